Source: an optimization exercise on an open RTL-to-GDS flow (aim: small area, a short achievable clock period and few clock cycles). Production flows keep margins and buffers that such runs may drop. Only simulation tests tie the RTL to the original design; equivalence was not proved. Runs are listed by start time; runs that overlapped did not see each other's results, and the first one shown may already differ from the original design. Not every run is shown, and edits may drop behaviour that the tests do not exercise. No activity file was given, so power comes from the tool's default toggle rates.

--- design/flow/design.v ---
package rv_exu_pkg;
  typedef struct packed {
    logic [31:0]           instr;
    logic [64-1:0]  pc;
    logic [64-1:0]  rs1_data;
    logic [64-1:0]  rs2_data;
  } exu_req_t;
  typedef struct packed {
    logic                  rs1_en;
    logic                  pc_en;
    logic                  rs2_en;
    logic                  imm_en;
    logic                  lgc_en;
    logic                  wlgc_en;
    logic                  br_en;
    logic [3:0]            lgc_op;
    logic [4:0]            wlgc_op;
    logic [2:0]            br_op;
    logic [64-1:0]  imm_data;
  } alu_ctrl_t;
  typedef struct packed {
    logic [64-1:0]  result;
    logic                  br_taken;
    logic                  zero;
    logic                  illegal;
  } exu_rsp_t;
endpackage
module exu_decoder (
  input  logic [31:0] instr,
  output rv_exu_pkg::alu_ctrl_t   ctrl,
  output logic        illegal
);
  logic [6:0]           opcode;
  logic [2:0]           funct3;
  logic                 f7_bit;
  logic                 imm_f7_bit;
  logic [64-1:0] imm_i;
  logic [64-1:0] imm_u;
  logic [64-1:0] imm_b;
  assign opcode = instr[6:0];
  assign funct3 = instr[14:12];
  assign f7_bit = instr[30];
  assign imm_f7_bit = (funct3 == 3'b101) ? instr[30] : 1'b0;
  assign imm_i = {{(64-12){instr[31]}}, instr[31:20]};
  assign imm_u = {{(64-32){instr[31]}}, instr[31:12], 12'b0};
  assign imm_b = {{(64-13){instr[31]}}, instr[31], instr[7],
                  instr[30:25], instr[11:8], 1'b0};
  always_comb begin
    ctrl    = '0;
    illegal = 1'b0;
    case (opcode)
      7'b0110011: begin
        ctrl.rs1_en = 1'b1;
        ctrl.rs2_en = 1'b1;
        ctrl.lgc_en = 1'b1;
        ctrl.lgc_op = {f7_bit, funct3};
      end
      7'b0010011: begin
        ctrl.rs1_en   = 1'b1;
        ctrl.imm_en   = 1'b1;
        ctrl.lgc_en   = 1'b1;
        ctrl.lgc_op   = {imm_f7_bit, funct3};
        ctrl.imm_data = imm_i;
      end
      7'b0111011: begin
        ctrl.rs1_en  = 1'b1;
        ctrl.rs2_en  = 1'b1;
        ctrl.wlgc_en = 1'b1;
        ctrl.wlgc_op = {1'b1, f7_bit, funct3};
      end
      7'b0011011: begin
        ctrl.rs1_en   = 1'b1;
        ctrl.imm_en   = 1'b1;
        ctrl.wlgc_en  = 1'b1;
        ctrl.wlgc_op  = {1'b1, imm_f7_bit, funct3};
        ctrl.imm_data = imm_i;
      end
      7'b0110111: begin
        ctrl.imm_en   = 1'b1;
        ctrl.lgc_en   = 1'b1;
        ctrl.lgc_op   = 4'b1111;
        ctrl.imm_data = imm_u;
      end
      7'b0010111: begin
        ctrl.pc_en    = 1'b1;
        ctrl.imm_en   = 1'b1;
        ctrl.lgc_en   = 1'b1;
        ctrl.lgc_op   = 4'b0000;
        ctrl.imm_data = imm_u;
      end
      7'b1100011: begin
        ctrl.rs1_en   = 1'b1;
        ctrl.rs2_en   = 1'b1;
        ctrl.br_en    = 1'b1;
        ctrl.br_op    = funct3;
        ctrl.imm_data = imm_b;
      end
      default: begin
        illegal = 1'b1;
      end
    endcase
  end
endmodule
module alu (
  input  rv_exu_pkg::alu_ctrl_t            ctrl,
  input  logic [64-1:0] pc_data,
  input  logic [64-1:0] rs1_data,
  input  logic [64-1:0] rs2_data,
  output logic [64-1:0] result,
  output logic                 br_asrt,
  output logic                 zero
);
  localparam int XL  = 64;
  localparam int WL  = XL / 2;
  localparam int SHW = $clog2(XL);
  logic [XL-1:0]    op1;
  logic [XL-1:0]    op2;
  logic [WL-1:0]    wop1;
  logic [WL-1:0]    wop2;
  logic [SHW-1:0]   shamt;
  logic [SHW-2:0]   wshamt;
  logic             eq;
  logic             lt;
  logic             ltu;
  logic [XL-1:0]    lgc_result;
  logic [WL-1:0]    wlgc_result;
  logic             br_result;
  assign op1 = ({XL{ctrl.rs1_en}} & rs1_data) |
               ({XL{ctrl.pc_en}}  & pc_data);
  assign op2 = ({XL{ctrl.rs2_en}} & rs2_data) |
               ({XL{ctrl.imm_en}} & ctrl.imm_data);
  assign wop1   = op1[WL-1:0];
  assign wop2   = op2[WL-1:0];
  assign shamt  = op2[SHW-1:0];
  assign wshamt = op2[SHW-2:0];
  assign eq  = (op1 == op2);
  assign lt  = ($signed(op1) < $signed(op2));
  assign ltu = (op1 < op2);
  always_comb begin
    case (ctrl.lgc_op)
      4'b0000:  lgc_result = op1 + op2;
      4'b1000:  lgc_result = op1 - op2;
      4'b0100:  lgc_result = op1 ^ op2;
      4'b0110:   lgc_result = op1 | op2;
      4'b0111:  lgc_result = op1 & op2;
      4'b0001:  lgc_result = op1 << shamt;
      4'b0101:  lgc_result = op1 >> shamt;
      4'b1101:  lgc_result = $signed(op1) >>> shamt;
      4'b0010:  lgc_result = {{(XL-1){1'b0}}, lt};
      4'b0011: lgc_result = {{(XL-1){1'b0}}, ltu};
      4'b1111:  lgc_result = op2;
      default:   lgc_result = '0;
    endcase
  end
  always_comb begin
    case (ctrl.wlgc_op)
      5'b10000: wlgc_result = wop1 + wop2;
      5'b11000: wlgc_result = wop1 - wop2;
      5'b10001: wlgc_result = wop1 << wshamt;
      5'b10101: wlgc_result = wop1 >> wshamt;
      5'b11101: wlgc_result = $signed(wop1) >>> wshamt;
      default:   wlgc_result = '0;
    endcase
  end
  assign result = ({XL{ctrl.lgc_en}}  & lgc_result) |
                  ({XL{ctrl.wlgc_en}} & {{WL{wlgc_result[WL-1]}}, wlgc_result});
  assign zero = (result == '0);
  always_comb begin
    case (ctrl.br_op)
      3'b000:  br_result = eq;
      3'b001:  br_result = !eq;
      3'b100:  br_result = lt;
      3'b101:  br_result = !lt;
      3'b110: br_result = ltu;
      3'b111: br_result = !ltu;
      default:  br_result = 1'b0;
    endcase
  end
  assign br_asrt = br_result & ctrl.br_en;
endmodule
module exu_handshake_fsm (
  input  logic                 clk,
  input  logic                 rst_n,
  input  logic                 req,
  input  rv_exu_pkg::exu_req_t             req_data,
  output rv_exu_pkg::exu_req_t             cur_req,
  input  logic                 illegal,
  input  logic [64-1:0] result,
  input  logic                 br_asrt,
  input  logic                 zero,
  output logic                 ack,
  output rv_exu_pkg::exu_rsp_t             rsp_data,
  output logic                 retire,
  output logic                 retire_br
);
  typedef enum logic [1:0] {
    IDLE,
    EXEC,
    RESP,
    DONE
  } state_t;
  state_t state;
  logic   capture;
  assign capture = (state == IDLE) && req;
  assign retire    = (state == EXEC);
  assign retire_br = retire & br_asrt;
  always_ff @(posedge clk) begin
    if (capture) begin
      cur_req <= req_data;
    end
  end
  always_ff @(posedge clk or negedge rst_n) begin
    if (!rst_n) begin
      state    <= IDLE;
      ack      <= 1'b0;
      rsp_data <= '0;
    end else begin
      case (state)
        IDLE: begin
          if (req) begin
            state <= EXEC;
          end
        end
        EXEC: begin
          rsp_data.result   <= result;
          rsp_data.br_taken <= br_asrt;
          rsp_data.zero     <= zero;
          rsp_data.illegal  <= illegal;
          ack               <= 1'b1;
          state             <= RESP;
        end
        RESP: begin
          if (!req) begin
            ack   <= 1'b0;
            state <= DONE;
          end
        end
        DONE: begin
          state <= IDLE;
        end
        default: begin
          state <= IDLE;
        end
      endcase
    end
  end
endmodule
module exu_perf_counter (
  input  logic        clk,
  input  logic        rst_n,
  input  logic        retire,
  input  logic        retire_br,
  output logic [31:0] retired_cnt,
  output logic [31:0] br_taken_cnt
);
  always_ff @(posedge clk or negedge rst_n) begin
    if (!rst_n) begin
      retired_cnt <= '0;
    end else if (retire) begin
      retired_cnt <= retired_cnt + 32'd1;
    end
  end
  always_ff @(posedge clk or negedge rst_n) begin
    if (!rst_n) begin
      br_taken_cnt <= '0;
    end else if (retire_br) begin
      br_taken_cnt <= br_taken_cnt + 32'd1;
    end
  end
endmodule
module exu_top (
  input  logic        clk,
  input  logic        rst_n,
  input  logic        req,
  input  logic [31:0] req_instr,
  input  logic [63:0] req_pc,
  input  logic [63:0] req_rs1,
  input  logic [63:0] req_rs2,
  output logic        ack,
  output logic [63:0] rsp_result,
  output logic        rsp_br_taken,
  output logic        rsp_zero,
  output logic        rsp_illegal,
  output logic [31:0] retired_cnt,
  output logic [31:0] br_taken_cnt
);
  rv_exu_pkg::exu_req_t             req_data;
  rv_exu_pkg::exu_rsp_t             rsp_data;
  rv_exu_pkg::exu_req_t             cur_req;
  rv_exu_pkg::alu_ctrl_t            ctrl;
  logic                 illegal;
  logic [64-1:0] result;
  logic                 br_asrt;
  logic                 zero;
  logic                 retire;
  logic                 retire_br;
  assign req_data.instr    = req_instr;
  assign req_data.pc       = req_pc;
  assign req_data.rs1_data = req_rs1;
  assign req_data.rs2_data = req_rs2;
  assign rsp_result   = rsp_data.result;
  assign rsp_br_taken = rsp_data.br_taken;
  assign rsp_zero     = rsp_data.zero;
  assign rsp_illegal  = rsp_data.illegal;
  exu_handshake_fsm fsm_i (
    .clk       (clk),
    .rst_n     (rst_n),
    .req       (req),
    .req_data  (req_data),
    .cur_req   (cur_req),
    .illegal   (illegal),
    .result    (result),
    .br_asrt   (br_asrt),
    .zero      (zero),
    .ack       (ack),
    .rsp_data  (rsp_data),
    .retire    (retire),
    .retire_br (retire_br)
  );
  exu_decoder dec_i (
    .instr   (cur_req.instr),
    .ctrl    (ctrl),
    .illegal (illegal)
  );
  alu alu_i (
    .ctrl     (ctrl),
    .pc_data  (cur_req.pc),
    .rs1_data (cur_req.rs1_data),
    .rs2_data (cur_req.rs2_data),
    .result   (result),
    .br_asrt  (br_asrt),
    .zero     (zero)
  );
  exu_perf_counter perf_i (
    .clk          (clk),
    .rst_n        (rst_n),
    .retire       (retire),
    .retire_br    (retire_br),
    .retired_cnt  (retired_cnt),
    .br_taken_cnt (br_taken_cnt)
  );
endmodule
--- design/flow/run.sh ---
#!/bin/bash
# synth_recipe.tcl (not shown) runs the flow's synth.tcl, then flattens the netlist and writes it again
# the make line also repeats each setting of config.mk as NAME=value (left out here)
make -C /OpenROAD-flow-scripts/flow DESIGN_CONFIG=/design/flow/config.mk WORK_HOME=/design/flow/orfs CLKGATE_MAP_FILE= SYNTH_SCRIPT=/design/flow/synth_recipe.tcl finish
--- design/flow/config.mk ---
export PLATFORM = sky130hd
export DESIGN_NAME = exu_top
export DESIGN_NICKNAME = exu_top
export VERILOG_FILES = /design/flow/design.v
export SDC_FILE = /design/flow/constraint.sdc
export NUM_CORES = 4
export LEC_CHECK = 0
export CAP_MARGIN = 40
export CORE_MARGIN = 2
export CORE_UTILIZATION = 30
export SLEW_MARGIN = 20
--- design/flow/constraint.sdc ---
create_clock -name core_clock -period 10.0 [get_ports {clk}]
set_input_delay 2.0000 -clock core_clock [delete_from_list [all_inputs] [get_ports {clk}]]
set_output_delay 2.0000 -clock core_clock [all_outputs]
set_load 0.01 [all_outputs]
==> impl_metrics.py, run 1 <==
metrics = {
    "outcome": {
        "status": "no timing/DRC/antenna violations",
    },
    "synth": {
        "syn_area_um2": 42300,
        "synth.distinct_cells": 132,
        "ys_ff_latch": 353,
        "synthTopCellsByArea": "edfxtp_1 (16%), dfrtp_1 (7.9%), ha_1 (6.9%), a21oi_1 (6.1%), nor2_1 (4.5%)",
        "syn_avg_cell_area_um2": 7.68,
        "synth_flop_cell": "edfxtp_1",
        "synth-edff-count": 219,
        "yosys.area.top_type": "edfxtp_1",
        "synthesis.nets": 5972,
        "syn_inst": 5508,
        "yosysWarnings": 4,
        "synth_seq_area_share_pct": 23.5,
        "synth_top_area_share_pct": 15.6,
        "synth-async-reset-ratio_pct": 38.0,
    },
    "placed_design": {
        "place_hpwl_um": 265000,
        "post-place-ws_ns": 1.79,
        "gp_congestion": 1.10,
        "port_buffers": 353,
        "place_area_um2": 49300,
        "dp.cells": 7670,
    },
    "global_routing": {
        "overflow": 0,
        "grt_max_degree": 157,
        "grt_usage_pct": 44.1,
        "grt_pass1_wl_um": 435000,
        "grt_pass1_vias": 48778,
        "antenna_found_initial": 45,
    },
    "layout": {
        "nets": 6306,
        "fin_area_um2": 50800,
        "final_util_pct": 36.3,
        "drive_above_1_share_pct": 10.8,
        "layout_common_cells": "a21oi_1 (510), nor2_1 (497), nand2_1 (490)",
        "area_growth_pct": 20.0,
        "instances_no_fill": 7765,
        "final_common_cell": "a21oi_1",
        "nFillCells": 14743,
    },
    "clock_tree": {
        "root_buffer": "clkbuf_16",
        "clk_latency_ns": 0.62,
        "cts_made_buffers": 40,
        "cts_setup_buffers": 0,
        "h-tree-depth": 2,
        "hold_buffers": 0,
        "clkTransAtPathRegs_ns": 0.06,
        "clockBufferDepth": 3,
        "cts_tree": "built",
        "cts.sinks": 353,
        "post_cts_resize_count": 0,
    },
    "timing": {
        "fmax_mhz": 118,
        "period_minus_slack_ns": 8.45,
        "maxSlewHeadroom_pct": 13.3,
        "tightest_slew_ns": 1.30,
        "worst_slack_ns": 1.55,
        "grt_setup_unrepaired": "false",
        "skew_ns": 0.0208,
        "fin_setup_tns_ns": 0,
        "finalHoldViolations": 0,
        "finalMaxSlewViolations": 0,
        "setup_violations": 0,
        "fin_crit_sh_pct": 84.5,
        "fin_hold_ws_ns": 0.462,
    },
    "worst_hold_path": {
        "hold_path.class": "reg2reg",
    },
    "critical_path": {
        "crit_slowest_cell": "and2_4",
        "critPathArrivalTime_ns": 8.97,
        "critPathMaxFanout": 57,
        "cp_data_required_time_ns": 10.52,
        "end_kind": "register",
        "path_cells": "buf_4 > and4b_1 > and2_4 > buf_12 > a22o_1 > nand2b_1 > ha_1 > or4_1 > nor2_1 > nand2_1 > nor3_1 > nand2_1 > or4_1 > xor2_1 > nor3_1 > o211ai_1 > buf_4 > nor4_2 > and2_1 > nor2b_1 > nand4_1 > xnor2_1",
        "start_kind": "register",
        "cp_slowest_stage_delay_ns": 0.67,
        "crit_type": "reg2reg",
    },
    "power": {
        "swShare_pct": 47.4,
        "internal-power_mw": 4.18,
        "switching_power_mw": 3.77,
        "seqPwrFrac_pct": 27.2,
        "p_leak_nw": 19.5,
        "combPwrFrac_pct": 54.3,
        "vdd_drop_max_mv": 0.328,
        "power_frac_clock_pct": 18.5,
        "finalPower_mw": 7.95,
        "power_density_nw_per_um2": 157,
    },
    "die": {
        "die_h_um": 379,
        "rows": 137,
        "ios": 359,
        "core_um2": 140000,
        "die_area_um2": 144000,
        "die_width_um": 379,
        "start_util_pct": 30.3,
    },
    "detailed_routing": {
        "firstDrtPassIters": 8,
        "viasPerCell": 6.84,
        "wl_per_cell_um": 42.2,
        "drc_errors": 0,
        "wl_um": 328000,
        "dr_total_vias": 53101,
        "drtAntennaViolNets": 0,
        "dr.first_iter.drc_count": 8286,
    },
    "run": {
        "drv_cap": 0,
    },
}
[flip-flops by register name, indices dropped and copies added (netlist names)]
name / count
fsm_i.rsp_data: 67
perf_i.br_taken_cnt: 32
fsm_i.state: 2
fsm_i.cur_req: 219
fsm_i.ack: 1
perf_i.retired_cnt: 32
[power groups by stage]
stage / Clock [mW] / Sequential (mW) / Combinational (mW)
finish: 1.47 / 2.16 / 4.32
global route: 1.56 / 2.19 / 4.45
CTS: 1.50 / 2.15 / 4.15
detailed placement: 0 / 2.18 / 4.13
global placement: 0 / 2.17 / 4.11
floorplan: 0 / 2.21 / 2.18
[cell usage after synthesis, types with 111 or more instances]
library cell and instances:
edfxtp_1 219, a21oi_1 512, nor2_1 505, a31oi_1 111
clkbuf_1 257, inv_1 206, nand3_1 277, xnor2_1 121
ha_1 234, dfrtp_1 134, mux2i_1 124, nor3_1 147
nand2_1 496, o21ai_0 306
[cells by family (layout without fill, tap and decap cells)]
logic type | Yosys count | after routing | synth area share (%)
and+or+nand+nor | 1850 | 1850 | 20.7
adders and majority gates | 237 | 237 | 7.07
buffers and inverters | 638 | 1002 | 6.47
other | 0 | 17 | 0
DFF | 353 | 353 | 23.5
AOI/OAI and AO/OA | 2104 | 2104 | 34.5
muxes | 178 | 178 | 4.63
xor gates and xnor gates | 148 | 148 | 3.07
[cell type report]
type	instances	area, um2	area share, %
multi-input combinational	4517	30000	59.0
clock buffer	52	1140	2.24
sequential	353	9930	19.6
tap	1876	2350	4.62
inverter	217	823	1.62
clock inverter	20	175	0.345
antenna	17	42.5	0.0838
timing repair buffer	713	6340	12.5
[critical path: cells and delay by family (launching register included)]
kind            cells  cell delay, ns
buf+inv             3            0.75
xor+xnor            2            0.40
fa+ha+maj           1            0.52
simple gates       14            5.73
flops               1            0.42
compound gates      2            0.43
[path summary, 6_finish.rpt]
| kind | start | to | slack, ns | cells past startpoint |
|---|---|---|---|---|
| worst min register to register | perf_i.retired_cnt[31]$_DFFE_PN0P_ | perf_i.retired_cnt[31]$_DFFE_PN0P_ | 0.46 | 1 |
| min in group asynchronous | rst_n | perf_i.retired_cnt[9]$_DFFE_PN0P_ | 1.34 | 1 |
| worst max-delay path | fsm_i.cur_req[197]$_DFFE_PP_ | perf_i.br_taken_cnt[28]$_DFFE_PN0P_ | 1.55 | 22 |
| max in group asynchronous | rst_n | fsm_i.rsp_data[16]$_DFFE_PN0P_ | 7.52 | 3 |
| worst min-delay path | perf_i.retired_cnt[31]$_DFFE_PN0P_ | perf_i.retired_cnt[31]$_DFFE_PN0P_ | 0.46 | 1 |
| worst max register to register | fsm_i.cur_req[197]$_DFFE_PP_ | perf_i.br_taken_cnt[28]$_DFFE_PN0P_ | 1.55 | 22 |
[layer usage]
metal  up-vias  GRT usage (%)  share of wire, %
li1      21904              -                 -
met1     26416           57.4                40
met2      3831           63.4                40
met3       912           13.8                12
met4        38           26.3               7.7
met5         -              0             0.086
Testbench counts, summed over its fixed seeds: cycles 12,784.
==> run 2, diff against run 1 <==
==> design/flow/design.v (replaced) <==
package rv_exu_pkg;
  typedef struct packed {
    logic [31:0]           instr;
    logic [64-1:0]  pc;
    logic [64-1:0]  rs1_data;
    logic [64-1:0]  rs2_data;
  } exu_req_t;
  typedef struct packed {
    logic                  rs1_en;
    logic                  pc_en;
    logic                  rs2_en;
    logic                  imm_en;
    logic                  lgc_en;
    logic                  wlgc_en;
    logic                  br_en;
    logic [3:0]            lgc_op;
    logic [4:0]            wlgc_op;
    logic [2:0]            br_op;
    logic [64-1:0]  imm_data;
  } alu_ctrl_t;
  typedef struct packed {
    logic [64-1:0]  result;
    logic                  br_taken;
    logic                  zero;
    logic                  illegal;
  } exu_rsp_t;
endpackage
module exu_top (
  input  logic        clk,
  input  logic        rst_n,
  input  logic        req,
  input  logic [31:0] req_instr,
  input  logic [63:0] req_pc,
  input  logic [63:0] req_rs1,
  input  logic [63:0] req_rs2,
  output logic        ack,
  output logic [63:0] rsp_result,
  output logic        rsp_br_taken,
  output logic        rsp_zero,
  output logic        rsp_illegal,
  output logic [31:0] retired_cnt,
  output logic [31:0] br_taken_cnt
);
  logic [6:0]  opcode;
  logic [2:0]  funct3;
  logic        b30;
  logic        is_op, is_opi, is_op32, is_opi32, is_lui, is_auipc, is_br;
  logic        is_w, is_rr;
  logic [3:0]  code;
  logic [63:0] imm_i, imm_u;
  logic [63:0] opb;
  assign opcode = req_instr[6:0];
  assign funct3 = req_instr[14:12];
  assign b30    = req_instr[30];
  assign is_op    = (opcode == 7'b0110011);
  assign is_opi   = (opcode == 7'b0010011);
  assign is_op32  = (opcode == 7'b0111011);
  assign is_opi32 = (opcode == 7'b0011011);
  assign is_lui   = (opcode == 7'b0110111);
  assign is_auipc = (opcode == 7'b0010111);
  assign is_br    = (opcode == 7'b1100011);
  assign is_w  = is_op32 | is_opi32;
  assign is_rr = is_op | is_op32;
  assign code = {(is_rr | (funct3 == 3'b101)) & b30, funct3};
  assign imm_i = {{52{req_instr[31]}}, req_instr[31:20]};
  assign imm_u = {{32{req_instr[31]}}, req_instr[31:12], 12'b0};
  assign opb = (is_rr | is_br) ? req_rs2 : imm_i;
  logic eq, lt, ltu, br_in;
  assign eq  = (req_rs1 == opb);
  assign ltu = (req_rs1 < opb);
  assign lt  = (req_rs1[63] ^ opb[63]) ? req_rs1[63] : ltu;
  always_comb begin
    case (funct3)
      3'b000:  br_in = eq;
      3'b001:  br_in = !eq;
      3'b100:  br_in = lt;
      3'b101:  br_in = !lt;
      3'b110: br_in = ltu;
      3'b111: br_in = !ltu;
      default:  br_in = 1'b0;
    endcase
    br_in = br_in & is_br;
  end
  logic [5:0]  shamt;
  logic        sh_fill;
  logic [63:0] sr_in;
  logic [63:0] sl_res, sr_res;
  assign shamt   = {opb[5] & ~is_w, opb[4:0]};
  assign sh_fill = b30 & (is_w ? req_rs1[31] : req_rs1[63]);
  assign sr_in   = is_w ? {{32{sh_fill}}, req_rs1[31:0]} : req_rs1;
  assign sl_res  = req_rs1 << shamt;
  assign sr_res  = 64'($signed({sh_fill, sr_in}) >>> shamt);
  logic [63:0] a_in, b_in;
  logic        cin_in;
  logic        ill_in;
  always_comb begin
    a_in   = '0;
    b_in   = '0;
    cin_in = 1'b0;
    ill_in = 1'b0;
    if (is_op | is_opi) begin
      case (code)
        4'b0000:  begin a_in = req_rs1; b_in = opb; end
        4'b1000:  begin a_in = req_rs1; b_in = ~opb; cin_in = 1'b1; end
        4'b0001:  a_in = sl_res;
        4'b0010:  a_in = {63'b0, lt};
        4'b0011: a_in = {63'b0, ltu};
        4'b0100:  a_in = req_rs1 ^ opb;
        4'b0101,
        4'b1101:  a_in = sr_res;
        4'b0110:   a_in = req_rs1 | opb;
        4'b0111:  a_in = req_rs1 & opb;
        4'b1111:  b_in = opb;
        default: ;
      endcase
    end else if (is_w) begin
      case (code)
        4'b0000: begin a_in = req_rs1; b_in = opb; end
        4'b1000: begin a_in = req_rs1; b_in = ~opb; cin_in = 1'b1; end
        4'b0001: a_in = sl_res;
        4'b0101,
        4'b1101: a_in = sr_res;
        default: ;
      endcase
    end else if (is_lui) begin
      b_in = imm_u;
    end else if (is_auipc) begin
      a_in = req_pc;
      b_in = imm_u;
    end else if (!is_br) begin
      ill_in = 1'b1;
    end
  end
  logic        ack_q;
  logic        capture;
  logic [63:0] a_q, b_q;
  logic        cin_q, w_q, br_q, ill_q;
  assign capture = req & ~ack_q;
  always_ff @(posedge clk or negedge rst_n) begin
    if (!rst_n) begin
      ack_q <= 1'b0;
    end else begin
      ack_q <= req;
    end
  end
  always_ff @(posedge clk) begin
    if (!ack_q) begin
      a_q   <= a_in;
      b_q   <= b_in;
      cin_q <= cin_in;
      w_q   <= is_w;
      br_q  <= br_in;
      ill_q <= ill_in;
    end
  end
  always_ff @(posedge clk or negedge rst_n) begin
    if (!rst_n) begin
      retired_cnt <= '0;
    end else if (capture) begin
      retired_cnt <= retired_cnt + 32'd1;
    end
  end
  always_ff @(posedge clk or negedge rst_n) begin
    if (!rst_n) begin
      br_taken_cnt <= '0;
    end else if (capture & br_in) begin
      br_taken_cnt <= br_taken_cnt + 32'd1;
    end
  end
  logic [63:0] sum;
  logic [63:0] zvec;
  logic        zero_lo, zero_hi;
  assign sum = a_q + b_q + {63'b0, cin_q};
  assign zvec    = (a_q ^ b_q) ^ {a_q[62:0] | b_q[62:0], cin_q};
  assign zero_lo = ~|zvec[31:0];
  assign zero_hi = ~|zvec[63:32];
  assign ack          = ack_q;
  assign rsp_result   = {w_q ? {32{sum[31]}} : sum[63:32], sum[31:0]};
  assign rsp_zero     = zero_lo & (w_q | zero_hi);
  assign rsp_br_taken = br_q;
  assign rsp_illegal  = ill_q;
endmodule
==> run 2 against run 1 <==
Net effect:
- still clean on timing, DRC and antenna
- total power down 64%
- global-route usage is 12 points lower
- routed wire length shrank 47%
- non-clock buffer count decreased by 180
- clock power is 54% lower
- critical endpoint is now br_taken_cnt[1]$_DFFE_PN0P_
==> impl_metrics.py, run 2 <==
metrics = {
    "timing": {
        "finalHoldViolations": 0,
        "grt_setup_unrepaired": "false",
        "fmax_mhz": 117,
        "tightest_slew_ns": 1.12,
        "fin_hold_ws_ns": 0.485,
        "fin_setup_tns_ns": 0,
        "fin_crit_sh_pct": 85.6,
        "skew_ns": 0.0140,
        "period_minus_slack_ns": 8.56,
        "maxSlewHeadroom_pct": 24.5,
        "finalMaxSlewViolations": 0,
        "setup_violations": 0,
    },
    "global_routing": {
        "antenna_found_initial": 26,
        "overflow": 0,
        "grt_usage_pct": 32.3,
        "grt_pass1_wl_um": 237000,
        "grt_max_degree": 117,
        "grt_pass1_vias": 30401,
    },
    "synth": {
        "syn_inst": 3804,
        "yosys.area.top_type": "edfxtp_1",
        "synth-edff-count": 132,
        "synthXorXnorAreaFrac_pct": 6.88,
        "synthTopCellsByArea": "edfxtp_1 (13%), ha_1 (13%), mux2i_1 (7.2%), dfrtp_1 (5.4%), a21oi_1 (5.3%)",
        "yosysMostFrequentCell": "nor2_1",
        "syn_avg_cell_area_um2": 7.90,
        "synth_comb_area_leader": "compound AO/OA/AOI/OAI gates",
        "synthesis.nets": 4343,
        "ys_ff_latch": 197,
        "synth.distinct_cells": 98,
        "yosys.area_share.simple_pct": 14.2,
        "yosysWarnings": 1,
        "synth-async-reset-ratio_pct": 33.0,
        "synth_top_area_share_pct": 13.2,
        "synth_adder_area_share_pct": 13.0,
        "synth_seq_area_share_pct": 18.6,
        "synth_compound_area_share_pct": 26.1,
        "syn_area_um2": 30000,
        "muxShareOfSynthArea_pct": 13.0,
        "synthTopCellsByCount": "nor2_1 (343), a21oi_1 (321), nand2_1 (315)",
        "synth_flop_cell": "edfxtp_1",
    },
    "clock_tree": {
        "hold_buffers": 0,
        "clockBufferDepth": 2,
        "cts.sinks": 197,
        "clkTransAtPathRegs_ns": 0.08,
        "post_cts_resize_count": 0,
        "h-tree-depth": 4,
        "clk_latency_ns": 0.48,
        "cts_made_buffers": 17,
        "cts_tree": "built",
        "cts_setup_buffers": 0,
        "root_buffer": "clkbuf_16",
    },
    "die": {
        "die_width_um": 320,
        "die_area_um2": 103000,
        "start_util_pct": 30.1,
        "ios": 359,
        "core_um2": 99700,
        "die_h_um": 320,
        "rows": 116,
    },
    "critical_path": {
        "critPathArrivalTime_ns": 8.93,
        "start_kind": "input pin",
        "cp_data_required_time_ns": 10.38,
        "critPathMaxFanout": 27,
        "end_kind": "register",
        "crit_type": "in2reg",
    },
    "placed_design": {
        "dp.cells": 5317,
        "gp_congestion": 1.12,
        "port_buffers": 353,
        "place_hpwl_um": 138000,
    },
    "layout": {
        "layout_common_cells": "clkdlybuf4s50_1 (352), nor2_1 (336), a21oi_1 (321)",
        "area_growth_pct": 20.1,
        "instances_no_fill": 5363,
        "final_util_pct": 36.2,
        "top_regs": "a_q x64, b_q x64",
        "nets": 4580,
        "drive_above_1_share_pct": 8.95,
        "final_common_cell": "clkdlybuf4s50_1",
    },
    "detailed_routing": {
        "firstDrtPassIters": 8,
        "viasPerCell": 6.17,
        "drtAntennaViolNets": 0,
        "dr_total_vias": 33096,
        "wl_per_cell_um": 32.1,
        "wl_um": 172000,
        "drc_errors": 0,
        "dr.first_iter.drc_count": 4825,
    },
    "worst_hold_path": {
        "hold_path.class": "reg2reg",
    },
    "power": {
        "seqPwrFrac_pct": 31.2,
        "swShare_pct": 42.0,
        "power_frac_clock_pct": 23.4,
        "power_density_nw_per_um2": 80.2,
        "finalPower_mw": 2.89,
        "switching_power_mw": 1.22,
        "vdd_drop_max_mv": 0.132,
        "combPwrFrac_pct": 45.4,
        "p_leak_nw": 15.0,
        "internal-power_mw": 1.68,
    },
    "run": {
        "drv_cap": 0,
    },
    "outcome": {
        "status": "no timing/DRC/antenna violations",
    },
}
-- run 2: changes by cell type after synthesis, moves of 62 or more --
cell / previous run / this run
a21oi_1: 512 / 321
a22o_1: 74 / 1
a31oi_1: 111 / 36
dfrtp_1: 134 / 65
edfxtp_1: 219 / 132
ha_1: 234 / 310
inv_1: 206 / 288
mux2i_1: 124 / 217
mux4_2: 2 / 64
nand2_1: 496 / 315
nand3_1: 277 / 43
nor2_1: 505 / 343
nor3_1: 147 / 56
-- run 2: critical path, stage by stage --
cell and delay [ns]:
clkdlybuf4s50_1 0.70, or3b_1 0.61, nand3_2 0.26, nand2_1 0.51, buf_4 0.39, a21oi_1 0.49
ha_1 0.37, or4_1 0.61, or4_1 0.48, or4_1 0.57, a31oi_1 0.23, o41a_1 0.29
a211oi_2 0.10, and3b_1 0.22, o21a_1 0.21, buf_4 0.26, o21ai_1 0.25, mux2_2 0.36
-- run 2: cell families after synthesis --
logic type                 after synthesis
AOI/OAI and AO/OA                     1195
muxes                                  306
DFF                                    197
buffers and inverters                  607
and+or+nand+nor                        951
xor gates and xnor gates               236
adders and majority gates              312
-- run 2: through the flow --
step           setup slack, ns  area (um2)
6_report                  1.44       36100
5_1_grt                   1.22       36100
4_1_cts                   1.67       36000
3_5_place_dp              1.16       35500
3_3_place_gp              1.26       35300
2_1_floorplan             3.11       30000
-- run 2: path summary, 6_finish.rpt --
| kind | startpoint | end | slack (ns) | depth (start not counted) |
|---|---|---|---|---|
| setup / recovery | req_instr[4] | br_taken_cnt[1]$_DFFE_PN0P_ | 1.44 | 18 |
| hold / removal | retired_cnt[27]$_DFFE_PN0P_ | retired_cnt[27]$_DFFE_PN0P_ | 0.48 | 1 |
| setup reg to reg | br_taken_cnt[4]$_DFFE_PN0P_ | br_taken_cnt[28]$_DFFE_PN0P_ | 6.81 | 11 |
| hold reg to reg | retired_cnt[27]$_DFFE_PN0P_ | retired_cnt[27]$_DFFE_PN0P_ | 0.48 | 1 |
| max in group asynchronous | rst_n | br_taken_cnt[26]$_DFFE_PN0P_ | 8.03 | 3 |
| min in group asynchronous | rst_n | retired_cnt[31]$_DFFE_PN0P_ | 1.44 | 2 |
-- run 2: metal layers --
metal | global-route usage (%) | wire length [um] | vias up
li1 | - | - | 14325
met1 | 44.8 | 72300 | 16252
met2 | 46.0 | 70400 | 2135
met3 | 8.34 | 19800 | 366
met4 | 16.2 | 9750 | 18
met5 | 0 | 121 | -
-- run 2: power by group through the flow --
stage	Clock, mW	Combinational (mW)	Sequential [mW]
after floorplan	0	0.654	0.925
after global placement	0	1.24	0.921
after detailed placement	0	1.25	0.921
after CTS	0.691	1.26	0.903
after global routing	0.720	1.36	0.905
final	0.677	1.31	0.903
-- run 2: final cells by class --
class | count | area [um2]
antenna | 11 | 27.5
clock buffer | 18 | 439
clock inverter | 14 | 119
fill | 10436 | 63600
inverter | 292 | 1110
multi-input combinational | 3000 | 22200
sequential | 197 | 5590
tap | 1298 | 1620
timing repair buffer | 533 | 5000
Testbench counts for the RTL of run 2, summed over its fixed seeds: cycles 6,392.
==> run 3, diff against run 2 <==
--- a/design/flow/design.v
+++ b/design/flow/design.v
@@ -42,4 +42,35 @@
   output logic [31:0] br_taken_cnt
 );
+  function automatic logic [63:0] rev64(input logic [63:0] v);
+    for (int i = 0; i < 64; i++) rev64[i] = v[63-i];
+  endfunction
+  function automatic logic [1:0] ucmp(input logic [63:0] a, input logic [63:0] b);
+    logic [63:0] l, e;
+    l = ~a & b;
+    e = ~(a ^ b);
+    for (int lv = 0; lv < 6; lv++) begin
+      for (int i = 0; i < 32; i++) begin
+        if (i < (32 >> lv)) begin
+          l[i] = l[2*i+1] | (e[2*i+1] & l[2*i]);
+          e[i] = e[2*i+1] & e[2*i];
+        end
+      end
+    end
+    ucmp = {l[0], e[0]};
+  endfunction
+  function automatic logic [63:0] carries(input logic [63:0] a, input logic [63:0] b);
+    logic [63:0] p, g;
+    p = a ^ b;
+    g = a & b;
+    for (int lv = 0; lv < 6; lv++) begin
+      for (int i = 63; i >= 0; i--) begin
+        if (i >= (1 << lv)) begin
+          g[i] = g[i] | (p[i] & g[i - (1 << lv)]);
+          p[i] = p[i] & p[i - (1 << lv)];
+        end
+      end
+    end
+    carries = {g[62:0], 1'b0};
+  endfunction
   logic [6:0]  opcode;
   logic [2:0]  funct3;
@@ -65,8 +96,17 @@
   assign imm_i = {{52{req_instr[31]}}, req_instr[31:20]};
   assign imm_u = {{32{req_instr[31]}}, req_instr[31:12], 12'b0};
-  assign opb = (is_rr | is_br) ? req_rs2 : imm_i;
-  logic eq, lt, ltu, br_in;
-  assign eq  = (req_rs1 == opb);
-  assign ltu = (req_rs1 < opb);
+  assign opb = req_instr[5] ? req_rs2 : imm_i;
+  logic        sub;
+  logic [63:0] add_a, add_b, add_p, sum;
+  assign sub   = b30 & req_instr[5];
+  assign add_a = req_instr[2] ? req_pc : (req_rs1 ^ {64{sub}});
+  assign add_b = req_instr[2] ? imm_u : opb;
+  assign add_p = add_a ^ add_b ^ {64{sub}};
+  assign sum   = add_p ^ carries(add_a, add_b);
+  logic [1:0] cmp;
+  logic       eq, lt, ltu, br_in;
+  assign cmp = ucmp(req_rs1, opb);
+  assign eq  = cmp[0];
+  assign ltu = cmp[1];
   assign lt  = (req_rs1[63] ^ opb[63]) ? req_rs1[63] : ltu;
   always_comb begin
@@ -82,58 +122,49 @@
     br_in = br_in & is_br;
   end
+  logic        sh_left, sh_w;
   logic [5:0]  shamt;
   logic        sh_fill;
-  logic [63:0] sr_in;
-  logic [63:0] sl_res, sr_res;
-  assign shamt   = {opb[5] & ~is_w, opb[4:0]};
-  assign sh_fill = b30 & (is_w ? req_rs1[31] : req_rs1[63]);
-  assign sr_in   = is_w ? {{32{sh_fill}}, req_rs1[31:0]} : req_rs1;
-  assign sl_res  = req_rs1 << shamt;
-  assign sr_res  = 64'($signed({sh_fill, sr_in}) >>> shamt);
-  logic [63:0] a_in, b_in;
-  logic        cin_in;
+  logic [63:0] sr_in, sr_out, sh_res;
+  assign sh_left = ~req_instr[14];
+  assign sh_w    = req_instr[3];
+  assign shamt   = {opb[5] & ~sh_w, opb[4:0]};
+  assign sh_fill = b30 & ~sh_left & (sh_w ? req_rs1[31] : req_rs1[63]);
+  assign sr_in   = sh_left ? rev64(req_rs1) :
+                   sh_w    ? {{32{sh_fill}}, req_rs1[31:0]} : req_rs1;
+  assign sr_out  = 64'($signed({sh_fill, sr_in}) >>> shamt);
+  assign sh_res  = sh_left ? rev64(sr_out) : sr_out;
+  logic [63:0] res, res_in;
   logic        ill_in;
   always_comb begin
-    a_in   = '0;
-    b_in   = '0;
-    cin_in = 1'b0;
+    res    = '0;
     ill_in = 1'b0;
-    if (is_op | is_opi) begin
+    if (is_op | is_opi | is_w) begin
       case (code)
-        4'b0000:  begin a_in = req_rs1; b_in = opb; end
-        4'b1000:  begin a_in = req_rs1; b_in = ~opb; cin_in = 1'b1; end
-        4'b0001:  a_in = sl_res;
-        4'b0010:  a_in = {63'b0, lt};
-        4'b0011: a_in = {63'b0, ltu};
-        4'b0100:  a_in = req_rs1 ^ opb;
+        4'b0000,
+        4'b1000:  res = sum;
+        4'b0001,
         4'b0101,
-        4'b1101:  a_in = sr_res;
-        4'b0110:   a_in = req_rs1 | opb;
-        4'b0111:  a_in = req_rs1 & opb;
-        4'b1111:  b_in = opb;
-        default: ;
-      endcase
-    end else if (is_w) begin
-      case (code)
-        4'b0000: begin a_in = req_rs1; b_in = opb; end
-        4'b1000: begin a_in = req_rs1; b_in = ~opb; cin_in = 1'b1; end
-        4'b0001: a_in = sl_res;
-        4'b0101,
-        4'b1101: a_in = sr_res;
+        4'b1101:  res = sh_res;
+        4'b0010:  res = {63'b0, lt & ~is_w};
+        4'b0011: res = {63'b0, ltu & ~is_w};
+        4'b0100:  res = is_w ? 64'b0 : req_rs1 ^ opb;
+        4'b0110:   res = is_w ? 64'b0 : req_rs1 | opb;
+        4'b0111:  res = is_w ? 64'b0 : req_rs1 & opb;
+        4'b1111:  res = is_w ? 64'b0 : opb;
         default: ;
       endcase
     end else if (is_lui) begin
-      b_in = imm_u;
+      res = imm_u;
     end else if (is_auipc) begin
-      a_in = req_pc;
-      b_in = imm_u;
+      res = sum;
     end else if (!is_br) begin
       ill_in = 1'b1;
     end
   end
+  assign res_in = {is_w ? {32{res[31]}} : res[63:32], res[31:0]};
   logic        ack_q;
   logic        capture;
-  logic [63:0] a_q, b_q;
-  logic        cin_q, w_q, br_q, ill_q;
+  logic [63:0] res_q;
+  logic        br_q, ill_q;
   assign capture = req & ~ack_q;
   always_ff @(posedge clk or negedge rst_n) begin
@@ -146,8 +177,5 @@
   always_ff @(posedge clk) begin
     if (!ack_q) begin
-      a_q   <= a_in;
-      b_q   <= b_in;
-      cin_q <= cin_in;
-      w_q   <= is_w;
+      res_q <= res_in;
       br_q  <= br_in;
       ill_q <= ill_in;
@@ -161,21 +189,19 @@
     end
   end
+  logic [31:0] br_cnt_q;
+  logic        br_pend_q;
   always_ff @(posedge clk or negedge rst_n) begin
     if (!rst_n) begin
-      br_taken_cnt <= '0;
-    end else if (capture & br_in) begin
-      br_taken_cnt <= br_taken_cnt + 32'd1;
-    end
-  end
-  logic [63:0] sum;
-  logic [63:0] zvec;
-  logic        zero_lo, zero_hi;
-  assign sum = a_q + b_q + {63'b0, cin_q};
-  assign zvec    = (a_q ^ b_q) ^ {a_q[62:0] | b_q[62:0], cin_q};
-  assign zero_lo = ~|zvec[31:0];
-  assign zero_hi = ~|zvec[63:32];
+      br_cnt_q  <= '0;
+      br_pend_q <= 1'b0;
+    end else begin
+      br_cnt_q  <= br_taken_cnt;
+      br_pend_q <= capture & br_in;
+    end
+  end
+  assign br_taken_cnt = br_cnt_q + {31'b0, br_pend_q};
   assign ack          = ack_q;
-  assign rsp_result   = {w_q ? {32{sum[31]}} : sum[63:32], sum[31:0]};
-  assign rsp_zero     = zero_lo & (w_q | zero_hi);
+  assign rsp_result   = res_q;
+  assign rsp_zero     = ~|res_q;
   assign rsp_br_taken = br_q;
   assign rsp_illegal  = ill_q;
--- a/design/flow/config.mk
+++ b/design/flow/config.mk
@@ -8,4 +8,6 @@
 export CAP_MARGIN = 40
 export CORE_MARGIN = 2
-export CORE_UTILIZATION = 30
+export CORE_UTILIZATION = 40
+export SETUP_SLACK_MARGIN = 5
 export SLEW_MARGIN = 20
+export TNS_END_PERCENT = 0
==> run 3 against run 2 <==
Net effect:
- still clean
- clock power shrank 6.4%
- clock-buffer cell count unchanged
- sequential share of layout area shrank 3.9 points
- maximum frequency grew 42%
- sequential power down 33%
- synthesized cell count shrank 15%
- setup slack better by 2.5 ns
- cell count is 19% lower
- critical endpoint is now res_q[26]$_DFFE_PN_
==> impl_metrics.py, run 3 <==
metrics = {
    "detailed_routing": {
        "viasPerCell": 6.57,
        "drtAntennaViolNets": 0,
        "firstDrtPassIters": 7,
        "wl_per_cell_um": 32.7,
        "dr_total_vias": 28425,
        "dr.first_iter.drc_count": 3643,
        "drc_errors": 0,
        "wl_um": 142000,
    },
    "power": {
        "seqPwrFrac_pct": 18.0,
        "swShare_pct": 47.4,
        "switching_power_mw": 1.60,
        "vdd_drop_max_mv": 0.111,
        "p_leak_nw": 13.0,
        "power_density_nw_per_um2": 108,
        "combPwrFrac_pct": 63.3,
        "power_frac_clock_pct": 18.7,
        "internal-power_mw": 1.78,
    },
    "timing": {
        "fin_hold_ws_ns": 0.472,
        "grt_setup_unrepaired": "true",
        "finalMaxSlewViolations": 0,
        "skew_ns": 0.00790,
        "fmax_mhz": 166,
        "fin_crit_sh_pct": 60.2,
        "setup_violations": 0,
        "finalHoldViolations": 0,
        "period_minus_slack_ns": 6.02,
        "tightest_slew_ns": 0.970,
        "maxSlewHeadroom_pct": 35.3,
        "fin_setup_tns_ns": 0,
    },
    "outcome": {
        "status": "no timing/DRC/antenna violations",
    },
    "synth": {
        "yosys.area.top_type": "ha_1",
        "synthTopCellsByArea": "ha_1 (13%), xnor2_1 (8.5%), edfxtp_1 (8.2%), dfrtp_1 (6.9%), mux2i_1 (6.6%)",
        "synth_flop_cell": "edfxtp_1",
        "ys_ff_latch": 132,
        "syn_area_um2": 24100,
        "synthTopCellsByCount": "nand2_1 (366), nor2_1 (310), a21oi_1 (279)",
        "syn_avg_cell_area_um2": 7.47,
        "synthesis.nets": 3709,
        "syn_inst": 3224,
        "yosysWarnings": 1,
        "synth-edff-count": 66,
        "yosysMostFrequentCell": "nand2_1",
        "synth-async-reset-ratio_pct": 50.0,
        "synth_top_area_share_pct": 13.4,
        "synth.distinct_cells": 92,
        "synth_seq_area_share_pct": 15.1,
    },
    "clock_tree": {
        "root_buffer": "clkbuf_16",
        "hold_buffers": 0,
        "clkTransAtPathRegs_ns": 0.07,
        "clk_latency_ns": 0.42,
        "clockBufferDepth": 2,
        "cts_made_buffers": 17,
        "h-tree-depth": 4,
        "cts_tree": "built",
        "cts.sinks": 132,
    },
    "die": {
        "ios": 359,
        "core_um2": 59200,
        "die_h_um": 249,
        "die_width_um": 249,
        "die_area_um2": 62200,
        "start_util_pct": 40.7,
        "rows": 89,
    },
    "worst_hold_path": {
        "min_from": "br_cnt_q[31]$_DFF_PN0_",
        "hold_path.class": "reg2reg",
        "whs_endpoint": "br_cnt_q[31]$_DFF_PN0_",
        "whs_path_depth": 1,
    },
    "layout": {
        "top_regs": "res_q x64, br_cnt_q x32, retired_cnt x32",
        "final_common_cell": "nand2_1",
        "top_register": "res_q",
        "largest_register_ffs": 64,
        "layout_common_cells": "nand2_1 (361), clkdlybuf4s50_1 (326), nor2_1 (285)",
        "nets": 4017,
        "drive_above_1_share_pct": 14.3,
        "final_util_pct": 52.9,
        "area_growth_pct": 30.1,
    },
    "global_routing": {
        "grt_usage_pct": 44.0,
        "grt_pass1_wl_um": 199000,
        "overflow": 0,
        "grt_pass1_vias": 26836,
        "grt_max_degree": 97,
        "antenna_found_initial": 13,
    },
    "critical_path": {
        "rrSetupSlack_ns": 7.34,
        "start_kind": "input pin",
        "r2r_start": "ack_q$_DFF_PN0_",
        "end_kind": "register",
        "r2r_cells": 9,
        "critPathArrivalTime_ns": 6.16,
        "cp_data_required_time_ns": 10.13,
        "timing.rr.end": "retired_cnt[29]$_DFFE_PN0P_",
        "critPathMaxFanout": 50,
        "crit_type": "in2reg",
    },
    "placed_design": {
        "place_hpwl_um": 111000,
        "gp_congestion": 1.07,
        "port_buffers": 353,
    },
    "run": {
        "drv_cap": 0,
    },
}
-- run 3: cell count changes in the layout (fill, tap and decap cells not counted), sizes merged, moves of 34 or more --
cell,previous run,this run
inv,292,185
edfxtp,132,66
xnor2,169,233
mux2i,220,161
ha,310,258
nand2,315,366
xor2,67,18
o21ai,297,249
a21oi,322,281
o211ai,68,30
a221oi,60,26
-- run 3: worst max-delay path, cell delays in order --
cell and delay (ns):
clkdlybuf4s50_1 0.51, mux2i_4 0.09, buf_12 0.16, buf_12 0.16, buf_16 0.21, or3_1 0.36, a32o_1 0.32, mux2i_1 0.36
a21oi_1 0.27, nor3_2 0.28, a21oi_1 0.08, and3_1 0.19, a222oi_1 0.55, o21ai_0 0.18, o21ai_1 0.35
-- run 3: cell type report --
class                   count  area, um2
inverters                 175        673
repair buffers            517       5300
clock buffers              18        439
flip-flops and latches    132       3630
repair inverters            1       8.76
clock inverters            14        161
multi-input cells        2688      20100
diodes                      6       15.0
fillers                  5677      27900
well taps                 773        967
-- run 3: power by group through the flow --
stage	Combinational (mW)	Sequential [mW]	Clock, mW
6_report	2.14	0.608	0.634
4_1_cts	2.03	0.608	0.639
3_3_place_gp	1.83	0.617	0
2_1_floorplan	1.13	0.623	0
3_5_place_dp	1.85	0.619	0
5_1_grt	2.23	0.610	0.666
-- run 3: layer usage --
metal / GRT usage [%] / wire (um)
met2: 65.3 / 58400
met1: 55.1 / 54000
met4: 34.5 / 13900
met5: 0 / 49
met3: 10.0 / 15200
-- run 3: what timing repair did --
action                                  CTS  global route
pin swaps                                38             7
gates cloned                             11             0
setup buffers                            63             2
resized for setup                       304            37
endpoints found under the setup margin   75            77
-- run 3: how the worst max path moves through the flow --
stage / start / to / slack [ns]
6_report: req_rs2[0] / res_q[26]$_DFFE_PN_ / 3.98
5_1_grt: req_instr[31] / res_q[45]$_DFFE_PN_ / 4.07
4_1_cts: req_instr[31] / res_q[45]$_DFFE_PN_ / 4.26
3_5_place_dp: req_instr[30] / res_q[60]$_DFFE_PN_ / 2.09
3_3_place_gp: req_instr[30] / res_q[60]$_DFFE_PN_ / 2.09
2_1_floorplan: req_instr[5] / res_q[45]$_DFFE_PN_ / 4.06
-- run 3: cell families after synthesis --
logic type / after synthesis / share of synthesized area, %
adders and majority gates: 258 / 13.4
buffers and inverters: 406 / 6.96
xor gates and xnor gates: 252 / 9.22
AOI/OAI and AO/OA: 986 / 26.3
DFF: 132 / 15.1
and+or+nand+nor: 960 / 17.6
muxes: 230 / 11.5
-- run 3: stage by stage --
step                power [mW]  setup slack, ns  cells  instance area [um2]
floorplan                 1.75             4.06   3224                24400
global placement          2.45             2.09   4191                28300
detailed placement        2.47             2.09   4204                28500
CTS                       3.28             4.26   4310                31000
global route              3.50             4.07   4319                31300
finish                    3.38             3.98   4324                31300
Testbench counts for the RTL of run 3, summed over its fixed seeds: cycles 6,392.
==> run 4, diff against run 3 <==
--- a/design/flow/design.v
+++ b/design/flow/design.v
@@ -45,8 +45,8 @@
     for (int i = 0; i < 64; i++) rev64[i] = v[63-i];
   endfunction
-  function automatic logic [1:0] ucmp(input logic [63:0] a, input logic [63:0] b);
+  function automatic logic [1:0] ucmp(input logic [63:0] p, input logic [63:0] b);
     logic [63:0] l, e;
-    l = ~a & b;
-    e = ~(a ^ b);
+    l = p & b;
+    e = ~p;
     for (int lv = 0; lv < 6; lv++) begin
       for (int i = 0; i < 32; i++) begin
@@ -59,17 +59,17 @@
     ucmp = {l[0], e[0]};
   endfunction
-  function automatic logic [63:0] carries(input logic [63:0] a, input logic [63:0] b);
-    logic [63:0] p, g;
-    p = a ^ b;
-    g = a & b;
+  function automatic logic [63:0] carries(input logic [63:0] p, input logic [63:0] g);
+    logic [63:0] pp, gg;
+    pp = p;
+    gg = g;
     for (int lv = 0; lv < 6; lv++) begin
-      for (int i = 63; i >= 0; i--) begin
-        if (i >= (1 << lv)) begin
-          g[i] = g[i] | (p[i] & g[i - (1 << lv)]);
-          p[i] = p[i] & p[i - (1 << lv)];
+      for (int i = 0; i < 64; i++) begin
+        if (((i >> lv) & 1) == 1) begin
+          gg[i] = gg[i] | (pp[i] & gg[((i >> lv) << lv) - 1]);
+          pp[i] = pp[i] & pp[((i >> lv) << lv) - 1];
         end
       end
     end
-    carries = {g[62:0], 1'b0};
+    carries = {gg[62:0], 1'b0};
   endfunction
   logic [6:0]  opcode;
@@ -98,13 +98,14 @@
   assign opb = req_instr[5] ? req_rs2 : imm_i;
   logic        sub;
-  logic [63:0] add_a, add_b, add_p, sum;
-  assign sub   = b30 & req_instr[5];
+  logic [63:0] add_a, add_b, add_p, add_g, sum;
+  assign sub   = b30 & req_instr[5] & ~req_instr[6];
   assign add_a = req_instr[2] ? req_pc : (req_rs1 ^ {64{sub}});
   assign add_b = req_instr[2] ? imm_u : opb;
-  assign add_p = add_a ^ add_b ^ {64{sub}};
-  assign sum   = add_p ^ carries(add_a, add_b);
+  assign add_p = add_a ^ add_b;
+  assign add_g = add_a & add_b;
+  assign sum   = add_p ^ {64{sub}} ^ carries(add_p, add_g);
   logic [1:0] cmp;
   logic       eq, lt, ltu, br_in;
-  assign cmp = ucmp(req_rs1, opb);
+  assign cmp = ucmp(add_p, opb);
   assign eq  = cmp[0];
   assign ltu = cmp[1];
@@ -134,5 +135,5 @@
   assign sr_out  = 64'($signed({sh_fill, sr_in}) >>> shamt);
   assign sh_res  = sh_left ? rev64(sr_out) : sr_out;
-  logic [63:0] res, res_in;
+  logic [63:0] res;
   logic        ill_in;
   always_comb begin
@@ -148,7 +149,7 @@
         4'b0010:  res = {63'b0, lt & ~is_w};
         4'b0011: res = {63'b0, ltu & ~is_w};
-        4'b0100:  res = is_w ? 64'b0 : req_rs1 ^ opb;
-        4'b0110:   res = is_w ? 64'b0 : req_rs1 | opb;
-        4'b0111:  res = is_w ? 64'b0 : req_rs1 & opb;
+        4'b0100:  res = is_w ? 64'b0 : add_p;
+        4'b0110:   res = is_w ? 64'b0 : add_p | add_g;
+        4'b0111:  res = is_w ? 64'b0 : add_g;
         4'b1111:  res = is_w ? 64'b0 : opb;
         default: ;
@@ -162,9 +163,8 @@
     end
   end
-  assign res_in = {is_w ? {32{res[31]}} : res[63:32], res[31:0]};
   logic        ack_q;
   logic        capture;
   logic [63:0] res_q;
-  logic        br_q, ill_q;
+  logic        w_q, br_q, ill_q;
   assign capture = req & ~ack_q;
   always_ff @(posedge clk or negedge rst_n) begin
@@ -177,16 +177,22 @@
   always_ff @(posedge clk) begin
     if (!ack_q) begin
-      res_q <= res_in;
+      res_q <= res;
+      w_q   <= is_w;
       br_q  <= br_in;
       ill_q <= ill_in;
     end
   end
+  logic [31:0] ret_cnt_q;
+  logic        ret_pend_q;
   always_ff @(posedge clk or negedge rst_n) begin
     if (!rst_n) begin
-      retired_cnt <= '0;
-    end else if (capture) begin
-      retired_cnt <= retired_cnt + 32'd1;
-    end
-  end
+      ret_cnt_q  <= '0;
+      ret_pend_q <= 1'b0;
+    end else begin
+      ret_cnt_q  <= retired_cnt;
+      ret_pend_q <= capture;
+    end
+  end
+  assign retired_cnt = ret_cnt_q + {31'b0, ret_pend_q};
   logic [31:0] br_cnt_q;
   logic        br_pend_q;
@@ -202,6 +208,6 @@
   assign br_taken_cnt = br_cnt_q + {31'b0, br_pend_q};
   assign ack          = ack_q;
-  assign rsp_result   = res_q;
-  assign rsp_zero     = ~|res_q;
+  assign rsp_result   = {w_q ? {32{res_q[31]}} : res_q[63:32], res_q[31:0]};
+  assign rsp_zero     = ~|res_q[31:0] & (w_q | ~|res_q[63:32]);
   assign rsp_br_taken = br_q;
   assign rsp_illegal  = ill_q;
==> design/flow/flow/run.sh (new file) <==
#!/bin/bash
# The standard layout (standard.sh: standard synthesis and the ORFS steps
# through finish), with two sizing knobs changed:
#  - ports are buffered with sky130_fd_sc_hd__buf_2 instead of the resizer's
#    own pick (clkdlybuf4s50_1, a slow delay cell of twice the area);
#  - timing repair may resize cells across footprints, so those port buffers
#    can be upsized where a path needs it.
# The full make output goes to flow_make.log here; ORFS's per-step logs stay
# under orfs/logs/.
set -euo pipefail
cd "$(dirname "${BASH_SOURCE[0]}")/.."
bash standard.sh "BUFFER_PORTS_ARGS=-buffer_cell sky130_fd_sc_hd__buf_2" \
  MATCH_CELL_FOOTPRINT=0 finish > flow_make.log 2>&1
==> design/flow/standard.sh (new file) <==
#!/bin/bash
# synth_recipe.tcl (not shown) runs the flow's synth.tcl, then flattens the netlist and writes it again
# the make line also repeats each setting of config.mk as NAME=value (left out here)
make -C /OpenROAD-flow-scripts/flow DESIGN_CONFIG=/design/flow/config.mk WORK_HOME=/design/flow/orfs CLKGATE_MAP_FILE= SYNTH_SCRIPT=/design/flow/synth_recipe.tcl "${@:-finish}"
removed: design/flow/run.sh
==> run 4 against run 3 <==
Net effect:
- die area shrank 6.9%
- hold slack lost 0.0020 ns
- maximum frequency grew 0.56%
- routed wire length shrank 16%
- clock-buffer cell count is the same
- final area shrank 15%
- sequential share of layout area grew 2.3 points
- highest routed layer unchanged
- clock power grew 3%
- largest cell class unchanged
- register-to-register slack gained 0.15 ns
- sequential power is essentially flat
- critical path depth shrank 3
==> impl_metrics.py, run 4 <==
metrics = {
    "synth": {
        "yosys.area.top_type": "edfxtp_1",
        "synth_top_area_share_pct": 8.98,
        "synth-edff-count": 67,
        "synthTopCellsByCount": "nand2_1 (392), a21oi_1 (257), o21ai_0 (246)",
        "synth_seq_area_share_pct": 16.5,
        "synthesis.nets": 3464,
        "ys_ff_latch": 134,
        "synth.distinct_cells": 82,
        "synth_flop_cell": "edfxtp_1",
        "syn_avg_cell_area_um2": 7.21,
        "syn_area_um2": 22400,
        "syn_inst": 3105,
        "synthTopCellsByArea": "edfxtp_1 (9.0%), xnor2_1 (8.7%), dfrtp_1 (7.5%), ha_1 (7.4%), nand2_1 (6.6%)",
        "yosysWarnings": 1,
        "synth-async-reset-ratio_pct": 50.0,
        "yosysMostFrequentCell": "nand2_1",
    },
    "die": {
        "rows": 86,
        "start_util_pct": 40.6,
        "die_width_um": 241,
        "die_h_um": 241,
        "core_um2": 55200,
        "die_area_um2": 57900,
        "ios": 359,
    },
    "layout": {
        "drive_above_1_share_pct": 22.1,
        "area_growth_pct": 18.9,
        "layout_common_cells": "nand2_1 (390), buf_2 (354), a21oi_1 (246)",
        "top_register": "res_q",
        "fin_area_um2": 26600,
        "largest_register_ffs": 64,
        "top_regs": "res_q x64, br_cnt_q x32, ret_cnt_q x32",
        "final_common_cell": "nand2_1",
        "nets": 3661,
        "instances_no_fill": 4064,
        "final_util_pct": 48.2,
    },
    "global_routing": {
        "antenna_found_initial": 5,
        "grt_max_degree": 68,
        "overflow": 0,
        "grt_pass1_wl_um": 166000,
        "grt_pass1_vias": 23450,
        "grt_usage_pct": 39.5,
    },
    "timing": {
        "fmax_mhz": 167,
        "setup_violations": 0,
        "skew_ns": 0.00662,
        "fin_crit_sh_pct": 59.9,
        "fin_hold_ws_ns": 0.470,
        "grt_setup_unrepaired": "true",
        "finalHoldViolations": 0,
        "period_minus_slack_ns": 5.99,
        "finalMaxSlewViolations": 0,
        "tightest_slew_ns": 1.03,
        "maxSlewHeadroom_pct": 31.5,
        "worst_slack_ns": 4.01,
        "fin_setup_tns_ns": 0,
    },
    "detailed_routing": {
        "dr_total_vias": 26120,
        "drc_errors": 0,
        "viasPerCell": 6.43,
        "drtAntennaViolNets": 0,
        "wl_um": 119000,
        "dr.first_iter.drc_count": 3674,
        "firstDrtPassIters": 8,
        "wl_per_cell_um": 29.3,
    },
    "critical_path": {
        "crit_type": "in2reg",
        "start_kind": "input pin",
        "r2r_cells": 7,
        "critPathArrivalTime_ns": 6.03,
        "critPathMaxFanout": 40,
        "end_kind": "register",
        "cp_data_required_time_ns": 10.04,
    },
    "placed_design": {
        "post-place-ws_ns": 1.93,
        "port_buffers": 353,
        "place_area_um2": 24500,
        "place_hpwl_um": 92000,
        "dp.cells": 3972,
        "gp_congestion": 1.02,
    },
    "power": {
        "power_frac_clock_pct": 21.7,
        "p_leak_nw": 11.6,
        "swShare_pct": 45.8,
        "internal-power_mw": 1.64,
        "combPwrFrac_pct": 58.2,
        "seqPwrFrac_pct": 20.1,
        "finalPower_mw": 3.02,
        "switching_power_mw": 1.38,
        "vdd_drop_max_mv": 0.135,
        "power_density_nw_per_um2": 113,
    },
    "clock_tree": {
        "clk_latency_ns": 0.41,
        "hold_buffers": 0,
        "clockBufferDepth": 2,
        "cts_made_buffers": 17,
        "cts_tree": "built",
        "clkTransAtPathRegs_ns": 0.06,
        "cts.sinks": 134,
        "h-tree-depth": 4,
        "root_buffer": "clkbuf_16",
    },
    "worst_hold_path": {
        "whs_path_depth": 1,
        "hold_path.class": "reg2reg",
    },
    "run": {
        "drv_cap": 0,
    },
    "outcome": {
        "status": "no timing/DRC/antenna violations",
    },
}
[run 4: changes by cell type after synthesis, moves of 26 or more]
| cell | before | now |
|---|---|---|
| clkbuf_1 | 146 | 181 |
| buf_4 | 4 | 34 |
| buf_1 | 46 | 20 |
| mux2i_1 | 158 | 129 |
| ha_1 | 258 | 132 |
| buf_2 | 25 | 53 |
| nor2_1 | 310 | 235 |
| nand2b_1 | 15 | 47 |
| nand2_1 | 366 | 392 |
[run 4: cell type report]
class | instances | area (um2)
Antenna cell | 1 | 2.50
Multi-Input combinational cell | 2491 | 17600
Timing Repair Buffer | 470 | 3080
Clock inverter | 14 | 196
Tap cell | 748 | 936
Fill cell | 5538 | 28600
Inverter | 188 | 709
Sequential cell | 134 | 3690
Clock buffer | 18 | 429
[run 4: repair_timing]
action | 4_1_cts | 5_1_grt
pin swaps | 30 | 15
setup buffers | 30 | 13
resized for setup | 215 | 27
setup endpoints to repair | 67 | 71
cloned | 5 | 0
[run 4: final timing paths]
kind / to / from / slack (ns)
worst min-delay path: ret_cnt_q[31]$_DFF_PN0_ / ret_cnt_q[31]$_DFF_PN0_ / 0.47
worst max-delay path: res_q[31]$_DFFE_PN_ / req_instr[3] / 4.01
max in group asynchronous: ret_cnt_q[14]$_DFF_PN0_ / rst_n / 7.96
worst min register to register: ret_cnt_q[31]$_DFF_PN0_ / ret_cnt_q[31]$_DFF_PN0_ / 0.47
min in group asynchronous: br_cnt_q[13]$_DFF_PN0_ / rst_n / 1.51
worst max register to register: ret_cnt_q[29]$_DFF_PN0_ / ret_cnt_q[2]$_DFF_PN0_ / 7.49
[run 4: worst max-delay path: stages]
cell and delay, ns:
clkbuf_4 0.35, nand3_2 0.36, buf_12 0.24, a31oi_1 0.14, a22oi_1 0.71, mux2i_1 0.29
mux2i_1 0.22, o22ai_1 0.21, mux2i_2 0.46, mux2i_1 0.13, o21ai_1 0.46, o211ai_1 0.42
[run 4: cell families (layout without fill, tap and decap cells)]
kind of cell	Yosys count	after routing	share of synthesized area [%]
compound gates	977	977	28.0
xor+xnor	237	237	9.27
fa+ha+maj	132	132	7.38
buf+inv	481	690	9.10
flops	134	134	16.5
mux	191	192	10.6
other cells	0	1	0
simple gates	953	953	19.2
[run 4: metal layers]
metal	up-vias	share of wire [%]	global-route usage [%]
met3	295	11	8.26
met2	1847	42	58.2
li1	11542	-	-
met4	2	6.5	21.2
met5	-	0.011	0
met1	12434	41	53.9
[run 4: power groups by stage]
stage | logic (mW) | clock network (mW) | registers, mW
finish | 1.76 | 0.654 | 0.607
global placement | 1.53 | 0 | 0.617
global route | 1.83 | 0.696 | 0.609
CTS | 1.66 | 0.667 | 0.608
floorplan | 0.990 | 0 | 0.616
detailed placement | 1.55 | 0 | 0.618
Testbench counts for the RTL of run 4, summed over its fixed seeds: cycles 6,392.
==> run 5, diff against run 4 <==
--- a/design/flow/design.v
+++ b/design/flow/design.v
@@ -126,13 +126,12 @@
   logic [5:0]  shamt;
   logic        sh_fill;
-  logic [63:0] sr_in, sr_out, sh_res;
-  assign sh_left = ~req_instr[14];
-  assign sh_w    = req_instr[3];
-  assign shamt   = {opb[5] & ~sh_w, opb[4:0]};
-  assign sh_fill = b30 & ~sh_left & (sh_w ? req_rs1[31] : req_rs1[63]);
-  assign sr_in   = sh_left ? rev64(req_rs1) :
-                   sh_w    ? {{32{sh_fill}}, req_rs1[31:0]} : req_rs1;
-  assign sr_out  = 64'($signed({sh_fill, sr_in}) >>> shamt);
-  assign sh_res  = sh_left ? rev64(sr_out) : sr_out;
+  logic [63:0] sr_in, fill_mask, sh_res;
+  assign sh_left   = ~req_instr[14];
+  assign sh_w      = req_instr[3];
+  assign shamt     = {opb[5] & ~sh_w, opb[4:0]};
+  assign sh_fill   = b30 & ~sh_left & (sh_w ? req_rs1[31] : req_rs1[63]);
+  assign sr_in     = sh_left ? rev64(req_rs1) : {req_rs1[63:32] & {32{~sh_w}}, req_rs1[31:0]};
+  assign fill_mask = sh_w ? {32'b0, ~(32'hFFFF_FFFF >> shamt[4:0])} : ~(64'hFFFF_FFFF_FFFF_FFFF >> shamt);
+  assign sh_res    = (sr_in >> shamt) | (fill_mask & {64{sh_fill}});
   logic [63:0] res;
   logic        ill_in;
@@ -166,5 +165,5 @@
   logic        capture;
   logic [63:0] res_q;
-  logic        w_q, br_q, ill_q;
+  logic        w_q, rev_q, br_q, ill_q;
   assign capture = req & ~ack_q;
   always_ff @(posedge clk or negedge rst_n) begin
@@ -179,4 +178,5 @@
       res_q <= res;
       w_q   <= is_w;
+      rev_q <= (is_op | is_opi | is_w) & (code == 4'b0001);
       br_q  <= br_in;
       ill_q <= ill_in;
@@ -208,6 +208,11 @@
   assign br_taken_cnt = br_cnt_q + {31'b0, br_pend_q};
   assign ack          = ack_q;
-  assign rsp_result   = {w_q ? {32{res_q[31]}} : res_q[63:32], res_q[31:0]};
-  assign rsp_zero     = ~|res_q[31:0] & (w_q | ~|res_q[63:32]);
+  logic [63:0] res_r;
+  logic        z_lo, z_hi;
+  assign res_r = rev_q ? rev64(res_q) : res_q;
+  assign z_lo  = ~|res_q[31:0];
+  assign z_hi  = ~|res_q[63:32];
+  assign rsp_result   = {w_q ? {32{res_r[31]}} : res_r[63:32], res_r[31:0]};
+  assign rsp_zero     = rev_q ? (z_hi & (w_q | z_lo)) : (z_lo & (w_q | z_hi));
   assign rsp_br_taken = br_q;
   assign rsp_illegal  = ill_q;
==> design/flow/flow/run.sh (replaced) <==
#!/bin/bash
# The standard layout (standard.sh: standard synthesis and the ORFS steps
# through finish), with these changes:
#  - ports are buffered with sky130_fd_sc_hd__buf_2 instead of the resizer's
#    own pick (clkdlybuf4s50_1, a slow delay cell of twice the area);
#  - timing repair may resize cells across footprints, so those port buffers
#    can be upsized where a path needs it;
#  - the slow wide and/or cells (4-input and/or/nor, 3-input or, and the
#    a2111/o2111/a41/o41/a311/o311 forms) are added to the platform's
#    don't-use list, so that synthesis maps the carry and compare trees to
#    faster cells. A DONT_USE_CELLS given to make replaces the platform's
#    list, so the platform's list is read from make first and kept.
# The full make output goes to flow_make.log here; ORFS's per-step logs stay
# under orfs/logs/.
set -euo pipefail
cd "$(dirname "${BASH_SOURCE[0]}")/.."
work=$(pwd)
platform_du=$(make -s -C "$FLOW_HOME" DESIGN_CONFIG="$work/config.mk" WORK_HOME="$work/orfs" \
  print-DONT_USE_CELLS 2> dont_use_print.log | sed -n 's/^DONT_USE_CELLS: //p')
if [[ -z "$platform_du" ]]; then
  echo "could not read the platform's DONT_USE_CELLS" >&2
  exit 1
fi
slow=""
for c in or3 or3b or4 or4b or4bb nor4 nor4b nor4bb and4 and4b and4bb \
         a2111o a2111oi o2111a o2111ai a41o a41oi o41a o41ai \
         a311o a311oi o311a o311ai a222oi; do
  for d in 0 1 2 4; do
    slow+=" sky130_fd_sc_hd__${c}_${d}"
  done
done
echo "DONT_USE_CELLS=$platform_du$slow" > dont_use_cells.txt
bash standard.sh "DONT_USE_CELLS=$platform_du$slow" \
  "BUFFER_PORTS_ARGS=-buffer_cell sky130_fd_sc_hd__buf_2" \
  MATCH_CELL_FOOTPRINT=0 finish > flow_make.log 2>&1
--- a/design/flow/config.mk
+++ b/design/flow/config.mk
@@ -8,5 +8,5 @@
 export CAP_MARGIN = 40
 export CORE_MARGIN = 2
-export CORE_UTILIZATION = 40
+export CORE_UTILIZATION = 50
 export SETUP_SLACK_MARGIN = 5
 export SLEW_MARGIN = 20
==> run 5 against run 4 <==
Net effect:
- non-clock buffer count grew 8
- global-route usage grew 6.0 points
- via count shrank 0.75%
- largest cell class unchanged
- critical path type unchanged
- still clean
- maximum frequency grew 8.9%
- highest routed layer unchanged
- sequential power grew 0.8%
- routed wire length shrank 7.1%
==> impl_metrics.py, run 5 <==
metrics = {
    "clock_tree": {
        "hold_buffers": 0,
        "h-tree-depth": 4,
        "clk_latency_ns": 0.42,
        "clkTransAtPathRegs_ns": 0.05,
        "root_buffer": "clkbuf_16",
        "cts.sinks": 135,
        "clockBufferDepth": 2,
        "cts_made_buffers": 17,
        "cts_tree": "built",
    },
    "synth": {
        "synth_top_area_share_pct": 9.05,
        "synth-edff-count": 68,
        "yosys.area.top_type": "edfxtp_1",
        "synthesis.nets": 3272,
        "synth_flop_cell": "edfxtp_1",
        "synthTopCellsByArea": "edfxtp_1 (9.1%), xnor2_1 (8.9%), mux2i_1 (8.8%), mux4_2 (7.5%), dfrtp_1 (7.4%)",
        "syn_avg_cell_area_um2": 7.74,
        "ys_ff_latch": 135,
        "yosysMostFrequentCell": "nand2_1",
        "syn_inst": 2913,
        "synthTopCellsByCount": "nand2_1 (390), xnor2_1 (229), mux2i_1 (198)",
        "synth_seq_area_share_pct": 16.5,
        "yosysWarnings": 1,
        "syn_area_um2": 22600,
        "synth-async-reset-ratio_pct": 49.6,
        "synth.distinct_cells": 65,
    },
    "run": {
        "drv_cap": 0,
    },
    "critical_path": {
        "crit_slowest_cell": "o21ai_0",
        "cp_num_buf_inv": 4,
        "end_kind": "register",
        "critPathMaxFanout": 17,
        "cp_slowest_stage_delay_ns": 0.44,
        "path_cells": "buf_16 > nand2_8 > nor2_4 > buf_12 > buf_4 > buf_16 > xnor2_1 > o21ai_0 > ha_1 > nor2_1 > nand4_1 > nand3b_1 > nor2_2 > o31ai_2 > nand3b_1 > o21bai_1 > a22oi_2 > o221ai_2",
        "start_kind": "input pin",
        "crit_type": "in2reg",
        "critPathArrivalTime_ns": 5.69,
        "cp_data_required_time_ns": 10.19,
        "cp_top_family": "simple AND/OR/NAND/NOR gates",
    },
    "timing": {
        "finalHoldViolations": 0,
        "fin_setup_tns_ns": 0,
        "skew_ns": 0.00559,
        "setup_violations": 0,
        "grt_setup_unrepaired": "true",
        "worst_slack_ns": 4.50,
        "fin_hold_ws_ns": 0.490,
        "fin_crit_sh_pct": 55.0,
        "finalMaxSlewViolations": 0,
        "tightest_slew_ns": 0.941,
        "period_minus_slack_ns": 5.50,
        "fmax_mhz": 182,
        "maxSlewHeadroom_pct": 36.8,
    },
    "worst_hold_path": {
        "hold_path.class": "reg2reg",
    },
    "placed_design": {
        "place_hpwl_um": 84700,
        "post-place-ws_ns": 2.57,
        "port_buffers": 353,
        "gp_congestion": 1.04,
    },
    "layout": {
        "final_common_cell": "nand2_1",
        "area_growth_pct": 22.0,
        "top_regs": "res_q x64, br_cnt_q x32, ret_cnt_q x32",
        "top_register": "res_q",
        "layout_common_cells": "nand2_1 (387), buf_2 (350), xnor2_1 (206)",
        "drive_above_1_share_pct": 27.2,
        "nets": 3519,
        "largest_register_ffs": 64,
    },
    "detailed_routing": {
        "firstDrtPassIters": 6,
        "dr_total_vias": 25924,
        "viasPerCell": 6.88,
        "wl_per_cell_um": 29.3,
        "drc_errors": 0,
        "dr.first_iter.drc_count": 3873,
        "drtAntennaViolNets": 0,
        "wl_um": 111000,
    },
    "die": {
        "ios": 359,
        "die_area_um2": 46800,
        "start_util_pct": 50.8,
        "die_h_um": 216,
        "core_um2": 44400,
        "die_width_um": 216,
        "rows": 77,
    },
    "power": {
        "p_leak_nw": 12.3,
        "power_density_nw_per_um2": 107,
        "vdd_drop_max_mv": 0.115,
    },
    "global_routing": {
        "grt_pass1_wl_um": 158000,
        "grt_pass1_vias": 23779,
        "antenna_found_initial": 6,
        "grt_max_degree": 72,
        "grt_usage_pct": 45.5,
        "overflow": 0,
    },
    "outcome": {
        "status": "no timing/DRC/antenna violations",
    },
}
-- run 5: cell types whose count changed after synthesis, moves of 35 or more --
cell      previous run  this run
nor2_1             235       193
mux2i_1            129       198
a21oi_1            257       178
nor2b_1             11        46
o221ai_1            35        85
mux4_2              34        75
o21ai_0            246       161
inv_1              188       152
-- run 5: worst register-to-register path: stages (launching register included) --
cell and delay [ns]:
dfrtp_1 0.39, and3_1 0.24, and2_1 0.19, nand3_1 0.10, nor2_1 0.21, and3_1 0.29, and3_1 0.30, nor2b_1 0.21
nand4_1 0.14, xnor2_1 0.24
-- run 5: worst paths after layout --
path | cells after the start | slack (ns) | startpoint | to
setup reg to reg | 9 | 7.59 | br_cnt_q[2]$_DFF_PN0_ | br_cnt_q[30]$_DFF_PN0_
setup / recovery | 18 | 4.50 | req_instr[5] | res_q[0]$_DFFE_PN_
hold reg to reg | 1 | 0.49 | ret_cnt_q[14]$_DFF_PN0_ | ret_cnt_q[14]$_DFF_PN0_
max in group asynchronous | 3 | 7.86 | rst_n | ret_cnt_q[16]$_DFF_PN0_
hold / removal | 1 | 0.49 | ret_cnt_q[14]$_DFF_PN0_ | ret_cnt_q[14]$_DFF_PN0_
min in group asynchronous | 2 | 1.57 | rst_n | br_cnt_q[14]$_DFF_PN0_
-- run 5: per-layer routing --
metal	part of all wire (%)	vias up	wire [um]	track usage [%]
li1	-	11082	-	-
met1	37	12246	40800	58.7
met2	40	2129	44700	65.8
met3	13	463	14900	11.5
met4	9.0	4	9990	33.0
met5	0.11	-	118	1.67
-- run 5: stage by stage --
stage          instances  util (%)  power (mW)  area [um2]
2_1_floorplan       2913         -        1.59       22900
3_3_place_gp        3659      55.5        2.04       24700
3_5_place_dp        3669      55.9        2.07       24800
4_1_cts             3743      61.0        2.85       27100
5_1_grt             3765      62.0        3.05       27500
6_report            3767      62.0        2.94       27500
-- run 5: power by group --
| group | total [mW] | leakage [nW] | internal (mW) | switching (mW) |
|---|---|---|---|---|
| clock | 0.652 | 0.317 | 0.422 | 0.230 |
| sequential | 0.612 | 1.73 | 0.600 | 0.0119 |
| combinational | 1.68 | 10.3 | 0.644 | 1.03 |
| total | 2.94 | 12.3 | 1.67 | 1.28 |
-- run 5: cell type report --
type,count,area (um2)
Sequential cell,135,3720
Timing Repair Buffer,478,3200
Tap cell,592,741
Clock buffer,22,518
Inverter,152,571
Multi-Input combinational cell,2376,18600
Antenna cell,2,5.00
Fill cell,3917,16900
Clock inverter,10,126
-- run 5: kinds of logic (layout without fill, tap and decap cells) --
| logic type | count (synthesis) | after routing | synth area share (%) |
|---|---|---|---|
| AND/OR/NAND/NOR | 898 | 898 | 17.9 |
| AO/OA/AOI/OAI | 776 | 776 | 22.7 |
| buffers and inverters | 402 | 662 | 7.13 |
| multiplexers | 328 | 328 | 19.0 |
| XOR/XNOR | 242 | 242 | 9.40 |
| flip-flops | 135 | 135 | 16.5 |
| adder cells (fa/ha/maj) | 132 | 132 | 7.32 |
| other | 0 | 2 | 0 |
-- run 5: what timing repair did --
| action | in CTS | in global routing |
|---|---|---|
| pin swaps | 46 | 25 |
| gates cloned | 8 | 0 |
| endpoints found under the setup margin | 66 | 67 |
| setup buffers | 34 | 17 |
| resized for setup | 273 | 54 |
Testbench counts for the RTL of run 5, summed over its fixed seeds: cycles 6,392.
==> run 6, diff against run 5 <==
--- a/design/flow/design.v
+++ b/design/flow/design.v
@@ -183,28 +183,39 @@
     end
   end
-  logic [31:0] ret_cnt_q;
-  logic        ret_pend_q;
+  function automatic logic [31:0] inc32(input logic [31:0] v, input logic [2:0] ones,
+                                        input logic inc);
+    logic c, pre;
+    for (int k = 0; k < 4; k++) begin
+      c = inc;
+      for (int m = 0; m < k; m++) c = c & ones[m];
+      for (int t = 0; t < 8; t++) begin
+        pre = 1'b1;
+        for (int u = 0; u < t; u++) pre = pre & v[8*k+u];
+        inc32[8*k+t] = v[8*k+t] ^ (c & pre);
+      end
+    end
+  endfunction
+  logic [31:0] ret_cnt_q, br_cnt_q;
+  logic [2:0]  ret_ones_q, br_ones_q;
+  logic        ret_pend_q, br_pend_q;
   always_ff @(posedge clk or negedge rst_n) begin
     if (!rst_n) begin
       ret_cnt_q  <= '0;
+      ret_ones_q <= '0;
       ret_pend_q <= 1'b0;
+      br_cnt_q   <= '0;
+      br_ones_q  <= '0;
+      br_pend_q  <= 1'b0;
     end else begin
       ret_cnt_q  <= retired_cnt;
+      ret_ones_q <= {&retired_cnt[23:16], &retired_cnt[15:8], &retired_cnt[7:0]};
       ret_pend_q <= capture;
-    end
-  end
-  assign retired_cnt = ret_cnt_q + {31'b0, ret_pend_q};
-  logic [31:0] br_cnt_q;
-  logic        br_pend_q;
-  always_ff @(posedge clk or negedge rst_n) begin
-    if (!rst_n) begin
-      br_cnt_q  <= '0;
-      br_pend_q <= 1'b0;
-    end else begin
-      br_cnt_q  <= br_taken_cnt;
-      br_pend_q <= capture & br_in;
-    end
-  end
-  assign br_taken_cnt = br_cnt_q + {31'b0, br_pend_q};
+      br_cnt_q   <= br_taken_cnt;
+      br_ones_q  <= {&br_taken_cnt[23:16], &br_taken_cnt[15:8], &br_taken_cnt[7:0]};
+      br_pend_q  <= capture & br_in;
+    end
+  end
+  assign retired_cnt  = inc32(ret_cnt_q, ret_ones_q, ret_pend_q);
+  assign br_taken_cnt = inc32(br_cnt_q, br_ones_q, br_pend_q);
   assign ack          = ack_q;
   logic [63:0] res_r;
--- a/design/flow/flow/run.sh
+++ b/design/flow/flow/run.sh
@@ -7,5 +7,6 @@
 #    can be upsized where a path needs it;
 #  - the slow wide and/or cells (4-input and/or/nor, 3-input or, and the
-#    a2111/o2111/a41/o41/a311/o311 forms) are added to the platform's
+#    a2111/o2111/a41/o41/a311/o311 forms, and the weak
+#    a222oi) are added to the platform's
 #    don't-use list, so that synthesis maps the carry and compare trees to
 #    faster cells. A DONT_USE_CELLS given to make replaces the platform's
==> run 6 against run 5 <==
Net effect:
- synthesized cell count shrank 2.6%
- non-clock buffer count grew 38
- cell count shrank 0.42%
- total power grew 2.3%
- still clean on timing, DRC and antenna
- clock power shrank 1%
==> impl_metrics.py, run 6 <==
metrics = {
    "placed_design": {
        "place_hpwl_um": 82600,
        "gp_congestion": 1.12,
        "post-place-ws_ns": 2.70,
        "port_buffers": 353,
    },
    "detailed_routing": {
        "dr_wl_met2_um": 45200,
        "dr_total_vias": 25254,
        "wl_um": 109000,
        "top_layer": "met5",
        "drtAntennaViolNets": 0,
        "firstDrtPassIters": 6,
        "viasPerCell": 6.73,
        "dr.first_iter.drc_count": 4026,
        "wl_per_cell_um": 29.0,
        "dr_wl_met3_um": 13000,
        "wl_met1_um": 41200,
        "drc_errors": 0,
    },
    "synth": {
        "syn_area_um2": 22300,
        "synth_flop_cell": "dfrtp_1",
        "yosysWarnings": 1,
        "yosysMostFrequentCell": "mux2i_1",
        "synthTopCellsByCount": "mux2i_1 (267), a21oi_1 (251), nand2_1 (248)",
        "synth.distinct_cells": 68,
        "synthesis.nets": 3201,
        "synthTopCellsByArea": "mux2i_1 (12%), edfxtp_1 (9.2%), dfrtp_1 (8.2%), xnor2_1 (8.1%), ha_1 (7.6%)",
        "synth_seq_area_share_pct": 17.4,
        "syn_inst": 2838,
        "synth-edff-count": 68,
        "synth_top_area_share_pct": 12.0,
        "yosys.area.top_type": "mux2i_1",
        "synth-async-reset-ratio_pct": 51.8,
        "ys_ff_latch": 141,
        "syn_avg_cell_area_um2": 7.85,
    },
    "timing": {
        "finalHoldViolations": 0,
        "fmax_mhz": 181,
        "fin_setup_tns_ns": 0,
        "period_minus_slack_ns": 5.52,
        "fin_crit_sh_pct": 55.2,
        "setup_violations": 0,
        "finalMaxSlewViolations": 0,
        "tightest_slew_ns": 1.01,
        "maxSlewHeadroom_pct": 31.7,
        "worst_slack_ns": 4.48,
        "skew_ns": 0.00787,
        "grt_setup_unrepaired": "true",
    },
    "layout": {
        "top_register": "res_q",
        "largest_register_ffs": 64,
        "layout_common_cells": "buf_2 (352), mux2i_1 (253), nand2_1 (244)",
        "nFillCells": 3811,
        "drive_above_1_share_pct": 28.6,
        "top_regs": "res_q x64, br_cnt_q x32, ret_cnt_q x32",
        "nets": 3507,
        "final_common_cell": "buf_2",
        "area_growth_pct": 25.2,
    },
    "run": {
        "drv_cap": 0,
    },
    "critical_path": {
        "crit_type": "in2reg",
        "critPathArrivalTime_ns": 5.64,
        "critPathMaxFanout": 8,
        "start_kind": "input pin",
        "end_kind": "register",
        "cp_data_required_time_ns": 10.11,
    },
    "global_routing": {
        "grt_usage_pct": 44.9,
        "antenna_found_initial": 3,
        "grt_max_degree": 79,
        "grt_pass1_wl_um": 155000,
        "overflow": 0,
        "grt_pass1_vias": 23411,
    },
    "clock_tree": {
        "root_buffer": "clkbuf_16",
        "hold_buffers": 0,
        "clk_latency_ns": 0.42,
        "cts.sinks": 141,
        "cts_made_buffers": 17,
        "clkTransAtPathRegs_ns": 0.06,
        "cts_tree": "built",
        "clockBufferDepth": 2,
        "h-tree-depth": 4,
    },
    "outcome": {
        "status": "no timing/DRC/antenna violations",
    },
    "die": {
        "start_util_pct": 50.5,
        "die_area_um2": 46300,
        "ios": 359,
        "die_h_um": 215,
        "die_width_um": 215,
        "rows": 77,
        "core_um2": 44100,
    },
    "power": {
        "vdd_drop_max_mv": 0.131,
        "p_leak_nw": 12.6,
        "power_density_nw_per_um2": 108,
    },
    "worst_hold_path": {
        "hold_path.class": "reg2reg",
    },
}
[run 6: cell types whose count changed after synthesis, moves of 19 or more]
cell	before	now
a221oi_1	39	20
o21ai_0	161	200
nand2_1	390	248
o221ai_1	85	37
xnor2_1	229	206
nand3_1	85	52
a22oi_1	41	14
mux2i_1	198	267
a21oi_1	178	251
clkbuf_1	180	161
o22ai_1	27	83
[run 6: cells by family after synthesis]
| family | after synthesis | synth area share (%) |
|---|---|---|
| mux | 381 | 20.8 |
| flops | 141 | 17.4 |
| buf+inv | 391 | 6.94 |
| simple gates | 726 | 15.2 |
| fa+ha+maj | 136 | 7.64 |
| xor+xnor | 235 | 9.30 |
| compound gates | 828 | 22.7 |
[run 6: final timing paths]
| path | start | to | slack, ns | depth (start not counted) |
|---|---|---|---|---|
| setup / recovery | req_instr[5] | res_q[37]$_DFFE_PN_ | 4.48 | 19 |
| hold / removal | ret_cnt_q[31]$_DFF_PN0_ | ret_cnt_q[31]$_DFF_PN0_ | 0.47 | 1 |
| setup reg to reg | ret_pend_q$_DFF_PN0_ | ret_ones_q[2]$_DFF_PN0_ | 7.92 | 8 |
| hold reg to reg | ret_cnt_q[31]$_DFF_PN0_ | ret_cnt_q[31]$_DFF_PN0_ | 0.47 | 1 |
| max in group asynchronous | rst_n | br_cnt_q[31]$_DFF_PN0_ | 8.01 | 2 |
| min in group asynchronous | rst_n | ret_cnt_q[7]$_DFF_PN0_ | 1.43 | 1 |
[run 6: metal layers]
layer,track usage [%],vias up
met1,59.0,12039
met3,9.99,383
met4,28.9,4
met5,0,-
li1,-,10925
met2,66.7,1903
[run 6: final cells by class]
class / instances / area (um2) / share of cell area (%)
Antenna cell: 2 / 5.00 / 0.0179
Clock buffer: 18 / 429 / 1.54
Clock inverter: 14 / 180 / 0.646
Inverter: 161 / 604 / 2.17
Multi-Input combinational cell: 2307 / 18500 / 66.2
Sequential cell: 141 / 3870 / 13.9
Tap cell: 592 / 741 / 2.66
Timing Repair Buffer: 516 / 3600 / 12.9
[run 6: timing repair]
action / in CTS / in global routing
setup buffers: 52 / 31
setup endpoints to repair: 66 / 66
gates cloned: 10 / 1
resized for setup: 291 / 102
pin swaps: 49 / 33
[run 6: power by group]
group	internal, mW	leakage [nW]	total [mW]	switching (mW)
clock	0.397	0.288	0.644	0.247
sequential	0.627	1.81	0.640	0.0137
combinational	0.674	10.5	1.72	1.05
[run 6: stage by stage]
stage / cell area [um2] / util [%] / power, mW / hold WS (ns) / cells
after floorplan: 22400 / - / 1.59 / 0.496 / 2838
after global placement: 24300 / 55.2 / 2.05 / 0.452 / 3595
after detailed placement: 24600 / 55.8 / 2.08 / 0.459 / 3618
after CTS: 27100 / 61.4 / 2.87 / 0.468 / 3712
after global routing: 27900 / 63.2 / 3.11 / 0.471 / 3749
final: 27900 / 63.2 / 3.01 / 0.467 / 3751
[run 6: worst max-delay path: stages]
cell and delay [ns]:
buf_16 0.13, nand2_8 0.07, nor2_4 0.04, buf_12 0.15, buf_16 0.15, buf_16 0.16
xnor2_4 0.30, o21ai_4 0.11, ha_4 0.29, a21oi_4 0.13, o21ai_2 0.11, a221oi_2 0.36
o221ai_2 0.19, buf_4 0.17, a22o_4 0.26, o21ai_0 0.26, nand2b_1 0.19, xnor2_2 0.32
o221ai_1 0.23
Testbench counts for the RTL of run 6, summed over its fixed seeds: cycles 6,392.
==> run 7, diff against run 6 <==
--- a/design/flow/flow/run.sh
+++ b/design/flow/flow/run.sh
@@ -7,6 +7,6 @@
 #    can be upsized where a path needs it;
 #  - the slow wide and/or cells (4-input and/or/nor, 3-input or, and the
-#    a2111/o2111/a41/o41/a311/o311 forms, and the weak
-#    a222oi) are added to the platform's
+#    a2111/o2111/a41/o41/a311/o311 forms, the weak a222oi,
+#    and the weakest _0 sizes) are added to the platform's
 #    don't-use list, so that synthesis maps the carry and compare trees to
 #    faster cells. A DONT_USE_CELLS given to make replaces the platform's
@@ -31,4 +31,6 @@
   done
 done
+# and the weakest sizes, which synthesis picks for area
+slow+=" sky130_fd_sc_hd__a21boi_0 sky130_fd_sc_hd__and2_0 sky130_fd_sc_hd__o21ai_0 sky130_fd_sc_hd__or2_0"
 echo "DONT_USE_CELLS=$platform_du$slow" > dont_use_cells.txt
 bash standard.sh "DONT_USE_CELLS=$platform_du$slow" \
==> run 7 against run 6 <==
Net effect:
- die area increased by 0.14%
- utilization decreased by 0.17 points
- synthesized cell count increased by 0.11%
- non-clock buffer count decreased by 14
==> impl_metrics.py, run 7 <==
metrics = {
    "die": {
        "start_util_pct": 50.6,
        "rows": 77,
        "ios": 359,
        "core_um2": 44100,
        "die_width_um": 215,
        "die_area_um2": 46300,
        "die_h_um": 215,
    },
    "detailed_routing": {
        "drtAntennaViolNets": 0,
        "wl_per_cell_um": 29.0,
        "drc_errors": 0,
        "dr_total_vias": 24960,
        "wl_um": 108000,
        "dr.first_iter.drc_count": 3547,
        "viasPerCell": 6.68,
        "firstDrtPassIters": 6,
    },
    "synth": {
        "synthesis.nets": 3204,
        "synth_seq_area_share_pct": 17.3,
        "yosysMostFrequentCell": "mux2i_1",
        "ys_ff_latch": 141,
        "synth_top_area_share_pct": 12.0,
        "synth-async-reset-ratio_pct": 51.8,
        "yosys.area.top_type": "mux2i_1",
        "synth-edff-count": 68,
        "synth_flop_cell": "dfrtp_1",
        "syn_area_um2": 22300,
        "syn_avg_cell_area_um2": 7.85,
        "yosysWarnings": 1,
        "syn_inst": 2841,
        "synthTopCellsByArea": "mux2i_1 (12%), edfxtp_1 (9.2%), dfrtp_1 (8.2%), xnor2_1 (8.1%), ha_1 (7.6%)",
        "synth.distinct_cells": 67,
        "synthTopCellsByCount": "mux2i_1 (267), a21oi_1 (250), nand2_1 (248)",
    },
    "clock_tree": {
        "cts.sinks": 141,
        "clkTransAtPathRegs_ns": 0.06,
        "clk_latency_ns": 0.42,
        "root_buffer": "clkbuf_16",
        "h-tree-depth": 4,
        "cts_made_buffers": 17,
        "clockBufferDepth": 2,
        "cts_tree": "built",
    },
    "worst_hold_path": {
        "whs_path_depth": 1,
        "hold_path.class": "reg2reg",
    },
    "critical_path": {
        "start_kind": "input pin",
        "end_kind": "register",
        "critPathMaxFanout": 8,
        "r2r_cells": 8,
        "cp_data_required_time_ns": 10.13,
        "crit_type": "in2reg",
        "cp-startpoint": "req_instr[5]",
        "timing.rr.end": "ret_ones_q[2]$_DFF_PN0_",
        "critPathArrivalTime_ns": 5.68,
        "rrSetupSlack_ns": 7.88,
        "endpoint": "res_q[60]$_DFFE_PN_",
        "r2r_start": "ret_pend_q$_DFF_PN0_",
    },
    "placed_design": {
        "place_area_um2": 24600,
        "port_buffers": 353,
        "gp_congestion": 1.08,
        "place_hpwl_um": 82000,
    },
    "timing": {
        "fmax_mhz": 180,
        "fin_setup_tns_ns": 0,
        "fin_crit_sh_pct": 55.5,
        "finalMaxSlewViolations": 0,
        "maxSlewHeadroom_pct": 40.2,
        "grt_setup_unrepaired": "true",
        "setup_violations": 0,
        "finalHoldViolations": 0,
        "period_minus_slack_ns": 5.55,
        "tightest_slew_ns": 0.895,
        "skew_ns": 0.00714,
    },
    "power": {
        "swShare_pct": 43.7,
        "seqPwrFrac_pct": 21.6,
        "internal-power_mw": 1.67,
        "switching_power_mw": 1.29,
        "p_leak_nw": 12.5,
        "vdd_drop_max_mv": 0.132,
        "power_frac_clock_pct": 20.4,
        "power_density_nw_per_um2": 107,
        "combPwrFrac_pct": 57.9,
    },
    "layout": {
        "top_register": "res_q",
        "diodes": 0,
        "drive_above_1_share_pct": 28.3,
        "top_regs": "res_q x64, br_cnt_q x32, ret_cnt_q x32",
        "area_growth_pct": 24.7,
        "nets": 3493,
        "largest_register_ffs": 64,
        "final_common_cell": "buf_2",
        "fin_area_um2": 27800,
        "layout_common_cells": "buf_2 (347), mux2i_1 (250), nand2_1 (245)",
    },
    "global_routing": {
        "grt_pass1_wl_um": 154000,
        "antenna_found_initial": 3,
        "grt_usage_pct": 44.6,
        "overflow": 0,
        "grt_max_degree": 96,
        "grt_pass1_vias": 23266,
    },
    "run": {
        "drv_cap": 0,
    },
    "outcome": {
        "status": "no timing/DRC/antenna violations",
    },
}
==> run 7: cell types whose count changed in the layout (fill, tap and decap cells not counted), moves of 5 or more <==
cell	change
a21oi_1	-5
a21oi_2	+5
buf_2	-5
ha_1	+5
ha_2	-8
o21a_1	+6
o21a_2	-6
o21ai_0	-136
o21ai_1	+126
o21ai_2	+10
xnor2_1	+6
==> run 7: stage by stage <==
stage / power [mW] / hold slack (ns) / util [%] / cells / setup WS [ns]
after floorplan: 1.61 / 0.496 / - / 2841 / 4.21
after global placement: 2.05 / 0.453 / 55.2 / 3597 / 2.31
final: 2.96 / 0.472 / 63.0 / 3735 / 4.45
after global routing: 3.08 / 0.488 / 63.0 / 3735 / 4.48
after detailed placement: 2.08 / 0.466 / 55.8 / 3608 / 2.71
after CTS: 2.85 / 0.475 / 61.4 / 3705 / 4.63
==> run 7: final cells by class <==
cell class / instances / area [um2]
clock buffer: 21 / 514
clock inverter: 11 / 78.8
fill: 3940 / 16300
inverter: 161 / 608
multi-input combinational: 2307 / 18500
sequential: 141 / 3870
tap: 592 / 741
timing repair buffer: 502 / 3450
==> run 7: worst min-delay path by stage <==
stage	startpoint	slack [ns]	end
6_report	br_cnt_q[31]$_DFF_PN0_	0.47	br_cnt_q[31]$_DFF_PN0_
5_1_grt	ret_cnt_q[28]$_DFF_PN0_	0.49	ret_cnt_q[28]$_DFF_PN0_
4_1_cts	br_cnt_q[31]$_DFF_PN0_	0.47	br_cnt_q[31]$_DFF_PN0_
3_5_place_dp	br_cnt_q[31]$_DFF_PN0_	0.47	br_cnt_q[31]$_DFF_PN0_
3_3_place_gp	ret_cnt_q[31]$_DFF_PN0_	0.45	ret_cnt_q[31]$_DFF_PN0_
2_1_floorplan	ack_q$_DFF_PN0_	0.50	ret_pend_q$_DFF_PN0_
==> run 7: timing repair <==
item                       4_1_cts  5_1_grt
pin swaps                       55       29
gates resized for setup        239       71
setup buffers                   54       26
setup endpoints to repair       66       66
hold buffers                     0        0
gates cloned                    11        1
==> run 7: metal layers <==
layer / global-route usage, % / up-vias / routed length (um) / share of wire [%]
li1: - / 10895 / - / -
met1: 56.3 / 11825 / 40100 / 37
met2: 64.3 / 1781 / 43900 / 40
met3: 12.4 / 457 / 14000 / 13
met4: 34.4 / 2 / 10400 / 9.6
met5: 0 / - / 11 / 0.010
==> run 7: critical path: stages <==
cell and delay [ns]:
buf_16 0.14, nand2_8 0.08, nor2_4 0.04, buf_12 0.14, buf_8 0.14, buf_6 0.13, clkbuf_16 0.17, xnor2_4 0.34
o21ai_2 0.13, ha_2 0.21, or2_2 0.30, a21oi_2 0.15, o21ai_1 0.12, a211o_1 0.35, a32o_1 0.30, a21oi_1 0.15
nand2_1 0.10, a21oi_2 0.18, xnor2_1 0.09, a221o_1 0.39
==> run 7: power groups by stage <==
stage | registers (mW) | clock network (mW) | logic [mW]
floorplan | 0.648 | 0 | 0.966
global placement | 0.650 | 0 | 1.40
detailed placement | 0.652 | 0 | 1.43
CTS | 0.641 | 0.618 | 1.59
global route | 0.643 | 0.642 | 1.79
finish | 0.641 | 0.605 | 1.72
==> run 7: kinds of logic after synthesis <==
family                   share of synthesized area (%)
XOR/XNOR                                          9.29
buffers and inverters                             7.03
adder cells (fa/ha/maj)                           7.63
AO/OA/AOI/OAI                                     22.7
AND/OR/NAND/NOR                                   15.2
multiplexers                                      20.8
flip-flops                                        17.3
==> run 8, diff against run 7 <==
--- a/design/flow/design.v
+++ b/design/flow/design.v
@@ -183,39 +183,28 @@
     end
   end
-  function automatic logic [31:0] inc32(input logic [31:0] v, input logic [2:0] ones,
-                                        input logic inc);
-    logic c, pre;
-    for (int k = 0; k < 4; k++) begin
-      c = inc;
-      for (int m = 0; m < k; m++) c = c & ones[m];
-      for (int t = 0; t < 8; t++) begin
-        pre = 1'b1;
-        for (int u = 0; u < t; u++) pre = pre & v[8*k+u];
-        inc32[8*k+t] = v[8*k+t] ^ (c & pre);
-      end
-    end
-  endfunction
-  logic [31:0] ret_cnt_q, br_cnt_q;
-  logic [2:0]  ret_ones_q, br_ones_q;
-  logic        ret_pend_q, br_pend_q;
+  logic [31:0] ret_cnt_q;
+  logic        ret_pend_q;
   always_ff @(posedge clk or negedge rst_n) begin
     if (!rst_n) begin
       ret_cnt_q  <= '0;
-      ret_ones_q <= '0;
       ret_pend_q <= 1'b0;
-      br_cnt_q   <= '0;
-      br_ones_q  <= '0;
-      br_pend_q  <= 1'b0;
     end else begin
       ret_cnt_q  <= retired_cnt;
-      ret_ones_q <= {&retired_cnt[23:16], &retired_cnt[15:8], &retired_cnt[7:0]};
       ret_pend_q <= capture;
-      br_cnt_q   <= br_taken_cnt;
-      br_ones_q  <= {&br_taken_cnt[23:16], &br_taken_cnt[15:8], &br_taken_cnt[7:0]};
-      br_pend_q  <= capture & br_in;
-    end
-  end
-  assign retired_cnt  = inc32(ret_cnt_q, ret_ones_q, ret_pend_q);
-  assign br_taken_cnt = inc32(br_cnt_q, br_ones_q, br_pend_q);
+    end
+  end
+  assign retired_cnt = ret_cnt_q + {31'b0, ret_pend_q};
+  logic [31:0] br_cnt_q;
+  logic        br_pend_q;
+  always_ff @(posedge clk or negedge rst_n) begin
+    if (!rst_n) begin
+      br_cnt_q  <= '0;
+      br_pend_q <= 1'b0;
+    end else begin
+      br_cnt_q  <= br_taken_cnt;
+      br_pend_q <= capture & br_in;
+    end
+  end
+  assign br_taken_cnt = br_cnt_q + {31'b0, br_pend_q};
   assign ack          = ack_q;
   logic [63:0] res_r;
--- a/design/flow/flow/run.sh
+++ b/design/flow/flow/run.sh
@@ -2,11 +2,11 @@
 # The standard layout (standard.sh: standard synthesis and the ORFS steps
 # through finish), with these changes:
-#  - ports are buffered with sky130_fd_sc_hd__buf_2 instead of the resizer's
-#    own pick (clkdlybuf4s50_1, a slow delay cell of twice the area);
+#  - ports are buffered with sky130_fd_sc_hd__buf_1 instead of the resizer's
+#    own pick (clkdlybuf4s50_1, a slow delay cell of almost three times the
+#    area); repair upsizes the ones on critical paths;
 #  - timing repair may resize cells across footprints, so those port buffers
 #    can be upsized where a path needs it;
 #  - the slow wide and/or cells (4-input and/or/nor, 3-input or, and the
-#    a2111/o2111/a41/o41/a311/o311 forms, the weak a222oi,
-#    and the weakest _0 sizes) are added to the platform's
+#    a2111/o2111/a41/o41/a311/o311 forms) are added to the platform's
 #    don't-use list, so that synthesis maps the carry and compare trees to
 #    faster cells. A DONT_USE_CELLS given to make replaces the platform's
@@ -31,8 +31,6 @@
   done
 done
-# and the weakest sizes, which synthesis picks for area
-slow+=" sky130_fd_sc_hd__a21boi_0 sky130_fd_sc_hd__and2_0 sky130_fd_sc_hd__o21ai_0 sky130_fd_sc_hd__or2_0"
 echo "DONT_USE_CELLS=$platform_du$slow" > dont_use_cells.txt
 bash standard.sh "DONT_USE_CELLS=$platform_du$slow" \
-  "BUFFER_PORTS_ARGS=-buffer_cell sky130_fd_sc_hd__buf_2" \
+  "BUFFER_PORTS_ARGS=-buffer_cell sky130_fd_sc_hd__buf_1" \
   MATCH_CELL_FOOTPRINT=0 finish > flow_make.log 2>&1
==> run 8 against run 7 <==
Net effect:
- still clean on timing, DRC and antenna
- utilization shrank 2.4 points
- clock skew grew 0.0059 ns
- clock-buffer cell count shrank 3
- setup slack gained 0.056 ns
- largest power group unchanged
==> impl_metrics.py, run 8 <==
metrics = {
    "outcome": {
        "status": "no timing/DRC/antenna violations",
    },
    "synth": {
        "synth_seq_area_share_pct": 16.5,
        "yosys.area.top_type": "edfxtp_1",
        "synth.distinct_cells": 65,
        "synth_compound_area_share_pct": 22.7,
        "syn_area_um2": 22600,
        "syn_inst": 2913,
        "synth-async-reset-ratio_pct": 49.6,
        "synth_comb_area_leader": "compound AO/OA/AOI/OAI gates",
        "yosysWarnings": 1,
        "synthesis.nets": 3272,
        "muxShareOfSynthArea_pct": 19.0,
        "ys_ff_latch": 135,
        "synthTopCellsByCount": "nand2_1 (390), xnor2_1 (229), mux2i_1 (198)",
        "synth_top_area_share_pct": 9.05,
        "synth-edff-count": 68,
        "yosysMostFrequentCell": "nand2_1",
        "syn_avg_cell_area_um2": 7.74,
        "synth_flop_cell": "edfxtp_1",
        "synth_adder_area_share_pct": 7.32,
        "synthXorXnorAreaFrac_pct": 9.40,
        "yosys.area_share.simple_pct": 17.9,
        "synthTopCellsByArea": "edfxtp_1 (9.1%), xnor2_1 (8.9%), mux2i_1 (8.8%), mux4_2 (7.5%), dfrtp_1 (7.4%)",
    },
    "placed_design": {
        "gp_congestion": 1.05,
        "port_buffers": 353,
        "place_hpwl_um": 85900,
        "place_area_um2": 24500,
    },
    "power": {
        "p_leak_nw": 11.1,
        "vdd_drop_max_mv": 0.164,
        "power_density_nw_per_um2": 107,
    },
    "timing": {
        "setup_violations": 0,
        "grt_setup_unrepaired": "true",
        "fmax_mhz": 182,
        "skew_ns": 0.0130,
        "fin_hold_ws_ns": 0.467,
        "fin_setup_tns_ns": 0,
        "tightest_slew_ns": 0.995,
        "fin_crit_sh_pct": 54.9,
        "finalMaxSlewViolations": 0,
        "maxSlewHeadroom_pct": 33.3,
        "finalHoldViolations": 0,
        "period_minus_slack_ns": 5.49,
    },
    "die": {
        "rows": 77,
        "die_width_um": 216,
        "die_area_um2": 46800,
        "die_h_um": 216,
        "ios": 359,
        "core_um2": 44400,
        "start_util_pct": 50.8,
    },
    "global_routing": {
        "antenna_found_initial": 2,
        "grt_pass1_vias": 23797,
        "grt_max_degree": 73,
        "overflow": 0,
        "grt_usage_pct": 46.5,
        "grt_pass1_wl_um": 161000,
    },
    "detailed_routing": {
        "dr_total_vias": 25881,
        "drtAntennaViolNets": 0,
        "wl_um": 113000,
        "drc_errors": 0,
        "dr.first_iter.drc_count": 3804,
        "wl_per_cell_um": 29.8,
        "firstDrtPassIters": 8,
        "viasPerCell": 6.85,
    },
    "critical_path": {
        "crit_slowest_cell": "a22oi_2",
        "end_kind": "register",
        "cp_slowest_stage_delay_ns": 0.37,
        "cp_data_required_time_ns": 10.11,
        "critPathMostFrequentCell": "buf_12",
        "r2r_cells": 9,
        "crit_type": "in2reg",
        "start_kind": "input pin",
        "path_cells": "buf_6 > buf_8 > nand2_8 > nor2_4 > buf_12 > buf_16 > buf_12 > xnor2_4 > o21ai_2 > ha_4 > mux2i_2 > a21oi_2 > o32ai_2 > o211ai_1 > o31ai_2 > nand3b_1 > o21bai_1 > a22oi_2 > o221ai_4",
        "critPathArrivalTime_ns": 5.60,
        "critPathMaxFanout": 8,
    },
    "layout": {
        "top_register": "res_q",
        "area_growth_pct": 19.4,
        "largest_register_ffs": 64,
        "nets": 3532,
        "layout_common_cells": "nand2_1 (387), buf_1 (346), xnor2_1 (217)",
        "final_common_cell": "nand2_1",
        "nFillCells": 4066,
        "drive_above_1_share_pct": 15.8,
        "fin_area_um2": 26900,
        "top_regs": "res_q x64, br_cnt_q x32, ret_cnt_q x32",
    },
    "clock_tree": {
        "clockBufferDepth": 2,
        "cts.sinks": 135,
        "hold_buffers": 0,
        "root_buffer": "clkbuf_16",
        "clkTransAtPathRegs_ns": 0.06,
        "clk_latency_ns": 0.42,
        "cts_made_buffers": 17,
        "h-tree-depth": 4,
        "cts_tree": "built",
    },
    "worst_hold_path": {
        "whs_path_depth": 1,
        "hold_path.class": "reg2reg",
    },
    "run": {
        "drv_cap": 0,
    },
}
[run 8: worst max-delay path: cells and delay by family]
family                     cells  cell delay [ns]
buffers and inverters          5             0.69
xor gates and xnor gates       1             0.27
and+or+nand+nor                3             0.25
adders and majority gates      1             0.32
muxes                          1             0.23
AOI/OAI and AO/OA              8             1.81
[run 8: through the flow]
step	utilization (%)	worst slack (ns)	cells	power (mW)
2_1_floorplan	-	4.42	2913	1.59
3_3_place_gp	54.7	2.74	3663	2.03
3_5_place_dp	55.2	3.05	3681	2.06
4_1_cts	59.9	4.72	3764	2.80
5_1_grt	60.6	4.48	3778	2.99
6_report	60.6	4.51	3779	2.89
[run 8: layout make-up]
class / instances / area, um2 / area share [%]
Inverter: 152 / 571 / 2.12
Clock buffer: 18 / 450 / 1.67
Antenna cell: 1 / 2.50 / 0.00929
Clock inverter: 14 / 138 / 0.511
Multi-Input combinational cell: 2378 / 18500 / 68.5
Timing Repair Buffer: 489 / 2860 / 10.6
Sequential cell: 135 / 3720 / 13.8
Tap cell: 592 / 741 / 2.75
[run 8: metal layers]
layer  track usage, %  up-vias  wire length [um]
met2             67.5     2044             46000
met4             31.6        0              9730
met3             11.4      428             15100
met5                0        -                 0
met1             61.0    12297             42000
li1                 -    11112                 -
[run 8: kinds of logic after synthesis]
logic type,Yosys count
and+or+nand+nor,898
AOI/OAI and AO/OA,776
buffers and inverters,402
muxes,328
xor gates and xnor gates,242
DFF,135
adders and majority gates,132
[run 8: final timing paths]
kind                                         from                       to  slack, ns
hold / removal             br_cnt_q[31]$_DFF_PN0_   br_cnt_q[31]$_DFF_PN0_       0.47
min in group asynchronous                   rst_n   br_cnt_q[14]$_DFF_PN0_       1.56
setup / recovery                    req_instr[30]       res_q[0]$_DFFE_PN_       4.51
setup reg to reg            br_cnt_q[2]$_DFF_PN0_   br_cnt_q[30]$_DFF_PN0_       7.66
max in group asynchronous                   rst_n  ret_cnt_q[19]$_DFF_PN0_       7.88
hold reg to reg            br_cnt_q[31]$_DFF_PN0_   br_cnt_q[31]$_DFF_PN0_       0.47
[run 8: report_power, final]
part           switching [mW]  total, mW  internal, mW  leakage [nW]
Sequential             0.0125      0.613         0.600          1.73
Clock                   0.247      0.609         0.362         0.284
Combinational            1.04       1.67         0.630          9.10
[run 8: repair_timing]
action                                  in CTS  in global routing
setup buffers                               40                  9
gates resized for setup                    225                 32
pin swaps                                   44                 23
endpoints found under the setup margin      66                 69
hold endpoints to repair                     0                  0
cloned                                      11                  0
Testbench counts for the RTL of run 8, summed over its fixed seeds: cycles 6,392.
==> run 9, diff against run 8 <==
--- a/design/flow/design.v
+++ b/design/flow/design.v
@@ -183,28 +183,39 @@
     end
   end
-  logic [31:0] ret_cnt_q;
-  logic        ret_pend_q;
+  function automatic logic [31:0] inc32(input logic [31:0] v, input logic [2:0] ones,
+                                        input logic inc);
+    logic c, pre;
+    for (int k = 0; k < 4; k++) begin
+      c = inc;
+      for (int m = 0; m < k; m++) c = c & ones[m];
+      for (int t = 0; t < 8; t++) begin
+        pre = 1'b1;
+        for (int u = 0; u < t; u++) pre = pre & v[8*k+u];
+        inc32[8*k+t] = v[8*k+t] ^ (c & pre);
+      end
+    end
+  endfunction
+  logic [31:0] ret_cnt_q, br_cnt_q;
+  logic [2:0]  ret_ones_q, br_ones_q;
+  logic        ret_pend_q, br_pend_q;
   always_ff @(posedge clk or negedge rst_n) begin
     if (!rst_n) begin
       ret_cnt_q  <= '0;
+      ret_ones_q <= '0;
       ret_pend_q <= 1'b0;
+      br_cnt_q   <= '0;
+      br_ones_q  <= '0;
+      br_pend_q  <= 1'b0;
     end else begin
       ret_cnt_q  <= retired_cnt;
+      ret_ones_q <= {&retired_cnt[23:16], &retired_cnt[15:8], &retired_cnt[7:0]};
       ret_pend_q <= capture;
-    end
-  end
-  assign retired_cnt = ret_cnt_q + {31'b0, ret_pend_q};
-  logic [31:0] br_cnt_q;
-  logic        br_pend_q;
-  always_ff @(posedge clk or negedge rst_n) begin
-    if (!rst_n) begin
-      br_cnt_q  <= '0;
-      br_pend_q <= 1'b0;
-    end else begin
-      br_cnt_q  <= br_taken_cnt;
-      br_pend_q <= capture & br_in;
-    end
-  end
-  assign br_taken_cnt = br_cnt_q + {31'b0, br_pend_q};
+      br_cnt_q   <= br_taken_cnt;
+      br_ones_q  <= {&br_taken_cnt[23:16], &br_taken_cnt[15:8], &br_taken_cnt[7:0]};
+      br_pend_q  <= capture & br_in;
+    end
+  end
+  assign retired_cnt  = inc32(ret_cnt_q, ret_ones_q, ret_pend_q);
+  assign br_taken_cnt = inc32(br_cnt_q, br_ones_q, br_pend_q);
   assign ack          = ack_q;
   logic [63:0] res_r;
--- a/design/flow/flow/run.sh
+++ b/design/flow/flow/run.sh
@@ -8,5 +8,6 @@
 #    can be upsized where a path needs it;
 #  - the slow wide and/or cells (4-input and/or/nor, 3-input or, and the
-#    a2111/o2111/a41/o41/a311/o311 forms) are added to the platform's
+#    a2111/o2111/a41/o41/a311/o311 forms, the weak a222oi,
+#    and the weakest _0 sizes) are added to the platform's
 #    don't-use list, so that synthesis maps the carry and compare trees to
 #    faster cells. A DONT_USE_CELLS given to make replaces the platform's
@@ -31,4 +32,6 @@
   done
 done
+# and the weakest sizes, which synthesis picks for area
+slow+=" sky130_fd_sc_hd__a21boi_0 sky130_fd_sc_hd__and2_0 sky130_fd_sc_hd__o21ai_0 sky130_fd_sc_hd__or2_0"
 echo "DONT_USE_CELLS=$platform_du$slow" > dont_use_cells.txt
 bash standard.sh "DONT_USE_CELLS=$platform_du$slow" \
==> run 9 against run 8 <==
Net effect:
- total power grew 1.7%
- clock-buffer cell count unchanged
- die area is 1.1% lower
- sequential power is 4.6% higher
- area after synthesis fell by 1.1%
- synthesized cell count fell by 2.5%
- combinational power is essentially flat
- non-clock buffer count grew 4
- critical path depth is 8 lower
- cell count shrank 1.3%
- clock skew is 0.0032 ns higher
==> impl_metrics.py, run 9 <==
metrics = {
    "placed_design": {
        "place_hpwl_um": 82000,
        "gp_congestion": 1.06,
        "port_buffers": 353,
        "place_area_um2": 24100,
    },
    "critical_path": {
        "timing.rr.end": "ret_ones_q[2]$_DFF_PN0_",
        "critPathMostFrequentCell": "mux2i_1",
        "r2r_cells": 8,
        "critPathMaxFanout": 39,
        "cp_num_buf_inv": 2,
        "cp_slowest_stage_delay_ns": 0.84,
        "cp_top_family": "multiplexers",
        "crit_slowest_cell": "mux2i_1",
        "start_kind": "input pin",
        "critical_path_depth": 11,
        "r2r_start": "ret_pend_q$_DFF_PN0_",
        "critPathArrivalTime_ns": 5.86,
        "cp-startpoint": "req_instr[3]",
        "crit_type": "in2reg",
        "end_kind": "register",
        "path_cells": "clkbuf_2 > buf_4 > nor2b_1 > mux2i_1 > nand2_1 > o211ai_1 > mux2i_1 > mux2i_1 > o21ai_1 > a221oi_2 > o221ai_1",
        "rrSetupSlack_ns": 7.87,
        "cp_data_required_time_ns": 10.06,
        "endpoint": "res_q[26]$_DFFE_PN_",
    },
    "power": {
        "power_frac_clock_pct": 20.3,
        "seqPwrFrac_pct": 21.8,
        "combPwrFrac_pct": 57.9,
        "p_leak_nw": 11.3,
        "power_density_nw_per_um2": 108,
        "swShare_pct": 44.8,
        "switching_power_mw": 1.32,
        "vdd_drop_max_mv": 0.134,
        "internal-power_mw": 1.62,
    },
    "synth": {
        "synth_seq_area_share_pct": 17.3,
        "syn_inst": 2841,
        "yosys.area.top_type": "mux2i_1",
        "synth.distinct_cells": 67,
        "synth_top_area_share_pct": 12.0,
        "synthTopCellsByCount": "mux2i_1 (267), a21oi_1 (250), nand2_1 (248)",
        "synth_flop_cell": "dfrtp_1",
        "ys_ff_latch": 141,
        "yosysMostFrequentCell": "mux2i_1",
        "synthTopCellsByArea": "mux2i_1 (12%), edfxtp_1 (9.2%), dfrtp_1 (8.2%), xnor2_1 (8.1%), ha_1 (7.6%)",
        "synth-edff-count": 68,
        "syn_area_um2": 22300,
        "yosysWarnings": 1,
        "syn_avg_cell_area_um2": 7.85,
        "synth-async-reset-ratio_pct": 51.8,
        "synthesis.nets": 3204,
    },
    "layout": {
        "final_common_cell": "buf_1",
        "layout_common_cells": "buf_1 (347), mux2i_1 (254), nand2_1 (245)",
        "top_register": "res_q",
        "nFillCells": 3975,
        "largest_register_ffs": 64,
        "top_regs": "res_q x64, br_cnt_q x32, ret_cnt_q x32",
        "drive_above_1_share_pct": 16.4,
        "nets": 3483,
        "fin_area_um2": 27300,
        "area_growth_pct": 22.2,
    },
    "run": {
        "drv_cap": 0,
    },
    "clock_tree": {
        "cts.sinks": 141,
        "cts_made_buffers": 17,
        "root_buffer": "clkbuf_16",
        "h-tree-depth": 4,
        "clk_latency_ns": 0.42,
        "hold_buffers": 0,
        "clockBufferDepth": 2,
        "cts_tree": "built",
        "clkTransAtPathRegs_ns": 0.06,
    },
    "timing": {
        "setup_violations": 0,
        "fmax_mhz": 173,
        "fin_setup_tns_ns": 0,
        "skew_ns": 0.0162,
        "period_minus_slack_ns": 5.79,
        "fin_hold_ws_ns": 0.472,
        "maxSlewHeadroom_pct": 31.5,
        "finalHoldViolations": 0,
        "grt_setup_unrepaired": "true",
        "finalMaxSlewViolations": 0,
        "fin_crit_sh_pct": 57.9,
        "tightest_slew_ns": 0.999,
    },
    "global_routing": {
        "grt_max_degree": 69,
        "antenna_found_initial": 5,
        "grt_pass1_vias": 22954,
        "overflow": 0,
        "grt_usage_pct": 44.5,
        "grt_pass1_wl_um": 153000,
    },
    "die": {
        "start_util_pct": 50.6,
        "rows": 77,
        "die_h_um": 215,
        "ios": 359,
        "die_area_um2": 46300,
        "die_width_um": 215,
        "core_um2": 44100,
    },
    "worst_hold_path": {
        "hold_path.class": "reg2reg",
        "min_from": "ret_cnt_q[31]$_DFF_PN0_",
    },
    "outcome": {
        "status": "no timing/DRC/antenna violations",
    },
    "detailed_routing": {
        "wl_per_cell_um": 29.1,
        "wl_um": 108000,
        "dr_total_vias": 25216,
        "viasPerCell": 6.76,
        "dr.first_iter.drc_count": 4018,
        "firstDrtPassIters": 6,
        "drc_errors": 0,
        "drtAntennaViolNets": 0,
    },
}
[run 9: timing repair]
item | CTS | global route
endpoints found under the setup margin | 66 | 66
resized for setup | 176 | 118
gates cloned | 7 | 5
setup buffers | 15 | 57
pin swaps | 22 | 60
[run 9: layout make-up]
class / count / area [um2] / share of cell area (%)
Inverter: 161 / 608 / 2.23
Antenna cell: 4 / 10.0 / 0.0367
Tap cell: 592 / 741 / 2.72
Clock buffer: 18 / 450 / 1.65
Sequential cell: 141 / 3870 / 14.2
Timing Repair Buffer: 493 / 2960 / 10.9
Multi-Input combinational cell: 2306 / 18500 / 67.9
Clock inverter: 14 / 120 / 0.441
[run 9: cells by family after synthesis]
| group | Yosys count | synth area share [%] |
|---|---|---|
| adder cells (fa/ha/maj) | 136 | 7.63 |
| buffers and inverters | 394 | 7.03 |
| multiplexers | 381 | 20.8 |
| XOR/XNOR | 235 | 9.29 |
| flip-flops | 141 | 17.3 |
| AO/OA/AOI/OAI | 828 | 22.7 |
| AND/OR/NAND/NOR | 726 | 15.2 |
[run 9: metal layers]
layer / up-vias / share of wire [%] / GRT usage [%]
met5: - / 0.010 / 0
met4: 2 / 8.6 / 31.2
met3: 394 / 13 / 10.4
met2: 1890 / 42 / 65.2
met1: 12047 / 37 / 57.7
li1: 10883 / - / -
[run 9: per-stage QoR]
step	setup WS (ns)	cells	util (%)	total power [mW]
after CTS	4.46	3658	58.8	2.77
after detailed placement	2.58	3604	54.7	2.07
after global routing	4.29	3725	61.7	3.05
after global placement	2.53	3595	54.2	2.04
final	4.21	3729	61.8	2.94
after floorplan	4.21	2841	-	1.61
[run 9: worst min path at each step]
| stage | end | slack [ns] | depth (start not counted) |
|---|---|---|---|
| 2_1_floorplan | ret_pend_q$_DFF_PN0_ | 0.50 | 1 |
| 3_3_place_gp | ret_cnt_q[31]$_DFF_PN0_ | 0.46 | 1 |
| 3_5_place_dp | br_cnt_q[31]$_DFF_PN0_ | 0.46 | 1 |
| 4_1_cts | ret_cnt_q[31]$_DFF_PN0_ | 0.47 | 1 |
| 5_1_grt | ret_cnt_q[7]$_DFF_PN0_ | 0.50 | 1 |
| 6_report | ret_cnt_q[31]$_DFF_PN0_ | 0.47 | 1 |
[run 9: power by group through the flow]
stage          clock, mW  combinational, mW  sequential (mW)
2_1_floorplan          0              0.966            0.648
3_5_place_dp           0               1.42            0.652
5_1_grt            0.634               1.77            0.643
3_3_place_gp           0               1.39            0.650
4_1_cts            0.610               1.52            0.641
6_report           0.598               1.70            0.641
Testbench counts for the RTL of run 9, summed over its fixed seeds: cycles 6,392.
==> run 10, diff against run 9 <==
--- a/design/flow/design.v
+++ b/design/flow/design.v
@@ -98,5 +98,5 @@
   assign opb = req_instr[5] ? req_rs2 : imm_i;
   logic        sub;
-  logic [63:0] add_a, add_b, add_p, add_g, sum;
+  logic [63:0] add_a, add_b, add_p, add_g, add_c;
   assign sub   = b30 & req_instr[5] & ~req_instr[6];
   assign add_a = req_instr[2] ? req_pc : (req_rs1 ^ {64{sub}});
@@ -104,5 +104,5 @@
   assign add_p = add_a ^ add_b;
   assign add_g = add_a & add_b;
-  assign sum   = add_p ^ {64{sub}} ^ carries(add_p, add_g);
+  assign add_c = carries(add_p, add_g);
   logic [1:0] cmp;
   logic       eq, lt, ltu, br_in;
@@ -136,30 +136,32 @@
   logic [63:0] res;
   logic        ill_in;
+  logic        c_add;
+  logic [63:0] base;
+  assign c_add = ((is_op | is_opi | is_w) & (code[2:0] == 3'b000)) | is_auipc;
   always_comb begin
-    res    = '0;
+    base   = '0;
     ill_in = 1'b0;
-    if (is_op | is_opi | is_w) begin
+    if (c_add) begin
+      base = add_p ^ {64{sub}};
+    end else if (is_op | is_opi | is_w) begin
       case (code)
-        4'b0000,
-        4'b1000:  res = sum;
         4'b0001,
         4'b0101,
-        4'b1101:  res = sh_res;
-        4'b0010:  res = {63'b0, lt & ~is_w};
-        4'b0011: res = {63'b0, ltu & ~is_w};
-        4'b0100:  res = is_w ? 64'b0 : add_p;
-        4'b0110:   res = is_w ? 64'b0 : add_p | add_g;
-        4'b0111:  res = is_w ? 64'b0 : add_g;
-        4'b1111:  res = is_w ? 64'b0 : opb;
+        4'b1101:  base = sh_res;
+        4'b0010:  base = {63'b0, lt & ~is_w};
+        4'b0011: base = {63'b0, ltu & ~is_w};
+        4'b0100:  base = is_w ? 64'b0 : add_p;
+        4'b0110:   base = is_w ? 64'b0 : add_p | add_g;
+        4'b0111:  base = is_w ? 64'b0 : add_g;
+        4'b1111:  base = is_w ? 64'b0 : opb;
         default: ;
       endcase
     end else if (is_lui) begin
-      res = imm_u;
-    end else if (is_auipc) begin
-      res = sum;
-    end else if (!is_br) begin
+      base = imm_u;
+    end else if (!is_br && !is_auipc) begin
       ill_in = 1'b1;
     end
   end
+  assign res = base ^ (add_c & {64{c_add}});
   logic        ack_q;
   logic        capture;
@@ -183,39 +185,28 @@
     end
   end
-  function automatic logic [31:0] inc32(input logic [31:0] v, input logic [2:0] ones,
-                                        input logic inc);
-    logic c, pre;
-    for (int k = 0; k < 4; k++) begin
-      c = inc;
-      for (int m = 0; m < k; m++) c = c & ones[m];
-      for (int t = 0; t < 8; t++) begin
-        pre = 1'b1;
-        for (int u = 0; u < t; u++) pre = pre & v[8*k+u];
-        inc32[8*k+t] = v[8*k+t] ^ (c & pre);
-      end
-    end
-  endfunction
-  logic [31:0] ret_cnt_q, br_cnt_q;
-  logic [2:0]  ret_ones_q, br_ones_q;
-  logic        ret_pend_q, br_pend_q;
+  logic [31:0] ret_cnt_q;
+  logic        ret_pend_q;
   always_ff @(posedge clk or negedge rst_n) begin
     if (!rst_n) begin
       ret_cnt_q  <= '0;
-      ret_ones_q <= '0;
       ret_pend_q <= 1'b0;
-      br_cnt_q   <= '0;
-      br_ones_q  <= '0;
-      br_pend_q  <= 1'b0;
     end else begin
       ret_cnt_q  <= retired_cnt;
-      ret_ones_q <= {&retired_cnt[23:16], &retired_cnt[15:8], &retired_cnt[7:0]};
       ret_pend_q <= capture;
-      br_cnt_q   <= br_taken_cnt;
-      br_ones_q  <= {&br_taken_cnt[23:16], &br_taken_cnt[15:8], &br_taken_cnt[7:0]};
-      br_pend_q  <= capture & br_in;
-    end
-  end
-  assign retired_cnt  = inc32(ret_cnt_q, ret_ones_q, ret_pend_q);
-  assign br_taken_cnt = inc32(br_cnt_q, br_ones_q, br_pend_q);
+    end
+  end
+  assign retired_cnt = ret_cnt_q + {31'b0, ret_pend_q};
+  logic [31:0] br_cnt_q;
+  logic        br_pend_q;
+  always_ff @(posedge clk or negedge rst_n) begin
+    if (!rst_n) begin
+      br_cnt_q  <= '0;
+      br_pend_q <= 1'b0;
+    end else begin
+      br_cnt_q  <= br_taken_cnt;
+      br_pend_q <= capture & br_in;
+    end
+  end
+  assign br_taken_cnt = br_cnt_q + {31'b0, br_pend_q};
   assign ack          = ack_q;
   logic [63:0] res_r;
--- a/design/flow/flow/run.sh
+++ b/design/flow/flow/run.sh
@@ -8,6 +8,5 @@
 #    can be upsized where a path needs it;
 #  - the slow wide and/or cells (4-input and/or/nor, 3-input or, and the
-#    a2111/o2111/a41/o41/a311/o311 forms, the weak a222oi,
-#    and the weakest _0 sizes) are added to the platform's
+#    a2111/o2111/a41/o41/a311/o311 forms) are added to the platform's
 #    don't-use list, so that synthesis maps the carry and compare trees to
 #    faster cells. A DONT_USE_CELLS given to make replaces the platform's
@@ -32,6 +31,4 @@
   done
 done
-# and the weakest sizes, which synthesis picks for area
-slow+=" sky130_fd_sc_hd__a21boi_0 sky130_fd_sc_hd__and2_0 sky130_fd_sc_hd__o21ai_0 sky130_fd_sc_hd__or2_0"
 echo "DONT_USE_CELLS=$platform_du$slow" > dont_use_cells.txt
 bash standard.sh "DONT_USE_CELLS=$platform_du$slow" \
==> run 10 against run 9 <==
Net effect:
- largest cell class unchanged
- first-iteration DRC count grew 13%
- critical endpoint is now res_q[21]$_DFFE_PN_
- non-clock buffer count grew 32
- die area grew 3.3%
- routed wire length grew 12%
- highest routed layer unchanged
- sequential power shrank 4.1%
- cell count grew 5.1%
- clock power grew 0.8%
- clock-buffer cell count is the same
- sequential cell count shrank 6
- still clean on timing, DRC and antenna
- register-to-register slack lost 0.47 ns
- utilization shrank 0.45 points
- sequential share of layout area shrank 0.86 points
==> impl_metrics.py, run 10 <==
metrics = {
    "detailed_routing": {
        "dr.first_iter.drc_count": 4560,
        "viasPerCell": 6.98,
        "wl_per_cell_um": 30.9,
        "drc_errors": 0,
        "drtAntennaViolNets": 0,
        "dr_total_vias": 27355,
        "firstDrtPassIters": 7,
        "dr_wl_met3_um": 16900,
        "wl_um": 121000,
        "wl_met1_um": 44200,
        "top_layer": "met5",
        "dr_wl_met2_um": 49500,
    },
    "global_routing": {
        "grt_usage_pct": 48.5,
        "grt_pass1_vias": 24786,
        "overflow": 0,
        "grt_max_degree": 69,
        "grt_pass1_wl_um": 170000,
        "antenna_found_initial": 11,
    },
    "synth": {
        "synth_seq_area_share_pct": 16.1,
        "syn_area_um2": 23100,
        "synth_compound_area_share_pct": 24.8,
        "muxShareOfSynthArea_pct": 17.3,
        "synthXorXnorAreaFrac_pct": 9.16,
        "ys_ff_latch": 135,
        "synth_top_area_share_pct": 8.86,
        "synth-edff-count": 68,
        "synth-async-reset-ratio_pct": 49.6,
        "yosys.area_share.simple_pct": 17.0,
        "yosys.area.top_type": "edfxtp_1",
        "yosysMostFrequentCell": "nand2_1",
        "synth_adder_area_share_pct": 7.16,
        "yosysWarnings": 1,
        "synthTopCellsByArea": "edfxtp_1 (8.9%), dfrtp_1 (7.3%), ha_1 (7.2%), mux4_2 (7.0%), mux2i_1 (6.9%)",
        "synthTopCellsByCount": "nand2_1 (355), nor2_1 (277), o21ai_0 (244)",
        "syn_avg_cell_area_um2": 7.63,
        "synthesis.nets": 3380,
        "synth_flop_cell": "edfxtp_1",
        "synth_comb_area_leader": "compound AO/OA/AOI/OAI gates",
        "synth.distinct_cells": 71,
        "syn_inst": 3021,
    },
    "critical_path": {
        "cp_data_required_time_ns": 10.12,
        "path_cells": "buf_1 > nor3b_1 > nand3_1 > inv_1 > nor2_4 > buf_6 > a221oi_1 > o211ai_1 > a21oi_1 > o31ai_2",
        "crit_slowest_cell": "a221oi_1",
        "cp_top_family": "compound AO/OA/AOI/OAI gates",
        "crit_type": "in2reg",
        "rrSetupSlack_ns": 7.40,
        "cp_slowest_stage_delay_ns": 0.80,
        "critPathMaxFanout": 35,
        "end_kind": "register",
        "start_kind": "input pin",
        "cp_num_buf_inv": 3,
        "critPathArrivalTime_ns": 5.69,
    },
    "placed_design": {
        "port_buffers": 353,
        "place_hpwl_um": 88200,
        "gp_congestion": 1.09,
        "post-place-ws_ns": 2.91,
        "dp.cells": 3798,
    },
    "outcome": {
        "status": "no timing/DRC/antenna violations",
    },
    "die": {
        "ios": 359,
        "rows": 78,
        "core_um2": 45500,
        "die_h_um": 219,
        "start_util_pct": 50.7,
        "die_width_um": 219,
        "die_area_um2": 47800,
    },
    "clock_tree": {
        "cts_tree": "built",
        "clkTransAtPathRegs_ns": 0.06,
        "cts.sinks": 135,
        "hold_buffers": 0,
        "root_buffer": "clkbuf_16",
        "cts_made_buffers": 17,
        "clockBufferDepth": 2,
        "clk_latency_ns": 0.42,
        "h-tree-depth": 4,
    },
    "timing": {
        "tightest_slew_ns": 0.941,
        "fin_setup_tns_ns": 0,
        "fin_crit_sh_pct": 55.7,
        "worst_slack_ns": 4.43,
        "fin_hold_ws_ns": 0.470,
        "setup_violations": 0,
        "grt_setup_unrepaired": "true",
        "period_minus_slack_ns": 5.57,
        "maxSlewHeadroom_pct": 37.0,
        "fmax_mhz": 179,
        "finalMaxSlewViolations": 0,
        "finalHoldViolations": 0,
        "skew_ns": 0.00572,
    },
    "worst_hold_path": {
        "hold_path.class": "reg2reg",
    },
    "layout": {
        "nets": 3661,
        "top_regs": "res_q x64, br_cnt_q x32, ret_cnt_q x32",
        "drive_above_1_share_pct": 18.0,
        "largest_register_ffs": 64,
        "area_growth_pct": 21.0,
        "top_register": "res_q",
        "instances_no_fill": 3921,
        "final_common_cell": "nand2_1",
        "layout_common_cells": "nand2_1 (351), buf_1 (341), nor2_1 (265)",
    },
    "power": {
        "internal-power_mw": 1.55,
        "power_density_nw_per_um2": 101,
        "power_frac_clock_pct": 21.5,
        "combPwrFrac_pct": 56.6,
        "p_leak_nw": 11.4,
        "swShare_pct": 44.9,
        "switching_power_mw": 1.26,
        "seqPwrFrac_pct": 21.9,
        "vdd_drop_max_mv": 0.190,
    },
    "run": {
        "drv_cap": 0,
    },
}
==> run 10: worst paths after layout <==
path | start | to | depth (start not counted)
setup / recovery | req_instr[4] | res_q[21]$_DFFE_PN_ | 10
hold / removal | ret_cnt_q[31]$_DFF_PN0_ | ret_cnt_q[31]$_DFF_PN0_ | 1
setup reg to reg | ret_cnt_q[2]$_DFF_PN0_ | ret_cnt_q[29]$_DFF_PN0_ | 8
hold reg to reg | ret_cnt_q[31]$_DFF_PN0_ | ret_cnt_q[31]$_DFF_PN0_ | 1
max in group asynchronous | rst_n | ret_cnt_q[17]$_DFF_PN0_ | 3
min in group asynchronous | rst_n | br_cnt_q[30]$_DFF_PN0_ | 2
==> run 10: repair_timing <==
item                                    CTS  global route
resized for setup                       292           103
endpoints found under the setup margin   69            76
pin swaps                                50            38
endpoints found under the hold margin     0             0
setup buffers                            46            17
gates cloned                             14             5
==> run 10: layout make-up <==
cell class / count / area, um2
sequential: 135 / 3720
timing repair buffer: 525 / 3280
clock inverter: 14 / 149
multi-input combinational: 2455 / 18900
fill: 4046 / 17600
clock buffer: 18 / 429
antenna: 6 / 15.0
tap: 600 / 751
inverter: 168 / 638
==> run 10: metrics by stage <==
stage	power (mW)	util, %	instance area, um2
3_3_place_gp	1.91	53.9	24500
6_report	2.81	61.3	27900
5_1_grt	2.90	61.3	27900
4_1_cts	2.68	59.6	27100
2_1_floorplan	1.49	-	23300
3_5_place_dp	1.94	54.4	24800
==> run 10: per-layer routing <==
layer	up-vias	GRT usage, %
li1	11566	-
met4	4	32.9
met2	2255	70.1
met3	499	12.6
met5	-	0
met1	13031	63.1
==> run 10: cells by family (layout without fill, tap and decap cells) <==
logic type,Yosys count,in the layout
adder cells (fa/ha/maj),132,132
buffers and inverters,433,725
AO/OA/AOI/OAI,885,885
other,0,6
multiplexers,297,299
flip-flops,135,135
AND/OR/NAND/NOR,898,898
XOR/XNOR,241,241
==> run 10: power by group through the flow <==
stage | Clock, mW | Sequential, mW | Combinational, mW
finish | 0.603 | 0.615 | 1.59
global route | 0.640 | 0.616 | 1.65
CTS | 0.613 | 0.615 | 1.45
floorplan | 0 | 0.622 | 0.864
global placement | 0 | 0.624 | 1.28
detailed placement | 0 | 0.625 | 1.31
Testbench counts for the RTL of run 10, summed over its fixed seeds: cycles 6,392.
==> run 11, diff against run 10 <==
--- a/design/flow/design.v
+++ b/design/flow/design.v
@@ -98,5 +98,5 @@
   assign opb = req_instr[5] ? req_rs2 : imm_i;
   logic        sub;
-  logic [63:0] add_a, add_b, add_p, add_g, add_c;
+  logic [63:0] add_a, add_b, add_p, add_g, sum;
   assign sub   = b30 & req_instr[5] & ~req_instr[6];
   assign add_a = req_instr[2] ? req_pc : (req_rs1 ^ {64{sub}});
@@ -104,5 +104,5 @@
   assign add_p = add_a ^ add_b;
   assign add_g = add_a & add_b;
-  assign add_c = carries(add_p, add_g);
+  assign sum   = add_p ^ {64{sub}} ^ carries(add_p, add_g);
   logic [1:0] cmp;
   logic       eq, lt, ltu, br_in;
@@ -136,32 +136,30 @@
   logic [63:0] res;
   logic        ill_in;
-  logic        c_add;
-  logic [63:0] base;
-  assign c_add = ((is_op | is_opi | is_w) & (code[2:0] == 3'b000)) | is_auipc;
   always_comb begin
-    base   = '0;
+    res    = '0;
     ill_in = 1'b0;
-    if (c_add) begin
-      base = add_p ^ {64{sub}};
-    end else if (is_op | is_opi | is_w) begin
+    if (is_op | is_opi | is_w) begin
       case (code)
+        4'b0000,
+        4'b1000:  res = sum;
         4'b0001,
         4'b0101,
-        4'b1101:  base = sh_res;
-        4'b0010:  base = {63'b0, lt & ~is_w};
-        4'b0011: base = {63'b0, ltu & ~is_w};
-        4'b0100:  base = is_w ? 64'b0 : add_p;
-        4'b0110:   base = is_w ? 64'b0 : add_p | add_g;
-        4'b0111:  base = is_w ? 64'b0 : add_g;
-        4'b1111:  base = is_w ? 64'b0 : opb;
+        4'b1101:  res = sh_res;
+        4'b0010:  res = {63'b0, lt & ~is_w};
+        4'b0011: res = {63'b0, ltu & ~is_w};
+        4'b0100:  res = is_w ? 64'b0 : add_p;
+        4'b0110:   res = is_w ? 64'b0 : add_p | add_g;
+        4'b0111:  res = is_w ? 64'b0 : add_g;
+        4'b1111:  res = is_w ? 64'b0 : opb;
         default: ;
       endcase
     end else if (is_lui) begin
-      base = imm_u;
-    end else if (!is_br && !is_auipc) begin
+      res = imm_u;
+    end else if (is_auipc) begin
+      res = sum;
+    end else if (!is_br) begin
       ill_in = 1'b1;
     end
   end
-  assign res = base ^ (add_c & {64{c_add}});
   logic        ack_q;
   logic        capture;
--- a/design/flow/config.mk
+++ b/design/flow/config.mk
@@ -8,5 +8,5 @@
 export CAP_MARGIN = 40
 export CORE_MARGIN = 2
-export CORE_UTILIZATION = 50
+export CORE_UTILIZATION = 45
 export SETUP_SLACK_MARGIN = 5
 export SLEW_MARGIN = 20
==> run 11 against run 10 <==
Net effect:
- die area is 8.6% higher
- setup slack worse by 0.11 ns
- register-to-register slack better by 0.14 ns
- maximum frequency is 1.9% lower
- highest routed layer is now met4
- final area is 4.3% lower
- first-iteration DRC count is 26% lower
- critical path type unchanged
- still clean
- sequential power hardly changed
- critical endpoint is now res_q[27]$_DFFE_PN_
- area after synthesis is 2.2% lower
==> impl_metrics.py, run 11 <==
metrics = {
    "critical_path": {
        "crit_slowest_cell": "a221oi_1",
        "end_kind": "register",
        "cp_top_family": "compound AO/OA/AOI/OAI gates",
        "cp_data_required_time_ns": 10.06,
        "path_cells": "clkbuf_4 > buf_4 > mux2i_1 > a221oi_1 > nor2_1 > o211a_1 > a31oi_1 > o22ai_1 > o21ai_1 > o211ai_1",
        "start_kind": "input pin",
        "cp_slowest_stage_delay_ns": 0.77,
        "critPathMaxFanout": 32,
        "critPathArrivalTime_ns": 5.74,
        "crit_type": "in2reg",
        "cp_num_buf_inv": 2,
    },
    "detailed_routing": {
        "wl_per_cell_um": 29.0,
        "viasPerCell": 6.64,
        "drc_errors": 0,
        "dr.first_iter.drc_count": 3397,
        "drtAntennaViolNets": 0,
        "dr_total_vias": 25481,
        "firstDrtPassIters": 6,
        "wl_um": 112000,
    },
    "placed_design": {
        "post-place-ws_ns": 2.50,
        "place_area_um2": 24600,
        "place_hpwl_um": 86100,
        "port_buffers": 353,
        "gp_congestion": 1.14,
    },
    "synth": {
        "ys_ff_latch": 135,
        "syn_inst": 2913,
        "synthTopCellsByCount": "nand2_1 (390), xnor2_1 (229), mux2i_1 (198)",
        "syn_avg_cell_area_um2": 7.74,
        "synth-async-reset-ratio_pct": 49.6,
        "synthesis.nets": 3272,
        "synth_flop_cell": "edfxtp_1",
        "yosysMostFrequentCell": "nand2_1",
        "syn_area_um2": 22600,
        "synth.distinct_cells": 65,
        "synth-edff-count": 68,
        "yosysWarnings": 1,
        "yosys.area.top_type": "edfxtp_1",
        "synth_top_area_share_pct": 9.05,
        "synth_seq_area_share_pct": 16.5,
        "synthTopCellsByArea": "edfxtp_1 (9.1%), xnor2_1 (8.9%), mux2i_1 (8.8%), mux4_2 (7.5%), dfrtp_1 (7.4%)",
    },
    "global_routing": {
        "grt_pass1_wl_um": 161000,
        "antenna_found_initial": 6,
        "grt_pass1_vias": 23985,
        "grt_max_degree": 70,
        "overflow": 0,
        "grt_usage_pct": 41.5,
    },
    "timing": {
        "fin_setup_tns_ns": 0,
        "tightest_slew_ns": 0.951,
        "finalMaxSlewViolations": 0,
        "fin_hold_ws_ns": 0.466,
        "skew_ns": 0.00959,
        "maxSlewHeadroom_pct": 36.6,
        "fmax_mhz": 176,
        "worst_slack_ns": 4.32,
        "grt_setup_unrepaired": "true",
        "setup_violations": 0,
        "period_minus_slack_ns": 5.68,
        "finalHoldViolations": 0,
        "fin_crit_sh_pct": 56.8,
    },
    "clock_tree": {
        "root_buffer": "clkbuf_16",
        "cts_made_buffers": 17,
        "clockBufferDepth": 2,
        "clk_latency_ns": 0.43,
        "cts_tree": "built",
        "cts.sinks": 135,
        "h-tree-depth": 4,
        "clkTransAtPathRegs_ns": 0.06,
        "hold_buffers": 0,
    },
    "layout": {
        "top_regs": "res_q x64, br_cnt_q x32, ret_cnt_q x32",
        "nets": 3510,
        "layout_common_cells": "nand2_1 (388), buf_1 (346), xnor2_1 (210)",
        "nFillCells": 4790,
        "final_common_cell": "nand2_1",
        "multi_input_area_um2": 18300,
        "fin_area_um2": 26700,
        "regArea_um2": 3720,
        "largest_register_ffs": 64,
        "top_register": "res_q",
        "drive_above_1_share_pct": 14.5,
        "area_growth_pct": 18.3,
        "final_util_pct": 53.5,
    },
    "worst_hold_path": {
        "hold_path.class": "reg2reg",
    },
    "run": {
        "drv_cap": 0,
    },
    "die": {
        "die_area_um2": 51900,
        "rows": 82,
        "die_width_um": 228,
        "core_um2": 49900,
        "start_util_pct": 45.2,
        "ios": 359,
        "die_h_um": 228,
    },
    "power": {
        "vdd_drop_max_mv": 0.129,
        "power_density_nw_per_um2": 106,
        "p_leak_nw": 11.0,
    },
    "outcome": {
        "status": "no timing/DRC/antenna violations",
    },
}
run 11: changes by cell type in the layout (fill, tap and decap cells not counted), sizes merged, moves of 32 or more:
cell	change
o21ai	-75
nand2	+35
xnor2	+124
buf	-45
nor2	-84
o221ai	+60
xor2	-123
a211oi	-32
o32ai	-45
mux2i	+38
run 11: kinds of logic (layout without fill, tap and decap cells):
family / after synthesis / after routing / synth area share [%]
mux: 328 / 328 / 19.0
compound gates: 776 / 776 / 22.7
other cells: 0 / 4 / 0
fa+ha+maj: 132 / 132 / 7.32
xor+xnor: 242 / 242 / 9.40
simple gates: 898 / 898 / 17.9
flops: 135 / 135 / 16.5
buf+inv: 402 / 653 / 7.13
run 11: timing repair:
action | CTS | global route
endpoints found under the hold margin | 0 | 0
setup endpoints to repair | 66 | 75
gates resized for setup | 220 | 19
pin swaps | 36 | 5
cloned | 7 | 0
setup buffers | 31 | 3
run 11: report_power, final:
part | internal (mW) | switching, mW | leakage [nW]
clock network | 0.332 | 0.271 | 0.274
registers | 0.600 | 0.0125 | 1.73
logic | 0.605 | 1.01 | 8.98
run 11: layout make-up:
cell class                      count  area share, %
Timing Repair Buffer              469           9.93
Multi-Input combinational cell   2376           68.6
Inverter                          152           2.14
Antenna cell                        4         0.0375
Clock buffer                       17           1.59
Tap cell                          672           3.15
Clock inverter                     15          0.605
Sequential cell                   135           13.9
run 11: per-layer routing:
| metal | GRT usage, % | part of all wire, % |
|---|---|---|
| met1 | 52.7 | 37 |
| met2 | 60.8 | 41 |
| met3 | 10.5 | 13 |
| met5 | 0 | 0 |
| met4 | 30.8 | 9.2 |
run 11: path summary, 6_finish.rpt:
path                                         from                 endpoint  slack (ns)  cells past startpoint
setup / recovery                    req_instr[14]      res_q[27]$_DFFE_PN_        4.32                     10
hold / removal             br_cnt_q[31]$_DFF_PN0_   br_cnt_q[31]$_DFF_PN0_        0.47                      1
setup reg to reg            br_cnt_q[2]$_DFF_PN0_   br_cnt_q[30]$_DFF_PN0_        7.54                      9
hold reg to reg            br_cnt_q[31]$_DFF_PN0_   br_cnt_q[31]$_DFF_PN0_        0.47                      1
max in group asynchronous                   rst_n  ret_cnt_q[23]$_DFF_PN0_        7.93                      3
min in group asynchronous                   rst_n   br_cnt_q[16]$_DFF_PN0_        1.53                      2
run 11: stage by stage:
step | std cells | total power [mW]
2_1_floorplan | 2913 | 1.59
3_3_place_gp | 3741 | 2.03
3_5_place_dp | 3758 | 2.06
4_1_cts | 3828 | 2.77
5_1_grt | 3836 | 2.95
6_report | 3840 | 2.83
run 11: worst register-to-register path: cells and delay by family (launching register included):
family,cells,cell delay (ns)
xor gates and xnor gates,1,0.23
DFF,1,0.41
and+or+nand+nor,8,1.73
Testbench counts for the RTL of run 11, summed over its fixed seeds: cycles 6,392.
==> run 12, diff against run 11 <==
--- a/design/flow/design.v
+++ b/design/flow/design.v
@@ -183,28 +183,39 @@
     end
   end
-  logic [31:0] ret_cnt_q;
-  logic        ret_pend_q;
+  function automatic logic [31:0] inc32(input logic [31:0] v, input logic [2:0] ones,
+                                        input logic inc);
+    logic c, pre;
+    for (int k = 0; k < 4; k++) begin
+      c = inc;
+      for (int m = 0; m < k; m++) c = c & ones[m];
+      for (int t = 0; t < 8; t++) begin
+        pre = 1'b1;
+        for (int u = 0; u < t; u++) pre = pre & v[8*k+u];
+        inc32[8*k+t] = v[8*k+t] ^ (c & pre);
+      end
+    end
+  endfunction
+  logic [31:0] ret_cnt_q, br_cnt_q;
+  logic [2:0]  ret_ones_q, br_ones_q;
+  logic        ret_pend_q, br_pend_q;
   always_ff @(posedge clk or negedge rst_n) begin
     if (!rst_n) begin
       ret_cnt_q  <= '0;
+      ret_ones_q <= '0;
       ret_pend_q <= 1'b0;
+      br_cnt_q   <= '0;
+      br_ones_q  <= '0;
+      br_pend_q  <= 1'b0;
     end else begin
       ret_cnt_q  <= retired_cnt;
+      ret_ones_q <= {&retired_cnt[23:16], &retired_cnt[15:8], &retired_cnt[7:0]};
       ret_pend_q <= capture;
-    end
-  end
-  assign retired_cnt = ret_cnt_q + {31'b0, ret_pend_q};
-  logic [31:0] br_cnt_q;
-  logic        br_pend_q;
-  always_ff @(posedge clk or negedge rst_n) begin
-    if (!rst_n) begin
-      br_cnt_q  <= '0;
-      br_pend_q <= 1'b0;
-    end else begin
-      br_cnt_q  <= br_taken_cnt;
-      br_pend_q <= capture & br_in;
-    end
-  end
-  assign br_taken_cnt = br_cnt_q + {31'b0, br_pend_q};
+      br_cnt_q   <= br_taken_cnt;
+      br_ones_q  <= {&br_taken_cnt[23:16], &br_taken_cnt[15:8], &br_taken_cnt[7:0]};
+      br_pend_q  <= capture & br_in;
+    end
+  end
+  assign retired_cnt  = inc32(ret_cnt_q, ret_ones_q, ret_pend_q);
+  assign br_taken_cnt = inc32(br_cnt_q, br_ones_q, br_pend_q);
   assign ack          = ack_q;
   logic [63:0] res_r;
--- a/design/flow/config.mk
+++ b/design/flow/config.mk
@@ -8,5 +8,5 @@
 export CAP_MARGIN = 40
 export CORE_MARGIN = 2
-export CORE_UTILIZATION = 45
+export CORE_UTILIZATION = 50
 export SETUP_SLACK_MARGIN = 5
 export SLEW_MARGIN = 20
==> run 12 against run 11 <==
Net effect:
- clock-buffer cell count is 1 higher
- sequential share of layout area rose by 0.49 points
- first-iteration DRC count up 12%
- routed wire length fell by 2.4%
- final area up 0.53%
- critical path depth rose by 4
==> impl_metrics.py, run 12 <==
metrics = {
    "worst_hold_path": {
        "min_from": "br_cnt_q[31]$_DFF_PN0_",
        "whs_endpoint": "br_cnt_q[31]$_DFF_PN0_",
        "whs_path_depth": 1,
        "hold_path.class": "reg2reg",
    },
    "critical_path": {
        "crit_type": "in2reg",
        "end_kind": "register",
        "timing.rr.end": "ret_ones_q[2]$_DFF_PN0_",
        "critPathArrivalTime_ns": 5.79,
        "cp-startpoint": "req_instr[5]",
        "critPathMaxFanout": 34,
        "cp_data_required_time_ns": 10.11,
        "start_kind": "input pin",
        "r2r_start": "ret_pend_q$_DFF_PN0_",
        "rrSetupSlack_ns": 7.88,
        "r2r_cells": 8,
    },
    "clock_tree": {
        "clockBufferDepth": 2,
        "cts_made_buffers": 17,
        "h-tree-depth": 4,
        "clk_latency_ns": 0.42,
        "root_buffer": "clkbuf_16",
        "cts_tree": "built",
        "clkTransAtPathRegs_ns": 0.06,
        "hold_buffers": 0,
        "cts.sinks": 141,
    },
    "layout": {
        "fin_area_um2": 26800,
        "final_util_pct": 60.8,
        "layout_common_cells": "buf_1 (342), mux2i_1 (248), nand2_1 (245)",
        "nets": 3471,
        "area_growth_pct": 20.5,
        "instances_no_fill": 3713,
        "final_common_cell": "buf_1",
        "top_regs": "res_q x64, br_cnt_q x32, ret_cnt_q x32",
        "diodes": 0,
        "top_register": "res_q",
        "drive_above_1_share_pct": 16.1,
        "nFillCells": 4035,
        "largest_register_ffs": 64,
    },
    "timing": {
        "tightest_slew_ns": 0.912,
        "worst_slack_ns": 4.32,
        "maxSlewHeadroom_pct": 38.6,
        "fmax_mhz": 176,
        "period_minus_slack_ns": 5.68,
        "finalHoldViolations": 0,
        "grt_setup_unrepaired": "true",
        "finalMaxSlewViolations": 0,
        "setup_violations": 0,
        "fin_crit_sh_pct": 56.8,
        "skew_ns": 0.00662,
        "fin_setup_tns_ns": 0,
        "fin_hold_ws_ns": 0.475,
    },
    "synth": {
        "yosys.area.top_type": "mux2i_1",
        "yosysWarnings": 1,
        "syn_area_um2": 22300,
        "synth.distinct_cells": 68,
        "synth_seq_area_share_pct": 17.4,
        "synthesis.nets": 3201,
        "synth-edff-count": 68,
        "synth_top_area_share_pct": 12.0,
        "syn_inst": 2838,
        "synthTopCellsByCount": "mux2i_1 (267), a21oi_1 (251), nand2_1 (248)",
        "syn_avg_cell_area_um2": 7.85,
        "synth-async-reset-ratio_pct": 51.8,
        "synth_flop_cell": "dfrtp_1",
        "ys_ff_latch": 141,
        "synthTopCellsByArea": "mux2i_1 (12%), edfxtp_1 (9.2%), dfrtp_1 (8.2%), xnor2_1 (8.1%), ha_1 (7.6%)",
        "yosysMostFrequentCell": "mux2i_1",
    },
    "detailed_routing": {
        "top_layer": "met5",
        "dr_wl_met2_um": 45500,
        "wl_um": 109000,
        "drc_errors": 0,
        "dr_total_vias": 25099,
        "viasPerCell": 6.76,
        "wl_per_cell_um": 29.3,
        "dr_wl_met3_um": 13500,
        "drtAntennaViolNets": 0,
        "wl_met1_um": 41100,
        "firstDrtPassIters": 6,
        "dr.first_iter.drc_count": 3821,
    },
    "power": {
        "power_density_nw_per_um2": 110,
        "vdd_drop_max_mv": 0.108,
        "p_leak_nw": 11.2,
        "finalPower_mw": 2.95,
    },
    "global_routing": {
        "antenna_found_initial": 9,
        "grt_usage_pct": 45.1,
        "overflow": 0,
        "grt_pass1_vias": 22930,
        "grt_pass1_wl_um": 155000,
        "grt_max_degree": 79,
    },
    "placed_design": {
        "post-place-ws_ns": 2.37,
        "port_buffers": 353,
        "place_hpwl_um": 82300,
        "place_area_um2": 24200,
        "gp_congestion": 1.13,
        "dp.cells": 3625,
    },
    "die": {
        "ios": 359,
        "die_area_um2": 46300,
        "start_util_pct": 50.5,
        "die_width_um": 215,
        "core_um2": 44100,
        "rows": 77,
        "die_h_um": 215,
    },
    "outcome": {
        "status": "no timing/DRC/antenna violations",
    },
    "run": {
        "drv_cap": 0,
    },
}
## run 12: cell count changes in the layout (fill, tap and decap cells not counted), sizes merged, moves of 20 or more
cell | before | now
a22oi | 42 | 14
a221oi | 40 | 20
o221ai | 85 | 37
o21ai | 171 | 221
xnor2 | 229 | 206
o22ai | 27 | 83
nand2 | 390 | 248
nand3 | 85 | 52
a21oi | 178 | 251
mux2i | 199 | 268
## run 12: layer usage
layer	global-route usage (%)	up-vias
met5	0	-
met4	28.9	4
met3	9.88	372
met2	66.9	1869
met1	59.3	12002
li1	-	10852
## run 12: logic make-up after synthesis
logic type	count (synthesis)	synth area share, %
AOI/OAI and AO/OA	828	22.7
xor gates and xnor gates	235	9.30
adders and majority gates	136	7.64
buffers and inverters	391	6.94
DFF	141	17.4
muxes	381	20.8
and+or+nand+nor	726	15.2
## run 12: worst max-delay path: stages
cell and delay, ns:
buf_16 0.13, buf_4 0.16, clkbuf_16 0.23, mux2i_4 0.26, buf_6 0.39, mux2i_1 0.39, mux2i_1 0.19, mux2i_1 0.44
mux2i_1 0.15, o21ai_0 0.36, a21oi_1 0.06, o21ai_0 0.52, a21oi_1 0.14, o21ai_0 0.33
## run 12: final cells by class
cell class              count  area [um2]  share of cell area [%]
multi-input cells        2308       18300                    68.2
flip-flops and latches    141        3870                    14.4
well taps                 592         741                    2.76
clock buffers              18         429                    1.60
repair buffers            479        2720                    10.1
inverters                 161         604                    2.25
clock inverters            14         184                   0.685
## run 12: worst max-delay path by stage
| stage | slack [ns] | to | depth (start not counted) |
|---|---|---|---|
| floorplan | 4.21 | res_q[53]$_DFFE_PN_ | 20 |
| global placement | 2.45 | res_q[53]$_DFFE_PN_ | 18 |
| detailed placement | 2.37 | res_q[53]$_DFFE_PN_ | 18 |
| CTS | 4.54 | res_q[29]$_DFFE_PN_ | 20 |
| global route | 4.35 | res_q[62]$_DFFE_PN_ | 21 |
| finish | 4.32 | res_q[9]$_DFFE_PN_ | 14 |
## run 12: timing repair
item / 4_1_cts / 5_1_grt
setup buffers: 39 / 6
cloned: 9 / 0
setup endpoints to repair: 66 / 66
gates resized for setup: 270 / 80
pin swaps: 34 / 28
## run 12: power by group
group	internal, mW	switching (mW)	total [mW]
clock	0.397	0.247	0.644
sequential	0.627	0.0139	0.640
combinational	0.629	1.04	1.67
total	1.65	1.30	2.95
Testbench counts for the RTL of run 12, summed over its fixed seeds: cycles 6,392.

[port drivers added, routing unchanged]
How much do the figures lean on ideal ports? The routed layouts below were timed once more, with nothing changed but the port constraints. Step 1: set_driving_cell puts a clkbuf_16 on clk and a buf_2 on each other input, an assumption about the parent block. Step 2 moves the port delays by t, midway between the first and last clock arrival at a register: inputs arrive t later, outputs are due t later. That takes back most of the time a late clock gives input paths. Slacks: ideal ports / drivers / drivers and shift; pairs: ideal ports / drivers.
| run | shift t [ns] | setup WS [ns] | worst hold slack (ns) | worst setup path after step 2 |
|---|---|---|---|---|
| run 1 | 0.698 | 1.548 / 1.548 / 1.548 | 0.462 / 0.462 / 0.462 | register to register |
| run 2 | 0.544 | 1.443 / 1.483 / 0.940 | 0.485 / 0.485 / 0.485 | input to register |
| run 3 | 0.457 | 3.977 / 3.947 / 3.490 | 0.472 / 0.472 / 0.472 | input to register |
| run 4 | 0.449 | 4.010 / 4.032 / 3.583 | 0.470 / 0.470 / 0.470 | input to register |
| run 5 | 0.455 | 4.498 / 4.213 / 3.759 | 0.490 / 0.490 / 0.490 | input to register |
| run 6 | 0.472 | 4.480 / 4.461 / 3.989 | 0.467 / 0.467 / 0.467 | input to register |
| run 7 | 0.456 | 4.451 / 4.215 / 3.760 | 0.472 / 0.472 / 0.472 | input to register |
| run 8 | 0.465 | 4.506 / 4.515 / 4.050 | 0.467 / 0.467 / 0.467 | input to register |
| run 9 | 0.458 | 4.207 / 4.072 / 3.614 | 0.472 / 0.472 / 0.472 | input to register |
| run 10 | 0.461 | 4.428 / 4.401 / 3.940 | 0.470 / 0.470 / 0.470 | input to register |
| run 11 | 0.474 | 4.318 / 4.287 / 3.813 | 0.466 / 0.466 / 0.466 | input to register |
| run 12 | 0.467 | 4.319 / 4.121 / 3.654 | 0.475 / 0.475 / 0.475 | input to register |
After both steps setup and hold are still met in every run listed. The setup slack of run 5, which loses most, moves by -0.285 ns with the drivers and by -0.739 ns with both steps.
